Context: an optimization exercise on an open-source flow, tuned for small area, a short achievable clock period and few clock cycles per item. The choices shown serve that exercise and are no tape-out recipe.
Where RTL was checked, it was by simulation tests only, not by an equivalence proof against the original.
The runs stand in the order in which they began. Some may have run side by side, so a run need not build on the results above it, and the first need not be the original design.
Not every run is shown, and edits may drop behaviour that the tests do not exercise.
Function not checked in runs 5 and 6: the RTL went through the layout flow alone.
No activity file was given, so power comes from the tool's default toggle rates.

$ cat flow/config.mk
export PLATFORM = sky130hd
export DESIGN_NAME = rv32Core
export DESIGN_NICKNAME = rv32Core
export VERILOG_FILES = /design/flow/design.v
export SDC_FILE = /design/flow/constraint.sdc
export NUM_CORES = 4
export LEC_CHECK = 0
export CAP_MARGIN = 20
export CORE_MARGIN = 2
export CORE_UTILIZATION = 40
export PLACE_DENSITY = 0.6
export SLEW_MARGIN = 20
$ cat flow/constraint.sdc
create_clock -name core_clock -period 8.0 [get_ports {cpuClk}]
set_input_delay 1.6000 -clock core_clock [delete_from_list [all_inputs] [get_ports {cpuClk}]]
set_output_delay 1.6000 -clock core_clock [all_outputs]
set_load 0.01 [all_outputs]
$ cat flow/design.v
package rvIsaPkg;
    localparam int xlen     = 32;
    localparam int regAddrW = 5;
    localparam logic [6:0] opOp     = 7'b0110011;
    localparam logic [6:0] opOpImm  = 7'b0010011;
    localparam logic [6:0] opLui    = 7'b0110111;
    localparam logic [6:0] opBranch = 7'b1100011;
    localparam logic [2:0] f3AddSub = 3'b000;
    localparam logic [2:0] f3Slt    = 3'b010;
    localparam logic [2:0] f3Xor    = 3'b100;
    localparam logic [2:0] f3Or     = 3'b110;
    localparam logic [2:0] f3And    = 3'b111;
    localparam logic [2:0] f3Beq    = 3'b000;
    localparam logic [2:0] f3Bne    = 3'b001;
    localparam logic [6:0] f7Base = 7'b0000000;
    localparam logic [6:0] f7Sub  = 7'b0100000;
    typedef union packed {
        struct packed {
            logic [6:0] funct7;
            logic [4:0] rs2;
            logic [4:0] rs1;
            logic [2:0] funct3;
            logic [4:0] rd;
            logic [6:0] opcode;
        } r;
        struct packed {
            logic [11:0] imm12;
            logic [4:0]  rs1;
            logic [2:0]  funct3;
            logic [4:0]  rd;
            logic [6:0]  opcode;
        } i;
        struct packed {
            logic [19:0] imm20;
            logic [4:0]  rd;
            logic [6:0]  opcode;
        } u;
        struct packed {
            logic       imm12;
            logic [5:0] imm10to5;
            logic [4:0] rs2;
            logic [4:0] rs1;
            logic [2:0] funct3;
            logic [3:0] imm4to1;
            logic       imm11;
            logic [6:0] opcode;
        } b;
    } rvInstr;
endpackage
package coreCfgPkg;
    localparam int aluFuncW = 3;
    localparam logic [aluFuncW-1:0] aluAdd   = 3'd0;
    localparam logic [aluFuncW-1:0] aluSub   = 3'd1;
    localparam logic [aluFuncW-1:0] aluAnd   = 3'd2;
    localparam logic [aluFuncW-1:0] aluOr    = 3'd3;
    localparam logic [aluFuncW-1:0] aluXor   = 3'd4;
    localparam logic [aluFuncW-1:0] aluSlt   = 3'd5;
    localparam logic [aluFuncW-1:0] aluPassB = 3'd6;
    localparam logic fwdReg = 1'b0;
    localparam logic fwdWb  = 1'b1;
    localparam logic [31:0] resetPc = 32'h0000_0000;
endpackage
`timescale 1ns/1ps
import rvIsaPkg::*;
import coreCfgPkg::*;
module fetchUnit (
    input  logic                          cpuClk,
    input  logic                          rstN,
    input  logic [rvIsaPkg::xlen-1:0]     wbDatI,
    input  logic                          wbAck,
    input  logic [rvIsaPkg::xlen-1:0]     branchTarget,
    output logic                          wbCyc,
    output logic                          wbStb,
    output logic [rvIsaPkg::xlen-1:0]     wbAdr,
    output rvIsaPkg::rvInstr              idInstr,
    output logic [rvIsaPkg::xlen-1:0]     idPc,
    output logic                          idValid,
    input  logic                          flushFetch
);
    logic [xlen-1:0] pc;
    logic            reqActive;
    logic            discard;
    assign wbCyc = reqActive;
    assign wbStb = reqActive;
    always_ff @(posedge cpuClk or negedge rstN) begin
        if (!rstN) begin
            pc        <= resetPc;
            wbAdr     <= resetPc;
            reqActive <= 1'b0;
            discard   <= 1'b0;
            idValid   <= 1'b0;
        end else begin
            idValid <= 1'b0;
            if (reqActive) begin
                if (wbAck) begin
                    reqActive <= 1'b0;
                    discard   <= 1'b0;
                    if (!discard && !flushFetch) begin
                        idValid <= 1'b1;
                        pc      <= pc + 32'd4;
                    end
                end else if (flushFetch) begin
                    discard <= 1'b1;
                end
            end else begin
                reqActive <= 1'b1;
                wbAdr     <= flushFetch ? branchTarget : pc;
            end
            if (flushFetch) begin
                pc <= branchTarget;
            end
        end
    end
    always_ff @(posedge cpuClk) begin
        if (reqActive && wbAck) begin
            idInstr <= wbDatI;
            idPc    <= wbAdr;
        end
    end
endmodule
`timescale 1ns/1ps
import rvIsaPkg::*;
module registerFile (
    input  logic                          cpuClk,
    input  logic                          rstN,
    input  logic [rvIsaPkg::regAddrW-1:0] rs1,
    input  logic [rvIsaPkg::regAddrW-1:0] rs2,
    input  logic [rvIsaPkg::regAddrW-1:0] wrAddr,
    input  logic [rvIsaPkg::xlen-1:0]     wrData,
    input  logic                          wrEn,
    output logic [rvIsaPkg::xlen-1:0]     rdData1,
    output logic [rvIsaPkg::xlen-1:0]     rdData2
);
    logic [xlen-1:0] regs [1 << regAddrW];
    logic            wrLive;
    assign wrLive = wrEn && (wrAddr != '0);
    always_ff @(posedge cpuClk or negedge rstN) begin
        if (!rstN) begin
            for (int k = 0; k < (1 << regAddrW); k++) begin
                regs[k] <= '0;
            end
        end else if (wrLive) begin
            regs[wrAddr] <= wrData;
        end
    end
    assign rdData1 = (wrLive && wrAddr == rs1) ? wrData : regs[rs1];
    assign rdData2 = (wrLive && wrAddr == rs2) ? wrData : regs[rs2];
endmodule
`timescale 1ns/1ps
import rvIsaPkg::*;
import coreCfgPkg::*;
module decodeStage (
    input  logic                               cpuClk,
    input  logic                               rstN,
    input  rvIsaPkg::rvInstr                   idInstr,
    input  logic [rvIsaPkg::xlen-1:0]          idPc,
    input  logic                               idValid,
    input  logic [rvIsaPkg::xlen-1:0]          rdData1,
    input  logic [rvIsaPkg::xlen-1:0]          rdData2,
    output logic [rvIsaPkg::regAddrW-1:0]      rs1,
    output logic [rvIsaPkg::regAddrW-1:0]      rs2,
    output logic [rvIsaPkg::xlen-1:0]          exPc,
    output logic [rvIsaPkg::xlen-1:0]          exOpA,
    output logic [rvIsaPkg::xlen-1:0]          exOpB,
    output logic [rvIsaPkg::xlen-1:0]          exImm,
    output logic [rvIsaPkg::regAddrW-1:0]      exRd,
    output logic [coreCfgPkg::aluFuncW-1:0]    exAluFunc,
    output logic                               exUseImm,
    output logic                               exIsBranch,
    output logic                               exBranchNe,
    output logic                               exWrite,
    input  logic                               flushDecode,
    output logic [rvIsaPkg::regAddrW-1:0]      exRs1,
    output logic [rvIsaPkg::regAddrW-1:0]      exRs2,
    output logic                               exValid
);
    logic [xlen-1:0]     immI;
    logic [xlen-1:0]     immU;
    logic [xlen-1:0]     immB;
    logic [xlen-1:0]     imm;
    logic [aluFuncW-1:0] aluFunc;
    logic                useImm;
    logic                isBranch;
    logic                writeRd;
    logic                keep;
    assign rs1 = idInstr.r.rs1;
    assign rs2 = idInstr.r.rs2;
    assign immI = {{20{idInstr.i.imm12[11]}}, idInstr.i.imm12};
    assign immU = {idInstr.u.imm20, 12'b0};
    assign immB = {{20{idInstr.b.imm12}}, idInstr.b.imm11, idInstr.b.imm10to5,
                   idInstr.b.imm4to1, 1'b0};
    always_comb begin
        aluFunc  = aluAdd;
        imm      = immI;
        useImm   = 1'b0;
        isBranch = 1'b0;
        writeRd  = 1'b0;
        case (idInstr.r.opcode)
            opOp, opOpImm: begin
                writeRd = 1'b1;
                useImm  = (idInstr.r.opcode == opOpImm);
                case (idInstr.i.funct3)
                    f3AddSub: aluFunc = aluAdd;
                    f3Slt:    aluFunc = aluSlt;
                    f3Xor:    aluFunc = aluXor;
                    f3Or:     aluFunc = aluOr;
                    f3And:    aluFunc = aluAnd;
                    default:  writeRd = 1'b0;
                endcase
                if (!useImm) begin
                    if (idInstr.r.funct7 == f7Sub && idInstr.r.funct3 == f3AddSub) begin
                        aluFunc = aluSub;
                    end else if (idInstr.r.funct7 != f7Base) begin
                        writeRd = 1'b0;
                    end
                end
            end
            opLui: begin
                aluFunc = aluPassB;
                imm     = immU;
                useImm  = 1'b1;
                writeRd = 1'b1;
            end
            opBranch: begin
                imm      = immB;
                isBranch = (idInstr.b.funct3 == f3Beq) || (idInstr.b.funct3 == f3Bne);
            end
            default: begin
                writeRd = 1'b0;
            end
        endcase
    end
    assign keep = idValid && !flushDecode;
    always_ff @(posedge cpuClk or negedge rstN) begin
        if (!rstN) begin
            exValid <= 1'b0;
            exWrite      <= 1'b0;
            exIsBranch   <= 1'b0;
        end else begin
            exValid <= keep;
            exWrite      <= keep && writeRd;
            exIsBranch   <= keep && isBranch;
        end
    end
    always_ff @(posedge cpuClk) begin
        exPc       <= idPc;
        exOpA      <= rdData1;
        exOpB      <= rdData2;
        exImm      <= imm;
        exRd       <= idInstr.r.rd;
        exAluFunc  <= aluFunc;
        exUseImm   <= useImm;
        exBranchNe <= (idInstr.b.funct3 == f3Bne);
        exRs1 <= idInstr.r.rs1;
        exRs2 <= idInstr.r.rs2;
    end
endmodule
`timescale 1ns/1ps
import rvIsaPkg::*;
import coreCfgPkg::*;
module executeStage (
    input  logic                               cpuClk,
    input  logic                               rstN,
    input  logic [rvIsaPkg::xlen-1:0]          exPc,
    input  logic [rvIsaPkg::xlen-1:0]          exOpA,
    input  logic [rvIsaPkg::xlen-1:0]          exOpB,
    input  logic [rvIsaPkg::xlen-1:0]          exImm,
    input  logic [rvIsaPkg::regAddrW-1:0]      exRd,
    input  logic [coreCfgPkg::aluFuncW-1:0]    exAluFunc,
    input  logic                               exUseImm,
    input  logic                               exIsBranch,
    input  logic                               exBranchNe,
    input  logic                               exWrite,
    output logic [rvIsaPkg::xlen-1:0]          branchTarget,
    output logic [rvIsaPkg::regAddrW-1:0]      wrAddr,
    output logic [rvIsaPkg::xlen-1:0]          wrData,
    output logic                               wrEn,
    output logic                               retireValid,
    output logic [rvIsaPkg::xlen-1:0]          retirePc,
    output logic [rvIsaPkg::regAddrW-1:0]      retireRd,
    output logic [rvIsaPkg::xlen-1:0]          retireData,
    input  logic                               exValid,
    input  logic                               fwdSel1,
    input  logic                               fwdSel2,
    output logic [rvIsaPkg::regAddrW-1:0]      wbRd,
    output logic                               wbWrite,
    output logic                               branchTaken
);
    logic [xlen-1:0] opA;
    logic [xlen-1:0] opB;
    logic [xlen-1:0] aluB;
    logic [xlen-1:0] aluOut;
    assign opA  = (fwdSel1 == fwdWb) ? wrData : exOpA;
    assign opB  = (fwdSel2 == fwdWb) ? wrData : exOpB;
    assign aluB = exUseImm ? exImm : opB;
    always_comb begin
        case (exAluFunc)
            aluAdd:   aluOut = opA + aluB;
            aluSub:   aluOut = opA - aluB;
            aluAnd:   aluOut = opA & aluB;
            aluOr:    aluOut = opA | aluB;
            aluXor:   aluOut = opA ^ aluB;
            aluSlt:   aluOut = {31'b0, $signed(opA) < $signed(aluB)};
            aluPassB: aluOut = aluB;
            default:  aluOut = '0;
        endcase
    end
    assign branchTaken = exValid && exIsBranch && ((opA == opB) != exBranchNe);
    assign branchTarget     = exPc + exImm;
    always_ff @(posedge cpuClk or negedge rstN) begin
        if (!rstN) begin
            wrEn        <= 1'b0;
            retireValid <= 1'b0;
        end else begin
            wrEn        <= exValid && exWrite;
            retireValid <= exValid;
        end
    end
    always_ff @(posedge cpuClk) begin
        wrAddr   <= exRd;
        wrData   <= aluOut;
        retirePc <= exPc;
    end
    assign wbRd    = wrAddr;
    assign wbWrite = wrEn;
    assign retireRd   = wrEn ? wrAddr : '0;
    assign retireData = wrEn ? wrData : '0;
endmodule
`timescale 1ns/1ps
import rvIsaPkg::*;
import coreCfgPkg::*;
module pipeControl (
    input  logic [rvIsaPkg::regAddrW-1:0] exRs1,
    input  logic [rvIsaPkg::regAddrW-1:0] exRs2,
    input  logic                          exValid,
    input  logic [rvIsaPkg::regAddrW-1:0] wbRd,
    input  logic                          wbWrite,
    input  logic                          branchTaken,
    output logic                          flushFetch,
    output logic                          flushDecode,
    output logic                          fwdSel1,
    output logic                          fwdSel2
);
    function automatic logic wbHit(
        input logic                valid,
        input logic                write,
        input logic [regAddrW-1:0] dest,
        input logic [regAddrW-1:0] src
    );
        wbHit = valid && write && (dest != '0) && (dest == src);
    endfunction
    assign flushFetch  = branchTaken;
    assign flushDecode = branchTaken;
    assign fwdSel1 = wbHit(exValid, wbWrite, wbRd, exRs1) ?
                          fwdWb : fwdReg;
    assign fwdSel2 = wbHit(exValid, wbWrite, wbRd, exRs2) ?
                          fwdWb : fwdReg;
endmodule
`timescale 1ns/1ps
import rvIsaPkg::*;
import coreCfgPkg::*;
module rv32Core (
    input  logic                          cpuClk,
    input  logic                          rstN,
    output logic                          wbCyc,
    output logic                          wbStb,
    output logic [rvIsaPkg::xlen-1:0]     wbAdr,
    input  logic [rvIsaPkg::xlen-1:0]     wbDatI,
    input  logic                          wbAck,
    output logic                          retireValid,
    output logic [rvIsaPkg::xlen-1:0]     retirePc,
    output logic [rvIsaPkg::regAddrW-1:0] retireRd,
    output logic [rvIsaPkg::xlen-1:0]     retireData
);
    rvIsaPkg::rvInstr    idInstr;
    logic [xlen-1:0]     idPc;
    logic                idValid;
    logic [regAddrW-1:0] rs1;
    logic [regAddrW-1:0] rs2;
    logic [xlen-1:0]     rdData1;
    logic [xlen-1:0]     rdData2;
    logic [xlen-1:0]     exPc;
    logic [xlen-1:0]     exOpA;
    logic [xlen-1:0]     exOpB;
    logic [xlen-1:0]     exImm;
    logic [regAddrW-1:0] exRd;
    logic [aluFuncW-1:0] exAluFunc;
    logic                exUseImm;
    logic                exIsBranch;
    logic                exBranchNe;
    logic                exWrite;
    logic [xlen-1:0]     branchTarget;
    logic [regAddrW-1:0] wrAddr;
    logic [xlen-1:0]     wrData;
    logic                wrEn;
    logic [regAddrW-1:0] wbRd;
    logic                wbWrite;
    logic [regAddrW-1:0] exRs1;
    logic [regAddrW-1:0] exRs2;
    logic                exValid;
    logic                branchTaken;
    logic                flushFetch;
    logic                flushDecode;
    logic                fwdSel1;
    logic                fwdSel2;
    fetchUnit i_fetchUnit (
        .cpuClk(cpuClk), .rstN(rstN),
        .wbDatI(wbDatI), .wbAck(wbAck), .branchTarget(branchTarget),
        .wbCyc(wbCyc), .wbStb(wbStb), .wbAdr(wbAdr),
        .idInstr(idInstr), .idPc(idPc), .idValid(idValid),
        .flushFetch(flushFetch)
    );
    registerFile i_registerFile (
        .cpuClk(cpuClk), .rstN(rstN),
        .rs1(rs1), .rs2(rs2),
        .wrAddr(wrAddr), .wrData(wrData), .wrEn(wrEn),
        .rdData1(rdData1), .rdData2(rdData2)
    );
    decodeStage i_decodeStage (
        .cpuClk(cpuClk), .rstN(rstN),
        .idInstr(idInstr), .idPc(idPc), .idValid(idValid),
        .rdData1(rdData1), .rdData2(rdData2),
        .rs1(rs1), .rs2(rs2),
        .exPc(exPc), .exOpA(exOpA), .exOpB(exOpB), .exImm(exImm), .exRd(exRd),
        .exAluFunc(exAluFunc), .exUseImm(exUseImm), .exIsBranch(exIsBranch),
        .exBranchNe(exBranchNe), .exWrite(exWrite),
        .flushDecode(flushDecode), .exRs1(exRs1), .exRs2(exRs2), .exValid(exValid)
    );
    executeStage i_executeStage (
        .cpuClk(cpuClk), .rstN(rstN),
        .exPc(exPc), .exOpA(exOpA), .exOpB(exOpB), .exImm(exImm), .exRd(exRd),
        .exAluFunc(exAluFunc), .exUseImm(exUseImm), .exIsBranch(exIsBranch),
        .exBranchNe(exBranchNe), .exWrite(exWrite),
        .branchTarget(branchTarget),
        .wrAddr(wrAddr), .wrData(wrData), .wrEn(wrEn),
        .retireValid(retireValid), .retirePc(retirePc),
        .retireRd(retireRd), .retireData(retireData),
        .exValid(exValid), .fwdSel1(fwdSel1), .fwdSel2(fwdSel2),
        .wbRd(wbRd), .wbWrite(wbWrite), .branchTaken(branchTaken)
    );
    pipeControl i_pipeControl (
        .exRs1(exRs1), .exRs2(exRs2), .exValid(exValid),
        .wbRd(wbRd), .wbWrite(wbWrite), .branchTaken(branchTaken),
        .flushFetch(flushFetch), .flushDecode(flushDecode),
        .fwdSel1(fwdSel1), .fwdSel2(fwdSel2)
    );
endmodule
$ cat flow/run.sh
#!/bin/bash
# synth_recipe.tcl (not shown) runs the flow's synth.tcl, then flattens the netlist and writes it again
# the make line also repeats each setting of config.mk as NAME=value (left out here)
make -C /OpenROAD-flow-scripts/flow DESIGN_CONFIG=/design/flow/config.mk WORK_HOME=/design/flow/orfs CLKGATE_MAP_FILE= SYNTH_SCRIPT=/design/flow/synth_recipe.tcl finish
==> results of run 1 <==
-- power breakdown --
group	total (mW)	internal, mW	switching [mW]
registers	7.34	7.16	0.174
logic	1.27	0.402	0.870
clock network	7.33	4.19	3.14
-- stage by stage --
step                instance area (um^2)  total power, mW  hold slack, ns  instances
finish                             79200             15.9           0.330       8770
global route                       79200             16.3           0.345       8756
CTS                                79100             15.9           0.336       8753
detailed placement                 74100             8.69           0.327       8477
global placement                   74000             8.68           0.324       8477
floorplan                          69900             8.00           0.310       6446
-- routing by layer --
layer / GRT usage [%] / vias up / share of wire [%]
met5: 0.565 / - / 0.11
met4: 26.5 / 46 / 9.4
met3: 14.6 / 1947 / 14
met2: 51.3 / 5404 / 40
met1: 45.4 / 30423 / 36
li1: - / 24134 / -
-- worst max-delay path: stages (launching register included) --
cell       delay (ns)
dfxtp_1          0.58
or4_4            0.64
o211ai_1         0.18
buf_4            0.24
or2_2            0.49
a21boi_0         0.18
o21ai_0          0.72
inv_1            0.16
ha_1             0.24
o21bai_1         0.16
a21oi_1          0.33
o211ai_1         0.24
a2111oi_1        0.84
nor3_1           0.19
o41ai_1          0.53
a22oi_1          0.27
a311oi_1         0.36
xnor2_1          0.15
nor2_1           0.06
a211o_1          0.23
-- cells by family (layout without fill, tap and decap cells) --
group / count (synthesis) / in the layout / synth area share (%)
other: 0 / 16 / 0
flip-flops: 1377 / 1377 / 48.2
AO/OA/AOI/OAI: 1924 / 1924 / 20.3
buffers and inverters: 755 / 738 / 4.15
AND/OR/NAND/NOR: 1188 / 1188 / 8.23
adder cells (fa/ha/maj): 148 / 148 / 2.68
XOR/XNOR: 118 / 118 / 1.48
multiplexers: 936 / 936 / 15.0
-- flip-flops by register name (all words and copies together) (netlist names), 3 cells and up --
name and cells:
i_decodeStage.exAluFunc 3, i_decodeStage.exImm 32, i_decodeStage.exOpA 32, i_decodeStage.exOpB 32, i_decodeStage.exPc 32, i_decodeStage.exRd 5
i_decodeStage.exRs1 5, i_decodeStage.exRs2 5, i_executeStage.retirePc 32, i_executeStage.wrAddr 5, i_executeStage.wrData 32, i_fetchUnit.idInstr 32
i_fetchUnit.idPc 32, i_fetchUnit.pc 32, i_fetchUnit.wbAdr 32, i_registerFile.regs 1024
-- path summary, 6_finish.rpt --
kind	cells after the start	end	start	slack [ns]
min in group asynchronous	1	i_fetchUnit.wbAdr[9]	rstN	0.73
worst min register to register	0	i_decodeStage.exPc[9]	i_fetchUnit.idPc[9]	0.33
max in group asynchronous	3	i_registerFile.regs[11][28]	rstN	5.35
worst max register to register	19	i_executeStage.wrData[31]	i_executeStage.wrAddr[2]	1.11
worst max-delay path	19	i_executeStage.wrData[31]	i_executeStage.wrAddr[2]	1.11
worst min-delay path	0	i_decodeStage.exPc[9]	i_fetchUnit.idPc[9]	0.33
-- synth_stat cells (33+ instances only) --
| cell | n | area [um^2] |
|---|---|---|
| ha_1 | 145 | 1810 |
| a21oi_1 | 244 | 1220 |
| nor2_1 | 261 | 980 |
| dfxtp_1 | 217 | 4340 |
| dfrtp_1 | 1096 | 27400 |
| a22oi_1 | 328 | 2460 |
| buf_1 | 33 | 124 |
| o32ai_1 | 69 | 604 |
| nand2_1 | 382 | 1430 |
| xnor2_1 | 71 | 622 |
| a221oi_1 | 331 | 2900 |
| nand3_1 | 118 | 591 |
| nor3_1 | 44 | 220 |
| a22o_1 | 327 | 2860 |
| clkbuf_1 | 556 | 2090 |
| o21ai_0 | 290 | 1450 |
| and2_1 | 50 | 313 |
| edfxtp_1 | 64 | 1920 |
| inv_1 | 139 | 522 |
| mux2_2 | 889 | 10000 |
| a21o_1 | 56 | 420 |
| mux2i_1 | 45 | 450 |
| xor2_1 | 47 | 412 |
| nand4_1 | 151 | 945 |
-- layout make-up --
| cell class | instances | area, um^2 | area share, % |
|---|---|---|---|
| timing repair buffer | 319 | 2840 | 3.58 |
| tap | 2325 | 2910 | 3.67 |
| multi-input combinational | 4314 | 34100 | 43.1 |
| clock buffer | 214 | 4290 | 5.41 |
| sequential | 1377 | 33700 | 42.5 |
| inverter | 143 | 537 | 0.677 |
| antenna | 16 | 40.0 | 0.0505 |
| clock inverter | 62 | 803 | 1.01 |
==> out/results.ini, run 1 <==
[placement]
gp_congestion=0.980
dp_hpwl_um=198000
port-buffer-count=138
dp_slack_ns=1.23

[timing]
setup_tns_ns=0
skew_ns=0.0698
worst_pin_slew_ns=1.31
fin_crit_ns=6.89
slew_violations=0
fin_ws_ns=1.11
hold_viol=0
slew_headroom_pct=12.6
setup_viol=0
period_share_pct=86.2
fmax_ghz=0.145
rsz0062_at_grt=false

[synthesis]
synth-edff-count=64
synth_flop_cell=dfrtp_1
ys_ff_latch=1377
synth_warnings=6
synth_cell_types=92
syn_inst=6446
yosysSeqAreaShare_pct=48.2
syn_area_per_cell_um2=10.8
mappedNetlistArea_mm2=0.0699
async_flop_share_pct=79.6

[floorplanning]
die_h_um=422
start_util_pct=40.2
die-area_mm2=0.178
num_rows=153
core-area_mm2=0.174
die_w_um=422
io_pins=139

[pwr]
p_leak_nw=34.7
max-vdd-ir-drop_v=0.000247
cellPowerDensity_mw_per_mm2=201

[drt]
drt-pass1-iter-count=10
drc_errors=0
routed_via_density=7.06
routed_wl_um=337000
ant_nets=0
drtIter0Drc=10585
detail_route.wl_per_cell_um=38.4
vias=61954

[clock_network]
clkLatencyLatePin_ns=0.86
cts_buffer_depth=3
clock_sinks=1377
htree_levels=4
cts_root_buf=clkbuf_16
postCtsHoldBufs=0
clkTransAtPathRegs_ns=0.07
cts_resized=0
post_cts_buffers=0
cts_tree=built
cts_made_buffers=150

[final_layout]
final_core_util_pct=45.6
nNetsFinal=6488
fill_cells=16247
drive_gt1_share_pct=22.7
final_common_cell=dfrtp_1
area_growth_syn_to_layout_pct=13.3
mostFrequentLayoutCells=1095 x dfrtp_1, 889 x mux2_2, 371 x nand2_1

[worst_setup_path]
required_ns=8.69
crit_arrival_ns=7.58
path_class=flip-flop to flip-flop
crit_fanout=25
startpoint_type=flip-flop
end_kind=flip-flop

[grt]
antenna_found_initial=29
grt_max_degree=188
grt_pass1_wl_um=465000
overflow=0
grt_usage_pct=36.6
grt_pass1_vias=59217

[flow_run]
drv_cap=0

[hold_path]
hold_path_class=flip-flop to flip-flop

[outcome]
outcome=complete, no violations

Testbench counts, summed over its fixed seeds: cycles 254,931, instructions 72,000.
==> inputs of run 2 (changes only) <==
==> flow/design.v (replaced) <==
package rvIsaPkg;
    localparam int xlen     = 32;
    localparam int regAddrW = 5;
    localparam logic [6:0] opOp     = 7'b0110011;
    localparam logic [6:0] opOpImm  = 7'b0010011;
    localparam logic [6:0] opLui    = 7'b0110111;
    localparam logic [6:0] opBranch = 7'b1100011;
    localparam logic [2:0] f3AddSub = 3'b000;
    localparam logic [2:0] f3Slt    = 3'b010;
    localparam logic [2:0] f3Xor    = 3'b100;
    localparam logic [2:0] f3Or     = 3'b110;
    localparam logic [2:0] f3And    = 3'b111;
    localparam logic [2:0] f3Beq    = 3'b000;
    localparam logic [2:0] f3Bne    = 3'b001;
    localparam logic [6:0] f7Base = 7'b0000000;
    localparam logic [6:0] f7Sub  = 7'b0100000;
    typedef union packed {
        struct packed {
            logic [6:0] funct7;
            logic [4:0] rs2;
            logic [4:0] rs1;
            logic [2:0] funct3;
            logic [4:0] rd;
            logic [6:0] opcode;
        } r;
        struct packed {
            logic [11:0] imm12;
            logic [4:0]  rs1;
            logic [2:0]  funct3;
            logic [4:0]  rd;
            logic [6:0]  opcode;
        } i;
        struct packed {
            logic [19:0] imm20;
            logic [4:0]  rd;
            logic [6:0]  opcode;
        } u;
        struct packed {
            logic       imm12;
            logic [5:0] imm10to5;
            logic [4:0] rs2;
            logic [4:0] rs1;
            logic [2:0] funct3;
            logic [3:0] imm4to1;
            logic       imm11;
            logic [6:0] opcode;
        } b;
    } rvInstr;
endpackage
package coreCfgPkg;
    localparam int aluFuncW = 3;
    localparam logic [aluFuncW-1:0] aluAdd   = 3'd0;
    localparam logic [aluFuncW-1:0] aluSub   = 3'd1;
    localparam logic [aluFuncW-1:0] aluAnd   = 3'd2;
    localparam logic [aluFuncW-1:0] aluOr    = 3'd3;
    localparam logic [aluFuncW-1:0] aluXor   = 3'd4;
    localparam logic [aluFuncW-1:0] aluSlt   = 3'd5;
    localparam logic [aluFuncW-1:0] aluPassB = 3'd6;
    localparam logic fwdReg = 1'b0;
    localparam logic fwdWb  = 1'b1;
    localparam logic [31:0] resetPc = 32'h0000_0000;
endpackage
`timescale 1ns/1ps
module registerFile (
    input  logic        cpuClk,
    input  logic        rstN,
    input  logic [4:0]  rs,
    input  logic [4:0]  wrAddr,
    input  logic        wrEn,
    input  logic [31:0] wrData,
    output logic [31:0] rdData
);
    logic [31:0] regs  [1:31];
    logic [31:1] valid;
    logic [31:1] wSel;
    logic [31:1] sel;
    always_comb begin
        for (int k = 1; k < 32; k++) begin
            wSel[k] = wrEn && (wrAddr == 5'(k));
            sel[k]  = valid[k] && (rs == 5'(k));
        end
    end
    always_ff @(posedge cpuClk or negedge rstN) begin
        if (!rstN) valid <= '0;
        else       valid <= valid | wSel;
    end
    always_ff @(posedge cpuClk) begin
        for (int k = 1; k < 32; k++)
            if (wSel[k]) regs[k] <= wrData;
    end
    always_comb begin
        rdData = '0;
        for (int k = 1; k < 32; k++)
            rdData = rdData | ({32{sel[k]}} & regs[k]);
    end
endmodule
`timescale 1ns/1ps
module rv32Core (
    input  logic        cpuClk,
    input  logic        rstN,
    output logic        wbCyc,
    output logic        wbStb,
    output logic [31:0] wbAdr,
    input  logic [31:0] wbDatI,
    input  logic        wbAck,
    output logic        retireValid,
    output logic [31:0] retirePc,
    output logic [4:0]  retireRd,
    output logic [31:0] retireData
);
    logic        reqOn;
    logic [31:1] adr;
    logic        discard;
    logic        taken;
    logic [31:1] target;
    logic [31:1] archPc;
    logic        vE;
    logic [4:0]  rdE;
    logic [31:0] res;
    assign wbCyc = reqOn;
    assign wbStb = reqOn;
    assign wbAdr = {adr, 1'b0};
    logic        capture;
    logic        predIn;
    logic        redir;
    logic [31:1] newPc;
    logic [11:0] offIn;
    logic [12:0] lowSum;
    logic [31:13] adrDec;
    logic [31:1] targetIn;
    assign capture = reqOn && wbAck && !discard && !redir;
    assign predIn  = (wbDatI[6:0] == 7'b1100011) && (wbDatI[14:13] == 2'b00) && wbDatI[31];
    assign offIn   = {wbDatI[31], wbDatI[7], wbDatI[30:25], wbDatI[11:8]};
    assign lowSum  = {1'b0, adr[12:1]} + {1'b0, offIn};
    assign adrDec  = adr[31:13] - 19'd1;
    assign targetIn = {lowSum[12] ? adr[31:13] : adrDec, lowSum[11:0]};
    always_ff @(posedge cpuClk or negedge rstN) begin
        if (!rstN) begin
            reqOn   <= 1'b0;
            adr     <= '0;
            discard <= 1'b0;
        end else begin
            reqOn <= 1'b1;
            if (reqOn && wbAck) begin
                discard <= 1'b0;
                if (redir)        adr <= newPc;
                else if (discard) adr <= archPc;
                else if (predIn)  adr <= targetIn;
                else              adr <= adr + 31'd2;
            end else if (reqOn && redir) begin
                discard <= 1'b1;
            end
        end
    end
    logic [31:0] ir;
    logic        vD;
    always_ff @(posedge cpuClk) ir <= wbDatI;
    always_ff @(posedge cpuClk or negedge rstN) begin
        if (!rstN) vD <= 1'b0;
        else       vD <= capture;
    end
    logic [6:0] opc;
    logic [2:0] f3;
    logic [6:0] f7;
    logic       isOp, isImm, isLui, isBr, opOrImm, f7Ok, isSub;
    logic       dAdd, dSlt, dXor, dOr, dAnd, dWr;
    logic [31:0] immD, opAD, opBD;
    logic [31:0] opA, opB;
    assign opc = ir[6:0];
    assign f3  = ir[14:12];
    assign f7  = ir[31:25];
    assign isOp    = (opc == 7'b0110011);
    assign isImm   = (opc == 7'b0010011);
    assign isLui   = (opc == 7'b0110111);
    assign isBr    = (opc == 7'b1100011) && (f3[2:1] == 2'b00);
    assign isSub   = isOp && (f7 == 7'b0100000) && (f3 == 3'b000);
    assign f7Ok    = isImm || (f7 == 7'b0000000) || isSub;
    assign opOrImm = (isOp || isImm) && f7Ok;
    assign dAdd = isLui || (opOrImm && f3 == 3'b000);
    assign dSlt = opOrImm && f3 == 3'b010;
    assign dXor = opOrImm && f3 == 3'b100;
    assign dOr  = opOrImm && f3 == 3'b110;
    assign dAnd = opOrImm && f3 == 3'b111;
    assign dWr  = dAdd || dSlt || dXor || dOr || dAnd;
    assign immD = isLui ? {ir[31:12], 12'b0} : {{20{ir[31]}}, ir[31:20]};
    logic [31:0] rdPort;
    logic        fixA, fixB;
    registerFile i_registerFile (
        .cpuClk(cpuClk), .rstN(rstN),
        .rs(vD ? ir[24:20] : wbDatI[19:15]),
        .wrAddr(retireRd), .wrEn(retireValid), .wrData(retireData),
        .rdData(rdPort)
    );
    assign fixA = (retireRd != 5'd0) && (retireRd == ir[19:15]);
    assign fixB = (retireRd != 5'd0) && (retireRd == ir[24:20]);
    assign opAD = isLui ? 32'd0 : (fixA ? retireData : opA);
    assign opBD = ((isImm || isLui) ? immD : (fixB ? retireData : rdPort)) ^ {32{isSub || dSlt}};
    logic        cin, sAdd, sSlt, sXor, sOr, sAnd, brE, bneE;
    logic [12:1] immE;
    always_ff @(posedge cpuClk or negedge rstN) begin
        if (!rstN) vE <= 1'b0;
        else       vE <= vD && !redir;
    end
    always_ff @(posedge cpuClk) begin
        opA  <= vD ? opAD : rdPort;
        opB  <= opBD;
        cin  <= isSub || dSlt;
        sAdd <= dAdd;
        sSlt <= dSlt;
        sXor <= dXor;
        sOr  <= dOr;
        sAnd <= dAnd;
        brE  <= isBr;
        bneE <= f3[0];
        rdE  <= dWr ? ir[11:7] : 5'd0;
        immE <= {ir[31], ir[7], ir[30:25], ir[11:8]};
    end
    logic [31:0] sum;
    logic        slt;
    logic [32:0] sumC;
    assign sumC = {opA, 1'b1} + {opB, cin};
    assign sum  = sumC[32:1];
    assign slt = (opA[31] == opB[31]) ? opA[31] : sum[31];
    assign res = ({32{sAdd}} & sum) | ({32{sXor}} & (opA ^ opB)) |
                 ({32{sOr}} & (opA | opB)) | ({32{sAnd}} & (opA & opB)) |
                 {31'd0, sSlt & slt};
    assign taken  = vE && brE && ((opA == opB) != bneE);
    assign target = archPc + {{19{immE[12]}}, immE};
    assign newPc  = taken ? target : archPc + 31'd2;
    assign redir  = vE && brE && (taken != immE[12]);
    always_ff @(posedge cpuClk or negedge rstN) begin
        if (!rstN) begin
            archPc      <= '0;
            retireValid <= 1'b0;
            retireRd    <= 5'd0;
        end else begin
            retireValid <= vE;
            if (vE) begin
                archPc   <= newPc;
                retireRd <= rdE;
            end
        end
    end
    always_ff @(posedge cpuClk) begin
        retirePc <= {archPc, 1'b0};
        if (vE) retireData <= res;
    end
endmodule
==> out/results.ini, run 2 <==
[pwr]
max-vdd-ir-drop_v=0.000191  ; -23%
cellPowerDensity_mw_per_mm2=241  ; +20%
p_leak_nw=21.0  ; -40%

[synthesis]
mappedNetlistArea_mm2=0.0533  ; -24%
synth_cell_types=86  ; -6.5%
syn_inst=3743  ; -42%
synth.area.top_cells=edfxtp_1 59%, dfrtp_1 4.8%, dfxtp_1 4.5%
synth_most_common_cell=edfxtp_1
synth_area_leader_cell=edfxtp_1
synth-edff-count=1056  ; +1600%
synth_warnings=3  ; -3
synth_flop_cell=edfxtp_1
ys_ff_latch=1279  ; -7.1%
async_flop_share_pct=8.05  ; -72 points
synth_top_area_share_pct=59.5  ; +20 points
yosysSeqAreaShare_pct=68.8  ; +21 points
syn_area_per_cell_um2=14.2  ; +31%
synth_top_cells_by_count=1056 x edfxtp_1, 212 x a22oi_1, 170 x nor2_1

[clock_network]
clkLatencyLatePin_ns=0.79  ; -0.07 ns
cts_root_buf=clkbuf_16
clock_sinks=1279  ; -7.1%
postCtsHoldBufs=0  ; unchanged
cts_buffer_depth=3  ; unchanged
cts_tree=built
cts_made_buffers=135  ; -10%
clkTransAtPathRegs_ns=0.06  ; about the same
htree_levels=4  ; unchanged
post_cts_buffers=0  ; unchanged
cts_resized=0  ; unchanged

[timing]
fmax_ghz=0.186  ; +29%
slew_violations=0  ; unchanged
slew_headroom_pct=24.2  ; +12 points
hold_viol=0  ; unchanged
rsz0062_at_grt=false
period_share_pct=67.0  ; -19 points
fin_crit_ns=5.36  ; -1.53 ns
skew_ns=0.0570  ; -0.0128 ns
worst_pin_slew_ns=1.14  ; -0.170 ns
setup_tns_ns=0  ; unchanged
setup_viol=0  ; unchanged

[final_layout]
largest_reg_flops=992  ; -3.1%
mostFrequentLayoutCells=1056 x edfxtp_1, 212 x a22oi_1, 165 x nand2_1
final_common_cell=edfxtp_1
largest_register=i_registerFile.regs
drive_gt1_share_pct=12.8  ; -9.9 points
n_antenna_cell=0  ; -16
nNetsFinal=4053  ; -38%
finalNonFillerCells=5771  ; -34%
final_core_util_pct=46.5  ; +0.91 points
area_growth_syn_to_layout_pct=15.0

[outcome]
outcome=complete, no violations

[floorplanning]
num_rows=133  ; -13%
core-area_mm2=0.132  ; -24%
io_pins=139  ; unchanged
start_util_pct=40.4  ; +0.21 points
die_w_um=369  ; -13%
die-area_mm2=0.136  ; -24%
die_h_um=369  ; -13%

[grt]
grt_usage_pct=27.1  ; -9.5 points
antenna_found_initial=2  ; -93%
grt_max_degree=64  ; -66%
overflow=0  ; unchanged
grt_pass1_vias=34019  ; -43%
grt_pass1_wl_um=261000  ; -44%

[hold_path]
hold_path_class=flip-flop to flip-flop

[placement]
gp_congestion=0.931  ; -5.0%
port-buffer-count=136  ; -1.4%
place_inst=5522  ; -35%
dp_hpwl_um=106000  ; -47%

[drt]
routed_via_density=6.22  ; -12%
drc_errors=0  ; unchanged
ant_nets=0  ; unchanged
drtIter0Drc=5627  ; -47%
highest_layer=met4
detail_route.wl_per_cell_um=32.4  ; -16%
wl_met1_um=70700  ; -42%
routed-wl-met3_um=22100  ; -54%
vias=35879  ; -42%
route.met2.wl_um=85500  ; -37%
routed_wl_um=187000  ; -44%
drt-pass1-iter-count=8  ; -2

[worst_setup_path]
crit_fanout=34  ; +36%
path_delay_family=simple AND/OR/NAND/NOR gates
crit_arrival_ns=6.01  ; -1.57 ns
end_kind=flip-flop
cp_cell_sequence=inv_1 -> ha_1 -> nor4_1 -> nand4_1 -> nor2_1 -> xnor2_1 -> xnor2_1 -> or2_1 -> buf_4 -> a21o_1 -> o31ai_1 -> a221oi_1 -> o21ai_1
cp_common_cell=xnor2_1
startpoint_type=flip-flop
cp_slowest_stage_delay_ns=0.88  ; +0.04 ns
slowest_stage=nor4_1
path_class=flip-flop to flip-flop
worst-path-buf-inv=2  ; unchanged
required_ns=8.65  ; -0.04 ns

[flow_run]
drv_cap=0  ; unchanged

[run 2: cell types whose count changed after synthesis, sizes merged, moves of 204 or more]
cell    previous run  this run
a221oi           331       127
a22o             327       122
edfxtp            64      1056
clkbuf           556       100
dfrtp           1096       103
nand2            383       165
mux2             889        33
[run 2: area by class of cell]
class / instances / area (um^2)
clock buffers: 174 / 3630
clock inverters: 74 / 806
fillers: 11479 / 70500
inverters: 134 / 503
multi-input cells: 2101 / 15200
flip-flops and latches: 1279 / 36700
well taps: 1755 / 2200
repair buffers: 254 / 2280
[run 2: worst paths after layout]
path	startpoint	to	slack [ns]	cells past startpoint
max	opA[14]	adr[31]	2.64	13
min	ir[10]	immE[3]	0.34	0
max reg2reg	opA[14]	adr[31]	2.64	13
min reg2reg	ir[10]	immE[3]	0.34	0
max in group asynchronous	rstN	vD	5.80	2
min in group asynchronous	rstN	archPc[24]	0.90	1
[run 2: power by group]
part           switching (mW)  total [mW]  internal [mW]
Combinational           0.522       0.940          0.418
Sequential              0.195        7.48           7.28
Clock                    2.73        6.35           3.63
Total                    3.44        14.8           11.3
[run 2: cell families after synthesis]
kind of cell,after synthesis,share of synthesized area [%]
other,2,0.0141
AOI/OAI and AO/OA,995,13.9
muxes,74,1.50
buffers and inverters,364,3.30
xor gates and xnor gates,141,2.32
adders and majority gates,113,2.69
and+or+nand+nor,775,7.47
DFF,1279,68.8
[run 2: stage by stage]
step                      power [mW]  hold slack [ns]  worst slack [ns]  cell area [um^2]
after floorplan                 8.14            0.323              4.09             53300
final                           14.8            0.343              2.64             61300
after CTS                       14.8            0.343              2.77             61300
after detailed placement        8.54            0.330              2.26             56800
after global placement          8.53            0.331              2.29             56800
after global routing            15.2            0.358              2.54             61300
[run 2: metal layers]
| metal | vias up | GRT usage (%) |
|---|---|---|
| li1 | 15002 | - |
| met1 | 18096 | 36.1 |
| met2 | 2357 | 42.3 |
| met3 | 424 | 6.54 |
| met4 | 0 | 11.7 |
| met5 | - | 0 |
Testbench counts for the RTL of run 2, summed over its fixed seeds: cycles 146,972, instructions 72,000.
==> inputs of run 3 (changes only) <==
--- a/flow/config.mk
+++ b/flow/config.mk
@@ -10,3 +10,4 @@
 export CORE_UTILIZATION = 40
 export PLACE_DENSITY = 0.6
+export SETUP_SLACK_MARGIN = 4
 export SLEW_MARGIN = 20
==> out/results.ini, run 3 <==
[outcome]
outcome=complete, no violations

[synthesis]
synth.area.top_cells=edfxtp_1 59%, dfrtp_1 4.8%, dfxtp_1 4.5%
mappedNetlistArea_mm2=0.0533  ; unchanged
synth_top_area_share_pct=59.5  ; unchanged
ys_ff_latch=1279  ; unchanged
syn_area_per_cell_um2=14.2  ; unchanged
async_flop_share_pct=8.05  ; unchanged
yosysSeqAreaShare_pct=68.8  ; unchanged
synth_flop_cell=edfxtp_1
synth-edff-count=1056  ; unchanged
synth_most_common_cell=edfxtp_1
synth_top_cells_by_count=1056 x edfxtp_1, 212 x a22oi_1, 170 x nor2_1
synth_cell_types=86  ; unchanged
synth_area_leader_cell=edfxtp_1
syn_inst=3743  ; unchanged
synth_warnings=3  ; unchanged

[drt]
routed_wl_um=199000  ; +6.1%
detail_route.wl_per_cell_um=33.8  ; +4.3%
drc_errors=0  ; unchanged
drt-pass1-iter-count=8  ; unchanged
routed_via_density=6.33  ; +1.8%
vias=37119  ; +3.5%
ant_nets=0  ; unchanged
drtIter0Drc=5754  ; +2.3%

[clock_network]
cts_root_buf=clkbuf_16
clkTransAtPathRegs_ns=0.06  ; about the same
htree_levels=4  ; unchanged
cts_buffer_depth=3  ; unchanged
cts_made_buffers=135  ; unchanged
clkLatencyLatePin_ns=0.80  ; about the same
cts_tree=built
clock_sinks=1279  ; unchanged

[timing]
hold_viol=0  ; unchanged
hold_ws_ns=0.344  ; +0.000427 ns
skew_ns=0.0602  ; +0.00320 ns
fin_ws_ns=3.95  ; +1.31 ns
slew_headroom_pct=32.3  ; +8.1 points
fin_crit_ns=4.05  ; -1.31 ns
fmax_ghz=0.247  ; +32%
setup_tns_ns=0  ; unchanged
rsz0062_at_grt=true
period_share_pct=50.6  ; -16 points
slew_violations=0  ; unchanged
worst_pin_slew_ns=1.01  ; -0.122 ns
setup_viol=0  ; unchanged

[flow_run]
drv_cap=0  ; unchanged

[pwr]
cellPowerDensity_mw_per_mm2=236  ; -1.9%
max-vdd-ir-drop_v=0.000193  ; +1.4%
total_power_mw=14.8  ; +0.38%
p_leak_nw=21.6  ; +2.9%

[grt]
grt_pass1_wl_um=273000  ; +4.5%
grt_usage_pct=28.6  ; +1.5 points
grt_pass1_vias=34685  ; +2.0%
grt_max_degree=64  ; unchanged
antenna_found_initial=10  ; +8
overflow=0  ; unchanged

[final_layout]
drive_gt1_share_pct=15.6  ; +2.8 points
fill_cells=11332  ; -1.3%
area_growth_syn_to_layout_pct=17.6
mostFrequentLayoutCells=1056 x edfxtp_1, 212 x a22oi_1, 164 x nand2_1
largest_register=i_registerFile.regs
multiInputGateArea_mm2=0.0157  ; +3.2%
final_common_cell=edfxtp_1
nNetsFinal=4144  ; +2.2%
ff_latch_area_mm2=0.0367  ; about the same
largest_reg_flops=992  ; unchanged

[hold_path]
hold_path_class=flip-flop to flip-flop

[floorplanning]
core-area_mm2=0.132  ; unchanged
die_h_um=369  ; unchanged
num_rows=133  ; unchanged
die-area_mm2=0.136  ; unchanged
io_pins=139  ; unchanged
die_w_um=369  ; unchanged
start_util_pct=40.4  ; unchanged

[placement]
port-buffer-count=136  ; unchanged
gp_congestion=0.931  ; unchanged
dp_hpwl_um=106000  ; unchanged
dp_slack_ns=2.26  ; unchanged

[worst_setup_path]
path_class=input port to flip-flop
startpoint_type=input port
required_ns=8.65  ; about the same
end_kind=flip-flop
crit_fanout=12  ; -65%
crit_arrival_ns=4.70  ; -1.31 ns

[run 3: path summary, 6_finish.rpt]
check                      cells past startpoint         end  slack, ns  startpoint
max                                           11     opB[10]       3.95  wbDatI[15]
min                                            0     immE[3]       0.34      ir[10]
max reg2reg                                   14     adr[31]       4.02     opA[14]
min reg2reg                                    0     immE[3]       0.34      ir[10]
max in group asynchronous                      2          vD       5.78        rstN
min in group asynchronous                      1  archPc[24]       0.89        rstN
[run 3: per-stage QoR]
| step | utilization, % | cells | cell area [um^2] |
|---|---|---|---|
| 2_1_floorplan | - | 3744 | 53300 |
| 3_3_place_gp | 43.1 | 5521 | 56800 |
| 3_5_place_dp | 43.1 | 5522 | 56800 |
| 4_1_cts | 47.3 | 5841 | 62400 |
| 5_1_grt | 47.6 | 5862 | 62700 |
| 6_report | 47.6 | 5867 | 62700 |
[run 3: repair_timing]
item	in CTS	in global routing
endpoints found under the setup margin	131	62
hold buffers	0	0
cloned	11	1
setup buffers	60	20
gates resized for setup	98	22
pin swaps	40	15
[run 3: layer usage]
metal / up-vias / track usage [%] / share of wire, %
met5: - / 0 / 0.050
met2: 2653 / 43.5 / 45
met4: 10 / 13.8 / 5.5
met3: 522 / 8.97 / 13
li1: 15219 / - / -
met1: 18715 / 37.0 / 37
[run 3: report_power, final]
part           total, mW  switching [mW]  internal [mW]
clock               6.35            2.73           3.63
sequential          7.48           0.195           7.28
combinational      0.995           0.556          0.438
[run 3: critical path, cell delays in order]
cell and delay (ns):
dlygate4sd2_1 0.34, or3b_1 0.24, a21oi_4 0.17, and3_2 0.54, a22o_1 0.34, a221oi_1 0.33, nand4_1 0.19, nor3_2 0.41
mux2i_1 0.14, a22o_1 0.25, xnor2_1 0.13
[run 3: logic make-up after synthesis]
| kind of cell | after synthesis | share of synthesized area [%] |
|---|---|---|
| multiplexers | 74 | 1.50 |
| XOR/XNOR | 141 | 2.32 |
| AND/OR/NAND/NOR | 775 | 7.47 |
| adder cells (fa/ha/maj) | 113 | 2.69 |
| flip-flops | 1279 | 68.8 |
| buffers and inverters | 364 | 3.30 |
| other | 2 | 0.0141 |
| AO/OA/AOI/OAI | 995 | 13.9 |
[run 3: cell type report]
cell class | instances | area share, %
timing repair buffer | 333 | 5.09
clock inverter | 74 | 1.29
clock buffer | 174 | 5.78
sequential | 1279 | 58.5
multi-input combinational | 2113 | 25.0
antenna | 5 | 0.0200
inverter | 134 | 0.802
tap | 1755 | 3.50
==> inputs of run 4 (changes only) <==
--- a/flow/config.mk
+++ b/flow/config.mk
@@ -10,4 +10,4 @@
 export CORE_UTILIZATION = 40
 export PLACE_DENSITY = 0.6
-export SETUP_SLACK_MARGIN = 4
+export SETUP_SLACK_MARGIN = 5
 export SLEW_MARGIN = 20
==> out/results.ini, run 4 <==
[outcome]
outcome=complete, no violations

[clock_network]
cts_tree=built
postCtsHoldBufs=0  ; unchanged
cts_made_buffers=137  ; +1.5%
cts_root_buf=clkbuf_16
cts_buffer_depth=3  ; unchanged
htree_levels=4  ; unchanged
clkLatencyLatePin_ns=0.78  ; -0.02 ns
clkTransAtPathRegs_ns=0.06  ; about the same
clock_sinks=1279  ; unchanged

[final_layout]
final_common_cell=edfxtp_1
largest_register=i_registerFile.regs
final_core_util_pct=52.8  ; +5.2 points
nNetsFinal=4510  ; +8.8%
fill_cells=10637  ; -6.1%
area_growth_syn_to_layout_pct=30.5
mostFrequentLayoutCells=1056 x edfxtp_1, 358 x buf_4, 192 x a22oi_1
drive_gt1_share_pct=32.8  ; +17 points
largest_reg_flops=992  ; unchanged

[timing]
setup_tns_ns=0  ; unchanged
setup_viol=0  ; unchanged
fin_crit_ns=3.79  ; -0.263 ns
hold_viol=0  ; unchanged
period_share_pct=47.3  ; -3.3 points
fmax_ghz=0.264  ; +7.0%
rsz0062_at_grt=true
fin_ws_ns=4.21  ; +0.263 ns
hold_ws_ns=0.342  ; -0.00164 ns
worst_pin_slew_ns=1.04  ; +0.0265 ns
slew_violations=0  ; unchanged
slew_headroom_pct=30.4  ; -1.9 points
skew_ns=0.0356  ; -0.0246 ns

[synthesis]
synth_area_leader_cell=edfxtp_1
synth_top_cells_by_count=1056 x edfxtp_1, 212 x a22oi_1, 170 x nor2_1
mappedNetlistArea_mm2=0.0533  ; unchanged
synth.area.top_cells=edfxtp_1 59%, dfrtp_1 4.8%, dfxtp_1 4.5%
synth_warnings=3  ; unchanged
ys_ff_latch=1279  ; unchanged
syn_area_per_cell_um2=14.2  ; unchanged
synth-edff-count=1056  ; unchanged
synth_top_area_share_pct=59.5  ; unchanged
synth_flop_cell=edfxtp_1
synth_most_common_cell=edfxtp_1
syn_inst=3743  ; unchanged
synth_cell_types=86  ; unchanged
yosysSeqAreaShare_pct=68.8  ; unchanged
async_flop_share_pct=8.05  ; unchanged

[floorplanning]
die-area_mm2=0.136  ; unchanged
io_pins=139  ; unchanged
die_h_um=369  ; unchanged
num_rows=133  ; unchanged
core-area_mm2=0.132  ; unchanged
start_util_pct=40.4  ; unchanged
die_w_um=369  ; unchanged

[worst_setup_path]
r2r_slack_ns=4.33  ; +0.31 ns
end_kind=flip-flop
required_ns=8.64  ; about the same
worst-r2r-cell-count=10  ; -4
startpoint=wbDatI[19]
r2r-end=opB[29]
crit_arrival_ns=4.42  ; -0.28 ns
reg2reg_from=vD
crit_fanout=6  ; -6
path_class=input port to flip-flop
startpoint_type=input port

[pwr]
p_int_mw=11.6  ; +2.1%
power_frac_clock_pct=41.7  ; -1.2 points
pwr-share-comb_pct=9.4  ; +2.7 points
max-vdd-ir-drop_v=0.000172  ; -11%
sw_frac_of_total_pct=24.0  ; +0.55 points
seqPwrFrac_pct=48.9  ; -1.5 points
switching_power_mw=3.66  ; +5.2%
p_leak_nw=24.9  ; +15%
cellPowerDensity_mw_per_mm2=219  ; -7.3%

[hold_path]
hold_path_depth=0  ; unchanged
hp-start=ir[10]
hold_path_class=flip-flop to flip-flop
hold_end=immE[3]

[drt]
routed_via_density=6.45  ; +1.9%
detail_route.wl_per_cell_um=35.5  ; +5.0%
drt-pass1-iter-count=8  ; unchanged
drc_errors=0  ; unchanged
drtIter0Drc=6462  ; +12%
routed_wl_um=221000  ; +11%
ant_nets=0  ; unchanged
vias=40165  ; +8.2%

[grt]
grt_pass1_wl_um=298000  ; +9.5%
grt_max_degree=65  ; +1.6%
grt_usage_pct=31.5  ; +2.9 points
grt_pass1_vias=37308  ; +7.6%
antenna_found_initial=7  ; -3
overflow=0  ; unchanged

[placement]
dp_slack_ns=2.64  ; +0.384 ns
port-buffer-count=136  ; unchanged
dp_hpwl_um=108000  ; +2.5%
gp_congestion=0.889  ; -4.5%

[flow_run]
drv_cap=0  ; unchanged

-- run 4: cell counts after synthesis --
Identical to the previous run, type by type.
-- run 4: timing repair --
action                                 4_1_cts  5_1_grt
pin swaps                                  174      152
gates cloned                                44        5
setup endpoints to repair                  261      154
resized for setup                          996      187
endpoints found under the hold margin        0        0
setup buffers                              322       84
-- run 4: cell type report --
| type | instances | area (um^2) | area share (%) |
|---|---|---|---|
| multi-input cells | 2111 | 17900 | 25.8 |
| clock inverters | 73 | 676 | 0.972 |
| well taps | 1755 | 2200 | 3.16 |
| clock buffers | 174 | 3750 | 5.39 |
| repair buffers | 699 | 7710 | 11.1 |
| inverters | 134 | 513 | 0.738 |
| flip-flops and latches | 1279 | 36800 | 52.9 |
| diodes | 5 | 12.5 | 0.0180 |
-- run 4: per-layer routing --
metal | vias to the layer above | global-route usage [%] | part of all wire [%]
met5 | - | 0 | 0.025
met4 | 8 | 20.0 | 8.0
met3 | 733 | 8.14 | 13
met2 | 3404 | 47.1 | 43
met1 | 20046 | 40.8 | 36
li1 | 15974 | - | -
-- run 4: how the worst max path moves through the flow --
stage               cells after the start      end
floorplan                              13  adr[17]
global route                           13  opB[24]
finish                                 11  opB[29]
CTS                                    11  opB[29]
detailed placement                     11  opB[29]
global placement                       11  opB[29]
-- run 4: power by group through the flow --
| stage | clock network, mW | registers, mW | logic, mW |
|---|---|---|---|
| 2_1_floorplan | 0 | 7.57 | 0.604 |
| 3_3_place_gp | 0 | 7.62 | 0.949 |
| 3_5_place_dp | 0 | 7.62 | 0.963 |
| 4_1_cts | 6.37 | 7.45 | 1.28 |
| 5_1_grt | 6.63 | 7.46 | 1.52 |
| 6_report | 6.36 | 7.45 | 1.43 |
-- run 4: critical path, stage by stage --
cell and delay, ns:
buf_8 0.10, mux2i_4 0.29, buf_4 0.20, a21oi_4 0.05, and3_4 0.28, a222oi_1 0.66, nand4_1 0.34, nor3_2 0.30
mux2i_1 0.11, a221o_1 0.36, xnor2_1 0.12
-- run 4: kinds of logic (layout without fill, tap and decap cells) --
family	Yosys count	in the layout	synth area share [%]
xor+xnor	141	141	2.32
simple gates	775	783	7.47
other cells	2	8	0.0141
flops	1279	1279	68.8
compound gates	995	997	13.9
buf+inv	364	1080	3.30
fa+ha+maj	113	113	2.69
mux	74	74	1.50
-- run 4: per-stage QoR --
stage | cell area, um^2 | total power [mW] | cells
floorplan | 54300 | 8.17 | 3744
global placement | 57400 | 8.57 | 5520
detailed placement | 57500 | 8.58 | 5523
CTS | 67900 | 15.1 | 6136
global route | 69500 | 15.6 | 6226
finish | 69500 | 15.2 | 6230
==> inputs of run 5 (changes only) <==
--- a/flow/design.v
+++ b/flow/design.v
@@ -65,5 +65,7 @@
     input  logic        cpuClk,
     input  logic        rstN,
-    input  logic [4:0]  rs,
+    input  logic [4:0]  rsA,
+    input  logic [4:0]  rsB,
+    input  logic        useB,
     input  logic [4:0]  wrAddr,
     input  logic        wrEn,
@@ -78,5 +80,5 @@
         for (int k = 1; k < 32; k++) begin
             wSel[k] = wrEn && (wrAddr == 5'(k));
-            sel[k]  = valid[k] && (rs == 5'(k));
+            sel[k]  = valid[k] && (useB ? (rsB == 5'(k)) : (rsA == 5'(k)));
         end
     end
@@ -125,4 +127,5 @@
     logic        redir;
     logic [31:1] newPc;
+    logic [31:1] redirPc;
     logic [11:0] offIn;
     logic [12:0] lowSum;
@@ -144,5 +147,5 @@
             if (reqOn && wbAck) begin
                 discard <= 1'b0;
-                if (redir)        adr <= newPc;
+                if (redir)        adr <= redirPc;
                 else if (discard) adr <= archPc;
                 else if (predIn)  adr <= targetIn;
@@ -188,5 +191,5 @@
     registerFile i_registerFile (
         .cpuClk(cpuClk), .rstN(rstN),
-        .rs(vD ? ir[24:20] : wbDatI[19:15]),
+        .rsA(wbDatI[19:15]), .rsB(ir[24:20]), .useB(vD),
         .wrAddr(retireRd), .wrEn(retireValid), .wrData(retireData),
         .rdData(rdPort)
@@ -229,4 +232,5 @@
     assign newPc  = taken ? target : archPc + 31'd2;
     assign redir  = vE && brE && (taken != immE[12]);
+    assign redirPc = immE[12] ? archPc + 31'd2 : target;
     always_ff @(posedge cpuClk or negedge rstN) begin
         if (!rstN) begin
--- a/flow/config.mk
+++ b/flow/config.mk
@@ -12,2 +12,3 @@
 export SETUP_SLACK_MARGIN = 5
 export SLEW_MARGIN = 20
+export TNS_END_PERCENT = 10
==> out/results.ini, run 5 <==
[clock_network]
cts_tree=built
clkTransAtPathRegs_ns=0.06  ; about the same
clkLatencyLatePin_ns=0.81  ; +0.03 ns
clock_sinks=1279  ; unchanged
cts_buffer_depth=3  ; unchanged
htree_levels=4  ; unchanged
cts_root_buf=clkbuf_16
cts_made_buffers=136  ; -0.73%

[final_layout]
mostFrequentLayoutCells=1056 x edfxtp_1, 264 x buf_4, 215 x a22oi_1
area_growth_syn_to_layout_pct=26.2
n_antenna_cell=0  ; -5
largest_register=i_registerFile.regs
fill_cells=10968  ; +3.1%
largest_reg_flops=992  ; unchanged
nNetsFinal=4422  ; -2.0%
drive_gt1_share_pct=24.7  ; -8.1 points
finalNonFillerCells=6142  ; -1.4%
final_common_cell=edfxtp_1

[floorplanning]
die_h_um=369  ; +0.10%
start_util_pct=40.2  ; -0.27 points
die-area_mm2=0.136  ; +0.21%
io_pins=139  ; unchanged
core-area_mm2=0.133  ; +0.88%
num_rows=134  ; +0.75%
die_w_um=369  ; +0.10%

[placement]
place_inst=5612  ; +1.6%
gp_congestion=0.876  ; -1.5%
dp_hpwl_um=109000  ; +0.81%
port-buffer-count=136  ; unchanged

[outcome]
outcome=complete, no violations

[timing]
hold_viol=0  ; unchanged
worst_pin_slew_ns=1.03  ; -0.0144 ns
setup_tns_ns=0  ; unchanged
hold_ws_ns=0.358  ; +0.0162 ns
fmax_ghz=0.279  ; +5.6%
slew_headroom_pct=31.5  ; +1.1 points
period_share_pct=44.8  ; -2.5 points
fin_crit_ns=3.59  ; -0.200 ns
skew_ns=0.0453  ; +0.00963 ns
slew_violations=0  ; unchanged
setup_viol=0  ; unchanged
rsz0062_at_grt=true

[synthesis]
async_flop_share_pct=8.05  ; unchanged
synth-edff-count=1056  ; unchanged
synth_warnings=3  ; unchanged
yosysSeqAreaShare_pct=68.7  ; -0.14 points
synth_most_common_cell=edfxtp_1
ys_ff_latch=1279  ; unchanged
synth_top_cells_by_count=1056 x edfxtp_1, 227 x a22oi_1, 175 x nand2_1
synth_cell_types=89  ; +3.5%
syn_inst=3820  ; +2.1%
synth_top_area_share_pct=59.4  ; -0.12 points
syn_area_per_cell_um2=14.0  ; -1.8%
synth_area_leader_cell=edfxtp_1
synth.area.top_cells=edfxtp_1 59%, dfrtp_1 4.8%, dfxtp_1 4.5%
mappedNetlistArea_mm2=0.0534  ; +0.21%
synth_flop_cell=edfxtp_1

[drt]
drc_errors=0  ; unchanged
drtIter0Drc=5924  ; -8.3%
drt-pass1-iter-count=6  ; -2
routed_wl_um=208000  ; -6.0%
vias=39158  ; -2.5%
routed_via_density=6.38  ; -1.1%
ant_nets=0  ; unchanged
detail_route.wl_per_cell_um=33.8  ; -4.7%

[pwr]
total_power_mw=14.7  ; -3.6%
max-vdd-ir-drop_v=0.000227  ; +32%
p_leak_nw=23.9  ; -4.1%
cellPowerDensity_mw_per_mm2=218  ; -0.57%

[worst_setup_path]
crit_arrival_ns=4.26  ; -0.16 ns
cp_common_cell=buf_6
slowest_stage=nor3_4
cp_slowest_stage_delay_ns=0.49  ; -0.17 ns
end_kind=flip-flop
required_ns=8.68  ; +0.04 ns
path_class=input port to flip-flop
cp_cell_sequence=buf_8 -> mux2i_4 -> buf_6 -> buf_6 -> a21oi_4 -> and3_4 -> buf_12 -> a22oi_1 -> nand4_1 -> nor3_4 -> mux2i_1 -> a221oi_2 -> xnor2_1
startpoint_type=input port
crit_fanout=7  ; +1

[grt]
grt_max_degree=67  ; +3.1%
overflow=0  ; unchanged
grt_usage_pct=29.6  ; -1.9 points
antenna_found_initial=8  ; +1
grt_pass1_vias=36166  ; -3.1%
grt_pass1_wl_um=284000  ; -4.8%

[flow_run]
drv_cap=0  ; unchanged

[hold_path]
hold_path_class=flip-flop to flip-flop

run 5: repair_timing:
| item | 4_1_cts | 5_1_grt |
|---|---|---|
| setup buffers | 189 | 68 |
| endpoints found under the hold margin | 0 | 0 |
| resized for setup | 510 | 232 |
| pin swaps | 129 | 125 |
| hold buffers | 0 | 0 |
| gates cloned | 28 | 7 |
| endpoints found under the setup margin | 243 | 282 |
run 5: per-layer routing:
layer	track usage [%]	routed length (um)	share of wire (%)
met5	0	88	0.042
met4	14.5	12200	5.9
met3	7.27	27400	13
met2	45.8	93100	45
met1	39.0	75200	36
run 5: final timing paths:
kind	from	to	slack [ns]	depth (start not counted)
min reg2reg	ir[11]	immE[4]	0.36	0
max	wbDatI[19]	opB[14]	4.41	13
max in group asynchronous	rstN	vD	5.83	2
min in group asynchronous	rstN	retireRd[2]	0.99	1
max reg2reg	vD	opB[29]	4.52	12
min	ir[11]	immE[4]	0.36	0
run 5: stage by stage:
step / setup slack [ns] / cell area [um^2] / utilization (%)
floorplan: 4.27 / 53500 / -
global placement: 2.35 / 57200 / 43.0
detailed placement: 2.33 / 57200 / 43.0
CTS: 4.59 / 65800 / 49.5
global route: 4.42 / 67400 / 50.7
finish: 4.41 / 67400 / 50.7
run 5: kinds of logic after synthesis:
group | Yosys count | share of synthesized area, %
flops | 1279 | 68.7
compound gates | 1053 | 14.3
simple gates | 798 | 7.73
buf+inv | 379 | 3.15
xor+xnor | 141 | 2.34
fa+ha+maj | 113 | 2.69
mux | 55 | 1.08
other cells | 2 | 0.0141
run 5: layout make-up:
cell class                      count  area, um^2  share of cell area, %
Multi-Input combinational cell   2172       17400                   25.9
Clock inverter                     61         596                  0.884
Timing Repair Buffer              552        6170                   9.16
Tap cell                         1768        2210                   3.28
Clock buffer                      177        3720                   5.52
Inverter                          133         507                  0.752
Sequential cell                  1279       36800                   54.5
run 5: report_power, final:
part / internal, mW / total [mW] / switching [mW]
Combinational: 0.487 / 1.10 / 0.608
Clock: 3.50 / 6.20 / 2.70
Sequential: 7.27 / 7.40 / 0.132
run 5: worst max-delay path: cells and delay by family:
kind	cells	cell delay [ns]
AOI/OAI and AO/OA	3	0.55
buffers and inverters	4	0.52
and+or+nand+nor	3	1.16
xor gates and xnor gates	1	0.08
muxes	2	0.32
==> inputs of run 6 (changes only) <==
--- a/flow/config.mk
+++ b/flow/config.mk
@@ -12,3 +12,3 @@
 export SETUP_SLACK_MARGIN = 5
 export SLEW_MARGIN = 20
-export TNS_END_PERCENT = 10
+export TNS_END_PERCENT = 0
==> out/results.ini, run 6 <==
[floorplanning]
start_util_pct=40.2  ; unchanged
die-area_mm2=0.136  ; unchanged
die_w_um=369  ; unchanged
num_rows=134  ; unchanged
core-area_mm2=0.133  ; unchanged
io_pins=139  ; unchanged
die_h_um=369  ; unchanged

[timing]
setup_tns_ns=0  ; unchanged
slew_headroom_pct=34.1  ; +2.6 points
fin_crit_ns=3.66  ; +0.0690 ns
hold_viol=0  ; unchanged
period_share_pct=45.7  ; +0.86 points
fmax_ghz=0.274  ; -1.9%
rsz0062_at_grt=true
slew_violations=0  ; unchanged
setup_viol=0  ; unchanged
skew_ns=0.0276  ; -0.0177 ns
worst_pin_slew_ns=0.988  ; -0.0390 ns

[final_layout]
mostFrequentLayoutCells=1056 x edfxtp_1, 224 x a22oi_1, 181 x buf_4
final_common_cell=edfxtp_1
multiInputGateArea_mm2=0.0165  ; -5.3%
nNetsFinal=4288  ; -3.0%
drive_gt1_share_pct=18.3  ; -6.4 points
ff_latch_area_mm2=0.0367  ; about the same
largest_reg_flops=992  ; unchanged
largest_register=i_registerFile.regs
fill_cells=11195  ; +2.1%
area_growth_syn_to_layout_pct=21.5
final_core_util_pct=48.8  ; -1.9 points

[pwr]
max-vdd-ir-drop_v=0.000208  ; -8.1%
cellPowerDensity_mw_per_mm2=224  ; +2.7%
p_leak_nw=22.8  ; -4.6%

[synthesis]
yosysSeqAreaShare_pct=68.7  ; unchanged
syn_area_per_cell_um2=14.0  ; unchanged
synth_warnings=3  ; unchanged
synth_top_area_share_pct=59.4  ; unchanged
synth_flop_cell=edfxtp_1
async_flop_share_pct=8.05  ; unchanged
synth-edff-count=1056  ; unchanged
synth_area_leader_cell=edfxtp_1
synth_most_common_cell=edfxtp_1
synth.area.top_cells=edfxtp_1 59%, dfrtp_1 4.8%, dfxtp_1 4.5%
synth_top_cells_by_count=1056 x edfxtp_1, 227 x a22oi_1, 175 x nand2_1
syn_inst=3820  ; unchanged
ys_ff_latch=1279  ; unchanged
mappedNetlistArea_mm2=0.0534  ; unchanged
synth_cell_types=89  ; unchanged

[drt]
vias=38068  ; -2.8%
detail_route.wl_per_cell_um=33.2  ; -1.8%
routed_via_density=6.32  ; -0.81%
drtIter0Drc=5869  ; -0.93%
drc_errors=0  ; unchanged
ant_nets=0  ; unchanged
routed_wl_um=200000  ; -3.8%
drt-pass1-iter-count=6  ; unchanged

[worst_setup_path]
cp_cell_sequence=buf_8 -> mux2i_4 -> buf_6 -> a21oi_4 -> and3_4 -> buf_6 -> a222oi_1 -> nand3_1 -> nor3_4 -> mux2i_2 -> a221oi_2 -> xnor2_1
startpoint_type=input port
cp_common_cell=buf_6
crit_fanout=16  ; +9
slowest_stage=a222oi_1
worst-path-buf-inv=3  ; -1
cp_slowest_stage_delay_ns=0.51  ; +0.02 ns
required_ns=8.62  ; -0.06 ns
path_class=input port to flip-flop
end_kind=flip-flop
path_delay_family=simple AND/OR/NAND/NOR gates
crit_arrival_ns=4.27  ; about the same

[clock_network]
cts_buffer_depth=3  ; unchanged
clkLatencyLatePin_ns=0.77  ; -0.04 ns
clkTransAtPathRegs_ns=0.06  ; about the same
cts_root_buf=clkbuf_16
cts_tree=built
htree_levels=4  ; unchanged
clock_sinks=1279  ; unchanged
cts_made_buffers=136  ; unchanged

[grt]
overflow=0  ; unchanged
grt_max_degree=74  ; +10%
grt_pass1_vias=35362  ; -2.2%
grt_usage_pct=28.9  ; -0.72 points
antenna_found_initial=10  ; +2
grt_pass1_wl_um=278000  ; -2.2%

[hold_path]
hold_path_class=flip-flop to flip-flop

[placement]
gp_congestion=0.875  ; about the same
port-buffer-count=136  ; unchanged
dp_hpwl_um=108000  ; -0.70%

[outcome]
outcome=complete, no violations

[flow_run]
drv_cap=0  ; unchanged

[run 6: cell counts after synthesis]
Identical to the previous run, type by type.
[run 6: routing by layer]
layer  GRT usage [%]  wire length, um
met5               0               14
met4            14.4            11900
met3            7.00            25200
met2            44.6            89500
met1            38.1            73500
[run 6: kinds of logic after synthesis]
kind of cell               Yosys count  synth area share (%)
muxes                               55                  1.08
AOI/OAI and AO/OA                 1053                  14.3
buffers and inverters              379                  3.15
DFF                               1279                  68.7
adders and majority gates          113                  2.69
other                                2                0.0141
and+or+nand+nor                    798                  7.73
xor gates and xnor gates           141                  2.34
[run 6: where the power goes]
group	leakage, nW	internal, mW	switching, mW
sequential	12.0	7.26	0.143
combinational	8.72	0.409	0.538
clock	2.08	3.54	2.64
total	22.8	11.2	3.32
[run 6: what timing repair did]
action	in CTS	in global routing
gates cloned	23	1
resized for setup	376	29
endpoints found under the setup margin	244	248
pin swaps	94	23
hold buffers	0	0
setup buffers	133	4
[run 6: path summary, 6_finish.rpt]
kind	start	endpoint	slack, ns	cells after the start
setup / recovery	wbDatI[19]	opB[26]	4.34	12
hold / removal	ir[11]	immE[4]	0.35	0
setup reg to reg	ir[23]	opB[26]	4.41	9
hold reg to reg	ir[11]	immE[4]	0.35	0
max in group asynchronous	rstN	vD	5.78	2
min in group asynchronous	rstN	retireRd[2]	0.96	1
[run 6: final cells by class]
cell class	instances	area share [%]
sequential	1279	56.6
multi-input combinational	2171	25.5
timing repair buffer	419	7.12
clock buffer	188	5.87
tap	1768	3.41
clock inverter	60	0.783
inverter	133	0.777
antenna	2	0.00771
[run 6: worst reg2reg max path, delay by kind of cell, from the launching register on]
family	cells	cell delay, ns
DFF	1	0.87
AOI/OAI and AO/OA	3	1.18
and+or+nand+nor	3	0.95
xor gates and xnor gates	1	0.09
buffers and inverters	1	0.21
muxes	1	0.15
[run 6: stage by stage]
step / area, um^2 / hold WS [ns] / cells / setup slack, ns / total power [mW]
3_5_place_dp: 57200 / 0.338 / 5609 / 2.25 / 8.37
5_1_grt: 64900 / 0.364 / 6019 / 4.35 / 14.9
6_report: 64900 / 0.351 / 6020 / 4.34 / 14.5
3_3_place_gp: 57200 / 0.338 / 5608 / 2.22 / 8.36
4_1_cts: 64700 / 0.352 / 6013 / 4.51 / 14.5
2_1_floorplan: 53500 / 0.323 / 3821 / 4.27 / 8.02
==> inputs of run 7 (changes only) <==
--- a/flow/design.v
+++ b/flow/design.v
@@ -65,7 +65,7 @@
     input  logic        cpuClk,
     input  logic        rstN,
-    input  logic [4:0]  rsA,
-    input  logic [4:0]  rsB,
-    input  logic        useB,
+    input  logic [4:0]  rs,
+    input  logic        rdEn,
+    input  logic [31:0] orIn,
     input  logic [4:0]  wrAddr,
     input  logic        wrEn,
@@ -80,5 +80,5 @@
         for (int k = 1; k < 32; k++) begin
             wSel[k] = wrEn && (wrAddr == 5'(k));
-            sel[k]  = valid[k] && (useB ? (rsB == 5'(k)) : (rsA == 5'(k)));
+            sel[k]  = rdEn && valid[k] && (rs == 5'(k));
         end
     end
@@ -92,5 +92,5 @@
     end
     always_comb begin
-        rdData = '0;
+        rdData = orIn;
         for (int k = 1; k < 32; k++)
             rdData = rdData | ({32{sel[k]}} & regs[k]);
@@ -115,27 +115,34 @@
     logic        discard;
     logic        taken;
+    logic        redir;
     logic [31:1] target;
+    logic [31:1] redirPc;
     logic [31:1] archPc;
-    logic        vE;
+    logic [31:1] pcNextW;
+    logic        vR1, vR2, vE;
     logic [4:0]  rdE;
     logic [31:0] res;
+    logic         capture;
+    logic         predIn;
+    logic [7:1]   offIn;
+    logic [8:1]   lowSum;
+    logic [31:8]  adrDec;
+    logic [31:1]  targetIn;
     assign wbCyc = reqOn;
     assign wbStb = reqOn;
     assign wbAdr = {adr, 1'b0};
-    logic        capture;
-    logic        predIn;
-    logic        redir;
-    logic [31:1] newPc;
-    logic [31:1] redirPc;
-    logic [11:0] offIn;
-    logic [12:0] lowSum;
-    logic [31:13] adrDec;
-    logic [31:1] targetIn;
-    assign capture = reqOn && wbAck && !discard && !redir;
-    assign predIn  = (wbDatI[6:0] == 7'b1100011) && (wbDatI[14:13] == 2'b00) && wbDatI[31];
-    assign offIn   = {wbDatI[31], wbDatI[7], wbDatI[30:25], wbDatI[11:8]};
-    assign lowSum  = {1'b0, adr[12:1]} + {1'b0, offIn};
-    assign adrDec  = adr[31:13] - 19'd1;
-    assign targetIn = {lowSum[12] ? adr[31:13] : adrDec, lowSum[11:0]};
+    assign capture  = reqOn && wbAck && !discard && !redir;
+    assign predIn   = (wbDatI[6:0] == 7'b1100011) && (wbDatI[14:13] == 2'b00) &&
+                      wbDatI[31] && wbDatI[7] && (wbDatI[30:28] == 3'b111);
+    assign offIn    = {wbDatI[27:25], wbDatI[11:8]};
+    assign lowSum   = {1'b0, adr[7:1]} + {1'b0, offIn};
+    assign adrDec   = adr[31:8] - 24'd1;
+    assign targetIn = {lowSum[8] ? adr[31:8] : adrDec, lowSum[7:1]};
+    logic        useTgt;
+    logic [31:1] adrOther;
+    assign useTgt   = reqOn && wbAck && !discard && !redir && predIn;
+    assign adrOther = !(reqOn && wbAck) ? adr :
+                      redir             ? redirPc :
+                      discard           ? (retireValid ? pcNextW : archPc) : adr + 31'd2;
     always_ff @(posedge cpuClk or negedge rstN) begin
         if (!rstN) begin
@@ -145,21 +152,21 @@
         end else begin
             reqOn <= 1'b1;
-            if (reqOn && wbAck) begin
-                discard <= 1'b0;
-                if (redir)        adr <= redirPc;
-                else if (discard) adr <= archPc;
-                else if (predIn)  adr <= targetIn;
-                else              adr <= adr + 31'd2;
-            end else if (reqOn && redir) begin
-                discard <= 1'b1;
-            end
+            adr   <= useTgt ? targetIn : adrOther;
+            if (reqOn && wbAck)      discard <= 1'b0;
+            else if (reqOn && redir) discard <= 1'b1;
         end
     end
     logic [31:0] ir;
-    logic        vD;
-    always_ff @(posedge cpuClk) ir <= wbDatI;
-    always_ff @(posedge cpuClk or negedge rstN) begin
-        if (!rstN) vD <= 1'b0;
-        else       vD <= capture;
+    always_ff @(posedge cpuClk) begin
+        if (wbAck) ir <= wbDatI;
+    end
+    always_ff @(posedge cpuClk or negedge rstN) begin
+        if (!rstN) begin
+            vR1 <= 1'b0;
+            vR2 <= 1'b0;
+        end else begin
+            vR1 <= capture;
+            vR2 <= vR1 && !redir;
+        end
     end
     logic [6:0] opc;
@@ -168,5 +175,5 @@
     logic       isOp, isImm, isLui, isBr, opOrImm, f7Ok, isSub;
     logic       dAdd, dSlt, dXor, dOr, dAnd, dWr;
-    logic [31:0] immD, opAD, opBD;
+    logic [31:0] immD;
     logic [31:0] opA, opB;
     assign opc = ir[6:0];
@@ -188,24 +195,36 @@
     assign immD = isLui ? {ir[31:12], 12'b0} : {{20{ir[31]}}, ir[31:20]};
     logic [31:0] rdPort;
-    logic        fixA, fixB;
+    logic [4:0]  portAddr;
+    logic [4:0]  rdNow;
+    logic        useImm, immR2, fixAR2, fixBR2;
+    assign useImm = isImm || isLui;
+    assign rdNow  = vE ? rdE : retireRd;
+    always_ff @(posedge cpuClk) begin
+        portAddr <= vR1 ? ir[24:20] : wbDatI[19:15];
+        immR2    <= vR1 && useImm;
+        fixAR2   <= vR1 && (rdNow != 5'd0) && (rdNow == ir[19:15]);
+        fixBR2   <= vR1 && !useImm && (rdNow != 5'd0) && (rdNow == ir[24:20]);
+    end
     registerFile i_registerFile (
         .cpuClk(cpuClk), .rstN(rstN),
-        .rsA(wbDatI[19:15]), .rsB(ir[24:20]), .useB(vD),
+        .rs(portAddr),
+        .rdEn(!(immR2 || fixBR2)),
+        .orIn(({32{immR2}} & immD) | ({32{fixBR2}} & retireData)),
         .wrAddr(retireRd), .wrEn(retireValid), .wrData(retireData),
         .rdData(rdPort)
     );
-    assign fixA = (retireRd != 5'd0) && (retireRd == ir[19:15]);
-    assign fixB = (retireRd != 5'd0) && (retireRd == ir[24:20]);
-    assign opAD = isLui ? 32'd0 : (fixA ? retireData : opA);
-    assign opBD = ((isImm || isLui) ? immD : (fixB ? retireData : rdPort)) ^ {32{isSub || dSlt}};
     logic        cin, sAdd, sSlt, sXor, sOr, sAnd, brE, bneE;
     logic [12:1] immE;
+    logic        predE;
     always_ff @(posedge cpuClk or negedge rstN) begin
         if (!rstN) vE <= 1'b0;
-        else       vE <= vD && !redir;
-    end
-    always_ff @(posedge cpuClk) begin
-        opA  <= vD ? opAD : rdPort;
-        opB  <= opBD;
+        else       vE <= vR2 && !redir;
+    end
+    always_ff @(posedge cpuClk) begin
+        if (vR2) immE <= {ir[31], ir[7], ir[30:25], ir[11:8]};
+    end
+    always_ff @(posedge cpuClk) begin
+        opA  <= vR2 ? (isLui ? 32'd0 : (fixAR2 ? retireData : opA)) : rdPort;
+        opB  <= rdPort ^ {32{isSub || dSlt}};
         cin  <= isSub || dSlt;
         sAdd <= dAdd;
@@ -217,35 +236,36 @@
         bneE <= f3[0];
         rdE  <= dWr ? ir[11:7] : 5'd0;
-        immE <= {ir[31], ir[7], ir[30:25], ir[11:8]};
     end
     logic [31:0] sum;
+    logic [32:0] sumC;
     logic        slt;
-    logic [32:0] sumC;
     assign sumC = {opA, 1'b1} + {opB, cin};
     assign sum  = sumC[32:1];
-    assign slt = (opA[31] == opB[31]) ? opA[31] : sum[31];
-    assign res = ({32{sAdd}} & sum) | ({32{sXor}} & (opA ^ opB)) |
-                 ({32{sOr}} & (opA | opB)) | ({32{sAnd}} & (opA & opB)) |
-                 {31'd0, sSlt & slt};
-    assign taken  = vE && brE && ((opA == opB) != bneE);
-    assign target = archPc + {{19{immE[12]}}, immE};
-    assign newPc  = taken ? target : archPc + 31'd2;
-    assign redir  = vE && brE && (taken != immE[12]);
-    assign redirPc = immE[12] ? archPc + 31'd2 : target;
+    assign slt  = (opA[31] == opB[31]) ? opA[31] : sum[31];
+    assign res  = ({32{sAdd}} & sum) | ({32{sXor}} & (opA ^ opB)) |
+                  ({32{sOr}} & (opA | opB)) | ({32{sAnd}} & (opA & opB)) |
+                  {31'd0, sSlt & slt};
+    assign taken   = vE && brE && ((opA == opB) != bneE);
+    assign target  = archPc + {{19{immE[12]}}, immE};
+    assign predE   = &immE[12:8];
+    assign redir   = vE && brE && (taken != predE);
+    assign redirPc = predE ? archPc + 31'd2 : target;
+    logic takenW;
+    assign pcNextW  = takenW ? target : archPc + 31'd2;
+    assign retirePc = {archPc, 1'b0};
     always_ff @(posedge cpuClk or negedge rstN) begin
         if (!rstN) begin
             archPc      <= '0;
+            takenW      <= 1'b0;
             retireValid <= 1'b0;
             retireRd    <= 5'd0;
         end else begin
             retireValid <= vE;
-            if (vE) begin
-                archPc   <= newPc;
-                retireRd <= rdE;
-            end
-        end
-    end
-    always_ff @(posedge cpuClk) begin
-        retirePc <= {archPc, 1'b0};
+            takenW      <= taken;
+            if (retireValid) archPc <= pcNextW;
+            if (vE) retireRd <= rdE;
+        end
+    end
+    always_ff @(posedge cpuClk) begin
         if (vE) retireData <= res;
     end
--- a/flow/config.mk
+++ b/flow/config.mk
@@ -9,4 +9,6 @@
 export CORE_MARGIN = 2
 export CORE_UTILIZATION = 40
+export CTS_CLUSTER_DIAMETER = 100
+export CTS_CLUSTER_SIZE = 30
 export PLACE_DENSITY = 0.6
 export SETUP_SLACK_MARGIN = 5
==> out/results.ini, run 7 <==
[outcome]
outcome=complete, no violations

[placement]
dp_slack_ns=2.87  ; +0.613 ns
gp_congestion=0.900  ; +2.8%
place_inst=5634  ; +0.45%
port-buffer-count=136  ; unchanged
dp_hpwl_um=111000  ; +2.4%

[clock_network]
cts_root_buf=clkbuf_16
clkTransAtPathRegs_ns=0.12  ; +0.06 ns
cts_made_buffers=53  ; -61%
postCtsHoldBufs=0  ; unchanged
htree_levels=2  ; -2
cts_buffer_depth=3  ; unchanged
clkLatencyLatePin_ns=0.74  ; -0.03 ns
clock_sinks=1258  ; -1.6%
cts_tree=built

[synthesis]
synth.area.top_cells=edfxtp_1 62%, dfrtp_1 4.9%, a22oi_1 4.3%
syn_area_per_cell_um2=13.9  ; -0.61%
yosysSeqAreaShare_pct=68.8  ; +0.15 points
synth_cell_types=97  ; +9.0%
synth_area_leader_cell=edfxtp_1
synth-edff-count=1100  ; +4.2%
synth_most_common_cell=edfxtp_1
mappedNetlistArea_mm2=0.0533  ; -0.14%
synth_flop_cell=edfxtp_1
synth_top_area_share_pct=61.9  ; +2.6 points
async_flop_share_pct=8.35  ; +0.29 points
syn_inst=3838  ; +0.47%
synth_warnings=3  ; unchanged
synth_top_cells_by_count=1100 x edfxtp_1, 304 x a22oi_1, 189 x clkbuf_1
ys_ff_latch=1258  ; -1.6%

[timing]
setup_viol=0  ; unchanged
worst_pin_slew_ns=1.15  ; +0.162 ns
fin_crit_ns=3.29  ; -0.367 ns
slew_violations=0  ; unchanged
slew_headroom_pct=23.3  ; -11 points
skew_ns=0.0697  ; +0.0421 ns
period_share_pct=41.1  ; -4.6 points
hold_viol=0  ; unchanged
fin_ws_ns=4.71  ; +0.367 ns
rsz0062_at_grt=true
fmax_ghz=0.304  ; +11%
setup_tns_ns=0  ; unchanged

[grt]
antenna_found_initial=13  ; +3
grt_pass1_vias=35443  ; +0.23%
grt_usage_pct=29.0  ; +0.11 points
grt_pass1_wl_um=279000  ; +0.57%
overflow=0  ; unchanged
grt_max_degree=69  ; -6.8%

[hold_path]
hold_path_class=flip-flop to flip-flop
hold_end=immE[2]
hold_path_depth=0  ; unchanged
hp-start=ir[9]

[worst_setup_path]
startpoint_type=flip-flop
r2r_slack_ns=4.71  ; +0.30 ns
crit_fanout=19  ; +3
r2r-end=opA[30]
end_kind=flip-flop
crit_arrival_ns=3.79  ; -0.48 ns
required_ns=8.51  ; -0.11 ns
reg2reg_from=ir[6]
path_class=flip-flop to flip-flop
worst-r2r-cell-count=10  ; +1

[final_layout]
fill_cells=11348  ; +1.4%
final_common_cell=edfxtp_1
mostFrequentLayoutCells=1100 x edfxtp_1, 304 x a22oi_1, 277 x buf_4
finalNonFillerCells=5954  ; -1.1%
final_core_util_pct=47.9  ; -0.91 points
largest_reg_flops=992  ; unchanged
drive_gt1_share_pct=20.0  ; +1.7 points
nNetsFinal=4316  ; +0.65%
area_growth_syn_to_layout_pct=18.5
largest_register=i_registerFile.regs

[floorplanning]
io_pins=139  ; unchanged
die-area_mm2=0.136  ; -0.14%
die_h_um=369  ; about the same
die_w_um=369  ; about the same
num_rows=133  ; -0.75%
core-area_mm2=0.132  ; -0.75%
start_util_pct=40.4  ; +0.24 points

[drt]
drt-pass1-iter-count=8  ; +2
routed_via_density=6.52  ; +3.1%
routed_wl_um=204000  ; +2.1%
drtIter0Drc=6528  ; +11%
detail_route.wl_per_cell_um=34.3  ; +3.3%
drc_errors=0  ; unchanged
ant_nets=0  ; unchanged
vias=38825  ; +2.0%

[pwr]
power_frac_clock_pct=29.1  ; -13 points
seqPwrFrac_pct=60.4  ; +9.4 points
max-vdd-ir-drop_v=0.000183  ; -12%
switching_power_mw=3.02  ; -9.2%
p_int_mw=9.07  ; -19%
total_power_mw=12.1  ; -17%
cellPowerDensity_mw_per_mm2=191  ; -15%
p_leak_nw=21.9  ; -3.8%
sw_frac_of_total_pct=25.0  ; +2.1 points
pwr-share-comb_pct=10.5  ; +4.0 points

[flow_run]
drv_cap=0  ; unchanged

==> run 7: cell count changes after synthesis, sizes merged, moves of 19 or more <==
cell	change
a221oi	-30
clkbuf	+51
a22oi	+77
edfxtp	+44
mux2i	-28
inv	-19
dfxtp	-67
xor2	+31
nor2	+30
xnor2	-26
buf	-64
==> run 7: final cells by class <==
cell class              instances  area (um^2)  share of cell area (%)
diodes                          1         2.50                 0.00396
clock inverters                17          303                   0.479
repair buffers                511         5270                    8.34
multi-input cells            2234        16800                    26.6
clock buffers                  63         1360                    2.16
flip-flops and latches       1258        36800                    58.2
well taps                    1755         2200                    3.47
inverters                     115          432                   0.683
==> run 7: critical path, stage by stage (launching register included) <==
cell and delay [ns]:
edfxtp_1 0.41, nor2b_1 0.18, nand3_1 0.11, or2_1 0.22
buf_4 0.21, and2_2 0.39, a21oi_2 0.27, o21ai_0 0.28
nor4_2 0.45, nand2_2 0.22, a22o_1 0.28
==> run 7: power groups by stage <==
| stage | Combinational (mW) | Clock, mW | Sequential, mW |
|---|---|---|---|
| 2_1_floorplan | 0.519 | 0 | 7.49 |
| 3_3_place_gp | 0.887 | 0 | 7.52 |
| 3_5_place_dp | 0.900 | 0 | 7.52 |
| 4_1_cts | 1.17 | 3.52 | 7.30 |
| 5_1_grt | 1.36 | 3.72 | 7.31 |
| 6_report | 1.27 | 3.51 | 7.30 |
==> run 7: worst max-delay path by stage <==
stage | start | slack, ns | cells after the start | endpoint
floorplan | wbDatI[4] | 4.63 | 9 | adr[29]
global placement | wbDatI[4] | 2.88 | 10 | adr[17]
detailed placement | wbDatI[4] | 2.87 | 10 | adr[17]
CTS | retireData[15] | 4.78 | 2 | retireData[15]
global route | ir[6] | 4.66 | 10 | opA[30]
finish | ir[6] | 4.71 | 10 | opA[30]
==> run 7: repair_timing <==
item / in CTS / in global routing
setup buffers: 171 / 42
gates cloned: 21 / 5
hold endpoints to repair: 0 / 0
resized for setup: 514 / 134
pin swaps: 38 / 62
endpoints found under the setup margin: 257 / 255
==> run 7: cells by family after synthesis <==
kind of cell	Yosys count	synth area share, %
compound gates	1100	14.9
xor+xnor	145	2.38
fa+ha+maj	108	2.58
buf+inv	349	2.66
flops	1258	68.8
mux	26	0.509
other cells	2	0.0141
simple gates	850	8.11
==> run 7: layer usage <==
metal | vias up | GRT usage [%] | routed length [um]
met4 | 6 | 10.2 | 9130
li1 | 15772 | - | -
met5 | - | 0 | 46
met2 | 2858 | 43.5 | 88500
met3 | 492 | 8.20 | 29600
met1 | 19697 | 40.3 | 77100
==> run 7: stage by stage <==
stage | cell area [um^2] | hold slack [ns]
floorplan | 53400 | 0.417
global placement | 57300 | 0.442
finish | 63200 | 0.443
global route | 63200 | 0.456
detailed placement | 57300 | 0.444
CTS | 62200 | 0.449
Testbench counts for the RTL of run 7, summed over its fixed seeds: cycles 149,752, instructions 72,000.
==> inputs of run 8 (changes only) <==
--- a/flow/config.mk
+++ b/flow/config.mk
@@ -9,6 +9,6 @@
 export CORE_MARGIN = 2
 export CORE_UTILIZATION = 40
-export CTS_CLUSTER_DIAMETER = 100
-export CTS_CLUSTER_SIZE = 30
+export CTS_CLUSTER_DIAMETER = 60
+export CTS_CLUSTER_SIZE = 20
 export PLACE_DENSITY = 0.6
 export SETUP_SLACK_MARGIN = 5
==> out/results.ini, run 8 <==
[floorplanning]
start_util_pct=40.4  ; unchanged
io_pins=139  ; unchanged
num_rows=133  ; unchanged
die_h_um=369  ; unchanged
die-area_mm2=0.136  ; unchanged
core-area_mm2=0.132  ; unchanged
die_w_um=369  ; unchanged

[clock_network]
cts_root_buf=clkbuf_16
cts_tree=built
cts_made_buffers=97  ; +83%
clkTransAtPathRegs_ns=0.08  ; -0.04 ns
htree_levels=3  ; +1
cts_buffer_depth=3  ; unchanged
postCtsHoldBufs=0  ; unchanged
clkLatencyLatePin_ns=0.74  ; about the same
clock_sinks=1258  ; unchanged

[synthesis]
syn_area_per_cell_um2=13.9  ; unchanged
async_flop_share_pct=8.35  ; unchanged
mappedNetlistArea_mm2=0.0533  ; unchanged
synth-edff-count=1100  ; unchanged
synth_area_leader_cell=edfxtp_1
synth.area.top_cells=edfxtp_1 62%, dfrtp_1 4.9%, a22oi_1 4.3%
synth_most_common_cell=edfxtp_1
synth_flop_cell=edfxtp_1
synth_warnings=3  ; unchanged
yosysSeqAreaShare_pct=68.8  ; unchanged
ys_ff_latch=1258  ; unchanged
synth_cell_types=97  ; unchanged
synth_top_cells_by_count=1100 x edfxtp_1, 304 x a22oi_1, 189 x clkbuf_1
syn_inst=3838  ; unchanged
synth_top_area_share_pct=61.9  ; unchanged

[drt]
vias=39080  ; +0.66%
routed_via_density=6.47  ; -0.79%
routed_wl_um=205000  ; +0.54%
ant_nets=0  ; unchanged
drt-pass1-iter-count=8  ; unchanged
drc_errors=0  ; unchanged
detail_route.wl_per_cell_um=34.0  ; -0.91%
drtIter0Drc=6513  ; -0.23%

[timing]
slew_violations=0  ; unchanged
slew_headroom_pct=25.0  ; +1.7 points
skew_ns=0.0354  ; -0.0344 ns
setup_tns_ns=0  ; unchanged
rsz0062_at_grt=true
fin_crit_ns=3.30  ; +0.00896 ns
period_share_pct=41.2  ; +0.11 points
worst_pin_slew_ns=1.12  ; -0.0255 ns
setup_viol=0  ; unchanged
fmax_ghz=0.303  ; -0.27%
hold_viol=0  ; unchanged

[placement]
gp_congestion=0.900  ; unchanged
placed_area_mm2=0.0573  ; unchanged
dp_hpwl_um=111000  ; unchanged
port-buffer-count=136  ; unchanged

[grt]
grt_usage_pct=29.4  ; +0.37 points
grt_pass1_wl_um=282000  ; +1.0%
overflow=0  ; unchanged
grt_max_degree=69  ; unchanged
antenna_found_initial=14  ; +1
grt_pass1_vias=35983  ; +1.5%

[worst_setup_path]
end_kind=flip-flop
crit_arrival_ns=3.79  ; about the same
path_class=flip-flop to flip-flop
required_ns=8.49  ; -0.02 ns
crit_fanout=31  ; +12
startpoint_type=flip-flop

[final_layout]
drive_gt1_share_pct=21.7  ; +1.7 points
largest_reg_flops=992  ; unchanged
final_common_cell=edfxtp_1
multiInputGateArea_mm2=0.0168  ; about the same
final_core_util_pct=49.2  ; +1.3 points
fill_cells=11189  ; -1.4%
ff_latch_area_mm2=0.0368  ; unchanged
area_growth_syn_to_layout_pct=21.6
largest_register=i_registerFile.regs
mostFrequentLayoutCells=1100 x edfxtp_1, 304 x a22oi_1, 268 x buf_4
postLayoutCellArea_mm2=0.0649  ; +2.6%
nNetsFinal=4345  ; +0.67%

[outcome]
outcome=complete, no violations

[pwr]
p_leak_nw=22.6  ; +3.3%
total_power_mw=14.0  ; +16%
cellPowerDensity_mw_per_mm2=216  ; +13%
max-vdd-ir-drop_v=0.000157  ; -14%

[hold_path]
hold_path_class=flip-flop to flip-flop

[flow_run]
drv_cap=0  ; unchanged

## run 8: changes by cell type in the layout (fill, tap and decap cells not counted), sizes merged, moves of 3 or more
| cell | before | now |
|---|---|---|
| clkinv | 6 | 28 |
| clkdlybuf4s15 | 25 | 15 |
| clkdlybuf4s50 | 22 | 25 |
| clkinvlp | 1 | 9 |
| bufinv | 1 | 15 |
| dlymetal6s2s | 6 | 0 |
| inv | 124 | 132 |
| clkbuf | 65 | 112 |
## run 8: final cells by class
class	instances	area share (%)
Antenna cell	2	0.00771
Clock buffer	112	3.96
Clock inverter	69	1.47
Inverter	115	0.665
Multi-Input combinational cell	2232	26.0
Sequential cell	1258	56.7
Tap cell	1755	3.38
Timing Repair Buffer	498	7.80
## run 8: cells by family (layout without fill, tap and decap cells)
group                      count (synthesis)  after routing  share of synthesized area, %
xor gates and xnor gates                 145            145                          2.38
muxes                                     26             26                         0.509
adders and majority gates                108            108                          2.58
buffers and inverters                    349            794                          2.66
other                                      2              5                        0.0141
AOI/OAI and AO/OA                       1100           1100                          14.9
and+or+nand+nor                          850            850                          8.11
DFF                                     1258           1258                          68.8
## run 8: repair_timing
| action | in CTS | in global routing |
|---|---|---|
| pin swaps | 57 | 39 |
| cloned | 21 | 0 |
| endpoints found under the setup margin | 258 | 246 |
| setup buffers | 182 | 21 |
| resized for setup | 595 | 84 |
## run 8: final timing paths
| check | slack, ns | to | cells past startpoint | start |
|---|---|---|---|---|
| setup / recovery | 4.70 | opA[21] | 11 | portAddr[3] |
| hold / removal | 0.47 | immE[1] | 0 | ir[8] |
| setup reg to reg | 4.70 | opA[21] | 11 | portAddr[3] |
| hold reg to reg | 0.47 | immE[1] | 0 | ir[8] |
| max in group asynchronous | 5.65 | archPc[19] | 2 | rstN |
| min in group asynchronous | 0.99 | discard | 1 | rstN |
## run 8: routing by layer
metal / up-vias / wire length (um) / track usage, %
met5: - / 69 / 0
met4: 10 / 8790 / 10.7
met3: 510 / 30400 / 8.99
met2: 2863 / 89100 / 43.8
met1: 19770 / 77100 / 40.4
li1: 15927 / - / -
## run 8: metrics by stage
stage	std cells	hold slack (ns)	setup WS, ns
6_report	6041	0.473	4.70
5_1_grt	6039	0.484	4.62
4_1_cts	6018	0.463	4.83
3_5_place_dp	5634	0.444	2.87
3_3_place_gp	5634	0.442	2.88
2_1_floorplan	3839	0.417	4.63
## run 8: critical path, stage by stage, from the launching register on
cell,delay (ns)
dfxtp_1,0.33
buf_6,0.23
nor2_2,0.14
buf_4,0.18
and3_2,0.28
buf_12,0.26
a22o_1,0.27
a221oi_1,0.25
nand4_1,0.19
nor3_4,0.36
o2111ai_4,0.25
a22o_1,0.31
## run 8: power by group
group	total [mW]	leakage, nW	internal, mW	switching [mW]
clock network	5.44	1.69	2.87	2.57
registers	7.32	11.7	7.20	0.112
logic	1.24	9.19	0.523	0.712
total	14.0	22.6	10.6	3.40
==> inputs of run 9 (changes only) <==
--- a/flow/config.mk
+++ b/flow/config.mk
@@ -9,6 +9,6 @@
 export CORE_MARGIN = 2
 export CORE_UTILIZATION = 40
-export CTS_CLUSTER_DIAMETER = 60
-export CTS_CLUSTER_SIZE = 20
+export CTS_CLUSTER_DIAMETER = 70
+export CTS_CLUSTER_SIZE = 30
 export PLACE_DENSITY = 0.6
 export SETUP_SLACK_MARGIN = 5
==> out/results.ini, run 9 <==
[placement]
gp_congestion=0.900  ; unchanged
port-buffer-count=136  ; unchanged
placed_area_mm2=0.0573  ; unchanged
dp_hpwl_um=111000  ; unchanged

[drt]
drtIter0Drc=6489  ; -0.37%
ant_nets=0  ; unchanged
routed_via_density=6.51  ; +0.56%
drt-pass1-iter-count=6  ; -2
routed_wl_um=206000  ; +0.12%
drc_errors=0  ; unchanged
vias=39254  ; +0.45%
detail_route.wl_per_cell_um=34.1  ; +0.23%

[worst_setup_path]
reg2reg_from=opA[18]
cp_slowest_stage_delay_ns=0.44  ; +0.08 ns
startpoint_type=flip-flop
slowest_stage=or3_4
crit_arrival_ns=3.85  ; +0.06 ns
worst-path-buf-inv=3  ; unchanged
cp_cell_sequence=inv_2 -> ha_4 -> nor4_2 -> and4_4 -> a21oi_4 -> or3_4 -> a311oi_4 -> buf_12 -> nand2_8 -> buf_4 -> o21a_1 -> o21ai_0 -> a21oi_2
worst-r2r-cell-count=13  ; +2
path_delay_family=simple AND/OR/NAND/NOR gates
cp.depth=13  ; +2
r2r_slack_ns=4.73  ; +0.03 ns
required_ns=8.59  ; +0.10 ns
end_kind=flip-flop
crit_fanout=9  ; -71%
r2r-end=adr[30]
path_class=flip-flop to flip-flop

[hold_path]
hold_path_class=flip-flop to flip-flop
hold_path_depth=0  ; unchanged
hp-start=ir[8]
hold_end=immE[1]

[synthesis]
syn_inst=3838  ; unchanged
synth_cell_types=97  ; unchanged
mappedNetlistArea_mm2=0.0533  ; unchanged
yosysSeqAreaShare_pct=68.8  ; unchanged
synth_warnings=3  ; unchanged
synth_area_leader_cell=edfxtp_1
synth-edff-count=1100  ; unchanged
synth_flop_cell=edfxtp_1
ys_ff_latch=1258  ; unchanged
async_flop_share_pct=8.35  ; unchanged
syn_area_per_cell_um2=13.9  ; unchanged
synth_most_common_cell=edfxtp_1
synth_top_cells_by_count=1100 x edfxtp_1, 304 x a22oi_1, 189 x clkbuf_1
synth_top_area_share_pct=61.9  ; unchanged
synth.area.top_cells=edfxtp_1 62%, dfrtp_1 4.9%, a22oi_1 4.3%

[timing]
rsz0062_at_grt=true
skew_ns=0.0711  ; +0.0357 ns
slew_violations=0  ; unchanged
fin_crit_ns=3.27  ; -0.0300 ns
setup_tns_ns=0  ; unchanged
worst_pin_slew_ns=1.08  ; -0.0403 ns
setup_viol=0  ; unchanged
period_share_pct=40.8  ; -0.37 points
fmax_ghz=0.306  ; +0.92%
hold_viol=0  ; unchanged
slew_headroom_pct=27.7  ; +2.8 points

[clock_network]
cts_tree=built
clkLatencyLatePin_ns=0.75  ; about the same
htree_levels=3  ; unchanged
cts_made_buffers=83  ; -14%
postCtsHoldBufs=0  ; unchanged
clock_sinks=1258  ; unchanged
cts_buffer_depth=3  ; unchanged
clkTransAtPathRegs_ns=0.08  ; about the same
cts_root_buf=clkbuf_16

[grt]
grt_pass1_vias=35781  ; -0.56%
overflow=0  ; unchanged
antenna_found_initial=13  ; -1
grt_pass1_wl_um=282000  ; -0.17%
grt_usage_pct=29.3  ; -0.11 points
grt_max_degree=69  ; unchanged

[outcome]
outcome=complete, no violations

[final_layout]
area_growth_syn_to_layout_pct=22.0
mostFrequentLayoutCells=1100 x edfxtp_1, 304 x a22oi_1, 277 x buf_4
largest_register=i_registerFile.regs
postLayoutCellArea_mm2=0.0651  ; +0.29%
nNetsFinal=4352  ; +0.16%
final_common_cell=edfxtp_1
drive_gt1_share_pct=22.5  ; +0.76 points
largest_reg_flops=992  ; unchanged

[floorplanning]
die_w_um=369  ; unchanged
core-area_mm2=0.132  ; unchanged
die-area_mm2=0.136  ; unchanged
die_h_um=369  ; unchanged
io_pins=139  ; unchanged
num_rows=133  ; unchanged
start_util_pct=40.4  ; unchanged

[pwr]
p_leak_nw=22.7  ; +0.28%
max-vdd-ir-drop_v=0.000202  ; +28%
cellPowerDensity_mw_per_mm2=208  ; -3.5%

[flow_run]
drv_cap=0  ; unchanged

==> run 9: cell type report <==
type	instances	area, um^2
multi-input cells	2233	17100
clock inverters	66	993
repair buffers	518	5360
flip-flops and latches	1258	36800
inverters	115	432
well taps	1755	2200
fillers	11123	66900
diodes	2	5.00
clock buffers	87	2140
==> run 9: worst reg2reg max path: cells and delay by family (launching register included) <==
family                   cells  cell delay, ns
AND/OR/NAND/NOR              4            1.13
AO/OA/AOI/OAI                5            0.91
buffers and inverters        3            0.46
flip-flops                   1            0.42
adder cells (fa/ha/maj)      1            0.23
==> run 9: repair_timing <==
item / CTS / global route
pin swaps: 48 / 74
gates cloned: 23 / 1
setup buffers: 172 / 49
resized for setup: 535 / 183
setup endpoints to repair: 257 / 248
==> run 9: cells by family after synthesis <==
group / count (synthesis) / share of synthesized area (%)
XOR/XNOR: 145 / 2.38
multiplexers: 26 / 0.509
AO/OA/AOI/OAI: 1100 / 14.9
flip-flops: 1258 / 68.8
adder cells (fa/ha/maj): 108 / 2.58
buffers and inverters: 349 / 2.66
other: 2 / 0.0141
AND/OR/NAND/NOR: 850 / 8.11
==> run 9: per-layer routing <==
metal	wire length (um)	GRT usage, %
met1	77600	40.4
met4	9340	10.3
met3	29100	8.44
met2	89500	44.1
met5	230	0
==> run 9: stage by stage <==
stage	total power [mW]	hold slack, ns	utilization (%)	std cells	setup WS (ns)
global placement	8.40	0.442	43.4	5634	2.88
global route	13.9	0.461	49.3	6032	4.62
detailed placement	8.42	0.444	43.4	5634	2.87
floorplan	8.01	0.417	-	3839	4.63
finish	13.5	0.468	49.3	6034	4.73
CTS	13.4	0.462	48.4	5982	4.82
==> run 9: worst max-delay path by stage <==
stage	start	to	slack, ns
2_1_floorplan	wbDatI[4]	adr[29]	4.63
3_3_place_gp	wbDatI[4]	adr[17]	2.88
3_5_place_dp	wbDatI[4]	adr[17]	2.87
4_1_cts	wbDatI[10]	adr[25]	4.82
5_1_grt	opA[16]	adr[30]	4.62
6_report	opA[18]	adr[30]	4.73
==> run 9: report_power, final <==
group / leakage (nW) / internal, mW / switching (mW)
Combinational: 9.45 / 0.553 / 0.733
Sequential: 11.7 / 7.20 / 0.107
Clock: 1.50 / 2.24 / 2.71
==> inputs of run 10 (changes only) <==
--- a/flow/config.mk
+++ b/flow/config.mk
@@ -9,6 +9,7 @@
 export CORE_MARGIN = 2
 export CORE_UTILIZATION = 40
-export CTS_CLUSTER_DIAMETER = 70
-export CTS_CLUSTER_SIZE = 30
+export CTS_BUF_LIST = sky130_fd_sc_hd__clkbuf_8
+export CTS_CLUSTER_DIAMETER = 60
+export CTS_CLUSTER_SIZE = 20
 export PLACE_DENSITY = 0.6
 export SETUP_SLACK_MARGIN = 5
==> out/results.ini, run 10 <==
[grt]
grt_pass1_wl_um=283000  ; +0.36%
grt_max_degree=69  ; unchanged
overflow=0  ; unchanged
grt_usage_pct=29.5  ; +0.20 points
grt_pass1_vias=35775  ; -0.017%
antenna_found_initial=14  ; +1

[synthesis]
synth-edff-count=1100  ; unchanged
syn_inst=3838  ; unchanged
yosys.area_share.adder_pct=2.58  ; unchanged
yosysSeqAreaShare_pct=68.8  ; unchanged
synth_top_cells_by_count=1100 x edfxtp_1, 304 x a22oi_1, 189 x clkbuf_1
mappedNetlistArea_mm2=0.0533  ; unchanged
async_flop_share_pct=8.35  ; unchanged
synth_comb_area_leader=compound AO/OA/AOI/OAI gates
ys_ff_latch=1258  ; unchanged
synth.area.top_cells=edfxtp_1 62%, dfrtp_1 4.9%, a22oi_1 4.3%
yosys.area_share.simple_pct=8.11  ; unchanged
synth_flop_cell=edfxtp_1
synth_area_leader_cell=edfxtp_1
synth_xor_area_share_pct=2.38  ; unchanged
syn_area_per_cell_um2=13.9  ; unchanged
synth_warnings=3  ; unchanged
synth_most_common_cell=edfxtp_1
synth_top_area_share_pct=61.9  ; unchanged
muxShareOfSynthArea_pct=0.509  ; unchanged
synth-compound-area-share_pct=14.9  ; unchanged
synth_cell_types=97  ; unchanged

[floorplanning]
core-area_mm2=0.132  ; unchanged
num_rows=133  ; unchanged
die_h_um=369  ; unchanged
io_pins=139  ; unchanged
die_w_um=369  ; unchanged
die-area_mm2=0.136  ; unchanged
start_util_pct=40.4  ; unchanged

[worst_setup_path]
worst-r2r-cell-count=15  ; +2
end_kind=flip-flop
r2r_slack_ns=4.69  ; -0.04 ns
path_class=flip-flop to flip-flop
crit_arrival_ns=3.99  ; +0.14 ns
startpoint_type=flip-flop
reg2reg_from=opA[18]
r2r-end=adr[21]
crit_fanout=10  ; +1
required_ns=8.68  ; +0.09 ns

[clock_network]
cts_root_buf=clkbuf_8
clock_sinks=1258  ; unchanged
clkLatencyLatePin_ns=0.85  ; +0.10 ns
cts_buffer_depth=3  ; unchanged
cts_made_buffers=97  ; +17%
postCtsHoldBufs=0  ; unchanged
cts_tree=built
clkTransAtPathRegs_ns=0.10  ; +0.02 ns
htree_levels=3  ; unchanged

[drt]
drt-pass1-iter-count=6  ; unchanged
detail_route.wl_per_cell_um=34.1  ; about the same
routed_via_density=6.47  ; -0.62%
routed_wl_um=207000  ; +0.61%
drtIter0Drc=6704  ; +3.3%
drc_errors=0  ; unchanged
ant_nets=0  ; unchanged
vias=39231  ; -0.059%

[timing]
setup_viol=0  ; unchanged
slew_headroom_pct=25.8  ; -2.0 points
skew_ns=0.0532  ; -0.0179 ns
setup_tns_ns=0  ; unchanged
worst_pin_slew_ns=1.11  ; +0.0283 ns
slew_violations=0  ; unchanged
hold_ws_ns=0.466  ; -0.00142 ns
fmax_ghz=0.302  ; -1.3%
period_share_pct=41.4  ; +0.55 points
rsz0062_at_grt=true
hold_viol=0  ; unchanged
fin_crit_ns=3.31  ; +0.0441 ns

[final_layout]
drive_gt1_share_pct=22.3  ; -0.17 points
largest_register=i_registerFile.regs
finalNonFillerCells=6068  ; +0.56%
largest_reg_flops=992  ; unchanged
mostFrequentLayoutCells=1100 x edfxtp_1, 304 x a22oi_1, 292 x buf_4
final_common_cell=edfxtp_1
area_growth_syn_to_layout_pct=20.1
nNetsFinal=4370  ; +0.41%

[placement]
dp_hpwl_um=111000  ; unchanged
gp_congestion=0.900  ; unchanged
port-buffer-count=136  ; unchanged
place_inst=5634  ; unchanged

[pwr]
cellPowerDensity_mw_per_mm2=199  ; -4.3%
max-vdd-ir-drop_v=0.000121  ; -40%
p_leak_nw=22.4  ; -1.4%

[hold_path]
hold_path_depth=0  ; unchanged
hold_path_class=flip-flop to flip-flop
hp-start=ir[8]
hold_end=immE[1]

[outcome]
outcome=complete, no violations

[flow_run]
drv_cap=0  ; unchanged

==> run 10: final cells by class <==
class	instances	area, um^2
Antenna cell	4	10.0
Tap cell	1755	2200
Clock inverter	81	1000
Timing Repair Buffer	522	5360
Fill cell	11309	67900
Multi-Input combinational cell	2233	16900
Inverter	115	432
Clock buffer	100	1380
Sequential cell	1258	36800
==> run 10: worst max-delay path, cell delays in order (launching register included) <==
cell,delay [ns]
edfxtp_1,0.43
inv_2,0.10
ha_4,0.23
nor4_2,0.28
and4_4,0.31
a21oi_4,0.10
or3_4,0.41
a311oi_4,0.36
buf_4,0.17
buf_4,0.12
nand2_4,0.06
nand2_8,0.13
buf_12,0.13
nor2_1,0.04
o21ai_0,0.19
a21oi_1,0.08
==> run 10: cell families (layout without fill, tap and decap cells) <==
group | after synthesis | in the layout
AOI/OAI and AO/OA | 1100 | 1100
xor gates and xnor gates | 145 | 145
adders and majority gates | 108 | 108
buffers and inverters | 349 | 818
DFF | 1258 | 1258
muxes | 26 | 26
other | 2 | 7
and+or+nand+nor | 850 | 851
==> run 10: worst max-delay path by stage <==
stage             startpoint             to  cells after the start
3_3_place_gp       wbDatI[4]        adr[17]                     10
5_1_grt                ir[6]         opA[1]                     11
4_1_cts        retireData[1]  retireData[1]                      2
3_5_place_dp       wbDatI[4]        adr[17]                     10
2_1_floorplan      wbDatI[4]        adr[29]                      9
6_report             opA[18]        adr[21]                     15
==> run 10: routing by layer <==
metal | track usage, % | share of wire (%)
met1 | 40.8 | 38
met2 | 43.7 | 43
met3 | 8.97 | 14
met4 | 10.9 | 4.3
met5 | 0 | 0.022
==> run 10: metrics by stage <==
step	instance area, um^2	setup slack, ns	utilization [%]	power, mW
after global placement	57300	2.88	43.4	8.40
after floorplan	53400	4.63	-	8.01
after detailed placement	57300	2.87	43.4	8.42
after global routing	64100	4.62	48.5	13.1
final	64100	4.69	48.5	12.8
after CTS	62800	4.73	47.6	12.7
==> run 10: what timing repair did <==
action	CTS	global route
hold endpoints to repair	0	0
endpoints found under the setup margin	258	254
pin swaps	25	69
cloned	27	2
resized for setup	531	158
setup buffers	167	53
==> run 10: power by group <==
| part | leakage [nW] | internal [mW] | switching, mW |
|---|---|---|---|
| Combinational | 9.43 | 0.538 | 0.728 |
| Sequential | 11.7 | 7.20 | 0.106 |
| Clock | 1.21 | 1.80 | 2.39 |
| Total | 22.4 | 9.55 | 3.22 |
==> inputs of run 11 (changes only) <==
--- a/flow/design.v
+++ b/flow/design.v
@@ -196,19 +196,18 @@
     logic [31:0] rdPort;
     logic [4:0]  portAddr;
-    logic [4:0]  rdNow;
-    logic        useImm, immR2, fixAR2, fixBR2;
+    logic        useImm, fixA1, immR2, fixAR2, fixBR2;
     assign useImm = isImm || isLui;
-    assign rdNow  = vE ? rdE : retireRd;
     always_ff @(posedge cpuClk) begin
         portAddr <= vR1 ? ir[24:20] : wbDatI[19:15];
+        fixA1    <= capture && vE && (rdE != 5'd0) && (rdE == wbDatI[19:15]);
         immR2    <= vR1 && useImm;
-        fixAR2   <= vR1 && (rdNow != 5'd0) && (rdNow == ir[19:15]);
-        fixBR2   <= vR1 && !useImm && (rdNow != 5'd0) && (rdNow == ir[24:20]);
+        fixAR2   <= vR1 && vE && (rdE != 5'd0) && (rdE == ir[19:15]);
+        fixBR2   <= vR1 && !useImm && vE && (rdE != 5'd0) && (rdE == ir[24:20]);
     end
     registerFile i_registerFile (
         .cpuClk(cpuClk), .rstN(rstN),
         .rs(portAddr),
-        .rdEn(!(immR2 || fixBR2)),
-        .orIn(({32{immR2}} & immD) | ({32{fixBR2}} & retireData)),
+        .rdEn(!(immR2 || fixBR2 || fixA1)),
+        .orIn(({32{immR2}} & immD) | ({32{fixBR2 || fixA1}} & retireData)),
         .wrAddr(retireRd), .wrEn(retireValid), .wrData(retireData),
         .rdData(rdPort)
@@ -259,14 +258,13 @@
             takenW      <= 1'b0;
             retireValid <= 1'b0;
-            retireRd    <= 5'd0;
         end else begin
             retireValid <= vE;
             takenW      <= taken;
             if (retireValid) archPc <= pcNextW;
-            if (vE) retireRd <= rdE;
-        end
-    end
-    always_ff @(posedge cpuClk) begin
-        if (vE) retireData <= res;
+        end
+    end
+    always_ff @(posedge cpuClk) begin
+        retireRd   <= rdE;
+        retireData <= res;
     end
 endmodule
--- a/flow/config.mk
+++ b/flow/config.mk
@@ -9,7 +9,6 @@
 export CORE_MARGIN = 2
 export CORE_UTILIZATION = 40
-export CTS_BUF_LIST = sky130_fd_sc_hd__clkbuf_8
-export CTS_CLUSTER_DIAMETER = 60
-export CTS_CLUSTER_SIZE = 20
+export CTS_CLUSTER_DIAMETER = 100
+export CTS_CLUSTER_SIZE = 30
 export PLACE_DENSITY = 0.6
 export SETUP_SLACK_MARGIN = 5
==> out/results.ini, run 11 <==
[outcome]
outcome=complete, no violations

[drt]
routed_via_density=6.45  ; -0.24%
ant_nets=0  ; unchanged
drtIter0Drc=6379  ; -4.8%
routed_wl_um=192000  ; -7.3%
detail_route.wl_per_cell_um=33.5  ; -1.8%
drt-pass1-iter-count=6  ; unchanged
drc_errors=0  ; unchanged
vias=36963  ; -5.8%

[final_layout]
ff_latch_area_mm2=0.0365  ; -0.86%
postLayoutCellArea_mm2=0.0605  ; -5.6%
area_growth_syn_to_layout_pct=14.5
drive_gt1_share_pct=14.9  ; -7.4 points
fill_cells=11430  ; +1.1%
nNetsFinal=4086  ; -6.5%
largest_reg_flops=992  ; unchanged
multiInputGateArea_mm2=0.0164  ; -2.7%
mostFrequentLayoutCells=1068 x edfxtp_1, 285 x a22oi_1, 163 x nand2_1
largest_register=i_registerFile.regs
final_common_cell=edfxtp_1

[clock_network]
cts_buffer_depth=3  ; unchanged
cts_tree=built
clkLatencyLatePin_ns=0.72  ; -0.13 ns
clock_sinks=1259  ; +0.079%
cts_made_buffers=51  ; -47%
htree_levels=2  ; -1
clkTransAtPathRegs_ns=0.12  ; +0.02 ns
postCtsHoldBufs=0  ; unchanged
cts_root_buf=clkbuf_16

[synthesis]
syn_area_per_cell_um2=13.9  ; about the same
syn_inst=3798  ; -1.0%
async_flop_share_pct=7.94  ; -0.40 points
synth_top_cells_by_count=1068 x edfxtp_1, 285 x a22oi_1, 209 x clkbuf_1
synth_warnings=3  ; unchanged
yosysSeqAreaShare_pct=69.0  ; +0.11 points
synth.area.top_cells=edfxtp_1 61%, dfrtp_1 4.7%, a22oi_1 4.1%
synth_top_area_share_pct=60.8  ; -1.2 points
synth-edff-count=1068  ; -2.9%
synth_cell_types=87  ; -10%
synth_most_common_cell=edfxtp_1
ys_ff_latch=1259  ; +0.079%
synth_flop_cell=edfxtp_1
synth_area_leader_cell=edfxtp_1
mappedNetlistArea_mm2=0.0528  ; -1.0%

[timing]
skew_ns=0.0298  ; -0.0234 ns
rsz0062_at_grt=true
period_share_pct=43.5  ; +2.1 points
fin_ws_ns=4.52  ; -0.170 ns
setup_tns_ns=0  ; unchanged
hold_viol=0  ; unchanged
setup_viol=0  ; unchanged
slew_violations=0  ; unchanged
fin_crit_ns=3.48  ; +0.170 ns
hold_ws_ns=0.457  ; -0.00984 ns
slew_headroom_pct=27.4  ; +1.6 points
fmax_ghz=0.287  ; -4.9%
worst_pin_slew_ns=1.08  ; -0.0296 ns

[placement]
port-buffer-count=136  ; unchanged
dp_hpwl_um=108000  ; -2.4%
placed_area_mm2=0.0567  ; -0.98%
gp_congestion=0.913  ; +1.4%
dp_slack_ns=2.92  ; +0.0515 ns

[hold_path]
hold_path_class=flip-flop to flip-flop

[worst_setup_path]
startpoint=immR2
end_kind=flip-flop
r2r-end=opA[22]
cp_common_cell=a22o_1
crit_fanout=18  ; +8
path_delay_family=simple AND/OR/NAND/NOR gates
startpoint_type=flip-flop
path_class=flip-flop to flip-flop
cp_slowest_stage_delay_ns=0.65  ; +0.22 ns
cp.depth=10  ; -5
slowest_stage=and3_4
crit_arrival_ns=4.06  ; +0.07 ns
worst-path-buf-inv=1  ; -3
worst-r2r-cell-count=10  ; -5
cp_cell_sequence=or3_1 -> nor4_4 -> and3_4 -> buf_4 -> a22o_1 -> a221oi_1 -> nand4_1 -> nor3_4 -> o2111ai_4 -> a22o_1
reg2reg_from=immR2
r2r_slack_ns=4.52  ; -0.17 ns
setup.worst_path.end=opA[22]
required_ns=8.58  ; -0.10 ns

[floorplanning]
die-area_mm2=0.135  ; -1.0%
start_util_pct=40.2  ; -0.22 points
die_w_um=367  ; -0.52%
die_h_um=367  ; -0.52%
io_pins=139  ; unchanged
num_rows=133  ; unchanged
core-area_mm2=0.131  ; -0.50%

[grt]
gr-max-usage-layer=met2
grt_pass1_wl_um=264000  ; -6.6%
antenna_found_initial=10  ; -4
grtUsageMet3_pct=6.09  ; -2.9 points
grt_pass1_vias=33657  ; -5.9%
met2_usage_pct=41.6  ; -2.1 points
use_met1_pct=39.7  ; -1.2 points
grt_max_degree=61  ; -12%
overflow=0  ; unchanged
grt_usage_pct=27.4  ; -2.0 points

[pwr]
cellPowerDensity_mw_per_mm2=194  ; -2.5%
max-vdd-ir-drop_v=0.000162  ; +34%
p_leak_nw=20.0  ; -11%

[flow_run]
drv_cap=0  ; unchanged

## run 11: cell types whose count changed after synthesis, sizes merged, moves of 17 or more
cell    change
xnor2      +46
dfxtp      +38
edfxtp     -32
xor2       -31
o21ai      -28
nand2      -22
a22oi      -19
a221oi     +17
## run 11: routing by layer
layer | wire, um | vias to the layer above | part of all wire, %
li1 | - | 15204 | -
met1 | 75100 | 18792 | 39
met2 | 84200 | 2591 | 44
met3 | 25900 | 370 | 14
met4 | 6610 | 6 | 3.4
met5 | 37 | - | 0.019
## run 11: worst min path at each step
stage                 from  depth (start not counted)          end
global placement        vE                          0  retireValid
detailed placement      vE                          0  retireValid
global route        rdE[1]                          0  retireRd[1]
CTS                 rdE[1]                          0  retireRd[1]
finish              rdE[0]                          0  retireRd[0]
floorplan               vE                          0  retireValid
## run 11: kinds of logic (layout without fill, tap and decap cells)
| logic type | after synthesis | after routing | share of synthesized area, % |
|---|---|---|---|
| AOI/OAI and AO/OA | 1084 | 1084 | 14.9 |
| xor gates and xnor gates | 160 | 160 | 2.66 |
| adders and majority gates | 108 | 108 | 2.60 |
| buffers and inverters | 355 | 529 | 2.59 |
| DFF | 1259 | 1259 | 69.0 |
| muxes | 19 | 19 | 0.384 |
| other | 2 | 5 | 0.0142 |
| and+or+nand+nor | 811 | 812 | 7.88 |
## run 11: per-stage QoR
stage | cells | utilization [%] | power [mW]
final | 5731 | 46.0 | 11.7
after detailed placement | 5576 | 43.2 | 8.38
after CTS | 5708 | 45.5 | 11.7
after floorplan | 3799 | - | 7.96
after global routing | 5729 | 46.0 | 12.1
after global placement | 5576 | 43.2 | 8.38
## run 11: final cells by class
cell class,instances,area share [%]
clock buffers,73,2.32
multi-input cells,2186,27.1
well taps,1755,3.63
repair buffers,330,5.53
flip-flops and latches,1259,60.4
inverters,115,0.714
diodes,2,0.00828
clock inverters,11,0.269
## run 11: where the power goes
group	internal (mW)	switching, mW	leakage [nW]	total, mW
registers	7.13	0.222	11.3	7.35
logic	0.450	0.561	7.95	1.01
clock network	1.28	2.10	0.753	3.38
total	8.86	2.89	20.0	11.7
## run 11: what timing repair did
action / 4_1_cts / 5_1_grt
setup buffers: 40 / 19
pin swaps: 27 / 45
endpoints found under the setup margin: 704 / 304
gates resized for setup: 274 / 107
gates cloned: 8 / 1
Testbench counts for the RTL of run 11, summed over its fixed seeds: cycles 149,752, instructions 72,000.
==> inputs of run 12 (changes only) <==
--- a/flow/config.mk
+++ b/flow/config.mk
@@ -8,8 +8,8 @@
 export CAP_MARGIN = 20
 export CORE_MARGIN = 2
-export CORE_UTILIZATION = 40
+export CORE_UTILIZATION = 50
 export CTS_CLUSTER_DIAMETER = 100
 export CTS_CLUSTER_SIZE = 30
-export PLACE_DENSITY = 0.6
+export PLACE_DENSITY = 0.65
 export SETUP_SLACK_MARGIN = 5
 export SLEW_MARGIN = 20
==> out/results.ini, run 12 <==
[synthesis]
synth_cell_types=87  ; unchanged
ys_ff_latch=1259  ; unchanged
synth_flop_cell=edfxtp_1
synth_area_leader_cell=edfxtp_1
syn_area_per_cell_um2=13.9  ; unchanged
synth_most_common_cell=edfxtp_1
synth.area.top_cells=edfxtp_1 61%, dfrtp_1 4.7%, a22oi_1 4.1%
mappedNetlistArea_mm2=0.0528  ; unchanged
yosysSeqAreaShare_pct=69.0  ; unchanged
synth_top_area_share_pct=60.8  ; unchanged
synth_top_cells_by_count=1068 x edfxtp_1, 285 x a22oi_1, 209 x clkbuf_1
syn_inst=3798  ; unchanged
synth-edff-count=1068  ; unchanged
synth_warnings=3  ; unchanged
async_flop_share_pct=7.94  ; unchanged

[placement]
port-buffer-count=136  ; unchanged
placed_area_mm2=0.0562  ; -0.92%
dp_hpwl_um=104000  ; -4.4%
gp_congestion=0.918  ; +0.64%

[final_layout]
final_core_util_pct=57.6  ; +12 points
nNetsFinal=4117  ; +0.76%
area_growth_syn_to_layout_pct=14.5  ; about the same
drive_gt1_share_pct=16.2  ; +1.2 points
fill_cells=8276  ; -28%
largest_reg_flops=992  ; unchanged
mostFrequentLayoutCells=1068 x edfxtp_1, 285 x a22oi_1, 163 x buf_4
postLayoutCellArea_mm2=0.0604  ; about the same
final_common_cell=edfxtp_1
largest_register=i_registerFile.regs

[floorplanning]
core-area_mm2=0.105  ; -20%
io_pins=139  ; unchanged
num_rows=119  ; -11%
die_w_um=329  ; -10%
start_util_pct=50.3  ; +10 points
die-area_mm2=0.108  ; -20%
die_h_um=329  ; -10%

[drt]
routed_wl_um=186000  ; -3.0%
drt-pass1-iter-count=8  ; +2
vias=37070  ; +0.29%
drtIter0Drc=6349  ; -0.47%
routed_via_density=6.85  ; +6.2%
ant_nets=0  ; unchanged
detail_route.wl_per_cell_um=34.4  ; +2.7%
drc_errors=0  ; unchanged

[worst_setup_path]
path_delay_family=simple AND/OR/NAND/NOR gates
cp_cell_sequence=nor2_1 -> nand2_1 -> nor4_1 -> and3_2 -> buf_4 -> a22oi_1 -> nand4_1 -> nor3_4 -> o2111ai_4 -> a22o_1
r2r_slack_ns=4.53  ; +0.02 ns
required_ns=8.56  ; -0.02 ns
worst-r2r-cell-count=10  ; unchanged
slowest_stage=nor4_1
end_kind=flip-flop
reg2reg_from=immR2
path_class=flip-flop to flip-flop
startpoint=immR2
r2r-end=opA[21]
cp_slowest_stage_delay_ns=0.67  ; +0.02 ns
startpoint_type=flip-flop
crit_arrival_ns=4.03  ; -0.03 ns
worst-path-buf-inv=1  ; unchanged
crit_fanout=23  ; +5

[pwr]
total_power_mw=11.7  ; about the same
cellPowerDensity_mw_per_mm2=194  ; about the same
max-vdd-ir-drop_v=0.000163  ; +0.36%
p_leak_nw=20.2  ; +0.84%

[grt]
grt_max_degree=53  ; -13%
grt_usage_pct=33.8  ; +6.4 points
overflow=0  ; unchanged
grt_pass1_vias=33586  ; -0.21%
antenna_found_initial=8  ; -2
grt_pass1_wl_um=258000  ; -2.2%

[timing]
period_share_pct=43.3  ; -0.20 points
worst_pin_slew_ns=1.19  ; +0.103 ns
rsz0062_at_grt=true
fmax_ghz=0.289  ; +0.45%
slew_headroom_pct=20.9  ; -6.4 points
skew_ns=0.0396  ; +0.00979 ns
setup_tns_ns=0  ; unchanged
hold_viol=0  ; unchanged
fin_crit_ns=3.47  ; -0.0157 ns
slew_violations=0  ; unchanged
setup_viol=0  ; unchanged

[flow_run]
drv_cap=0  ; unchanged

[clock_network]
clkTransAtPathRegs_ns=0.12  ; about the same
cts_made_buffers=50  ; -2.0%
cts_buffer_depth=3  ; unchanged
clkLatencyLatePin_ns=0.72  ; about the same
clock_sinks=1259  ; unchanged
cts_root_buf=clkbuf_16
cts_tree=built
postCtsHoldBufs=0  ; unchanged
htree_levels=2  ; unchanged

[hold_path]
hp-start=vE
hold_path_depth=0  ; unchanged
hold_path_class=flip-flop to flip-flop
hold_end=retireValid

[outcome]
outcome=complete, no violations

## run 12: cell count changes in the layout (fill, tap and decap cells not counted), sizes merged
cell           change
clkdlybuf4s15      +1
dlymetal6s2s       -3
dlygate4sd2       +13
clkdlybuf4s50     -14
clkbuf            +18
clkinv             -1
and3               -1
buf               +30
diode              +4
inv                -1
## run 12: worst max path at each step
stage,endpoint,cells after the start
finish,opA[21],10
global route,adr[25],14
detailed placement,adr[23],8
CTS,archPc[31],14
global placement,adr[23],8
floorplan,adr[19],10
## run 12: per-stage QoR
stage               worst slack, ns  hold WS [ns]  std cells
CTS                            4.65         0.437       5391
global placement               3.07         0.399       5204
finish                         4.53         0.446       5413
global route                   4.49         0.455       5408
floorplan                      4.40         0.389       3799
detailed placement             3.05         0.410       5204
## run 12: repair_timing
action,CTS,global route
gates cloned,9,1
setup buffers,84,15
setup endpoints to repair,722,332
pin swaps,35,38
gates resized for setup,384,79
## run 12: final cells by class
| type | instances | area (um^2) | area share [%] |
|---|---|---|---|
| clock buffer | 85 | 1410 | 2.34 |
| multi-input combinational | 2185 | 16500 | 27.3 |
| timing repair buffer | 363 | 3670 | 6.08 |
| clock inverter | 9 | 131 | 0.217 |
| tap | 1391 | 1740 | 2.88 |
| sequential | 1259 | 36500 | 60.5 |
| antenna | 6 | 15.0 | 0.0248 |
| inverter | 115 | 432 | 0.714 |
## run 12: logic make-up (layout without fill, tap and decap cells)
logic type / Yosys count / count (layout) / synth area share (%)
adders and majority gates: 108 / 108 / 2.60
other: 2 / 9 / 0.0142
and+or+nand+nor: 811 / 811 / 7.88
AOI/OAI and AO/OA: 1084 / 1084 / 14.9
xor gates and xnor gates: 160 / 160 / 2.66
DFF: 1259 / 1259 / 69.0
buffers and inverters: 355 / 572 / 2.59
muxes: 19 / 19 / 0.384
## run 12: where the power goes
part | internal (mW) | total [mW] | switching (mW)
Clock | 1.26 | 3.34 | 2.08
Sequential | 7.13 | 7.28 | 0.154
Combinational | 0.489 | 1.12 | 0.626
Total | 8.88 | 11.7 | 2.86
## run 12: layer usage
metal  wire [um]  part of all wire, %  global-route usage (%)
met4        6630                  3.6                    11.6
met2       80400                   43                    49.2
met3       28000                   15                    9.44
met1       71000                   38                    48.9
met5          24                0.013                   0.130
==> inputs of run 13 (changes only) <==
--- a/flow/design.v
+++ b/flow/design.v
@@ -196,18 +196,19 @@
     logic [31:0] rdPort;
     logic [4:0]  portAddr;
-    logic        useImm, fixA1, immR2, fixAR2, fixBR2;
+    logic [4:0]  rdNow;
+    logic        useImm, immR2, fixAR2, fixBR2;
     assign useImm = isImm || isLui;
+    assign rdNow  = vE ? rdE : retireRd;
     always_ff @(posedge cpuClk) begin
         portAddr <= vR1 ? ir[24:20] : wbDatI[19:15];
-        fixA1    <= capture && vE && (rdE != 5'd0) && (rdE == wbDatI[19:15]);
         immR2    <= vR1 && useImm;
-        fixAR2   <= vR1 && vE && (rdE != 5'd0) && (rdE == ir[19:15]);
-        fixBR2   <= vR1 && !useImm && vE && (rdE != 5'd0) && (rdE == ir[24:20]);
+        fixAR2   <= vR1 && (rdNow != 5'd0) && (rdNow == ir[19:15]);
+        fixBR2   <= vR1 && !useImm && (rdNow != 5'd0) && (rdNow == ir[24:20]);
     end
     registerFile i_registerFile (
         .cpuClk(cpuClk), .rstN(rstN),
         .rs(portAddr),
-        .rdEn(!(immR2 || fixBR2 || fixA1)),
-        .orIn(({32{immR2}} & immD) | ({32{fixBR2 || fixA1}} & retireData)),
+        .rdEn(!(immR2 || fixBR2)),
+        .orIn(({32{immR2}} & immD) | ({32{fixBR2}} & retireData)),
         .wrAddr(retireRd), .wrEn(retireValid), .wrData(retireData),
         .rdData(rdPort)
@@ -258,13 +259,14 @@
             takenW      <= 1'b0;
             retireValid <= 1'b0;
+            retireRd    <= 5'd0;
         end else begin
             retireValid <= vE;
             takenW      <= taken;
             if (retireValid) archPc <= pcNextW;
-        end
-    end
-    always_ff @(posedge cpuClk) begin
-        retireRd   <= rdE;
-        retireData <= res;
+            if (vE) retireRd <= rdE;
+        end
+    end
+    always_ff @(posedge cpuClk) begin
+        if (vE) retireData <= res;
     end
 endmodule
==> out/results.ini, run 13 <==
[outcome]
outcome=complete, no violations

[timing]
setup_tns_ns=0  ; unchanged
fin_ws_ns=4.67  ; +0.133 ns
fmax_ghz=0.300  ; +4.0%
fin_crit_ns=3.33  ; -0.133 ns
slew_headroom_pct=24.8  ; +3.8 points
rsz0062_at_grt=true
period_share_pct=41.7  ; -1.7 points
worst_pin_slew_ns=1.13  ; -0.0576 ns
hold_viol=0  ; unchanged
skew_ns=0.0335  ; -0.00617 ns
slew_violations=0  ; unchanged
setup_viol=0  ; unchanged

[grt]
grt_pass1_wl_um=272000  ; +5.2%
antenna_found_initial=6  ; -2
overflow=0  ; unchanged
grt_usage_pct=35.6  ; +1.8 points
grt_pass1_vias=35306  ; +5.1%
grt_max_degree=68  ; +28%

[worst_setup_path]
crit_arrival_ns=3.80  ; -0.23 ns
crit_fanout=11  ; -52%
startpoint_type=flip-flop
required_ns=8.47  ; -0.09 ns
end_kind=flip-flop
startpoint=fixBR2
reg2reg_from=fixBR2
path_class=flip-flop to flip-flop
r2r_slack_ns=4.67  ; +0.13 ns

[floorplanning]
die_h_um=331  ; +0.52%
start_util_pct=50.5  ; +0.24 points
io_pins=139  ; unchanged
die-area_mm2=0.109  ; +1.0%
core-area_mm2=0.106  ; +0.57%
die_w_um=331  ; +0.52%
num_rows=119  ; unchanged

[clock_network]
cts_buffer_depth=3  ; unchanged
clkTransAtPathRegs_ns=0.12  ; about the same
htree_levels=2  ; unchanged
cts_made_buffers=50  ; unchanged
clkLatencyLatePin_ns=0.72  ; about the same
cts_root_buf=clkbuf_16
cts_tree=built
clock_sinks=1258  ; -0.079%

[hold_path]
hold_path_class=flip-flop to flip-flop
hp-start=ir[8]

[synthesis]
synth_cell_types=97  ; +11%
synth_top_area_share_pct=61.9  ; +1.2 points
synth_most_common_cell=edfxtp_1
synth-compound-area-share_pct=14.9  ; -0.022 points
synth_area_leader_cell=edfxtp_1
yosys.area_share.adder_pct=2.58  ; -0.027 points
synth_flop_cell=edfxtp_1
ys_ff_latch=1258  ; -0.079%
synth_top_cells_by_count=1100 x edfxtp_1, 304 x a22oi_1, 189 x clkbuf_1
async_flop_share_pct=8.35  ; +0.40 points
synth_warnings=3  ; unchanged
synth_xor_area_share_pct=2.38  ; -0.27 points
synth-edff-count=1100  ; +3.0%
muxShareOfSynthArea_pct=0.509  ; +0.13 points
synth_comb_area_leader=compound AO/OA/AOI/OAI gates
syn_area_per_cell_um2=13.9  ; about the same
yosys.area_share.simple_pct=8.11  ; +0.23 points
mappedNetlistArea_mm2=0.0533  ; +1.1%
synth.area.top_cells=edfxtp_1 62%, dfrtp_1 4.9%, a22oi_1 4.3%
yosysSeqAreaShare_pct=68.8  ; -0.11 points
syn_inst=3838  ; +1.1%

[final_layout]
ff_latch_area_mm2=0.0368  ; +0.80%
drive_gt1_share_pct=17.7  ; +1.5 points
largest_register=i_registerFile.regs
multiInputGateArea_mm2=0.0167  ; +1.1%
mostFrequentLayoutCells=1100 x edfxtp_1, 304 x a22oi_1, 219 x buf_4
fill_cells=8259  ; -0.21%
final_common_cell=edfxtp_1
largest_reg_flops=992  ; unchanged
area_growth_syn_to_layout_pct=15.3
nNetsFinal=4226  ; +2.6%

[flow_run]
drv_cap=0  ; unchanged

[placement]
gp_congestion=0.921  ; +0.30%
dp_slack_ns=2.75  ; -0.301 ns
dp_hpwl_um=111000  ; +7.3%
port-buffer-count=136  ; unchanged

[drt]
drtIter0Drc=7085  ; +12%
routed_via_density=7.00  ; +2.2%
routed_wl_um=197000  ; +5.8%
ant_nets=0  ; unchanged
vias=38595  ; +4.1%
detail_route.wl_per_cell_um=35.7  ; +3.8%
drc_errors=0  ; unchanged
drt-pass1-iter-count=8  ; unchanged

[pwr]
cellPowerDensity_mw_per_mm2=192  ; -0.89%
p_leak_nw=21.1  ; +4.5%
max-vdd-ir-drop_v=0.000182  ; +12%

-- run 13: logic make-up (layout without fill, tap and decap cells) --
| kind of cell | count (synthesis) | count (layout) |
|---|---|---|
| AOI/OAI and AO/OA | 1100 | 1100 |
| xor gates and xnor gates | 145 | 145 |
| adders and majority gates | 108 | 108 |
| buffers and inverters | 349 | 634 |
| DFF | 1258 | 1258 |
| muxes | 26 | 26 |
| other | 2 | 5 |
| and+or+nand+nor | 850 | 850 |
-- run 13: final cells by class --
class                      count  share of cell area, %
antenna                        2                0.00814
clock buffer                  81                   2.22
clock inverter                12                  0.232
inverter                     115                  0.702
multi-input combinational   2232                   27.1
sequential                  1258                   59.9
tap                         1391                   2.83
timing repair buffer         426                   7.03
-- run 13: timing repair --
action / in CTS / in global routing
pin swaps: 25 / 41
endpoints found under the setup margin: 350 / 276
gates cloned: 11 / 1
resized for setup: 343 / 152
hold buffers: 0 / 0
setup buffers: 119 / 26
-- run 13: worst paths after layout --
kind | end | cells past startpoint
setup reg to reg | opA[16] | 11
min in group asynchronous | adr[29] | 1
hold reg to reg | immE[1] | 0
hold / removal | immE[1] | 0
setup / recovery | opA[16] | 11
max in group asynchronous | archPc[7] | 2
-- run 13: critical path: stages, from the launching register on --
cell and delay [ns]:
dfxtp_4 0.42, buf_12 0.12, nor2_1 0.05, nand2_1 0.16
nor2_2 0.12, and3_2 0.43, a22o_1 0.31, a221oi_1 0.29
nand4_1 0.20, nor3_4 0.48, o2111ai_2 0.22, a22o_1 0.27
-- run 13: metal layers --
layer / GRT usage [%] / vias to the layer above / wire [um]
li1: - / 15576 / -
met1: 50.3 / 19505 / 73500
met2: 51.5 / 3032 / 84100
met3: 11.8 / 478 / 30800
met4: 12.8 / 4 / 8500
met5: 0 / - / 41
-- run 13: stage by stage --
step                std cells  instance area [um^2]  power (mW)  util (%)  hold WS [ns]
detailed placement       5265                 56800        8.44      53.8         0.425
global route             5515                 61500        12.1      58.3         0.468
finish                   5517                 61500        11.8      58.3         0.451
global placement         5265                 56800        8.43      53.8         0.424
CTS                      5488                 60600        11.7      57.4         0.454
floorplan                3839                 53400        8.01         -         0.417
-- run 13: power breakdown --
group          switching (mW)  internal (mW)
Combinational           0.689          0.491
Clock                    2.07           1.23
Sequential              0.152           7.20
Total                    2.91           8.93
Testbench counts for the RTL of run 13, summed over its fixed seeds: cycles 149,752, instructions 72,000.
==> inputs of run 14 (changes only) <==
--- a/flow/config.mk
+++ b/flow/config.mk
@@ -8,8 +8,8 @@
 export CAP_MARGIN = 20
 export CORE_MARGIN = 2
-export CORE_UTILIZATION = 50
+export CORE_UTILIZATION = 55
 export CTS_CLUSTER_DIAMETER = 100
 export CTS_CLUSTER_SIZE = 30
-export PLACE_DENSITY = 0.65
+export PLACE_DENSITY = 0.68
 export SETUP_SLACK_MARGIN = 5
 export SLEW_MARGIN = 20
==> out/results.ini, run 14 <==
[floorplanning]
start_util_pct=55.3  ; +4.8 points
num_rows=114  ; -4.2%
die_w_um=315  ; -4.6%
die_h_um=315  ; -4.6%
io_pins=139  ; unchanged
die-area_mm2=0.0995  ; -9.0%
core-area_mm2=0.0964  ; -8.7%

[synthesis]
synth-edff-count=1100  ; unchanged
syn_area_per_cell_um2=13.9  ; unchanged
synth_top_cells_by_count=1100 x edfxtp_1, 304 x a22oi_1, 189 x clkbuf_1
async_flop_share_pct=8.35  ; unchanged
mappedNetlistArea_mm2=0.0533  ; unchanged
synth_top_area_share_pct=61.9  ; unchanged
syn_inst=3838  ; unchanged
yosysSeqAreaShare_pct=68.8  ; unchanged
synth.area.top_cells=edfxtp_1 62%, dfrtp_1 4.9%, a22oi_1 4.3%
synth_flop_cell=edfxtp_1
ys_ff_latch=1258  ; unchanged
synth_warnings=3  ; unchanged
synth_area_leader_cell=edfxtp_1
synth_most_common_cell=edfxtp_1
synth_cell_types=97  ; unchanged

[pwr]
cellPowerDensity_mw_per_mm2=193  ; +0.44%
p_int_mw=9.05  ; +1.4%
max-vdd-ir-drop_v=0.000192  ; +5.4%
pwr-share-comb_pct=10.1  ; about the same
power_frac_clock_pct=28.5  ; +0.6 points
seqPwrFrac_pct=61.4  ; -0.7 points
sw_frac_of_total_pct=24.4  ; -0.17 points
switching_power_mw=2.92  ; +0.43%
p_leak_nw=21.3  ; +1.0%

[hold_path]
hp-start=ir[8]
hold_path_class=flip-flop to flip-flop

[timing]
skew_ns=0.0405  ; +0.00701 ns
slew_violations=0  ; unchanged
rsz0062_at_grt=true
fin_crit_ns=3.35  ; +0.0141 ns
setup_tns_ns=0  ; unchanged
fmax_ghz=0.299  ; -0.42%
worst_pin_slew_ns=1.13  ; -0.00312 ns
period_share_pct=41.8  ; +0.18 points
setup_viol=0  ; unchanged
hold_viol=0  ; unchanged
slew_headroom_pct=24.8  ; about the same

[placement]
port-buffer-count=136  ; unchanged
dp_hpwl_um=108000  ; -2.9%
gp_congestion=0.950  ; +3.2%

[final_layout]
mostFrequentLayoutCells=1100 x edfxtp_1, 304 x a22oi_1, 220 x buf_4
largest_reg_flops=992  ; unchanged
area_growth_syn_to_layout_pct=16.1
drive_gt1_share_pct=17.9  ; +0.23 points
final_core_util_pct=64.2  ; +6.0 points
nNetsFinal=4246  ; +0.47%
ff_latch_area_mm2=0.0368  ; about the same
multiInputGateArea_mm2=0.0167  ; +0.16%
final_common_cell=edfxtp_1
largest_register=i_registerFile.regs
fill_cells=7062  ; -14%

[clock_network]
htree_levels=2  ; unchanged
clkLatencyLatePin_ns=0.73  ; about the same
cts_made_buffers=51  ; +2.0%
clock_sinks=1258  ; unchanged
cts_buffer_depth=3  ; unchanged
cts_tree=built
cts_root_buf=clkbuf_16
clkTransAtPathRegs_ns=0.12  ; about the same
postCtsHoldBufs=0  ; unchanged

[worst_setup_path]
worst-path-buf-inv=1  ; unchanged
slowest_stage=edfxtp_1
startpoint_type=flip-flop
path_class=flip-flop to flip-flop
cp_slowest_stage_delay_ns=0.47  ; about the same
cp_common_cell=a21o_1
crit_fanout=4  ; -7
required_ns=8.55  ; +0.08 ns
startpoint=opA[0]
reg2reg_from=opA[0]
crit_arrival_ns=3.89  ; +0.09 ns
path_delay_family=compound AO/OA/AOI/OAI gates
end_kind=flip-flop
cp_cell_sequence=fa_2 -> a21o_1 -> a21o_1 -> a21o_1 -> a21oi_4 -> o22ai_1 -> o211ai_1 -> buf_4 -> o21ai_1 -> a221oi_2 -> a31oi_2 -> o21ai_1

[drt]
routed_via_density=7.19  ; +2.8%
drt-pass1-iter-count=8  ; unchanged
drtIter0Drc=7181  ; +1.4%
ant_nets=0  ; unchanged
detail_route.wl_per_cell_um=36.5  ; +2.3%
drc_errors=0  ; unchanged
routed_wl_um=198000  ; +0.52%
vias=38983  ; +1.0%

[grt]
grt_pass1_vias=35896  ; +1.7%
grt_pass1_wl_um=273000  ; +0.58%
grt_max_degree=69  ; +1.5%
grt_usage_pct=39.3  ; +3.8 points
overflow=0  ; unchanged
antenna_found_initial=9  ; +3

[outcome]
outcome=complete, no violations

[flow_run]
drv_cap=0  ; unchanged

run 14: layout make-up:
cell class / instances / area share (%)
Timing Repair Buffer: 445 / 7.66
Inverter: 115 / 0.697
Clock buffer: 73 / 2.24
Antenna cell: 6 / 0.0242
Sequential cell: 1258 / 59.4
Tap cell: 1276 / 2.58
Multi-Input combinational cell: 2232 / 27.0
Clock inverter: 14 / 0.398
run 14: what timing repair did:
| action | 4_1_cts | 5_1_grt |
|---|---|---|
| pin swaps | 38 | 45 |
| endpoints found under the setup margin | 473 | 299 |
| cloned | 22 | 0 |
| setup buffers | 135 | 20 |
| hold endpoints to repair | 0 | 0 |
| gates resized for setup | 413 | 107 |
run 14: logic make-up (layout without fill, tap and decap cells):
kind of cell	after synthesis	count (layout)	synth area share, %
DFF	1258	1258	68.8
AOI/OAI and AO/OA	1100	1100	14.9
and+or+nand+nor	850	850	8.11
buffers and inverters	349	647	2.66
xor gates and xnor gates	145	145	2.38
adders and majority gates	108	108	2.58
muxes	26	26	0.509
other	2	9	0.0141
run 14: metrics by stage:
step	power [mW]	instance area, um^2	worst slack, ns	std cells	hold slack, ns
2_1_floorplan	8.01	53400	4.63	3839	0.417
3_3_place_gp	8.41	56600	2.95	5148	0.430
3_5_place_dp	8.43	56600	2.86	5148	0.429
4_1_cts	11.9	61300	4.72	5392	0.456
5_1_grt	12.2	61900	4.60	5413	0.471
6_report	12.0	61900	4.65	5419	0.460
run 14: power by group through the flow:
stage	clock [mW]	sequential [mW]	combinational [mW]
after global placement	0	7.54	0.876
final	3.42	7.35	1.20
after floorplan	0	7.49	0.519
after detailed placement	0	7.54	0.889
after global routing	3.60	7.36	1.27
after CTS	3.40	7.34	1.13
run 14: metal layers:
| layer | vias to the layer above | routed length (um) | track usage (%) |
|---|---|---|---|
| li1 | 15602 | - | - |
| met1 | 19392 | 70200 | 54.8 |
| met2 | 3371 | 82000 | 55.6 |
| met3 | 610 | 34900 | 14.5 |
| met4 | 8 | 10800 | 17.0 |
| met5 | - | 74 | 0.142 |
run 14: worst paths after layout:
check	end	slack [ns]	depth (start not counted)
min in group asynchronous	archPc[27]	0.90	1
min reg2reg	immE[1]	0.46	0
min	immE[1]	0.46	0
max	retireData[0]	4.65	12
max reg2reg	retireData[0]	4.65	12
max in group asynchronous	archPc[4]	5.64	2

## re-timing with driven ports
The flow's constraints put no driver on any port. The routed layouts listed below were extracted and timed again, unchanged, in two steps. Step 1: set_driving_cell puts a clkbuf_16 on cpuClk and a buf_2 on each other input, an assumption about the parent block. Step 2, shift: input delay + t, output delay - t, t = (earliest + latest rising clock arrival at the registers) / 2. This alone moves slack from input paths to output paths. a / b / c = no drivers / after step 1 / after step 2; a / b = the first two.
run | t, ns | setup WS [ns] | worst slew at a driven data input, ns | cell pins on the clock port's net
run 1 | 0.905 | 1.106 / 1.106 / 1.106 | 0.07 | 1
run 2 | 0.841 | 2.638 / 2.638 / 2.154 | 0.10 | 1
run 3 | 0.839 | 3.951 / 3.942 / 3.104 | 0.10 | 1
run 4 | 0.841 | 4.214 / 4.194 / 3.353 | 0.15 | 1
run 5 | 0.859 | 4.414 / 4.417 / 3.559 | 0.10 | 1
run 6 | 0.825 | 4.345 / 4.357 / 3.532 | 0.09 | 1
run 7 | 0.788 | 4.712 / 4.695 / 4.035 | 0.06 | 1
run 8 | 0.790 | 4.703 / 4.703 / 4.052 | 0.06 | 1
run 9 | 0.785 | 4.733 / 4.733 / 4.031 | 0.06 | 1
run 10 | 0.891 | 4.689 / 4.672 / 3.837 | 0.06 | 1
run 11 | 0.775 | 4.519 / 4.447 / 3.891 | 0.06 | 1
run 12 | 0.774 | 4.535 / 4.535 / 3.886 | 0.07 | 1
run 13 | 0.774 | 4.668 / 4.633 / 3.988 | 0.06 | 1
run 14 | 0.772 | 4.653 / 4.643 / 4.009 | 0.07 | 1
After both steps every run listed still meets setup and hold. The setup slack of run 4, which loses most, moves by -0.020 ns with the drivers and by -0.861 ns with both steps.
